Background: an optimization exercise with open tools, aiming at small area, a short achievable clock period and few clock cycles per item. Do not read the settings as production practice. RTL that was checked went through simulation tests only; none was proved equivalent to the original. Order is by start time. A run may have started before the one above it ended, and the first run may already hold edits. The series may have gaps, and a smaller design here may also do less where the tests do not look. For run 14, only the layout was checked, not whether the RTL still works. Power figures rest on the tool's default switching activity, not on a simulated workload.

`flow/run.sh`:
```
#!/bin/bash
# synth_recipe.tcl (not shown) runs the flow's synth.tcl, then flattens the netlist and writes it again
# the make line also repeats each setting of config.mk as NAME=value (left out here)
make -C /OpenROAD-flow-scripts/flow DESIGN_CONFIG=/design/flow/config.mk WORK_HOME=/design/flow/orfs CLKGATE_MAP_FILE= SYNTH_SCRIPT=/design/flow/synth_recipe.tcl finish
```
`flow/config.mk`:
```
export PLATFORM = sky130hd
export DESIGN_NAME = wbps_top
export DESIGN_NICKNAME = wbps_top
export VERILOG_FILES = /design/flow/design.v
export SDC_FILE = /design/flow/constraint.sdc
export NUM_CORES = 4
export LEC_CHECK = 0
export CAP_MARGIN = 20
export CORE_MARGIN = 2
export CORE_UTILIZATION = 18
export PLACE_DENSITY = 0.22
export SLEW_MARGIN = 20
```
`flow/constraint.sdc`:
```
create_clock -name core_clock -period 7.5 [get_ports {clk_i}]
set_input_delay 1.5000 -clock core_clock [delete_from_list [all_inputs] [get_ports {clk_i}]]
set_output_delay 1.5000 -clock core_clock [all_outputs]
set_load 0.01 [all_outputs]
```
`flow/design.v`:
```
`default_nettype none
package wbps_pkg;
  localparam int MAX_PATTERN_DEFAULT = 32;
  localparam int OFFSET_BITS_DEFAULT = 16;
  localparam int CFG_DATA_W  = 64;
  localparam int CFG_IDX_W   = 3;
  localparam int LEN_REG_W   = 6;
  localparam int PAT_REGS    = 4;
  localparam int PAT_BYTES   = PAT_REGS * CFG_DATA_W / 8;
  localparam int OFFSET_OUT_W = 16;
  localparam logic [7:0] WILDCARD_BYTE = 8'h2A;
  typedef enum logic [CFG_IDX_W-1:0] {
    CFG_PATTERN_LENGTH = 3'd0,
    CFG_PATTERN_0_7    = 3'd1,
    CFG_PATTERN_8_15   = 3'd2,
    CFG_PATTERN_16_23  = 3'd3,
    CFG_PATTERN_24_31  = 3'd4
  } cfg_idx_e;
  typedef struct packed {
    logic [7:0] region_byte;
    logic       region_end;
  } in_t;
  typedef struct packed {
    logic                    found;
    logic [OFFSET_OUT_W-1:0] match_offset;
  } out_t;
  typedef struct packed {
    logic valid;
    logic last;
    logic armed;
  } win_stat_t;
endpackage
`default_nettype wire
`default_nettype none
module wbps_cfg #(
  parameter int MAX_PATTERN = wbps_pkg::MAX_PATTERN_DEFAULT,
  parameter int LEN_W       = $clog2(MAX_PATTERN + 1)
) (
  input  wire logic                                 clk_i,
  input  wire logic                                 rst_ni,
  input  wire logic                                 cfg_we_i,
  input  wire logic [wbps_pkg::CFG_IDX_W-1:0]       cfg_idx_i,
  input  wire logic [wbps_pkg::CFG_DATA_W-1:0]      cfg_data_i,
  output logic      [LEN_W-1:0]                     len_o,
  output logic      [MAX_PATTERN-1:0][7:0]          aligned_o
);
  localparam int RAW_W = wbps_pkg::LEN_REG_W + 1;
  logic [wbps_pkg::LEN_REG_W-1:0]                        len_q;
  logic [wbps_pkg::PAT_REGS-1:0][wbps_pkg::CFG_DATA_W-1:0] pat_q;
  logic [wbps_pkg::PAT_BYTES-1:0][7:0]                   pat_bytes;
  logic [RAW_W-1:0]                                      len_raw;
  always_ff @(posedge clk_i or negedge rst_ni) begin
    if (!rst_ni) begin
      len_q <= wbps_pkg::LEN_REG_W'(1);
      pat_q <= '0;
    end else if (cfg_we_i) begin
      unique case (cfg_idx_i)
        wbps_pkg::CFG_PATTERN_LENGTH: len_q    <= cfg_data_i[wbps_pkg::LEN_REG_W-1:0];
        wbps_pkg::CFG_PATTERN_0_7:    pat_q[0] <= cfg_data_i;
        wbps_pkg::CFG_PATTERN_8_15:   pat_q[1] <= cfg_data_i;
        wbps_pkg::CFG_PATTERN_16_23:  pat_q[2] <= cfg_data_i;
        wbps_pkg::CFG_PATTERN_24_31:  pat_q[3] <= cfg_data_i;
        default: ;
      endcase
    end
  end
  assign pat_bytes = pat_q;
  assign len_raw   = {1'b0, len_q};
  always_comb begin
    if (len_raw == '0) begin
      len_o = LEN_W'(1);
    end else if (len_raw > RAW_W'(MAX_PATTERN)) begin
      len_o = LEN_W'(MAX_PATTERN);
    end else begin
      len_o = LEN_W'(len_raw);
    end
  end
  always_comb begin
    for (int j = 0; j < MAX_PATTERN; j++) begin
      aligned_o[j] = (LEN_W'(j) < len_o) ? 8'h00 : wbps_pkg::WILDCARD_BYTE;
      for (int k = 0; k < MAX_PATTERN; k++) begin
        if (k + j + 1 <= MAX_PATTERN && k < wbps_pkg::PAT_BYTES) begin
          if (LEN_W'(k + j + 1) == len_o) begin
            aligned_o[j] = aligned_o[j] | pat_bytes[k];
          end
        end
      end
    end
  end
endmodule
`default_nettype wire
`default_nettype none
module wbps_window #(
  parameter int MAX_PATTERN = wbps_pkg::MAX_PATTERN_DEFAULT,
  parameter int OFFSET_BITS = wbps_pkg::OFFSET_BITS_DEFAULT,
  parameter int LEN_W       = $clog2(MAX_PATTERN + 1)
) (
  input  wire logic                          clk_i,
  input  wire logic                          rst_ni,
  input  wire logic                          load_i,
  input  wire logic                          drain_i,
  input  wire wbps_pkg::in_t                 in_data_i,
  input  wire logic [LEN_W-1:0]              len_i,
  output logic      [MAX_PATTERN-1:0][7:0]   window_o,
  output logic      [OFFSET_BITS-1:0]        count_o,
  output wbps_pkg::win_stat_t                stat_o
);
  logic [MAX_PATTERN-1:0][7:0] window_q;
  logic [OFFSET_BITS-1:0]      count_q, count_d, count_base;
  logic                        valid_q, valid_d;
  logic                        last_q;
  assign count_base = last_q ? '0 : count_q;
  assign count_d    = (&count_base) ? count_base : count_base + OFFSET_BITS'(1);
  always_comb begin
    valid_d = valid_q;
    if (load_i) begin
      valid_d = 1'b1;
    end else if (drain_i) begin
      valid_d = 1'b0;
    end
  end
  always_ff @(posedge clk_i or negedge rst_ni) begin
    if (!rst_ni) begin
      valid_q <= 1'b0;
      last_q  <= 1'b0;
      count_q <= '0;
    end else begin
      valid_q <= valid_d;
      if (load_i) begin
        last_q  <= in_data_i.region_end;
        count_q <= count_d;
      end
    end
  end
  always_ff @(posedge clk_i) begin
    if (load_i) begin
      window_q <= {window_q[MAX_PATTERN-2:0], in_data_i.region_byte};
    end
  end
  assign window_o     = window_q;
  assign count_o      = count_q;
  assign stat_o.valid = valid_q;
  assign stat_o.last  = last_q;
  assign stat_o.armed = (count_q >= OFFSET_BITS'(len_i));
endmodule
`default_nettype wire
`default_nettype none
module wbps_match #(
  parameter int MAX_PATTERN = wbps_pkg::MAX_PATTERN_DEFAULT,
  parameter int OFFSET_BITS = wbps_pkg::OFFSET_BITS_DEFAULT,
  parameter int LEN_W       = $clog2(MAX_PATTERN + 1)
) (
  input  wire logic                          clk_i,
  input  wire logic                          rst_ni,
  input  wire logic                          advance_i,
  input  wire wbps_pkg::win_stat_t           stat_i,
  input  wire logic [MAX_PATTERN-1:0][7:0]   window_i,
  input  wire logic [MAX_PATTERN-1:0][7:0]   aligned_i,
  input  wire logic [OFFSET_BITS-1:0]        count_i,
  input  wire logic [LEN_W-1:0]              len_i,
  output logic                               produce_o,
  output wbps_pkg::out_t                     result_o
);
  logic                   done_q;
  logic [MAX_PATTERN-1:0] byte_ok;
  logic                   hit;
  logic                   fire;
  logic [OFFSET_BITS-1:0] start;
  for (genvar j = 0; j < MAX_PATTERN; j++) begin : g_cmp
    assign byte_ok[j] = (aligned_i[j] == wbps_pkg::WILDCARD_BYTE) ||
                        (aligned_i[j] == window_i[j]);
  end
  assign fire      = stat_i.valid && advance_i;
  assign hit       = stat_i.armed && !done_q && (&byte_ok);
  assign produce_o = stat_i.valid && (hit || (stat_i.last && !done_q));
  assign start     = count_i - OFFSET_BITS'(len_i);
  assign result_o.found        = hit;
  assign result_o.match_offset = hit ? wbps_pkg::OFFSET_OUT_W'(start) : '0;
  always_ff @(posedge clk_i or negedge rst_ni) begin
    if (!rst_ni) begin
      done_q <= 1'b0;
    end else if (fire) begin
      if (stat_i.last) begin
        done_q <= 1'b0;
      end else if (hit) begin
        done_q <= 1'b1;
      end
    end
  end
endmodule
`default_nettype wire
`default_nettype none
module wildcard_byte_pattern_scanner_core #(
  parameter int MAX_PATTERN = wbps_pkg::MAX_PATTERN_DEFAULT,
  parameter int OFFSET_BITS = wbps_pkg::OFFSET_BITS_DEFAULT
) (
  input  wire logic                             clk_i,
  input  wire logic                             rst_ni,
  input  wire logic                             cfg_we_i,
  input  wire logic [wbps_pkg::CFG_IDX_W-1:0]   cfg_idx_i,
  input  wire logic [wbps_pkg::CFG_DATA_W-1:0]  cfg_data_i,
  input  wire logic                             in_valid_i,
  input  wire wbps_pkg::in_t                    in_data_i,
  output logic                                  in_stall_o,
  output logic                                  out_valid_o,
  output wbps_pkg::out_t                        out_data_o,
  input  wire logic                             out_stall_i
);
  localparam int LEN_W = $clog2(MAX_PATTERN + 1);
  logic [LEN_W-1:0]            len;
  logic [MAX_PATTERN-1:0][7:0] aligned;
  logic [MAX_PATTERN-1:0][7:0] window;
  logic [OFFSET_BITS-1:0]      count;
  wbps_pkg::win_stat_t         stat;
  logic                        advance;
  logic                        load;
  logic                        drain;
  logic                        produce;
  wbps_pkg::out_t              result;
  logic                        out_valid_q, out_valid_d;
  wbps_pkg::out_t              out_q;
  assign advance    = !out_valid_q || !out_stall_i;
  assign drain      = stat.valid && advance;
  assign in_stall_o = stat.valid && !advance;
  assign load       = in_valid_i && !in_stall_o;
  wbps_cfg #(
    .MAX_PATTERN (MAX_PATTERN),
    .LEN_W       (LEN_W)
  ) u_cfg (
    .clk_i      (clk_i),
    .rst_ni     (rst_ni),
    .cfg_we_i   (cfg_we_i),
    .cfg_idx_i  (cfg_idx_i),
    .cfg_data_i (cfg_data_i),
    .len_o      (len),
    .aligned_o  (aligned)
  );
  wbps_window #(
    .MAX_PATTERN (MAX_PATTERN),
    .OFFSET_BITS (OFFSET_BITS),
    .LEN_W       (LEN_W)
  ) u_window (
    .clk_i     (clk_i),
    .rst_ni    (rst_ni),
    .load_i    (load),
    .drain_i   (drain),
    .in_data_i (in_data_i),
    .len_i     (len),
    .window_o  (window),
    .count_o   (count),
    .stat_o    (stat)
  );
  wbps_match #(
    .MAX_PATTERN (MAX_PATTERN),
    .OFFSET_BITS (OFFSET_BITS),
    .LEN_W       (LEN_W)
  ) u_match (
    .clk_i     (clk_i),
    .rst_ni    (rst_ni),
    .advance_i (advance),
    .stat_i    (stat),
    .window_i  (window),
    .aligned_i (aligned),
    .count_i   (count),
    .len_i     (len),
    .produce_o (produce),
    .result_o  (result)
  );
  always_comb begin
    out_valid_d = out_valid_q;
    if (drain && produce) begin
      out_valid_d = 1'b1;
    end else if (!out_stall_i) begin
      out_valid_d = 1'b0;
    end
  end
  always_ff @(posedge clk_i or negedge rst_ni) begin
    if (!rst_ni) begin
      out_valid_q <= 1'b0;
    end else begin
      out_valid_q <= out_valid_d;
    end
  end
  always_ff @(posedge clk_i) begin
    if (drain && produce) begin
      out_q <= result;
    end
  end
  assign out_valid_o = out_valid_q;
  assign out_data_o  = out_q;
endmodule
`default_nettype wire
`default_nettype none
module wbps_top (
  input  wire logic        clk_i,
  input  wire logic        rst_ni,
  input  wire logic        cfg_we_i,
  input  wire logic [2:0]  cfg_idx_i,
  input  wire logic [63:0] cfg_data_i,
  input  wire logic        in_valid_i,
  input  wire logic [7:0]  in_byte_i,
  input  wire logic        in_last_i,
  output logic             in_stall_o,
  output logic             out_valid_o,
  output logic             out_found_o,
  output logic [15:0]      out_offset_o,
  input  wire logic        out_stall_i
);
  wbps_pkg::in_t  in_data;
  wbps_pkg::out_t out_data;
  assign in_data.region_byte = in_byte_i;
  assign in_data.region_end  = in_last_i;
  assign out_found_o         = out_data.found;
  assign out_offset_o        = out_data.match_offset;
  wildcard_byte_pattern_scanner_core u_core (
    .clk_i       (clk_i),
    .rst_ni      (rst_ni),
    .cfg_we_i    (cfg_we_i),
    .cfg_idx_i   (cfg_idx_i),
    .cfg_data_i  (cfg_data_i),
    .in_valid_i  (in_valid_i),
    .in_data_i   (in_data),
    .in_stall_o  (in_stall_o),
    .out_valid_o (out_valid_o),
    .out_data_o  (out_data),
    .out_stall_i (out_stall_i)
  );
endmodule
`default_nettype wire
```
==> results of run 1 <==
[flip-flops by register name, indices dropped and copies added, names as in the netlist]
name and cells:
u_core.u_window.valid_q 1, u_core.u_cfg.len_q 6, u_core.u_cfg.pat_q 256, u_core.u_window.count_q 16, u_core.out_q 17, u_core.u_window.last_q 1
u_core.out_valid_q 1, u_core.u_window.window_q 256, u_core.u_match.done_q 1
[cells by family after synthesis]
group	count (synthesis)	synth area share
AOI/OAI and AO/OA	1980	0.293
xor gates and xnor gates	263	0.0447
adders and majority gates	8	0.00209
buffers and inverters	931	0.0815
DFF	555	0.296
muxes	477	0.104
and+or+nand+nor	1665	0.179
[cell type report]
class,count,share of cell area
antenna,17,0.000691
clock inverter,35,0.00610
clock buffer,116,0.0391
inverter,38,0.00256
timing repair buffer,664,0.0966
sequential,555,0.248
multi-input combinational,4393,0.530
tap,3762,0.0765
[cell usage after synthesis (63+ instances only)]
cell	count
xnor2_1	155
buf_4	63
edfxtp_1	273
dfrtp_1	281
a222oi_1	75
mux2i_1	130
clkbuf_1	492
buf_1	102
nand4_1	219
nand3_1	280
and3_1	135
a21oi_1	171
nor3_1	125
xor2_1	108
a22o_1	146
buf_2	204
o21ai_0	173
nand2_1	345
a221oi_1	96
a22oi_1	693
a32oi_1	95
nor2_1	163
mux2_2	329
[metrics by stage]
| step | power (uW) | hold WS (ns) | TNS [ns] | setup WS [ns] |
|---|---|---|---|---|
| after global placement | 16600 | 0.458 | -15.84 | -0.570 |
| after CTS | 20900 | 0.454 | 0 | 0.130 |
| after detailed placement | 16600 | 0.458 | -2.51 | -0.149 |
| after global routing | 21400 | 0.481 | 0 | 0.211 |
| final | 21300 | 0.460 | 0 | 0.185 |
| after floorplan | 9410 | 0.436 | 0 | 1.32 |
[final timing paths]
kind	startpoint	end	slack, ns	depth (start not counted)
worst min register to register	u_core.u_window.window_q[43]	u_core.u_window.window_q[51]	0.46	0
min in group asynchronous	rst_ni	u_core.u_cfg.pat_q[83]	0.67	1
worst max register to register	u_core.u_cfg.len_q[5]	u_core.out_q[10]	0.19	14
worst max-delay path	u_core.u_cfg.len_q[5]	u_core.out_q[10]	0.19	14
max in group asynchronous	rst_ni	u_core.u_cfg.pat_q[78]	5.54	2
worst min-delay path	u_core.u_window.window_q[43]	u_core.u_window.window_q[51]	0.46	0
[routing by layer]
metal / GRT usage / part of all wire / vias up / wire length [um]
met2: 0.498 / 0.41 / 4722 / 214000
li1: - / - / 23100 / -
met3: 0.0931 / 0.10 / 1062 / 52500
met5: 0.00378 / 0.00073 / - / 383
met4: 0.190 / 0.067 / 36 / 35400
met1: 0.470 / 0.43 / 32800 / 224000
[worst reg2reg max path, delay by kind of cell, from the launching register on]
kind | cells | cell delay (ns)
AO/OA/AOI/OAI | 3 | 1.25
XOR/XNOR | 1 | 0.22
flip-flops | 1 | 0.71
AND/OR/NAND/NOR | 7 | 3.79
buffers and inverters | 3 | 1.09
[layout by cell type (no fill, tap or decap), types with 75 or more instances in the layout]
cell type        instances
a21oi_1                171
a221oi_1                94
a222oi_1                75
a22o_1                 146
a22oi_1                693
a32oi_1                 95
and3_1                 135
buf_4                  506
clkbuf_16               89
clkdlybuf4s50_1         98
dfrtp_1                274
edfxtp_1               273
mux2_2                 329
mux2i_1                130
nand2_1                344
nand3_1                279
nand4_1                219
nor2_1                 138
nor3_1                 119
o21ai_0                165
xnor2_1                155
xor2_1                 108
[power groups by stage]
| stage | Clock [uW] | Sequential [uW] | Combinational [uW] |
|---|---|---|---|
| after floorplan | 0 | 3980 | 5430 |
| after global placement | 0 | 4940 | 11700 |
| after detailed placement | 0 | 4920 | 11700 |
| after CTS | 4310 | 4860 | 11700 |
| after global routing | 4410 | 4910 | 12000 |
| final | 4150 | 4950 | 12200 |
[what timing repair did]
item,4_1_cts,5_1_grt
endpoints found under the hold margin,0,0
endpoints found under the setup margin,17,0
gates resized for setup,1,0
==> reports/results.ini, run 1 <==
[finish]
multi_input_comb_area_sq_um = 32600
sequential_cell_area_in_the_final_layout_sq_um = 15300
share_of_post_route_cells_with_drive_strength_above_1 = 0.205
layoutNonFillerInstCount = 9580
final_core_density = 0.216
n_fill_cell = 31300
layout_area_overhead_pct = 19.4
post-route-cell-area_sq_um = 61500
fin_nets = 5827

[power]
power.density_cell_area_nw_per_um2 = 345
sw_frac = 0.565
reported_leakage_power_uw = 0.0208
internal_power_uw = 9260
clock_power_share = 0.195
vdd.ir_drop.worst_uv = 158
p_sw_uw = 12000
seq_power_share = 0.233
power.share.combinational = 0.572

[run]
cap_violations = 0

[die]
initial_utilization = 0.181
floorplan.die.height_um = 539
die_width_um = 539
die_area_sq_um = 291000
i_o_pin_count = 100
core_region_area_sq_um = 285000
std_cell_rows = 196

[global_route]
grt_pass1_vias = 57700
grt_start_max_net_pins = 126
number_of_antenna_violations_at_the_first_check_in_global_routing = 72
grt_use_total = 0.348
grt_first_pass_wirelength_um = 673000
gr-total-overflow = 0

[logic_synthesis]
synth_sequential_area_ratio = 0.296
netlist.area_leader.share = 0.159
number_of_synthesized_flops_with_an_enable_pin = 273
yosys.cell_types.count = 113
asyncSetResetFlopFracSynth = 0.508
synthTopCellsByArea = edfxtp_1, dfrtp_1, a22oi_1
synth_area_leader_cell = edfxtp_1
synth.ff_latch_count = 555
mappedNetlistNets = 5968
syn-cell-area_sq_um = 51600
postSynthAreaPerCell_sq_um = 8.77
synth_top_flop_cell = dfrtp_1
ys.warnings.count = 4
number_of_instances_in_the_synthesized_netlist = 5879

[setup_path]
timing.critical_path.to_type = flop
critical_path_peak_fanout = 29
cp_num_buf_inv = 3
data_arrival_time_of_the_worst_path_ns = 7.85
worst_path_max_delay_cell = nor2_4
crit_family = simple AND/OR/NAND/NOR gates
cp.required_ns = 8.04
path_cells = buf_12 -> nand4bb_4 -> nor2_4 -> buf_4 -> a32oi_1 -> nand4_1 -> or4_1 -> xnor2_1 -> nand4_1 -> o31ai_2 -> nand4_1 -> or4b_1 -> o21ai_2 -> buf_12
most_numerous_cell_on_the_critical_path = nand4_1
critical-path-max-stage-delay_ns = 1.02
path_class = reg2reg
cp-start-kind = flop

[cts]
htree_levels = 3
clock_insertion_delay_worst_skew_ns = 0.84
cts-hold-fix-buffers = 0
clock_sink_count = 555
clock_path_buffers = 4
cts_buffers = 86
ctsRootBufferMaster = clkbuf_16
clkSlewWorstSetupHoldPaths_ns = 0.06
cts_setup_buffers = 0
clock_tree_from_tritoncts = built

[timing]
maxClockFrequency_mhz = 137
min_period_over_period = 0.975
slew_headroom = 0.143
fin_worst_skew_ns = 0.0485
max_slew.worst_pin.slew_ns = 1.25
period_needed_ns = 7.31
rsz0062_at_grt = false
timing_max_transition_violations_final = 0
finalSetupViolations = 0
final_report_hold_violation_count = 0

[drt]
drc = 0
detailroute.via_count = 61700
totalWireLength_um = 527000
average_routed_wire_per_standard_cell_um = 55.0
route.antenna.remaining_nets = 0
vias_per_cell = 6.44
drt_pre_antenna_iters = 9
drt_iter0_markers = 10400

[place]
place.detailed.hpwl_um = 377000
finalWeightedCongestion = 0.957
dpl-instance-area_sq_um = 58700
port-buffer-count = 99
dpl.cell_count = 9412

[hold_path]
class_of_the_most_critical_hold_timing_path = reg2reg

[run_status]
status = finished clean

Testbench counts, summed over its fixed seeds: cycles 110,095, items 109,783.
==> run 2, diff against run 1 <==
==> flow/design.v (replaced) <==
`default_nettype none
package wbps_pkg;
  localparam int MAX_PATTERN_DEFAULT = 32;
  localparam int OFFSET_BITS_DEFAULT = 16;
  localparam int CFG_DATA_W   = 64;
  localparam int CFG_IDX_W    = 3;
  localparam int LEN_REG_W    = 6;
  localparam int PAT_REGS     = 4;
  localparam int PAT_BYTES    = PAT_REGS * CFG_DATA_W / 8;
  localparam int OFFSET_OUT_W = 16;
  localparam logic [7:0] WILDCARD_BYTE = 8'h2A;
  typedef struct packed {
    logic [7:0] region_byte;
    logic       region_end;
  } in_t;
  typedef struct packed {
    logic                    found;
    logic [OFFSET_OUT_W-1:0] match_offset;
  } out_t;
endpackage
`default_nettype wire
`default_nettype none
module wbps_cfg (
  input  wire logic         clk_i,
  input  wire logic         rst_ni,
  input  wire logic         cfg_we_i,
  input  wire logic [2:0]   cfg_idx_i,
  input  wire logic [63:0]  cfg_data_i,
  output logic      [4:0]   nm1_o,
  output logic      [3:0]   wvld_o,
  output logic [3:0][63:0]  pat_o
);
  logic [4:0]       nm1_q;
  logic [3:0]       wvld_q;
  logic [3:0][63:0] pat_q;
  logic [5:0]       lw;
  logic [4:0]       nm1_d;
  assign lw    = cfg_data_i[5:0];
  assign nm1_d = (lw == 6'd0) ? 5'd0 : (lw > 6'd32) ? 5'd31 : 5'(lw - 6'd1);
  always_ff @(posedge clk_i or negedge rst_ni) begin
    if (!rst_ni) begin
      nm1_q  <= 5'd0;
      wvld_q <= 4'd0;
    end else if (cfg_we_i) begin
      if (cfg_idx_i == 3'd0) nm1_q <= nm1_d;
      for (int w = 0; w < 4; w++) begin
        if (cfg_idx_i == 3'(w + 1)) wvld_q[w] <= 1'b1;
      end
    end
  end
  always_ff @(posedge clk_i) begin
    for (int w = 0; w < 4; w++) begin
      if (cfg_we_i && cfg_idx_i == 3'(w + 1)) pat_q[w] <= cfg_data_i;
    end
  end
  assign nm1_o  = nm1_q;
  assign wvld_o = wvld_q;
  assign pat_o  = pat_q;
endmodule
`default_nettype wire
`default_nettype none
module wbps_window (
  input  wire logic         clk_i,
  input  wire logic         load_i,
  input  wire logic         restart_i,
  input  wire logic [4:0]   nm1_i,
  output logic      [15:0]  off_o
);
  logic [15:0] off_q;
  logic [15:0] n16;
  assign n16 = 16'(nm1_i) + 16'd1;
  always_ff @(posedge clk_i) begin
    if (load_i) begin
      if (restart_i) begin
        off_q <= 16'd1 - n16;
      end else if (off_q != ~n16) begin
        off_q <= off_q + 16'd1;
      end
    end
  end
  assign off_o = off_q;
endmodule
`default_nettype wire
`default_nettype none
module wbps_match (
  input  wire logic         clk_i,
  input  wire logic         load_i,
  input  wire logic         restart_i,
  input  wire logic [7:0]   byte_i,
  input  wire logic [3:0]   wvld_i,
  input  wire logic [3:0][63:0] pat_i,
  input  wire logic [4:0]   nm1_i,
  output logic              hit_o
);
  logic [31:0] eq;
  logic [31:0] st_q;
  logic        zero_byte;
  assign zero_byte = (byte_i == 8'h00);
  always_comb begin
    for (int k = 0; k < 32; k++) begin
      if (wvld_i[k / 8]) begin
        eq[k] = (pat_i[k / 8][(k % 8) * 8 +: 8] == wbps_pkg::WILDCARD_BYTE) ||
                (pat_i[k / 8][(k % 8) * 8 +: 8] == byte_i);
      end else begin
        eq[k] = zero_byte;
      end
    end
  end
  always_ff @(posedge clk_i) begin
    if (load_i) begin
      st_q <= eq & {st_q[30:0] & {31{!restart_i}}, 1'b1};
    end
  end
  assign hit_o = st_q[nm1_i];
endmodule
`default_nettype wire
`default_nettype none
module wildcard_byte_pattern_scanner_core (
  input  wire logic         clk_i,
  input  wire logic         rst_ni,
  input  wire logic         cfg_we_i,
  input  wire logic [2:0]   cfg_idx_i,
  input  wire logic [63:0]  cfg_data_i,
  input  wire logic         in_valid_i,
  input  wire wbps_pkg::in_t in_data_i,
  output logic              in_stall_o,
  output logic              out_valid_o,
  output wbps_pkg::out_t    out_data_o,
  input  wire logic         out_stall_i
);
  logic [4:0]       nm1;
  logic [3:0]       wvld;
  logic [3:0][63:0] pat;
  logic             load;
  logic             hit;
  logic [15:0]      off;
  logic             last_q;    
  logic             fresh_q;   
  logic             done_q;    
  assign in_stall_o = out_stall_i;
  assign load       = in_valid_i && !out_stall_i;
  wbps_cfg u_cfg (
    .clk_i      (clk_i),
    .rst_ni     (rst_ni),
    .cfg_we_i   (cfg_we_i),
    .cfg_idx_i  (cfg_idx_i),
    .cfg_data_i (cfg_data_i),
    .nm1_o      (nm1),
    .wvld_o     (wvld),
    .pat_o      (pat)
  );
  wbps_match u_match (
    .clk_i     (clk_i),
    .load_i    (load),
    .restart_i (last_q),
    .byte_i    (in_data_i.region_byte),
    .wvld_i    (wvld),
    .pat_i     (pat),
    .nm1_i     (nm1),
    .hit_o     (hit)
  );
  wbps_window u_window (
    .clk_i     (clk_i),
    .load_i    (load),
    .restart_i (last_q),
    .nm1_i     (nm1),
    .off_o     (off)
  );
  always_ff @(posedge clk_i or negedge rst_ni) begin
    if (!rst_ni) begin
      last_q  <= 1'b1;
      fresh_q <= 1'b0;
    end else begin
      fresh_q <= load || (fresh_q && out_stall_i);
      if (load) last_q <= in_data_i.region_end;
    end
  end
  always_ff @(posedge clk_i) begin
    if (load) done_q <= !last_q && (done_q || hit);
  end
  assign out_valid_o             = fresh_q && !done_q && (hit || last_q);
  assign out_data_o.found        = hit;
  assign out_data_o.match_offset = hit ? off : 16'd0;
endmodule
`default_nettype wire
`default_nettype none
module wbps_top (
  input  wire logic        clk_i,
  input  wire logic        rst_ni,
  input  wire logic        cfg_we_i,
  input  wire logic [2:0]  cfg_idx_i,
  input  wire logic [63:0] cfg_data_i,
  input  wire logic        in_valid_i,
  input  wire logic [7:0]  in_byte_i,
  input  wire logic        in_last_i,
  output logic             in_stall_o,
  output logic             out_valid_o,
  output logic             out_found_o,
  output logic [15:0]      out_offset_o,
  input  wire logic        out_stall_i
);
  wbps_pkg::in_t  in_data;
  wbps_pkg::out_t out_data;
  assign in_data.region_byte = in_byte_i;
  assign in_data.region_end  = in_last_i;
  assign out_found_o         = out_data.found;
  assign out_offset_o        = out_data.match_offset;
  wildcard_byte_pattern_scanner_core u_core (
    .clk_i       (clk_i),
    .rst_ni      (rst_ni),
    .cfg_we_i    (cfg_we_i),
    .cfg_idx_i   (cfg_idx_i),
    .cfg_data_i  (cfg_data_i),
    .in_valid_i  (in_valid_i),
    .in_data_i   (in_data),
    .in_stall_o  (in_stall_o),
    .out_valid_o (out_valid_o),
    .out_data_o  (out_data),
    .out_stall_i (out_stall_i)
  );
endmodule
`default_nettype wire
==> run 2 against run 1 <==
Largest cell class is now flip-flops and latches. Non-clock buffer count is 547 lower. Wire length is 90% lower. Combinational power is 95% lower. Still clean on timing, DRC and antenna. Register-to-register slack better by 4.0 ns. Clock skew is 0.023 ns lower. Clock-buffer cell count is 61 lower. Core utilization is 0.85 points higher. Area after synthesis is 71% lower. Sequential power is 58% lower.
==> reports/results.ini, run 2 <==
[timing]
setup_total_negative_slack_ns = 0  ; unchanged
finalSetupViolations = 0  ; unchanged
slew_headroom = 0.314  ; +0.171
period_needed_ns = 5.13  ; -2.18 ns
rsz0062_at_grt = false
finalWorstSetupSlack_ns = 2.37  ; +2.18 ns
final_report_hold_violation_count = 0  ; unchanged
min_period_over_period = 0.684  ; -0.291
fin_worst_skew_ns = 0.0253  ; -0.0231 ns
maxClockFrequency_mhz = 195  ; +43%
minimum_hold_slack_ns = 0.489  ; +0.0287 ns
max_slew.worst_pin.slew_ns = 1.03  ; -0.220 ns
timing_max_transition_violations_final = 0  ; unchanged

[place]
dpl-instance-area_sq_um = 17200  ; -71%
dp_worst_setup_slack_ns = 2.91  ; +3.06 ns
place.detailed.hpwl_um = 35000  ; -91%
finalWeightedCongestion = 0.670  ; -30%
port-buffer-count = 99  ; unchanged

[finish]
post-route-cell-area_sq_um = 18500  ; -70%
max_flop_register = u_core.u_cfg.pat_q
fin_nets = 1269  ; -78%
layout_common_cells = edfxtp_1, xnor2_1, clkdlybuf4s50_1, nand4_1, nand2_1
n_antenna_cell = 0  ; -17
largest_register_ffs = 256
share_of_post_route_cells_with_drive_strength_above_1 = 0.0761  ; -0.129
layout_commonest_cell = edfxtp_1
largestRegisters = u_core.u_cfg.pat_q x256, u_core.u_match.st_q x32, u_core.u_window.off_q x16
layout_area_overhead_pct = 23.3

[power]
power.density_cell_area_nw_per_um2 = 250  ; -28%
report.power.total_uw = 4620  ; -78%
vdd.ir_drop.worst_uv = 122  ; -23%
reported_leakage_power_uw = 0.00537  ; -74%

[logic_synthesis]
yosysMostFrequentCell = edfxtp_1
synth_sequential_area_ratio = 0.630  ; +0.334
synth.ff_latch_count = 316  ; -43%
syn-cell-area_sq_um = 15000  ; -71%
netlist.area_leader.share = 0.612  ; +0.453
synth_top_flop_cell = edfxtp_1
ys.warnings.count = 4  ; unchanged
yosys.cell_types.count = 48  ; -58%
number_of_synthesized_flops_with_an_enable_pin = 305  ; +12%
number_of_instances_in_the_synthesized_netlist = 1073  ; -82%
asyncSetResetFlopFracSynth = 0.0348  ; -0.473
synthTopCellsByArea = edfxtp_1, xnor2_1, nand4_1
synthTopCellsByCount = edfxtp_1, xnor2_1, nand4_1
synth_area_leader_cell = edfxtp_1
mappedNetlistNets = 1160  ; -81%
postSynthAreaPerCell_sq_um = 13.9  ; +59%

[setup_path]
timing.critical_path.to_type = output pin
cp.required_ns = 6.00  ; -2.04 ns
path_class = reg2out
data_arrival_time_of_the_worst_path_ns = 3.63  ; -4.22 ns
critical_path_peak_fanout = 22  ; -24%
critical_register_to_register_path_startpoint = u_core.u_cfg.nm1_q[1]
cp-start-kind = flop
setup.worst_path.start = u_core.u_cfg.nm1_q[1]

[cts]
ctsResizeCount = 0  ; -1
cts_setup_buffers = 0  ; unchanged
ctsRootBufferMaster = clkbuf_16
cts_buffers = 43  ; -50%
clkSlewWorstSetupHoldPaths_ns = 0.06  ; about the same
clock_insertion_delay_worst_skew_ns = 0.57  ; -0.27 ns
htree_levels = 2  ; -1
clock_path_buffers = 3  ; -1
clock_sink_count = 316  ; -43%
cts-hold-fix-buffers = 0  ; unchanged
clock_tree_from_tritoncts = built

[die]
core_region_area_sq_um = 82200  ; -71%
floorplan.die.height_um = 292  ; -46%
die_area_sq_um = 85500  ; -71%
die_width_um = 292  ; -46%
initial_utilization = 0.182  ; +0.00106
i_o_pin_count = 100  ; unchanged
std_cell_rows = 105  ; -46%

[global_route]
grt_pass1_vias = 9793  ; -83%
grt_start_max_net_pins = 66  ; -48%
grt_use_total = 0.122  ; -0.226
number_of_antenna_violations_at_the_first_check_in_global_routing = 0  ; -100%
gr-total-overflow = 0  ; unchanged
grt_first_pass_wirelength_um = 74400  ; -89%

[run]
cap_violations = 0  ; unchanged

[drt]
vias_per_cell = 3.89  ; -40%
average_routed_wire_per_standard_cell_um = 22.8  ; -59%
detailroute.via_count = 8875  ; -86%
drc = 0  ; unchanged
drt_iter0_markers = 360  ; -97%
drt_pre_antenna_iters = 4  ; -5
route.antenna.remaining_nets = 0  ; unchanged
totalWireLength_um = 52000  ; -90%

[hold_path]
class_of_the_most_critical_hold_timing_path = reg2reg

[run_status]
status = finished clean

-- run 2: worst max-delay path: stages, from the launching register on --
cell and delay (ns):
dfrtp_1 1.02, mux2i_1 0.17, mux4_2 0.52, a22oi_1 0.21, nand3_1 0.19, clkinv_2 0.23, o211a_1 0.17, clkdlybuf4s50_1 0.54
-- run 2: stage by stage --
step                utilization  instances
floorplan                     -       1073
global placement          0.209       2207
detailed placement        0.209       2207
CTS                       0.224       2279
global route              0.224       2279
finish                    0.224       2279
-- run 2: cell type report --
class | instances | area, sq um
Tap cell | 1070 | 1340
Clock inverter | 17 | 124
Clock buffer | 55 | 1160
Inverter | 10 | 38.8
Timing Repair Buffer | 117 | 1090
Fill cell | 8638 | 63800
Multi-Input combinational cell | 694 | 5270
Sequential cell | 316 | 9440
-- run 2: path summary, 6_finish.rpt --
| path | slack, ns | depth (start not counted) | to |
|---|---|---|---|
| setup / recovery | 2.37 | 7 | out_valid_o |
| min in group asynchronous | 1.35 | 1 | u_core.u_cfg.nm1_q[3] |
| hold / removal | 0.49 | 2 | flop |
| hold reg to reg | 0.49 | 2 | flop |
| max in group asynchronous | 5.68 | 1 | u_core.u_cfg.wvld_q[2] |
| setup reg to reg | 4.14 | 7 | u_core.u_window.off_q[1] |
-- run 2: logic make-up (layout without fill, tap and decap cells) --
logic type	count (synthesis)	count (layout)	synth area share
AO/OA/AOI/OAI	92	92	0.0327
XOR/XNOR	283	283	0.166
adder cells (fa/ha/maj)	9	9	0.00702
buffers and inverters	63	199	0.0196
flip-flops	316	316	0.630
multiplexers	27	27	0.0218
AND/OR/NAND/NOR	283	283	0.123
-- run 2: layer usage --
| metal | track usage | vias to the layer above | wire, um |
|---|---|---|---|
| li1 | - | 4200 | - |
| met4 | 0.0323 | 0 | 1120 |
| met1 | 0.156 | 4472 | 23500 |
| met5 | 0 | - | 0 |
| met2 | 0.215 | 140 | 25800 |
| met3 | 0.0192 | 63 | 1570 |
-- run 2: report_power, final --
| part | switching, uW | leakage (uW) | internal [uW] |
|---|---|---|---|
| registers | 84.0 | 0.00291 | 2020 |
| clock network | 796 | 0.000624 | 1150 |
| logic | 298 | 0.00184 | 274 |
Testbench counts for the RTL of run 2, summed over its fixed seeds: cycles 109,938, items 109,783.
==> run 3, diff against run 2 <==
--- a/flow/config.mk
+++ b/flow/config.mk
@@ -5,8 +5,10 @@
 export SDC_FILE = /design/flow/constraint.sdc
 export NUM_CORES = 4
 export LEC_CHECK = 0
+export ABC_CLOCK_PERIOD_IN_PS = 3000
 export CAP_MARGIN = 20
 export CORE_MARGIN = 2
-export CORE_UTILIZATION = 18
-export PLACE_DENSITY = 0.22
+export CORE_UTILIZATION = 40
+export PLACE_DENSITY = 0.55
+export SETUP_SLACK_MARGIN = 4.6
 export SLEW_MARGIN = 20
==> run 3 against run 2 <==
Global-route usage grew 7.3 points. Sequential share of layout area grew 2.1 points. Area after synthesis is the same. Final cell count shrank 26%. Sequential power is essentially flat. Clock skew shrank 0.0060 ns. Core utilization grew 26 points. Synthesized cell count is the same.
==> reports/results.ini, run 3 <==
[finish]
final_core_density = 0.483  ; +0.259
layout_common_cells = edfxtp_1, xnor2_1, nand4_1, clkdlybuf4s50_1, nand2_1
largest_register_ffs = 256  ; unchanged
n_fill_cell = 3217  ; -63%
fin_nets = 1273  ; +0.32%
max_flop_register = u_core.u_cfg.pat_q
largestRegisters = u_core.u_cfg.pat_q x256, u_core.u_match.st_q x32, u_core.u_window.off_q x16
layout_commonest_cell = edfxtp_1
layout_area_overhead_pct = 18.4
share_of_post_route_cells_with_drive_strength_above_1 = 0.115  ; +0.0393

[power]
power.share.combinational = 0.140  ; +0.016
p_sw_uw = 1080  ; -8.6%
clock_power_share = 0.378  ; -0.043
vdd.ir_drop.worst_uv = 191  ; +57%
seq_power_share = 0.482  ; +0.027
internal_power_uw = 3250  ; -5.5%
sw_frac = 0.249  ; -0.00640
reported_leakage_power_uw = 0.00540  ; +0.65%
power.density_cell_area_nw_per_um2 = 244  ; -2.4%

[logic_synthesis]
asyncSetResetFlopFracSynth = 0.0348  ; unchanged
synth.ff_latch_count = 316  ; unchanged
synth_sequential_area_ratio = 0.630  ; unchanged
synthTopCellsByCount = edfxtp_1, xnor2_1, nand4_1
synth_top_flop_cell = edfxtp_1
synthTopCellsByArea = edfxtp_1, xnor2_1, nand4_1
syn-cell-area_sq_um = 15000  ; unchanged
synth_area_leader_cell = edfxtp_1
number_of_synthesized_flops_with_an_enable_pin = 305  ; unchanged
netlist.area_leader.share = 0.612  ; unchanged
yosysMostFrequentCell = edfxtp_1
ys.warnings.count = 4  ; unchanged
yosys.cell_types.count = 48  ; unchanged
postSynthAreaPerCell_sq_um = 13.9  ; unchanged
mappedNetlistNets = 1160  ; unchanged
number_of_instances_in_the_synthesized_netlist = 1073  ; unchanged

[setup_path]
worst_r2r_path_depth = 7  ; unchanged
r2r_slack_ns = 4.89  ; +0.75 ns
critical-path-max-stage-delay_ns = 0.49  ; -0.53 ns
path_cells = buf_6 -> mux2i_1 -> mux4_2 -> a22oi_2 -> nand3_4 -> buf_6 -> clkinv_8 -> buf_6 -> and2_1 -> buf_2
crit_family = multiplexers
cp.required_ns = 6.00  ; about the same
r2r-end = u_core.u_window.off_q[7]
most_numerous_cell_on_the_critical_path = buf_6
cp-start-kind = flop
critical_register_to_register_path_startpoint = u_core.u_cfg.nm1_q[1]
path_class = reg2out
critical_path_peak_fanout = 5  ; -77%
timing.critical_path.to_type = output pin
data_arrival_time_of_the_worst_path_ns = 2.63  ; -1.00 ns
worst_path_max_delay_cell = dfrtp_4
cp_num_buf_inv = 5  ; +3

[drt]
average_routed_wire_per_standard_cell_um = 22.2  ; -2.5%
drt_iter0_markers = 491  ; +36%
drc = 0  ; unchanged
detailroute.via_count = 8946  ; +0.80%
route.antenna.remaining_nets = 0  ; unchanged
drt_pre_antenna_iters = 5  ; +1
totalWireLength_um = 37400  ; -28%
vias_per_cell = 5.32  ; +36%

[timing]
timing_max_transition_violations_final = 0  ; unchanged
maxClockFrequency_mhz = 242  ; +24%
final_report_hold_violation_count = 0  ; unchanged
period_needed_ns = 4.13  ; -0.997 ns
min_period_over_period = 0.551  ; -0.133
setup_total_negative_slack_ns = 0  ; unchanged
fin_worst_skew_ns = 0.0193  ; -0.00604 ns
max_slew.worst_pin.slew_ns = 0.816  ; -0.214 ns
finalSetupViolations = 0  ; unchanged
slew_headroom = 0.451  ; +0.138
rsz0062_at_grt = true

[die]
die_area_sq_um = 39000  ; -54%
i_o_pin_count = 100  ; unchanged
floorplan.die.height_um = 197  ; -32%
std_cell_rows = 70  ; -33%
core_region_area_sq_um = 36700  ; -55%
die_width_um = 197  ; -32%
initial_utilization = 0.408  ; +0.226

[hold_path]
min_path_cells = 2  ; unchanged
class_of_the_most_critical_hold_timing_path = reg2reg

[cts]
cts_buffers = 36  ; -16%
cts-hold-fix-buffers = 0  ; unchanged
clkSlewWorstSetupHoldPaths_ns = 0.06  ; about the same
clock_path_buffers = 3  ; unchanged
clock_insertion_delay_worst_skew_ns = 0.54  ; -0.03 ns
clock_sink_count = 316  ; unchanged
clock_tree_from_tritoncts = built
ctsRootBufferMaster = clkbuf_16
htree_levels = 2  ; unchanged

[global_route]
grt_pass1_vias = 9210  ; -6.0%
grt_use_total = 0.195  ; +0.0729
number_of_antenna_violations_at_the_first_check_in_global_routing = 3  ; +3
gr-total-overflow = 0  ; unchanged
grt_first_pass_wirelength_um = 56100  ; -25%
grt_start_max_net_pins = 66  ; unchanged

[run]
cap_violations = 0  ; unchanged

[place]
finalWeightedCongestion = 0.794  ; +18%
place.detailed.hpwl_um = 22200  ; -37%
port-buffer-count = 99  ; unchanged

[run_status]
status = finished clean

-- run 3: cell types whose count changed in the layout (fill, tap and decap cells not counted), sizes merged, moves of 2 or more --
cell | before | now
diode | 0 | 2
clkinv | 16 | 20
and3 | 6 | 9
buf | 26 | 50
clkdlybuf4s50 | 91 | 64
dlygate4sd2 | 0 | 5
clkinvlp | 1 | 3
clkbuf | 55 | 46
-- run 3: what timing repair did --
action	4_1_cts	5_1_grt
hold endpoints to repair	0	0
pin swaps	10	1
gates cloned	7	0
gates resized for setup	126	20
setup buffers	10	0
setup endpoints to repair	261	271
-- run 3: cells by family after synthesis --
group	Yosys count	share of synthesized area
fa+ha+maj	9	0.00702
buf+inv	63	0.0196
simple gates	283	0.123
xor+xnor	283	0.166
mux	27	0.0218
compound gates	92	0.0327
flops	316	0.630
-- run 3: final cells by class --
class                           count  area, sq um  share of cell area
Antenna cell                        2         5.00            0.000282
Inverter                           10         50.0             0.00282
Tap cell                          468          586              0.0330
Clock inverter                     20          135             0.00762
Timing Repair Buffer              121         1120              0.0634
Multi-Input combinational cell    698         5410               0.305
Clock buffer                       45          955              0.0539
Timing Repair inverter              3         22.5             0.00127
Sequential cell                   316         9440               0.533
-- run 3: metal layers --
metal  up-vias  track usage  share of wire
met5         -            0        0.00035
met1      4453        0.260           0.45
met4         2       0.0685          0.031
met2       194        0.321           0.47
li1       4231            -              -
met3        66       0.0350          0.046
-- run 3: how the worst max path moves through the flow --
stage,depth (start not counted),start,to,slack (ns)
finish,10,u_core.u_cfg.nm1_q[1],out_offset_o[4],3.37
global route,10,u_core.u_cfg.nm1_q[1],out_offset_o[4],3.24
CTS,10,u_core.u_cfg.nm1_q[1],out_offset_o[4],3.30
detailed placement,7,u_core.u_cfg.nm1_q[1],out_offset_o[3],3.09
global placement,7,u_core.u_cfg.nm1_q[1],out_offset_o[0],3.16
floorplan,8,u_core.u_cfg.nm1_q[1],out_offset_o[1],4.21
-- run 3: power by group through the flow --
stage                     Clock (uW)  Combinational [uW]  Sequential [uW]
after floorplan                    0                 380             2090
after global placement             0                 535             2130
after detailed placement           0                 542             2130
after CTS                       1680                 611             2080
after global routing            1740                 665             2090
final                           1640                 607             2090
-- run 3: through the flow --
| stage | worst slack, ns | power (uW) | hold slack [ns] | instances | instance area (sq um) |
|---|---|---|---|---|---|
| 2_1_floorplan | 4.21 | 2470 | 0.449 | 1073 | 15000 |
| 3_3_place_gp | 3.16 | 2670 | 0.479 | 1599 | 16400 |
| 3_5_place_dp | 3.09 | 2670 | 0.487 | 1599 | 16400 |
| 4_1_cts | 3.30 | 4370 | 0.499 | 1681 | 17700 |
| 5_1_grt | 3.24 | 4500 | 0.539 | 1682 | 17700 |
| 6_report | 3.37 | 4330 | 0.491 | 1683 | 17700 |
-- run 3: tightest hold or removal path: stages, from the launching register on --
cell,delay [ns]
dfrtp_1,0.35
nand2_1,0.06
nand2_1,0.05
==> run 4, diff against run 3 <==
==> flow/config.mk (replaced) <==
export PLATFORM = sky130hd
export DESIGN_NAME = wbps_top
export DESIGN_NICKNAME = wbps_top
export VERILOG_FILES = /design/flow/design.v
export SDC_FILE = /design/flow/constraint.sdc
export NUM_CORES = 4
export LEC_CHECK = 0
export CAP_MARGIN = 20
export CORE_MARGIN = 2
export CORE_UTILIZATION = 40
export PLACE_DENSITY = 0.55
export SETUP_SLACK_MARGIN = 4.0
export SLEW_MARGIN = 20
==> run 4 against run 3 <==
Still clean on timing, DRC and antenna. Final cell count down 0.42%. First-iteration DRC count is 16% lower. Core utilization is 0.078 points higher. Synthesized cell count did not move. Critical path type unchanged. Largest cell class unchanged.
==> reports/results.ini, run 4 <==
[logic_synthesis]
yosysMostFrequentCell = edfxtp_1
number_of_instances_in_the_synthesized_netlist = 1073  ; unchanged
asyncSetResetFlopFracSynth = 0.0348  ; unchanged
postSynthAreaPerCell_sq_um = 13.9  ; unchanged
netlist.area_leader.share = 0.612  ; unchanged
synth_top_flop_cell = edfxtp_1
synth_area_leader_cell = edfxtp_1
number_of_synthesized_flops_with_an_enable_pin = 305  ; unchanged
yosys.cell_types.count = 48  ; unchanged
ys.warnings.count = 4  ; unchanged
synth.ff_latch_count = 316  ; unchanged
synth_sequential_area_ratio = 0.630  ; unchanged
synthTopCellsByCount = edfxtp_1, xnor2_1, nand4_1
synthTopCellsByArea = edfxtp_1, xnor2_1, nand4_1
mappedNetlistNets = 1160  ; unchanged
syn-cell-area_sq_um = 15000  ; unchanged

[die]
i_o_pin_count = 100  ; unchanged
die_width_um = 197  ; unchanged
die_area_sq_um = 39000  ; unchanged
std_cell_rows = 70  ; unchanged
floorplan.die.height_um = 197  ; unchanged
core_region_area_sq_um = 36700  ; unchanged
initial_utilization = 0.408  ; unchanged

[finish]
largest_register_ffs = 256  ; unchanged
layout_area_overhead_pct = 18.6
max_flop_register = u_core.u_cfg.pat_q
share_of_post_route_cells_with_drive_strength_above_1 = 0.112  ; -0.00366
largestRegisters = u_core.u_cfg.pat_q x256, u_core.u_match.st_q x32, u_core.u_window.off_q x16
layout_common_cells = edfxtp_1, xnor2_1, clkdlybuf4s50_1, nand4_1, nand2_1
sequential_cell_area_in_the_final_layout_sq_um = 9440  ; unchanged
multi_input_comb_area_sq_um = 5310  ; -1.9%
layoutNonFillerInstCount = 1676  ; -0.42%
final_core_density = 0.484  ; +0.000784
n_fill_cell = 3173  ; -1.4%
n_antenna_cell = 0  ; -2
fin_nets = 1271  ; -0.16%
layout_commonest_cell = edfxtp_1

[cts]
clock_insertion_delay_worst_skew_ns = 0.52  ; -0.02 ns
clock_tree_from_tritoncts = built
clock_path_buffers = 3  ; unchanged
clock_sink_count = 316  ; unchanged
clkSlewWorstSetupHoldPaths_ns = 0.06  ; about the same
ctsRootBufferMaster = clkbuf_16
cts_buffers = 36  ; unchanged
htree_levels = 2  ; unchanged

[drt]
route.antenna.remaining_nets = 0  ; unchanged
drc = 0  ; unchanged
totalWireLength_um = 35700  ; -4.6%
vias_per_cell = 5.29  ; -0.54%
drt_iter0_markers = 413  ; -16%
detailroute.wirelength.met3_um = 1400  ; -18%
average_routed_wire_per_standard_cell_um = 21.3  ; -4.2%
wl_met2_um = 17300  ; -2.2%
top_layer = met5
m1WireLength_um = 16200  ; -3.7%
drt_pre_antenna_iters = 4  ; -1
detailroute.via_count = 8861  ; -0.95%

[power]
vdd.ir_drop.worst_uv = 144  ; -25%
reported_leakage_power_uw = 0.00545  ; +0.77%
power.density_cell_area_nw_per_um2 = 254  ; +4.0%

[global_route]
gr-total-overflow = 0  ; unchanged
grt_use_total = 0.186  ; -0.00962
grt_start_max_net_pins = 66  ; unchanged
grt_first_pass_wirelength_um = 54100  ; -3.4%
grt_pass1_vias = 9120  ; -0.98%
number_of_antenna_violations_at_the_first_check_in_global_routing = 1  ; -2

[timing]
setup_total_negative_slack_ns = 0  ; unchanged
period_needed_ns = 4.17  ; +0.0383 ns
rsz0062_at_grt = true
fin_worst_skew_ns = 0.0180  ; -0.00131 ns
final_report_hold_violation_count = 0  ; unchanged
max_slew.worst_pin.slew_ns = 0.981  ; +0.165 ns
timing_max_transition_violations_final = 0  ; unchanged
slew_headroom = 0.346  ; -0.106
finalSetupViolations = 0  ; unchanged
maxClockFrequency_mhz = 240  ; -0.92%
min_period_over_period = 0.556  ; +0.00510

[place]
dpl.cell_count = 1601  ; +0.13%
place.detailed.hpwl_um = 22400  ; +0.99%
port-buffer-count = 99  ; unchanged
finalWeightedCongestion = 0.770  ; -2.9%

[hold_path]
class_of_the_most_critical_hold_timing_path = reg2reg

[setup_path]
data_arrival_time_of_the_worst_path_ns = 2.67  ; +0.04 ns
timing.critical_path.to_type = output pin
critical_path_peak_fanout = 5  ; unchanged
cp.required_ns = 6.00  ; about the same
path_class = reg2out
cp-start-kind = flop

[run]
cap_violations = 0  ; unchanged

[run_status]
status = finished clean

## run 4: cell counts after synthesis
No cell type changed its count.
## run 4: worst max-delay path, cell delays in order, from the launching register on
cell and delay (ns):
dfrtp_4 0.50, buf_12 0.15, mux2i_1 0.11, mux4_2 0.48
a22oi_2 0.23, nand3_4 0.14, buf_12 0.16, buf_8 0.12
inv_8 0.05, and2_4 0.13, buf_6 0.09
## run 4: path summary, 6_finish.rpt
check | start | endpoint | slack [ns] | depth (start not counted)
setup / recovery | u_core.u_cfg.nm1_q[1] | out_offset_o[1] | 3.33 | 10
hold / removal | flop | flop | 0.48 | 2
setup reg to reg | u_core.u_cfg.nm1_q[1] | u_core.u_window.off_q[0] | 4.81 | 8
hold reg to reg | flop | flop | 0.48 | 2
max in group asynchronous | rst_ni | u_core.u_cfg.nm1_q[1] | 5.64 | 1
min in group asynchronous | rst_ni | asynchronous set/reset pin | 1.38 | 1
## run 4: area by class of cell
| cell class | instances | share of cell area |
|---|---|---|
| Multi-Input combinational cell | 694 | 0.299 |
| Timing Repair inverter | 3 | 0.00162 |
| Clock inverter | 22 | 0.0154 |
| Clock buffer | 40 | 0.0516 |
| Inverter | 10 | 0.00240 |
| Tap cell | 468 | 0.0330 |
| Timing Repair Buffer | 123 | 0.0654 |
| Sequential cell | 316 | 0.532 |
## run 4: logic make-up (layout without fill, tap and decap cells)
logic type | Yosys count | in the layout | share of synthesized area
AND/OR/NAND/NOR | 283 | 283 | 0.123
AO/OA/AOI/OAI | 92 | 92 | 0.0327
adder cells (fa/ha/maj) | 9 | 9 | 0.00702
buffers and inverters | 63 | 198 | 0.0196
XOR/XNOR | 283 | 283 | 0.166
flip-flops | 316 | 316 | 0.630
multiplexers | 27 | 27 | 0.0218
## run 4: routing by layer
layer / track usage / vias up
met5: 0 / -
met4: 0.0493 / 2
met3: 0.0287 / 54
met2: 0.318 / 160
met1: 0.245 / 4432
li1: - / 4213
## run 4: power by group
group / total (uW) / switching [uW] / internal, uW
clock network: 1780 / 694 / 1090
logic: 646 / 311 / 335
registers: 2080 / 65.6 / 2020
## run 4: through the flow
stage          power [uW]  instance area, sq um  hold slack [ns]  setup slack, ns
2_1_floorplan        2460                 15000            0.449             4.18
3_3_place_gp         2670                 16400            0.475             3.16
3_5_place_dp         2670                 16400            0.479             3.08
4_1_cts              4520                 17700            0.488             3.27
5_1_grt              4680                 17800            0.522             3.24
6_report             4510                 17800            0.483             3.33
## run 4: timing repair
| item | 4_1_cts | 5_1_grt |
|---|---|---|
| hold buffers | 0 | 0 |
| pin swaps | 4 | 2 |
| setup endpoints to repair | 19 | 18 |
| setup buffers | 10 | 0 |
| gates cloned | 3 | 0 |
| gates resized for setup | 100 | 20 |
==> run 5, diff against run 4 <==
--- a/flow/design.v
+++ b/flow/design.v
@@ -61,8 +61,9 @@
 `default_nettype none
 module wbps_window (
   input  wire logic         clk_i,
-  input  wire logic         load_i,
-  input  wire logic         restart_i,
+  input  wire logic         step_i,      
+  input  wire logic         first_i,     
+  input  wire logic         zero_i,      
   input  wire logic [4:0]   nm1_i,
   output logic      [15:0]  off_o
 );
@@ -70,8 +71,10 @@
   logic [15:0] n16;
   assign n16 = 16'(nm1_i) + 16'd1;
   always_ff @(posedge clk_i) begin
-    if (load_i) begin
-      if (restart_i) begin
+    if (step_i) begin
+      if (zero_i) begin
+        off_q <= 16'd0;
+      end else if (first_i) begin
         off_q <= 16'd1 - n16;
       end else if (off_q != ~n16) begin
         off_q <= off_q + 16'd1;
@@ -132,13 +135,18 @@
   logic [3:0]       wvld;
   logic [3:0][63:0] pat;
   logic             load;
+  logic             step;
   logic             hit;
   logic [15:0]      off;
   logic             last_q;    
+  logic             first_q;   
   logic             fresh_q;   
   logic             done_q;    
+  logic             ov_q;
+  logic             found_q;
   assign in_stall_o = out_stall_i;
   assign load       = in_valid_i && !out_stall_i;
+  assign step       = fresh_q && !out_stall_i;
   wbps_cfg u_cfg (
     .clk_i      (clk_i),
     .rst_ni     (rst_ni),
@@ -160,27 +168,34 @@
     .hit_o     (hit)
   );
   wbps_window u_window (
-    .clk_i     (clk_i),
-    .load_i    (load),
-    .restart_i (last_q),
-    .nm1_i     (nm1),
-    .off_o     (off)
+    .clk_i   (clk_i),
+    .step_i  (step),
+    .first_i (first_q),
+    .zero_i  (last_q && !hit),
+    .nm1_i   (nm1),
+    .off_o   (off)
   );
   always_ff @(posedge clk_i or negedge rst_ni) begin
     if (!rst_ni) begin
       last_q  <= 1'b1;
       fresh_q <= 1'b0;
-    end else begin
-      fresh_q <= load || (fresh_q && out_stall_i);
-      if (load) last_q <= in_data_i.region_end;
-    end
-  end
-  always_ff @(posedge clk_i) begin
-    if (load) done_q <= !last_q && (done_q || hit);
-  end
-  assign out_valid_o             = fresh_q && !done_q && (hit || last_q);
-  assign out_data_o.found        = hit;
-  assign out_data_o.match_offset = hit ? off : 16'd0;
+      ov_q    <= 1'b0;
+    end else if (!out_stall_i) begin
+      fresh_q <= in_valid_i;
+      ov_q    <= fresh_q && !done_q && (hit || last_q);
+      if (in_valid_i) last_q <= in_data_i.region_end;
+    end
+  end
+  always_ff @(posedge clk_i) begin
+    if (load) begin
+      first_q <= last_q;
+      done_q  <= !last_q && (done_q || hit);
+    end
+    if (!out_stall_i) found_q <= hit;
+  end
+  assign out_valid_o             = ov_q;
+  assign out_data_o.found        = found_q;
+  assign out_data_o.match_offset = off;
 endmodule
 `default_nettype wire
 `default_nettype none
--- a/flow/config.mk
+++ b/flow/config.mk
@@ -7,7 +7,8 @@
 export LEC_CHECK = 0
 export CAP_MARGIN = 20
 export CORE_MARGIN = 2
-export CORE_UTILIZATION = 40
-export PLACE_DENSITY = 0.55
-export SETUP_SLACK_MARGIN = 4.0
+export CORE_UTILIZATION = 45
+export CTS_BUF_LIST = sky130_fd_sc_hd__clkbuf_4 sky130_fd_sc_hd__clkbuf_8
+export PLACE_DENSITY = 0.6
+export SETUP_SLACK_MARGIN = 3.5
 export SLEW_MARGIN = 20
==> run 5 against run 4 <==
Still clean on timing, DRC and antenna. Global-route usage up 2.1 points. Final area shrank 2.2%. Core utilization increased by 4.7 points. Wire length rose by 0.70%. Clock-buffer cell count increased by 29. Setup slack better by 0.23 ns. Non-clock buffer count fell by 11. Clock skew is 0.017 ns higher. Register-to-register slack got worse by 0.75 ns. Synthesized cell count down 2.9%. Critical path type is now in2out. Highest routed layer is now met4.
==> reports/results.ini, run 5 <==
[finish]
layout_commonest_cell = edfxtp_1
layout_common_cells = edfxtp_1, xnor2_1, clkdlybuf4s50_1, nand4_1, clkbuf_8
final_core_density = 0.531  ; +0.0472
n_antenna_cell = 0  ; unchanged
fin_nets = 1252  ; -1.5%
share_of_post_route_cells_with_drive_strength_above_1 = 0.108  ; -0.00351
layout_area_overhead_pct = 15.8
largestRegisters = u_core.u_cfg.pat_q x256, u_core.u_match.st_q x32, u_core.u_window.off_q x16
max_flop_register = u_core.u_cfg.pat_q
largest_register_ffs = 256  ; unchanged

[logic_synthesis]
yosys.cell_types.count = 57  ; +19%
synth_compound_area_frac = 0.0455  ; +0.0128
synth-adder-area-share = 0.00701  ; -0.00000996
synth_area_leader_cell = edfxtp_1
synth.area.mux_share = 0.0165  ; -0.00529
asyncSetResetFlopFracSynth = 0.0376  ; +0.00281
synth_sequential_area_ratio = 0.635  ; +0.00478
netlist.area_leader.share = 0.615  ; +0.00314
synthSimpleGateAreaFrac = 0.110  ; -0.0134
synth.ff_latch_count = 319  ; +0.95%
synth_top_flop_cell = edfxtp_1
ys.warnings.count = 4  ; unchanged
synthTopCellsByCount = edfxtp_1, xnor2_1, nand4_1
syn-cell-area_sq_um = 15000  ; +0.14%
synth_comb_area_leader = XOR/XNOR gates
synthTopCellsByArea = edfxtp_1, xnor2_1, nand4_1
yosysMostFrequentCell = edfxtp_1
synth_xor_area_frac = 0.164  ; -0.00199
number_of_synthesized_flops_with_an_enable_pin = 307  ; +0.66%
postSynthAreaPerCell_sq_um = 14.4  ; +3.1%
mappedNetlistNets = 1129  ; -2.7%
number_of_instances_in_the_synthesized_netlist = 1042  ; -2.9%

[timing]
min_period_over_period = 0.525  ; -0.0311
timing_max_transition_violations_final = 0  ; unchanged
finalWorstSetupSlack_ns = 3.56  ; +0.234 ns
maxClockFrequency_mhz = 254  ; +5.9%
setup_total_negative_slack_ns = 0  ; unchanged
rsz0062_at_grt = false
period_needed_ns = 3.94  ; -0.234 ns
fin_worst_skew_ns = 0.0353  ; +0.0174 ns
final_report_hold_violation_count = 0  ; unchanged
slew_headroom = 0.258  ; -0.0881
finalSetupViolations = 0  ; unchanged
max_slew.worst_pin.slew_ns = 1.11  ; +0.130 ns

[hold_path]
class_of_the_most_critical_hold_timing_path = reg2reg
holdPathEnd = u_core.fresh_q
min_path_cells = 1  ; -1
min-delay-start = u_core.fresh_q

[die]
i_o_pin_count = 100  ; unchanged
core_region_area_sq_um = 32700  ; -11%
initial_utilization = 0.458  ; +0.0505
die_area_sq_um = 34800  ; -11%
floorplan.die.height_um = 187  ; -5.5%
std_cell_rows = 66  ; -5.7%
die_width_um = 187  ; -5.5%

[setup_path]
r2r_slack_ns = 4.06  ; -0.75 ns
r2r-end = u_core.u_window.off_q[10]
cp-start-kind = primary input
worst_path_max_delay_cell = clkdlybuf4s50_1
crit_family = buffers and inverters
path_cells = clkdlybuf4s15_1 -> clkdlybuf4s50_1
cp.required_ns = 6.00  ; about the same
path_class = in2out
critical_path_peak_fanout = 7  ; +2
cp_num_buf_inv = 2  ; -3
worst_r2r_path_depth = 6  ; -2
timing.critical_path.to_type = output pin
critical-path-max-stage-delay_ns = 0.60  ; +0.10 ns
data_arrival_time_of_the_worst_path_ns = 2.44  ; -0.23 ns
critical_register_to_register_path_startpoint = u_core.u_cfg.nm1_q[1]

[cts]
clock_sink_count = 319  ; +0.95%
cts-hold-fix-buffers = 0  ; unchanged
cts_buffers = 53  ; +47%
clock_insertion_delay_worst_skew_ns = 0.60  ; +0.08 ns
clock_path_buffers = 3  ; unchanged
clock_tree_from_tritoncts = built
htree_levels = 2  ; unchanged
clkSlewWorstSetupHoldPaths_ns = 0.06  ; about the same
cts_setup_buffers = 0  ; -10
ctsRootBufferMaster = clkbuf_8

[drt]
drt_iter0_markers = 516  ; +25%
drc = 0  ; unchanged
totalWireLength_um = 35900  ; +0.70%
average_routed_wire_per_standard_cell_um = 21.9  ; +2.7%
detailroute.via_count = 8919  ; +0.65%
drt_pre_antenna_iters = 7  ; +3
vias_per_cell = 5.43  ; +2.7%
route.antenna.remaining_nets = 0  ; unchanged

[global_route]
gr-total-overflow = 0  ; unchanged
grt_use_total = 0.206  ; +0.0208
grt_first_pass_wirelength_um = 54700  ; +1.1%
grt_start_max_net_pins = 66  ; unchanged
grt_pass1_vias = 9380  ; +2.9%
number_of_antenna_violations_at_the_first_check_in_global_routing = 0  ; -1

[place]
port-buffer-count = 99  ; unchanged
dp_worst_setup_slack_ns = 3.25  ; +0.170 ns
place.detailed.hpwl_um = 22200  ; -0.71%
finalWeightedCongestion = 0.770  ; -0.10%

[power]
power.density_cell_area_nw_per_um2 = 241  ; -5.2%
reported_leakage_power_uw = 0.00556  ; +2.1%
vdd.ir_drop.worst_uv = 129  ; -11%

[run]
cap_violations = 0  ; unchanged

[run_status]
status = finished clean

## run 5: cell types whose count changed after synthesis, sizes merged, moves of 10 or more
cell | before | now
nor3b | 31 | 0
and3 | 6 | 33
xnor2 | 266 | 238
clkbuf | 22 | 12
and2 | 19 | 5
nand2 | 50 | 31
xor2 | 17 | 42
o21ai | 44 | 26
nor4 | 3 | 14
## run 5: cells by family after synthesis
kind of cell               after synthesis
AOI/OAI and AO/OA                      105
xor gates and xnor gates               280
adders and majority gates                9
buffers and inverters                   58
DFF                                    319
muxes                                   24
and+or+nand+nor                        247
## run 5: layout make-up
class	instances	area, sq um
Inverter	14	52.6
Clock buffer	69	850
Multi-Input combinational cell	665	5150
Fill cell	2791	15300
Timing Repair Buffer	112	1050
Sequential cell	319	9520
Clock inverter	22	185
Tap cell	442	553
## run 5: power breakdown
part,internal [uW],total (uW),leakage (uW),switching (uW)
Clock,839,1520,0.000547,681
Combinational,251,531,0.00207,280
Sequential,2050,2130,0.00294,81.5
Total,3140,4180,0.00556,1040
## run 5: metal layers
layer | vias up | GRT usage | wire [um]
met5 | - | 0 | 0
met4 | 0 | 0.0644 | 836
met1 | 4423 | 0.266 | 15700
li1 | 4181 | - | -
met2 | 244 | 0.350 | 17400
met3 | 71 | 0.0438 | 1990
## run 5: worst max path at each step
stage / from / to / slack [ns] / cells after the start
6_report: out_stall_i / in_stall_o / 3.56 / 2
5_1_grt: out_stall_i / in_stall_o / 3.51 / 2
4_1_cts: out_stall_i / in_stall_o / 3.52 / 2
3_5_place_dp: out_stall_i / in_stall_o / 3.25 / 2
3_3_place_gp: out_stall_i / in_stall_o / 3.26 / 2
2_1_floorplan: cfg_we_i / u_core.u_cfg.pat_q[0] / 3.65 / 3
## run 5: stage by stage
| stage | std cells | instance area, sq um | hold slack, ns | total power [uW] |
|---|---|---|---|---|
| after global routing | 1643 | 17400 | 0.494 | 4350 |
| after detailed placement | 1552 | 16300 | 0.463 | 2700 |
| after CTS | 1643 | 17400 | 0.485 | 4230 |
| after global placement | 1552 | 16300 | 0.460 | 2690 |
| after floorplan | 1042 | 15000 | 0.448 | 2520 |
| final | 1643 | 17400 | 0.482 | 4180 |
## run 5: what timing repair did
action	CTS	global route
endpoints found under the setup margin	1	1
resized for setup	1	1
endpoints found under the hold margin	0	0
Testbench counts for the RTL of run 5, summed over its fixed seeds: cycles 110,095, items 109,783.
==> run 6, diff against run 5 <==
--- a/flow/config.mk
+++ b/flow/config.mk
@@ -8,7 +8,6 @@
 export CAP_MARGIN = 20
 export CORE_MARGIN = 2
 export CORE_UTILIZATION = 45
-export CTS_BUF_LIST = sky130_fd_sc_hd__clkbuf_4 sky130_fd_sc_hd__clkbuf_8
 export PLACE_DENSITY = 0.6
-export SETUP_SLACK_MARGIN = 3.5
+export SETUP_SLACK_MARGIN = 4.3
 export SLEW_MARGIN = 20
==> run 6 against run 5 <==
Non-clock buffer count did not move. Hold slack got worse by 0.0032 ns. Final area rose by 1.1%. Area after synthesis did not move. Register-to-register slack improved by 0.43 ns. Die area did not move. Clock skew fell by 0.014 ns. Fmax rose by 20%. Clock power rose by 18%. Core utilization rose by 0.58 points. Clock-buffer cell count fell by 29. Final cell count fell by 1.7%. Largest cell class unchanged.
==> reports/results.ini, run 6 <==
[logic_synthesis]
asyncSetResetFlopFracSynth = 0.0376  ; unchanged
synth_area_leader_cell = edfxtp_1
ys.warnings.count = 4  ; unchanged
synth_top_flop_cell = edfxtp_1
synthTopCellsByArea = edfxtp_1, xnor2_1, nand4_1
syn-cell-area_sq_um = 15000  ; unchanged
number_of_synthesized_flops_with_an_enable_pin = 307  ; unchanged
yosysMostFrequentCell = edfxtp_1
number_of_instances_in_the_synthesized_netlist = 1042  ; unchanged
synth.ff_latch_count = 319  ; unchanged
netlist.area_leader.share = 0.615  ; unchanged
synth_sequential_area_ratio = 0.635  ; unchanged
yosys.cell_types.count = 57  ; unchanged
synthTopCellsByCount = edfxtp_1, xnor2_1, nand4_1
postSynthAreaPerCell_sq_um = 14.4  ; unchanged
mappedNetlistNets = 1129  ; unchanged

[drt]
totalWireLength_um = 35300  ; -1.8%
route.antenna.remaining_nets = 0  ; unchanged
vias_per_cell = 5.48  ; +1.0%
drc = 0  ; unchanged
drt_pre_antenna_iters = 5  ; -2
detailroute.via_count = 8857  ; -0.70%
average_routed_wire_per_standard_cell_um = 21.8  ; -0.13%
drt_iter0_markers = 660  ; +28%

[timing]
max_slew.worst_pin.slew_ns = 1.04  ; -0.0686 ns
final_report_hold_violation_count = 0  ; unchanged
slew_headroom = 0.303  ; +0.0458
fin_worst_skew_ns = 0.0212  ; -0.0142 ns
timing_max_transition_violations_final = 0  ; unchanged
period_needed_ns = 3.28  ; -0.655 ns
setup_total_negative_slack_ns = 0  ; unchanged
minimum_hold_slack_ns = 0.479  ; -0.00324 ns
finalSetupViolations = 0  ; unchanged
min_period_over_period = 0.438  ; -0.0873
maxClockFrequency_mhz = 305  ; +20%
rsz0062_at_grt = true

[setup_path]
cp-start-kind = primary input
critical_path_peak_fanout = 7  ; unchanged
path_cells = buf_4 -> buf_2
path_class = in2out
setup.worst_path.start = out_stall_i
critical_register_to_register_path_startpoint = u_core.u_cfg.nm1_q[1]
worst_path_max_delay_cell = buf_4
data_arrival_time_of_the_worst_path_ns = 1.78  ; -0.66 ns
cp.required_ns = 6.00  ; about the same
timing.critical_path.to_type = output pin
cp_num_buf_inv = 2  ; unchanged
crit_family = buffers and inverters
critical-path-max-stage-delay_ns = 0.14  ; -0.46 ns

[finish]
n_antenna_cell = 0  ; unchanged
largest_register_ffs = 256  ; unchanged
layout_common_cells = edfxtp_1, xnor2_1, clkdlybuf4s50_1, nand4_1, xor2_1
final_core_density = 0.537  ; +0.00578
layout_area_overhead_pct = 17.1
layout_commonest_cell = edfxtp_1
fin_nets = 1235  ; -1.4%
share_of_post_route_cells_with_drive_strength_above_1 = 0.0989  ; -0.00935
max_flop_register = u_core.u_cfg.pat_q
largestRegisters = u_core.u_cfg.pat_q x256, u_core.u_match.st_q x32, u_core.u_window.off_q x16

[run_status]
status = finished clean

[hold_path]
min-delay-start = u_core.fresh_q
class_of_the_most_critical_hold_timing_path = reg2reg

[die]
die_width_um = 187  ; unchanged
die_area_sq_um = 34800  ; unchanged
core_region_area_sq_um = 32700  ; unchanged
i_o_pin_count = 100  ; unchanged
floorplan.die.height_um = 187  ; unchanged
initial_utilization = 0.458  ; unchanged
std_cell_rows = 66  ; unchanged

[cts]
ctsRootBufferMaster = clkbuf_16
cts_setup_buffers = 0  ; unchanged
clkSlewWorstSetupHoldPaths_ns = 0.06  ; about the same
clock_insertion_delay_worst_skew_ns = 0.52  ; -0.08 ns
clock_path_buffers = 3  ; unchanged
clock_sink_count = 319  ; unchanged
ctsResizeCount = 10  ; +9
cts-hold-fix-buffers = 0  ; unchanged
htree_levels = 2  ; unchanged
clock_tree_from_tritoncts = built
cts_buffers = 36  ; -32%

[place]
place.detailed.hpwl_um = 22000  ; -0.92%
port-buffer-count = 99  ; unchanged
finalWeightedCongestion = 0.794  ; +3.1%

[power]
sw_frac = 0.242  ; -0.00760
vdd.ir_drop.worst_uv = 133  ; +3.6%
p_sw_uw = 1080  ; +3.2%
clock_power_share = 0.404  ; +0.040
seq_power_share = 0.478  ; -0.031
reported_leakage_power_uw = 0.00561  ; +0.88%
internal_power_uw = 3380  ; +7.5%
power.density_cell_area_nw_per_um2 = 254  ; +5.3%
power.share.combinational = 0.118  ; -0.009

[global_route]
grt_use_total = 0.206  ; -0.000782
grt_start_max_net_pins = 66  ; unchanged
number_of_antenna_violations_at_the_first_check_in_global_routing = 0  ; unchanged
grt_first_pass_wirelength_um = 54800  ; +0.18%
grt_pass1_vias = 9405  ; +0.27%
gr-total-overflow = 0  ; unchanged

[run]
cap_violations = 0  ; unchanged

[run 6: cell counts after synthesis]
No cell type changed its count.
[run 6: cell type report]
class                      instances  area (sq um)
clock buffer                      40           968
clock inverter                    23           251
fill                            2729         15100
inverter                          14          52.6
multi-input combinational        665          5160
sequential                       319          9520
tap                              442           553
timing repair buffer             112          1040
[run 6: worst paths after layout]
check	endpoint	slack, ns	cells after the start
hold reg to reg	u_core.fresh_q	0.48	1
setup / recovery	in_stall_o	4.22	2
max in group asynchronous	u_core.u_cfg.nm1_q[1]	5.73	1
setup reg to reg	u_core.u_window.off_q[5]	4.49	6
min in group asynchronous	u_core.fresh_q	1.36	1
hold / removal	u_core.fresh_q	0.48	1
[run 6: cell families (layout without fill, tap and decap cells)]
family / Yosys count / in the layout / synth area share
xor gates and xnor gates: 280 / 280 / 0.164
adders and majority gates: 9 / 9 / 0.00701
DFF: 319 / 319 / 0.635
AOI/OAI and AO/OA: 105 / 105 / 0.0455
and+or+nand+nor: 247 / 247 / 0.110
muxes: 24 / 24 / 0.0165
buffers and inverters: 58 / 189 / 0.0226
[run 6: per-layer routing]
metal	wire length, um	vias up	GRT usage
met1	15300	4406	0.274
li1	-	4134	-
met5	0	-	0
met4	1050	0	0.0714
met3	2080	63	0.0401
met2	16900	254	0.338
[run 6: metrics by stage]
step	power (uW)	cell area (sq um)	setup WS [ns]	std cells
after floorplan	2520	15000	4.35	1042
final	4450	17600	4.22	1615
after detailed placement	2690	16300	3.24	1552
after global routing	4620	17600	4.20	1615
after global placement	2690	16300	3.26	1552
after CTS	4490	17500	4.13	1615
[run 6: power by group through the flow]
stage / Sequential (uW) / Clock (uW) / Combinational, uW
global placement: 2160 / 0 / 525
global route: 2140 / 1910 / 581
CTS: 2130 / 1830 / 533
floorplan: 2130 / 0 / 386
finish: 2130 / 1800 / 527
detailed placement: 2160 / 0 / 531
==> run 7, diff against run 6 <==
==> flow/flow/run.sh (new file) <==
#!/bin/bash
# Standard layout, with plain buf_1 cells as the port buffers.
set -euo pipefail
bash standard.sh "BUFFER_PORTS_ARGS=-buffer_cell sky130_fd_sc_hd__buf_1" finish > standard_flow.log 2>&1
==> flow/standard.sh (new file) <==
#!/bin/bash
# synth_recipe.tcl (not shown) runs the flow's synth.tcl, then flattens the netlist and writes it again
# the make line also repeats each setting of config.mk as NAME=value (left out here)
make -C /OpenROAD-flow-scripts/flow DESIGN_CONFIG=/design/flow/config.mk WORK_HOME=/design/flow/orfs CLKGATE_MAP_FILE= SYNTH_SCRIPT=/design/flow/synth_recipe.tcl "${@:-finish}"
removed: flow/run.sh
==> run 7 against run 6 <==
Final cell count rose by 0.12%. Fmax up 2.3%. Clock-buffer cell count grew 6. Critical path depth unchanged. Flip-flop and latch count unchanged. Hold slack lost 0.0025 ns. Sequential share of layout area grew 1.7 points. Power fell by 1.3%.
==> reports/results.ini, run 7 <==
[cts]
clock_insertion_delay_worst_skew_ns = 0.52  ; about the same
clock_sink_count = 319  ; unchanged
clock_tree_from_tritoncts = built
clkSlewWorstSetupHoldPaths_ns = 0.06  ; about the same
ctsRootBufferMaster = clkbuf_16
clock_path_buffers = 3  ; unchanged
htree_levels = 2  ; unchanged
cts_buffers = 35  ; -2.8%

[die]
die_area_sq_um = 34800  ; unchanged
floorplan.die.height_um = 187  ; unchanged
core_region_area_sq_um = 32700  ; unchanged
die_width_um = 187  ; unchanged
initial_utilization = 0.458  ; unchanged
i_o_pin_count = 100  ; unchanged
std_cell_rows = 66  ; unchanged

[setup_path]
critical_path_peak_fanout = 2  ; -5
timing.critical_path.to_type = output pin
critical-path-max-stage-delay_ns = 0.11  ; -0.03 ns
critical_register_to_register_path_startpoint = u_core.u_cfg.nm1_q[1]
cp_num_buf_inv = 2  ; unchanged
setup.worst_path.start = out_stall_i
data_arrival_time_of_the_worst_path_ns = 1.71  ; -0.07 ns
path_cells = buf_12 -> buf_6
path_class = in2out
crit_family = buffers and inverters
cp.required_ns = 6.00  ; about the same
cp-start-kind = primary input
worst_path_max_delay_cell = buf_6

[power]
power.density_cell_area_nw_per_um2 = 258  ; +1.8%
vdd.ir_drop.worst_uv = 171  ; +28%
reported_leakage_power_uw = 0.00536  ; -4.4%

[logic_synthesis]
yosysMostFrequentCell = edfxtp_1
synth.ff_latch_count = 319  ; unchanged
postSynthAreaPerCell_sq_um = 14.4  ; unchanged
number_of_synthesized_flops_with_an_enable_pin = 307  ; unchanged
asyncSetResetFlopFracSynth = 0.0376  ; unchanged
synth_top_flop_cell = edfxtp_1
yosys.cell_types.count = 57  ; unchanged
synth_area_leader_cell = edfxtp_1
synth_sequential_area_ratio = 0.635  ; unchanged
synthTopCellsByCount = edfxtp_1, xnor2_1, nand4_1
ys.warnings.count = 4  ; unchanged
syn-cell-area_sq_um = 15000  ; unchanged
mappedNetlistNets = 1129  ; unchanged
synthTopCellsByArea = edfxtp_1, xnor2_1, nand4_1
number_of_instances_in_the_synthesized_netlist = 1042  ; unchanged
netlist.area_leader.share = 0.615  ; unchanged

[finish]
layout_area_overhead_pct = 13.5
layout_commonest_cell = edfxtp_1
share_of_post_route_cells_with_drive_strength_above_1 = 0.0936  ; -0.00527
max_flop_register = u_core.u_cfg.pat_q
final_core_density = 0.520  ; -0.0166
n_fill_cell = 2792  ; +2.3%
largest_register_ffs = 256  ; unchanged
largestRegisters = u_core.u_cfg.pat_q x256, u_core.u_match.st_q x32, u_core.u_window.off_q x16
layoutNonFillerInstCount = 1617  ; +0.12%
layout_common_cells = edfxtp_1, xnor2_1, buf_1, nand4_1, xor2_1
post-route-cell-area_sq_um = 17000  ; -3.1%
n_antenna_cell = 0  ; unchanged
multi_input_comb_area_sq_um = 5190  ; +0.51%
sequential_cell_area_in_the_final_layout_sq_um = 9520  ; unchanged
fin_nets = 1236  ; +0.081%

[timing]
finalSetupViolations = 0  ; unchanged
maxClockFrequency_mhz = 312  ; +2.3%
timing_max_transition_violations_final = 0  ; unchanged
slew_headroom = 0.282  ; -0.0210
rsz0062_at_grt = true
minimum_hold_slack_ns = 0.476  ; -0.00246 ns
min_period_over_period = 0.428  ; -0.00982
final_report_hold_violation_count = 0  ; unchanged
fin_worst_skew_ns = 0.0187  ; -0.00242 ns
setup_total_negative_slack_ns = 0  ; unchanged
period_needed_ns = 3.21  ; -0.0736 ns
max_slew.worst_pin.slew_ns = 1.07  ; +0.0314 ns

[global_route]
number_of_antenna_violations_at_the_first_check_in_global_routing = 0  ; unchanged
gr-total-overflow = 0  ; unchanged
grt_pass1_vias = 9059  ; -3.7%
grt_first_pass_wirelength_um = 55400  ; +1.2%
grt_use_total = 0.207  ; +0.00165
grt_start_max_net_pins = 66  ; unchanged

[hold_path]
class_of_the_most_critical_hold_timing_path = reg2reg
min-delay-start = u_core.u_cfg.wvld_q[3]

[drt]
vias_per_cell = 5.54  ; +1.1%
drc = 0  ; unchanged
detailroute.via_count = 8966  ; +1.2%
drt_pre_antenna_iters = 5  ; unchanged
drt_iter0_markers = 687  ; +4.1%
route.antenna.remaining_nets = 0  ; unchanged
totalWireLength_um = 36000  ; +2.1%
average_routed_wire_per_standard_cell_um = 22.3  ; +2.0%

[place]
dpl-instance-area_sq_um = 15800  ; -3.5%
dpl.cell_count = 1552  ; unchanged
place.detailed.hpwl_um = 22900  ; +3.8%
finalWeightedCongestion = 0.782  ; -1.4%
port-buffer-count = 99  ; unchanged

[run]
cap_violations = 0  ; unchanged

[run_status]
status = finished clean

-- run 7: cell types whose count changed in the layout (fill, tap and decap cells not counted), moves of 2 or more --
cell             previous run  this run
clkdlybuf4s50_1            89         0
inv_6                       3         0
a21oi_1                    35        33
buf_4                      13        15
buf_1                       0        89
clkbuf_1                    1         8
clkinv_4                    5         0
clkinv_1                    6         9
clkbuf_2                    0         8
buf_2                       9         0
-- run 7: worst register-to-register path, delay by kind of cell (launching register included) --
kind | cells | cell delay, ns
flip-flops | 1 | 0.72
AO/OA/AOI/OAI | 1 | 0.54
XOR/XNOR | 2 | 0.50
adder cells (fa/ha/maj) | 1 | 0.30
buffers and inverters | 1 | 0.30
AND/OR/NAND/NOR | 2 | 0.28
-- run 7: final cells by class --
| class | count | area share |
|---|---|---|
| Clock buffer | 46 | 0.0570 |
| Clock inverter | 17 | 0.0123 |
| Inverter | 14 | 0.00309 |
| Multi-Input combinational cell | 665 | 0.305 |
| Sequential cell | 319 | 0.560 |
| Tap cell | 442 | 0.0325 |
| Timing Repair Buffer | 114 | 0.0305 |
-- run 7: cell families (layout without fill, tap and decap cells) --
| group | Yosys count | in the layout | synth area share |
|---|---|---|---|
| flops | 319 | 319 | 0.635 |
| mux | 24 | 24 | 0.0165 |
| fa+ha+maj | 9 | 9 | 0.00701 |
| xor+xnor | 280 | 280 | 0.164 |
| compound gates | 105 | 105 | 0.0455 |
| buf+inv | 58 | 191 | 0.0226 |
| simple gates | 247 | 247 | 0.110 |
-- run 7: report_power, final --
group / switching [uW] / internal, uW
sequential: 86.1 / 2050
combinational: 275 / 216
clock: 685 / 1080
total: 1050 / 3350
-- run 7: layer usage --
layer  global-route usage  wire length (um)  share of wire
met2                0.337             17100           0.48
met3               0.0282              1780          0.049
met4               0.0580               687          0.019
met1                0.293             16400           0.46
met5                    0                 0              0
-- run 7: worst paths after layout --
kind | to | slack (ns) | cells after the start
worst max-delay path | in_stall_o | 4.29 | 2
worst min-delay path | u_core.u_cfg.wvld_q[3] | 0.48 | 1
worst max register to register | u_core.u_window.off_q[12] | 4.56 | 7
worst min register to register | u_core.u_cfg.wvld_q[3] | 0.48 | 1
max in group asynchronous | u_core.u_cfg.nm1_q[1] | 6.04 | 1
min in group asynchronous | u_core.ov_q | 1.00 | 1
-- run 7: repair_timing --
action,in CTS,in global routing
setup buffers,2,0
pin swaps,1,0
setup endpoints to repair,25,36
gates resized for setup,9,5
hold buffers,0,0
-- run 7: per-stage QoR --
| step | setup WS (ns) | power [uW] |
|---|---|---|
| 4_1_cts | 4.29 | 4430 |
| 5_1_grt | 4.29 | 4560 |
| 3_3_place_gp | 3.76 | 2650 |
| 2_1_floorplan | 4.35 | 2520 |
| 6_report | 4.29 | 4390 |
| 3_5_place_dp | 3.71 | 2650 |
==> run 8, diff against run 7 <==
--- a/flow/config.mk
+++ b/flow/config.mk
@@ -7,7 +7,10 @@
 export LEC_CHECK = 0
 export CAP_MARGIN = 20
 export CORE_MARGIN = 2
-export CORE_UTILIZATION = 45
-export PLACE_DENSITY = 0.6
-export SETUP_SLACK_MARGIN = 4.3
+export CORE_UTILIZATION = 50
+export CTS_BUF_LIST = sky130_fd_sc_hd__clkbuf_4 sky130_fd_sc_hd__clkbuf_8
+export CTS_CLUSTER_DIAMETER = 40
+export CTS_CLUSTER_SIZE = 16
+export PLACE_DENSITY = 0.65
+export SETUP_SLACK_MARGIN = 4.4
 export SLEW_MARGIN = 20
==> run 8 against run 7 <==
Core utilization up 4.2 points. Still clean on timing, DRC and antenna. Critical path type unchanged. Clock skew down 0.0013 ns. Largest cell class unchanged. Power down 9.5%. Wire length down 4.7%. Sequential power about the same. Combinational power down 1%. Hold slack better by 0.0037 ns. Clock-buffer cell count down 1.
==> reports/results.ini, run 8 <==
[finish]
layoutNonFillerInstCount = 1575  ; -2.6%
layout_commonest_cell = edfxtp_1
max_flop_register = u_core.u_cfg.pat_q
largest_register_ffs = 256  ; unchanged
n_antenna_cell = 0  ; unchanged
fin_nets = 1243  ; +0.57%
post-route-cell-area_sq_um = 16600  ; -2.2%
largestRegisters = u_core.u_cfg.pat_q x256, u_core.u_match.st_q x32, u_core.u_window.off_q x16
layout_area_overhead_pct = 11.0
share_of_post_route_cells_with_drive_strength_above_1 = 0.105  ; +0.0110
final_core_density = 0.563  ; +0.0425
layout_common_cells = edfxtp_1, xnor2_1, buf_1, nand4_1, clkbuf_8

[power]
reported_leakage_power_uw = 0.00524  ; -2.3%
report.power.total_uw = 3980  ; -9.5%
vdd.ir_drop.worst_uv = 149  ; -13%
power.density_cell_area_nw_per_um2 = 239  ; -7.4%

[logic_synthesis]
mappedNetlistNets = 1129  ; unchanged
netlist.area_leader.share = 0.615  ; unchanged
ys.warnings.count = 4  ; unchanged
yosys.cell_types.count = 57  ; unchanged
synth_top_flop_cell = edfxtp_1
synth.ff_latch_count = 319  ; unchanged
number_of_synthesized_flops_with_an_enable_pin = 307  ; unchanged
synthTopCellsByCount = edfxtp_1, xnor2_1, nand4_1
number_of_instances_in_the_synthesized_netlist = 1042  ; unchanged
synth_sequential_area_ratio = 0.635  ; unchanged
syn-cell-area_sq_um = 15000  ; unchanged
synthTopCellsByArea = edfxtp_1, xnor2_1, nand4_1
postSynthAreaPerCell_sq_um = 14.4  ; unchanged
asyncSetResetFlopFracSynth = 0.0376  ; unchanged
synth_area_leader_cell = edfxtp_1
yosysMostFrequentCell = edfxtp_1

[place]
port-buffer-count = 99  ; unchanged
finalWeightedCongestion = 0.830  ; +6.1%
dpl.cell_count = 1500  ; -3.4%
place.detailed.hpwl_um = 21800  ; -4.6%
dpl-instance-area_sq_um = 15700  ; -0.36%

[drt]
vias_per_cell = 5.63  ; +1.5%
route.antenna.remaining_nets = 0  ; unchanged
drc = 0  ; unchanged
drt_iter0_markers = 637  ; -7.3%
detailroute.via_count = 8862  ; -1.2%
totalWireLength_um = 34300  ; -4.7%
drt_pre_antenna_iters = 5  ; unchanged
average_routed_wire_per_standard_cell_um = 21.8  ; -2.1%

[global_route]
grt_first_pass_wirelength_um = 52300  ; -5.6%
grt_start_max_net_pins = 66  ; unchanged
number_of_antenna_violations_at_the_first_check_in_global_routing = 1  ; +1
grt_use_total = 0.223  ; +0.0156
grt_pass1_vias = 8907  ; -1.7%
gr-total-overflow = 0  ; unchanged

[cts]
cts_buffers = 42  ; +20%
clock_insertion_delay_worst_skew_ns = 0.56  ; +0.04 ns
ctsRootBufferMaster = clkbuf_8
clkSlewWorstSetupHoldPaths_ns = 0.06  ; about the same
clock_sink_count = 319  ; unchanged
clock_tree_from_tritoncts = built
htree_levels = 2  ; unchanged
cts-hold-fix-buffers = 0  ; unchanged
clock_path_buffers = 3  ; unchanged

[die]
i_o_pin_count = 100  ; unchanged
core_region_area_sq_um = 29600  ; -9.6%
floorplan.die.height_um = 177  ; -5.0%
die_width_um = 177  ; -5.0%
std_cell_rows = 63  ; -4.5%
die_area_sq_um = 31400  ; -9.8%
initial_utilization = 0.507  ; +0.0487

[setup_path]
data_arrival_time_of_the_worst_path_ns = 1.71  ; about the same
critical_path_peak_fanout = 3  ; +1
path_class = in2out
crit_family = buffers and inverters
worst_path_max_delay_cell = buf_6
timing.critical_path.to_type = output pin
path_cells = buf_12 -> buf_6
critical-path-max-stage-delay_ns = 0.11  ; about the same
setup.worst_path.start = out_stall_i
cp.required_ns = 6.00  ; about the same
cp-start-kind = primary input
critical_register_to_register_path_startpoint = u_core.u_cfg.nm1_q[1]
cp_num_buf_inv = 2  ; unchanged

[timing]
final_report_hold_violation_count = 0  ; unchanged
max_slew.worst_pin.slew_ns = 1.07  ; -0.00634 ns
period_needed_ns = 3.21  ; -0.00122 ns
slew_headroom = 0.287  ; +0.00424
setup_total_negative_slack_ns = 0  ; unchanged
min_period_over_period = 0.428  ; about the same
maxClockFrequency_mhz = 312  ; about the same
rsz0062_at_grt = true
timing_max_transition_violations_final = 0  ; unchanged
finalSetupViolations = 0  ; unchanged
fin_worst_skew_ns = 0.0174  ; -0.00132 ns

[run_status]
status = finished clean

[run]
cap_violations = 0  ; unchanged

[hold_path]
min-delay-start = u_core.u_cfg.wvld_q[3]
class_of_the_most_critical_hold_timing_path = reg2reg

-- run 8: what timing repair did --
action / in CTS / in global routing
setup endpoints to repair: 17 / 17
pin swaps: 0 / 1
resized for setup: 2 / 8
setup buffers: 0 / 2
-- run 8: worst paths after layout --
check / endpoint / slack [ns] / cells after the start
worst min register to register: u_core.u_cfg.wvld_q[3] / 0.48 / 1
min in group asynchronous: u_core.ov_q / 0.95 / 1
worst min-delay path: u_core.u_cfg.wvld_q[3] / 0.48 / 1
max in group asynchronous: u_core.u_cfg.nm1_q[1] / 6.07 / 1
worst max-delay path: in_stall_o / 4.29 / 2
worst max register to register: u_core.u_window.off_q[5] / 4.96 / 6
-- run 8: metrics by stage --
step | hold slack (ns) | setup slack (ns)
finish | 0.480 | 4.29
global route | 0.495 | 4.29
CTS | 0.480 | 4.16
detailed placement | 0.462 | 3.97
global placement | 0.460 | 4.03
floorplan | 0.448 | 4.40
-- run 8: cells by family after synthesis --
| logic type | synth area share |
|---|---|
| xor+xnor | 0.164 |
| mux | 0.0165 |
| compound gates | 0.0455 |
| flops | 0.635 |
| simple gates | 0.110 |
| buf+inv | 0.0226 |
| fa+ha+maj | 0.00701 |
-- run 8: power by group --
| part | switching (uW) | internal (uW) | total [uW] |
|---|---|---|---|
| sequential | 83.7 | 2050 | 2130 |
| combinational | 270 | 214 | 484 |
| clock | 705 | 657 | 1360 |
| total | 1060 | 2920 | 3980 |
-- run 8: layer usage --
layer / routed length, um / vias to the layer above / GRT usage
met4: 847 / 2 / 0.0661
met2: 16600 / 246 / 0.366
li1: - / 4151 / -
met3: 1790 / 66 / 0.0382
met5: 13 / - / 0
met1: 15100 / 4397 / 0.305
-- run 8: area by class of cell --
class | instances | area, sq um
fill | 2443 | 12900
sequential | 319 | 9520
multi-input combinational | 665 | 5160
clock buffer | 45 | 607
timing repair buffer | 114 | 518
tap | 390 | 488
clock inverter | 28 | 283
inverter | 14 | 52.6
==> run 9, diff against run 8 <==
--- a/flow/config.mk
+++ b/flow/config.mk
@@ -8,9 +8,9 @@
 export CAP_MARGIN = 20
 export CORE_MARGIN = 2
 export CORE_UTILIZATION = 50
-export CTS_BUF_LIST = sky130_fd_sc_hd__clkbuf_4 sky130_fd_sc_hd__clkbuf_8
-export CTS_CLUSTER_DIAMETER = 40
-export CTS_CLUSTER_SIZE = 16
+export CTS_BUF_LIST = sky130_fd_sc_hd__clkbuf_8
+export CTS_CLUSTER_DIAMETER = 50
+export CTS_CLUSTER_SIZE = 24
 export PLACE_DENSITY = 0.65
 export SETUP_SLACK_MARGIN = 4.4
 export SLEW_MARGIN = 20
==> run 9 against run 8 <==
Clock power about the same. Critical path type unchanged. Core utilization about the same. Largest power group unchanged. Final cell count down 0.57%. Flip-flop and latch count unchanged. Die area unchanged. Critical path depth unchanged.
==> reports/results.ini, run 9 <==
[hold_path]
holdPathEnd = u_core.u_cfg.wvld_q[3]
class_of_the_most_critical_hold_timing_path = reg2reg
min-delay-start = u_core.u_cfg.wvld_q[3]
min_path_cells = 1  ; unchanged

[finish]
largest_register_ffs = 256  ; unchanged
fin_nets = 1237  ; -0.48%
layout_area_overhead_pct = 10.9  ; about the same
sequential_cell_area_in_the_final_layout_sq_um = 9520  ; unchanged
layout_common_cells = edfxtp_1, xnor2_1, buf_1, nand4_1, xor2_1
share_of_post_route_cells_with_drive_strength_above_1 = 0.103  ; -0.00175
layout_commonest_cell = edfxtp_1
n_fill_cell = 2441  ; -0.082%
post-route-cell-area_sq_um = 16600  ; about the same
max_flop_register = u_core.u_cfg.pat_q
layoutNonFillerInstCount = 1566  ; -0.57%
n_antenna_cell = 0  ; unchanged
largestRegisters = u_core.u_cfg.pat_q x256, u_core.u_match.st_q x32, u_core.u_window.off_q x16
multi_input_comb_area_sq_um = 5160  ; unchanged

[timing]
minimum_hold_slack_ns = 0.486  ; +0.00606 ns
setup_total_negative_slack_ns = 0  ; unchanged
timing_max_transition_violations_final = 0  ; unchanged
period_needed_ns = 3.21  ; unchanged
max_slew.worst_pin.slew_ns = 0.969  ; -0.0990 ns
fin_worst_skew_ns = 0.0249  ; +0.00752 ns
min_period_over_period = 0.428  ; unchanged
final_report_hold_violation_count = 0  ; unchanged
rsz0062_at_grt = true
maxClockFrequency_mhz = 312  ; unchanged
finalSetupViolations = 0  ; unchanged
slew_headroom = 0.354  ; +0.0675

[die]
die_area_sq_um = 31400  ; unchanged
std_cell_rows = 63  ; unchanged
initial_utilization = 0.507  ; unchanged
die_width_um = 177  ; unchanged
core_region_area_sq_um = 29600  ; unchanged
i_o_pin_count = 100  ; unchanged
floorplan.die.height_um = 177  ; unchanged

[setup_path]
critical_register_to_register_path_startpoint = u_core.u_cfg.nm1_q[1]
critical_path_cell_count = 2  ; unchanged
cp_num_buf_inv = 2  ; unchanged
path_cells = buf_12 -> buf_6
crit_family = buffers and inverters
worst_path_max_delay_cell = buf_6
path_class = in2out
r2r-end = u_core.u_window.off_q[9]
timing.critical_path.to_type = output pin
data_arrival_time_of_the_worst_path_ns = 1.71  ; about the same
cp.required_ns = 6.00  ; about the same
critical_path_peak_fanout = 3  ; unchanged
worst_r2r_path_depth = 6  ; unchanged
r2r_slack_ns = 4.95  ; about the same
critical-path-max-stage-delay_ns = 0.11  ; about the same
cp-start-kind = primary input
setup.worst_path.start = out_stall_i

[global_route]
grt_start_max_net_pins = 66  ; unchanged
grt_pass1_vias = 8829  ; -0.88%
grt_use_total = 0.222  ; -0.00118
gr-total-overflow = 0  ; unchanged
grt_first_pass_wirelength_um = 52100  ; -0.45%
number_of_antenna_violations_at_the_first_check_in_global_routing = 1  ; unchanged

[cts]
ctsRootBufferMaster = clkbuf_8
clock_tree_from_tritoncts = built
cts-hold-fix-buffers = 0  ; unchanged
cts_buffers = 35  ; -17%
clock_sink_count = 319  ; unchanged
clkSlewWorstSetupHoldPaths_ns = 0.09  ; +0.03 ns
htree_levels = 2  ; unchanged
clock_insertion_delay_worst_skew_ns = 0.55  ; about the same
clock_path_buffers = 3  ; unchanged

[logic_synthesis]
netlist.area_leader.share = 0.615  ; unchanged
synth_sequential_area_ratio = 0.635  ; unchanged
syn-cell-area_sq_um = 15000  ; unchanged
synthTopCellsByArea = edfxtp_1, xnor2_1, nand4_1
number_of_synthesized_flops_with_an_enable_pin = 307  ; unchanged
number_of_instances_in_the_synthesized_netlist = 1042  ; unchanged
synthTopCellsByCount = edfxtp_1, xnor2_1, nand4_1
synth_area_leader_cell = edfxtp_1
synth_top_flop_cell = edfxtp_1
yosys.cell_types.count = 57  ; unchanged
mappedNetlistNets = 1129  ; unchanged
asyncSetResetFlopFracSynth = 0.0376  ; unchanged
postSynthAreaPerCell_sq_um = 14.4  ; unchanged
ys.warnings.count = 4  ; unchanged
yosysMostFrequentCell = edfxtp_1
synth.ff_latch_count = 319  ; unchanged

[power]
p_sw_uw = 1090  ; +2.8%
sw_frac = 0.275  ; +0.00921
reported_leakage_power_uw = 0.00522  ; -0.32%
power.density_cell_area_nw_per_um2 = 238  ; -0.61%
internal_power_uw = 2860  ; -1.9%
seq_power_share = 0.539  ; +0.003
vdd.ir_drop.worst_uv = 168  ; +13%
power.share.combinational = 0.124  ; +0.002
clock_power_share = 0.338  ; -0.005

[place]
dpl.cell_count = 1500  ; unchanged
dpl-instance-area_sq_um = 15700  ; unchanged
place.detailed.hpwl_um = 21800  ; unchanged
port-buffer-count = 99  ; unchanged
finalWeightedCongestion = 0.830  ; unchanged

[drt]
detailroute.via_count = 8851  ; -0.12%
drt_iter0_markers = 659  ; +3.5%
totalWireLength_um = 34100  ; -0.56%
average_routed_wire_per_standard_cell_um = 21.8  ; about the same
drt_pre_antenna_iters = 4  ; -1
route.antenna.remaining_nets = 0  ; unchanged
vias_per_cell = 5.65  ; +0.45%
drc = 0  ; unchanged

[run_status]
status = finished clean

[run]
cap_violations = 0  ; unchanged

-- run 9: cell counts after synthesis --
Identical to the previous run, type by type.
-- run 9: kinds of logic (layout without fill, tap and decap cells) --
group / after synthesis / in the layout / share of synthesized area
AOI/OAI and AO/OA: 105 / 105 / 0.0455
muxes: 24 / 24 / 0.0165
DFF: 319 / 319 / 0.635
xor gates and xnor gates: 280 / 280 / 0.164
adders and majority gates: 9 / 9 / 0.00701
buffers and inverters: 58 / 192 / 0.0226
and+or+nand+nor: 247 / 247 / 0.110
-- run 9: worst max-delay path by stage --
stage	slack [ns]	end
2_1_floorplan	4.40	u_core.u_cfg.pat_q[0]
3_3_place_gp	4.03	in_stall_o
3_5_place_dp	3.97	u_core.u_match.st_q[27]
4_1_cts	4.16	in_stall_o
5_1_grt	4.29	in_stall_o
6_report	4.29	in_stall_o
-- run 9: power groups by stage --
stage	sequential (uW)	clock, uW	combinational, uW
after floorplan	2130	0	387
after global placement	2170	0	473
after detailed placement	2170	0	482
after CTS	2130	1370	485
after global routing	2140	1440	537
final	2130	1330	488
-- run 9: per-layer routing --
metal	global-route usage	share of wire
met1	0.302	0.44
met4	0.0596	0.023
met2	0.368	0.48
met5	0	0.00038
met3	0.0395	0.057
-- run 9: layout make-up --
cell class	count	share of cell area
repair buffers	115	0.0328
inverters	14	0.00316
clock buffers	37	0.0306
clock inverters	26	0.0209
well taps	390	0.0293
multi-input cells	665	0.310
flip-flops and latches	319	0.573
-- run 9: timing repair --
action                                  4_1_cts  5_1_grt
pin swaps                                     0        1
setup buffers                                 0        2
endpoints found under the setup margin       17       17
resized for setup                             2        8
-- run 9: through the flow --
stage	total power [uW]	setup slack, ns	util
3_5_place_dp	2650	3.97	0.531
5_1_grt	4120	4.29	0.562
2_1_floorplan	2520	4.40	-
4_1_cts	3980	4.16	0.560
3_3_place_gp	2640	4.03	0.531
6_report	3950	4.29	0.562
==> run 10, diff against run 9 <==
--- a/flow/config.mk
+++ b/flow/config.mk
@@ -8,9 +8,9 @@
 export CAP_MARGIN = 20
 export CORE_MARGIN = 2
 export CORE_UTILIZATION = 50
-export CTS_BUF_LIST = sky130_fd_sc_hd__clkbuf_8
-export CTS_CLUSTER_DIAMETER = 50
-export CTS_CLUSTER_SIZE = 24
+export CTS_BUF_LIST = sky130_fd_sc_hd__clkbuf_16
+export CTS_CLUSTER_DIAMETER = 80
+export CTS_CLUSTER_SIZE = 32
 export PLACE_DENSITY = 0.65
 export SETUP_SLACK_MARGIN = 4.4
 export SLEW_MARGIN = 20
==> run 10 against run 9 <==
Core utilization fell by 1.4 points. Critical path depth did not move. Power fell by 9.3%. Fmax barely moved. Sequential share of layout area rose by 1.4 points. Largest power group unchanged. Synthesized cell count did not move.
==> reports/results.ini, run 10 <==
[run_status]
status = finished clean

[setup_path]
worst_path_max_delay_cell = buf_6
critical-path-max-stage-delay_ns = 0.11  ; about the same
critical_path_peak_fanout = 3  ; unchanged
crit_family = buffers and inverters
path_class = in2out
cp-start-kind = primary input
path_cells = buf_12 -> buf_6
data_arrival_time_of_the_worst_path_ns = 1.71  ; about the same
cp_num_buf_inv = 2  ; unchanged
timing.critical_path.to_type = output pin
cp.required_ns = 6.00  ; about the same

[die]
core_region_area_sq_um = 29600  ; unchanged
initial_utilization = 0.507  ; unchanged
die_width_um = 177  ; unchanged
floorplan.die.height_um = 177  ; unchanged
die_area_sq_um = 31400  ; unchanged
std_cell_rows = 63  ; unchanged
i_o_pin_count = 100  ; unchanged

[timing]
finalSetupViolations = 0  ; unchanged
setup_total_negative_slack_ns = 0  ; unchanged
min_period_over_period = 0.428  ; about the same
rsz0062_at_grt = true
period_needed_ns = 3.21  ; -0.0000100 ns
final_report_hold_violation_count = 0  ; unchanged
maxClockFrequency_mhz = 312  ; about the same
slew_headroom = 0.268  ; -0.0863
timing_max_transition_violations_final = 0  ; unchanged
fin_worst_skew_ns = 0.0232  ; -0.00173 ns
max_slew.worst_pin.slew_ns = 1.10  ; +0.127 ns

[cts]
clock_insertion_delay_worst_skew_ns = 0.51  ; -0.04 ns
clock_tree_from_tritoncts = built
clock_sink_count = 319  ; unchanged
htree_levels = 1  ; -1
cts-hold-fix-buffers = 0  ; unchanged
clock_path_buffers = 3  ; unchanged
cts_buffers = 15  ; -57%
ctsRootBufferMaster = clkbuf_16
clkSlewWorstSetupHoldPaths_ns = 0.12  ; +0.03 ns

[drt]
detailroute.via_count = 8695  ; -1.8%
drt_iter0_markers = 703  ; +6.7%
drc = 0  ; unchanged
drt_pre_antenna_iters = 5  ; +1
average_routed_wire_per_standard_cell_um = 22.1  ; +1.6%
vias_per_cell = 5.70  ; +0.88%
route.antenna.remaining_nets = 0  ; unchanged
totalWireLength_um = 33800  ; -1.1%

[logic_synthesis]
synth-adder-area-share = 0.00701  ; unchanged
yosys.cell_types.count = 57  ; unchanged
netlist.area_leader.share = 0.615  ; unchanged
ys.warnings.count = 4  ; unchanged
synthTopCellsByArea = edfxtp_1, xnor2_1, nand4_1
mappedNetlistNets = 1129  ; unchanged
asyncSetResetFlopFracSynth = 0.0376  ; unchanged
synth_xor_area_frac = 0.164  ; unchanged
synth_comb_area_leader = XOR/XNOR gates
synth_top_flop_cell = edfxtp_1
synth.ff_latch_count = 319  ; unchanged
synth_compound_area_frac = 0.0455  ; unchanged
number_of_synthesized_flops_with_an_enable_pin = 307  ; unchanged
yosysMostFrequentCell = edfxtp_1
synth.area.mux_share = 0.0165  ; unchanged
synthTopCellsByCount = edfxtp_1, xnor2_1, nand4_1
postSynthAreaPerCell_sq_um = 14.4  ; unchanged
number_of_instances_in_the_synthesized_netlist = 1042  ; unchanged
synth_sequential_area_ratio = 0.635  ; unchanged
synthSimpleGateAreaFrac = 0.110  ; unchanged
synth_area_leader_cell = edfxtp_1
syn-cell-area_sq_um = 15000  ; unchanged

[power]
power.density_cell_area_nw_per_um2 = 221  ; -7.0%
vdd.ir_drop.worst_uv = 239  ; +42%
reported_leakage_power_uw = 0.00503  ; -3.7%
report.power.total_uw = 3580  ; -9.3%

[finish]
n_antenna_cell = 0  ; unchanged
max_flop_register = u_core.u_cfg.pat_q
layout_area_overhead_pct = 8.23
sequential_cell_area_in_the_final_layout_sq_um = 9520  ; unchanged
layout_common_cells = edfxtp_1, xnor2_1, buf_1, nand4_1, xor2_1
largestRegisters = u_core.u_cfg.pat_q x256, u_core.u_match.st_q x32, u_core.u_window.off_q x16
n_fill_cell = 2468  ; +1.1%
largest_register_ffs = 256  ; unchanged
post-route-cell-area_sq_um = 16200  ; -2.4%
fin_nets = 1216  ; -1.7%
layout_commonest_cell = edfxtp_1
share_of_post_route_cells_with_drive_strength_above_1 = 0.0714  ; -0.0315
multi_input_comb_area_sq_um = 5170  ; about the same

[place]
finalWeightedCongestion = 0.830  ; unchanged
place.detailed.hpwl_um = 21800  ; unchanged
port-buffer-count = 99  ; unchanged
dpl-instance-area_sq_um = 15700  ; unchanged

[run]
cap_violations = 0  ; unchanged

[global_route]
grt_pass1_vias = 8582  ; -2.8%
grt_first_pass_wirelength_um = 51600  ; -1.0%
gr-total-overflow = 0  ; unchanged
number_of_antenna_violations_at_the_first_check_in_global_routing = 1  ; unchanged
grt_use_total = 0.219  ; -0.00261
grt_start_max_net_pins = 66  ; unchanged

[hold_path]
class_of_the_most_critical_hold_timing_path = reg2reg

run 10: path summary, 6_finish.rpt:
check	end	slack [ns]	from	cells past startpoint
max	in_stall_o	4.29	out_stall_i	2
min	u_core.u_cfg.wvld_q[3]	0.49	u_core.u_cfg.wvld_q[3]	1
max reg2reg	u_core.u_window.off_q[9]	4.94	u_core.u_cfg.nm1_q[1]	7
min reg2reg	u_core.u_cfg.wvld_q[3]	0.49	u_core.u_cfg.wvld_q[3]	1
max in group asynchronous	u_core.u_cfg.nm1_q[1]	6.06	rst_ni	1
min in group asynchronous	u_core.ov_q	0.98	rst_ni	1
run 10: area by class of cell:
type	count	share of cell area
Clock buffer	16	0.0247
Inverter	14	0.00324
Multi-Input combinational cell	665	0.318
Clock inverter	7	0.00470
Timing Repair Buffer	114	0.0319
Sequential cell	319	0.587
Tap cell	390	0.0301
run 10: repair_timing:
action	CTS	global route
setup endpoints to repair	17	18
setup buffers	0	2
pin swaps	0	1
resized for setup	2	9
run 10: metrics by stage:
step                utilization  hold slack (ns)  setup slack (ns)  instances
floorplan                     -            0.448              4.40       1042
CTS                       0.547            0.494              4.16       1523
global placement          0.531            0.460              4.03       1500
detailed placement        0.531            0.462              3.97       1500
global route              0.549            0.505              4.29       1525
finish                    0.549            0.492              4.29       1525
run 10: logic make-up after synthesis:
| logic type | Yosys count |
|---|---|
| flops | 319 |
| xor+xnor | 280 |
| simple gates | 247 |
| compound gates | 105 |
| buf+inv | 58 |
| mux | 24 |
| fa+ha+maj | 9 |
run 10: metal layers:
layer | global-route usage | vias up | part of all wire
li1 | - | 4069 | -
met1 | 0.308 | 4368 | 0.45
met2 | 0.365 | 205 | 0.49
met3 | 0.0258 | 51 | 0.042
met4 | 0.0537 | 2 | 0.023
met5 | 0 | - | 0.00038
run 10: report_power, final:
part | total (uW) | switching, uW | internal, uW
registers | 2130 | 83.6 | 2040
clock network | 970 | 561 | 410
logic | 486 | 271 | 214
==> run 11, diff against run 10 <==
--- a/flow/config.mk
+++ b/flow/config.mk
@@ -12,5 +12,5 @@
 export CTS_CLUSTER_DIAMETER = 80
 export CTS_CLUSTER_SIZE = 32
 export PLACE_DENSITY = 0.65
-export SETUP_SLACK_MARGIN = 4.4
+export SETUP_SLACK_MARGIN = 3.0
 export SLEW_MARGIN = 20
==> run 11 against run 10 <==
Global-route usage increased by 0.33 points. Non-clock buffer count decreased by 2. Die area unchanged. Core utilization increased by 0.19 points. Via count increased by 1.1%. Clock skew increased by 0.012 ns. Flip-flop and latch count unchanged. Sequential power about the same. Still clean on timing, DRC and antenna. Critical path depth increased by 4. Wire length increased by 1.9%. Register-to-register slack got worse by 0.78 ns.
==> reports/results.ini, run 11 <==
[setup_path]
cp_num_buf_inv = 2  ; unchanged
path_cells = clkbuf_2 -> buf_4 -> nor4_1 -> nand2_1 -> a21oi_1 -> and3_1
critical-path-max-stage-delay_ns = 0.61  ; +0.50 ns
path_class = in2reg
cp.required_ns = 7.88  ; +1.88 ns
worst_path_max_delay_cell = a21oi_1
cp-start-kind = primary input
crit_family = buffers and inverters
data_arrival_time_of_the_worst_path_ns = 3.94  ; +2.23 ns
critical_path_peak_fanout = 22  ; +19
timing.critical_path.to_type = flop

[place]
port-buffer-count = 99  ; unchanged
dpl-instance-area_sq_um = 15700  ; about the same
finalWeightedCongestion = 0.800  ; -3.6%
place.detailed.hpwl_um = 22200  ; +1.6%
dp_worst_setup_slack_ns = 3.48  ; -0.491 ns

[logic_synthesis]
netlist.area_leader.share = 0.615  ; unchanged
synth.ff_latch_count = 319  ; unchanged
synth.area.mux_share = 0.0165  ; unchanged
syn-cell-area_sq_um = 15000  ; unchanged
synth_comb_area_leader = XOR/XNOR gates
number_of_synthesized_flops_with_an_enable_pin = 307  ; unchanged
asyncSetResetFlopFracSynth = 0.0376  ; unchanged
synthTopCellsByArea = edfxtp_1, xnor2_1, nand4_1
yosysMostFrequentCell = edfxtp_1
synth_area_leader_cell = edfxtp_1
mappedNetlistNets = 1129  ; unchanged
synth_top_flop_cell = edfxtp_1
synth_xor_area_frac = 0.164  ; unchanged
synthSimpleGateAreaFrac = 0.110  ; unchanged
yosys.cell_types.count = 57  ; unchanged
synth_sequential_area_ratio = 0.635  ; unchanged
synth-adder-area-share = 0.00701  ; unchanged
synth_compound_area_frac = 0.0455  ; unchanged
number_of_instances_in_the_synthesized_netlist = 1042  ; unchanged
ys.warnings.count = 4  ; unchanged
postSynthAreaPerCell_sq_um = 14.4  ; unchanged
synthTopCellsByCount = edfxtp_1, xnor2_1, nand4_1

[power]
internal_power_uw = 2770  ; +3.7%
power.density_cell_area_nw_per_um2 = 228  ; +3.1%
reported_leakage_power_uw = 0.00505  ; +0.48%
vdd.ir_drop.worst_uv = 196  ; -18%
power.share.combinational = 0.130  ; -0.005
clock_power_share = 0.296  ; +0.025
seq_power_share = 0.573  ; -0.021
p_sw_uw = 941  ; +2.8%
sw_frac = 0.254  ; -0.00161

[timing]
maxClockFrequency_mhz = 281  ; -9.9%
period_needed_ns = 3.56  ; +0.351 ns
max_slew.worst_pin.slew_ns = 1.03  ; -0.0681 ns
minimum_hold_slack_ns = 0.486  ; -0.00603 ns
fin_worst_skew_ns = 0.0355  ; +0.0123 ns
final_report_hold_violation_count = 0  ; unchanged
finalSetupViolations = 0  ; unchanged
rsz0062_at_grt = false
min_period_over_period = 0.475  ; +0.0468
timing_max_transition_violations_final = 0  ; unchanged
slew_headroom = 0.313  ; +0.0455
setup_total_negative_slack_ns = 0  ; unchanged
finalWorstSetupSlack_ns = 3.94  ; -0.351 ns

[die]
die_width_um = 177  ; unchanged
die_area_sq_um = 31400  ; unchanged
i_o_pin_count = 100  ; unchanged
floorplan.die.height_um = 177  ; unchanged
std_cell_rows = 63  ; unchanged
initial_utilization = 0.507  ; unchanged
core_region_area_sq_um = 29600  ; unchanged

[run_status]
status = finished clean

[cts]
clock_tree_from_tritoncts = built
ctsRootBufferMaster = clkbuf_16
clock_insertion_delay_worst_skew_ns = 0.53  ; +0.02 ns
htree_levels = 1  ; unchanged
cts_setup_buffers = 0  ; unchanged
cts_buffers = 16  ; +1
clock_sink_count = 319  ; unchanged
clkSlewWorstSetupHoldPaths_ns = 0.10  ; -0.02 ns
cts-hold-fix-buffers = 0  ; unchanged
ctsResizeCount = 0  ; -2
clock_path_buffers = 3  ; unchanged

[drt]
average_routed_wire_per_standard_cell_um = 22.5  ; +1.7%
drt_pre_antenna_iters = 5  ; unchanged
vias_per_cell = 5.76  ; +0.96%
totalWireLength_um = 34400  ; +1.9%
drc = 0  ; unchanged
drt_iter0_markers = 796  ; +13%
route.antenna.remaining_nets = 0  ; unchanged
detailroute.via_count = 8790  ; +1.1%

[finish]
largestRegisters = u_core.u_cfg.pat_q x256, u_core.u_match.st_q x32, u_core.u_window.off_q x16
fin_nets = 1215  ; -0.082%
share_of_post_route_cells_with_drive_strength_above_1 = 0.0686  ; -0.00276
n_antenna_cell = 0  ; unchanged
n_fill_cell = 2423  ; -1.8%
layout_commonest_cell = edfxtp_1
layout_common_cells = edfxtp_1, xnor2_1, buf_1, nand4_1, xor2_1
max_flop_register = u_core.u_cfg.pat_q
largest_register_ffs = 256  ; unchanged
layout_area_overhead_pct = 8.61
post-route-cell-area_sq_um = 16300  ; +0.35%

[run]
cap_violations = 0  ; unchanged

[global_route]
grt_pass1_vias = 8777  ; +2.3%
grt_start_max_net_pins = 66  ; unchanged
grt_first_pass_wirelength_um = 51800  ; +0.47%
gr-total-overflow = 0  ; unchanged
grt_use_total = 0.222  ; +0.00325
number_of_antenna_violations_at_the_first_check_in_global_routing = 1  ; unchanged

[hold_path]
class_of_the_most_critical_hold_timing_path = reg2reg

==> run 11: routing by layer <==
| layer | routed length (um) | vias up | share of wire | GRT usage |
|---|---|---|---|---|
| met5 | 17 | - | 0.00049 | 0 |
| met4 | 834 | 2 | 0.024 | 0.0637 |
| met3 | 1650 | 54 | 0.048 | 0.0299 |
| li1 | - | 4080 | - | - |
| met1 | 15000 | 4385 | 0.44 | 0.295 |
| met2 | 16900 | 269 | 0.49 | 0.383 |
==> run 11: through the flow <==
| step | utilization | instances | power, uW |
|---|---|---|---|
| finish | 0.551 | 1527 | 3710 |
| global route | 0.551 | 1527 | 3850 |
| global placement | 0.531 | 1500 | 2640 |
| detailed placement | 0.531 | 1500 | 2650 |
| floorplan | - | 1042 | 2520 |
| CTS | 0.551 | 1527 | 3740 |
==> run 11: final timing paths <==
path	startpoint	to	slack (ns)	cells after the start
min in group asynchronous	rst_ni	u_core.u_cfg.wvld_q[1]	0.99	1
max in group asynchronous	rst_ni	u_core.ov_q	6.08	1
max	in_byte_i[2]	u_core.u_match.st_q[31]	3.94	6
min	u_core.u_cfg.wvld_q[3]	u_core.u_cfg.wvld_q[3]	0.49	1
max reg2reg	u_core.u_cfg.nm1_q[1]	u_core.u_window.off_q[3]	4.16	6
min reg2reg	u_core.u_cfg.wvld_q[3]	u_core.u_cfg.wvld_q[3]	0.49	1
==> run 11: final cells by class <==
class,count,area (sq um),share of cell area
Clock inverter,10,160,0.00984
Clock buffer,17,425,0.0261
Timing Repair Buffer,112,479,0.0294
Multi-Input combinational cell,665,5150,0.317
Inverter,14,52.6,0.00323
Tap cell,390,488,0.0300
Sequential cell,319,9520,0.585
==> run 11: logic make-up after synthesis <==
| kind of cell | Yosys count |
|---|---|
| XOR/XNOR | 280 |
| adder cells (fa/ha/maj) | 9 |
| AND/OR/NAND/NOR | 247 |
| AO/OA/AOI/OAI | 105 |
| multiplexers | 24 |
| buffers and inverters | 58 |
| flip-flops | 319 |
==> run 11: power by group through the flow <==
| stage | clock network (uW) | registers [uW] | logic [uW] |
|---|---|---|---|
| after floorplan | 0 | 2130 | 385 |
| after global placement | 0 | 2160 | 478 |
| after detailed placement | 0 | 2170 | 486 |
| after CTS | 1130 | 2120 | 488 |
| after global routing | 1190 | 2140 | 533 |
| final | 1100 | 2130 | 484 |
==> run 12, diff against run 11 <==
--- a/flow/config.mk
+++ b/flow/config.mk
@@ -8,9 +8,9 @@
 export CAP_MARGIN = 20
 export CORE_MARGIN = 2
 export CORE_UTILIZATION = 50
-export CTS_BUF_LIST = sky130_fd_sc_hd__clkbuf_16
+export CTS_BUF_LIST = sky130_fd_sc_hd__clkbuf_8
 export CTS_CLUSTER_DIAMETER = 80
-export CTS_CLUSTER_SIZE = 32
+export CTS_CLUSTER_SIZE = 20
 export PLACE_DENSITY = 0.65
-export SETUP_SLACK_MARGIN = 3.0
+export SETUP_SLACK_MARGIN = 4.4
 export SLEW_MARGIN = 20
==> run 12 against run 11 <==
Combinational power grew 1%. Clock-buffer cell count is 3 higher. Area after synthesis unchanged. Final area shrank 0.83%. Hold slack improved by 0.0043 ns. Still clean on timing, DRC and antenna. Register-to-register slack improved by 0.68 ns. Largest power group unchanged. Clock power fell by 23%. Final cell count grew 0.33%. Fmax increased by 11%.
==> reports/results.ini, run 12 <==
[timing]
maxClockFrequency_mhz = 312  ; +11%
minimum_hold_slack_ns = 0.491  ; +0.00430 ns
finalWorstSetupSlack_ns = 4.29  ; +0.351 ns
timing_max_transition_violations_final = 0  ; unchanged
finalSetupViolations = 0  ; unchanged
fin_worst_skew_ns = 0.0257  ; -0.00981 ns
final_report_hold_violation_count = 0  ; unchanged
rsz0062_at_grt = true
setup_total_negative_slack_ns = 0  ; unchanged
slew_headroom = 0.351  ; +0.0380
max_slew.worst_pin.slew_ns = 0.973  ; -0.0548 ns
period_needed_ns = 3.21  ; -0.351 ns
min_period_over_period = 0.428  ; -0.0468

[global_route]
grt.busiest_layer = met2
gr-total-overflow = 0  ; unchanged
grt_first_pass_wirelength_um = 51700  ; -0.27%
grt_pass1_vias = 8633  ; -1.6%
grt_use_met3 = 0.0228  ; -0.00709
grt_use_total = 0.218  ; -0.00396
number_of_antenna_violations_at_the_first_check_in_global_routing = 0  ; -1
grtUsageMet1 = 0.310  ; +0.0151
grt_start_max_net_pins = 66  ; unchanged
grt_use_met2 = 0.368  ; -0.0156

[power]
vdd.ir_drop.worst_uv = 131  ; -33%
power.share.combinational = 0.141  ; +0.011
sw_frac = 0.254  ; about the same
power.density_cell_area_nw_per_um2 = 214  ; -5.8%
clock_power_share = 0.244  ; -0.052
p_sw_uw = 878  ; -6.7%
seq_power_share = 0.615  ; +0.042
reported_leakage_power_uw = 0.00501  ; -0.83%
internal_power_uw = 2580  ; -6.6%

[logic_synthesis]
synth_sequential_area_ratio = 0.635  ; unchanged
yosysMostFrequentCell = edfxtp_1
synth_area_leader_cell = edfxtp_1
syn-cell-area_sq_um = 15000  ; unchanged
synthTopCellsByCount = edfxtp_1, xnor2_1, nand4_1
synthTopCellsByArea = edfxtp_1, xnor2_1, nand4_1
mappedNetlistNets = 1129  ; unchanged
number_of_instances_in_the_synthesized_netlist = 1042  ; unchanged
asyncSetResetFlopFracSynth = 0.0376  ; unchanged
netlist.area_leader.share = 0.615  ; unchanged
synth.ff_latch_count = 319  ; unchanged
synth_top_flop_cell = edfxtp_1
yosys.cell_types.count = 57  ; unchanged
postSynthAreaPerCell_sq_um = 14.4  ; unchanged
ys.warnings.count = 4  ; unchanged
number_of_synthesized_flops_with_an_enable_pin = 307  ; unchanged

[setup_path]
critical_register_to_register_path_startpoint = u_core.u_cfg.nm1_q[1]
critical_path_peak_fanout = 3  ; -86%
timing.critical_path.to_type = output pin
cp.required_ns = 6.00  ; -1.88 ns
worst_path_max_delay_cell = buf_6
cp-start-kind = primary input
cp_num_buf_inv = 2  ; unchanged
worst_r2r_path_depth = 7  ; +1
r2r_slack_ns = 4.84  ; +0.68 ns
r2r-end = u_core.u_window.off_q[0]
data_arrival_time_of_the_worst_path_ns = 1.71  ; -2.23 ns
crit_family = buffers and inverters
critical-path-max-stage-delay_ns = 0.11  ; -0.50 ns
path_cells = buf_12 -> buf_6
path_class = in2out

[die]
die_area_sq_um = 31400  ; unchanged
core_region_area_sq_um = 29600  ; unchanged
std_cell_rows = 63  ; unchanged
initial_utilization = 0.507  ; unchanged
floorplan.die.height_um = 177  ; unchanged
i_o_pin_count = 100  ; unchanged
die_width_um = 177  ; unchanged

[finish]
share_of_post_route_cells_with_drive_strength_above_1 = 0.0727  ; +0.00408
largest_register_ffs = 256  ; unchanged
fin_nets = 1223  ; +0.66%
max_flop_register = u_core.u_cfg.pat_q
post-route-cell-area_sq_um = 16100  ; -0.83%
layout_area_overhead_pct = 7.71
largestRegisters = u_core.u_cfg.pat_q x256, u_core.u_match.st_q x32, u_core.u_window.off_q x16
n_antenna_cell = 0  ; unchanged
layout_commonest_cell = edfxtp_1
final_core_density = 0.546  ; -0.00457
layout_common_cells = edfxtp_1, xnor2_1, buf_1, nand4_1, xor2_1

[cts]
clock_path_buffers = 3  ; unchanged
clock_tree_from_tritoncts = built
clkSlewWorstSetupHoldPaths_ns = 0.11  ; about the same
clock_sink_count = 319  ; unchanged
clock_insertion_delay_worst_skew_ns = 0.57  ; +0.04 ns
htree_levels = 1  ; unchanged
cts_buffers = 20  ; +4
ctsRootBufferMaster = clkbuf_8

[drt]
drt_pre_antenna_iters = 5  ; unchanged
average_routed_wire_per_standard_cell_um = 22.1  ; -2.0%
vias_per_cell = 5.76  ; about the same
drt_iter0_markers = 711  ; -11%
route.antenna.remaining_nets = 0  ; unchanged
drc = 0  ; unchanged
detailroute.via_count = 8823  ; +0.38%
totalWireLength_um = 33800  ; -1.7%

[hold_path]
holdPathEnd = u_core.u_cfg.wvld_q[3]
class_of_the_most_critical_hold_timing_path = reg2reg
min_path_cells = 1  ; unchanged
min-delay-start = u_core.u_cfg.wvld_q[3]

[place]
dp_worst_setup_slack_ns = 3.97  ; +0.491 ns
port-buffer-count = 99  ; unchanged
dpl-instance-area_sq_um = 15700  ; about the same
place.detailed.hpwl_um = 21800  ; -1.6%
finalWeightedCongestion = 0.830  ; +3.8%

[run]
cap_violations = 0  ; unchanged

[run_status]
status = finished clean

## run 12: cell counts after synthesis
Identical to the previous run, type by type.
## run 12: cell type report
cell class	instances	area, sq um
Fill cell	2474	13400
Sequential cell	319	9520
Multi-Input combinational cell	665	5160
Timing Repair Buffer	116	546
Tap cell	390	488
Clock buffer	20	275
Clock inverter	8	100
Inverter	14	52.6
## run 12: how the worst max path moves through the flow
stage	start	to	slack (ns)	cells after the start
2_1_floorplan	cfg_we_i	u_core.u_cfg.pat_q[0]	4.40	3
3_3_place_gp	out_stall_i	in_stall_o	4.03	2
3_5_place_dp	in_byte_i[4]	u_core.u_match.st_q[27]	3.97	6
4_1_cts	out_stall_i	in_stall_o	4.16	2
5_1_grt	out_stall_i	in_stall_o	4.29	2
6_report	out_stall_i	in_stall_o	4.29	2
## run 12: kinds of logic after synthesis
logic type               share of synthesized area
AO/OA/AOI/OAI                               0.0455
XOR/XNOR                                     0.164
multiplexers                                0.0165
buffers and inverters                       0.0226
adder cells (fa/ha/maj)                    0.00701
AND/OR/NAND/NOR                              0.110
flip-flops                                   0.635
## run 12: repair_timing
item | in CTS | in global routing
hold buffers | 0 | 0
setup buffers | 0 | 3
setup endpoints to repair | 17 | 17
gates resized for setup | 2 | 8
gates cloned | 0 | 0
pin swaps | 0 | 1
## run 12: metal layers
metal	vias up	wire length [um]
met1	4441	14900
met5	-	0
met2	263	16600
met3	40	1660
li1	4079	-
met4	0	644
## run 12: metrics by stage
step,instances,power [uW]
after global routing,1532,3610
after detailed placement,1500,2650
after floorplan,1042,2520
after global placement,1500,2640
after CTS,1528,3480
final,1532,3460
## run 12: power by group through the flow
stage | Combinational, uW | Sequential, uW | Clock (uW)
CTS | 484 | 2130 | 872
global route | 538 | 2140 | 932
detailed placement | 482 | 2170 | 0
floorplan | 387 | 2130 | 0
global placement | 473 | 2170 | 0
finish | 490 | 2130 | 844
==> run 13, diff against run 12 <==
==> flow/config.mk (replaced) <==
export PLATFORM = sky130hd
export DESIGN_NAME = wbps_top
export DESIGN_NICKNAME = wbps_top
export VERILOG_FILES = /design/flow/design.v
export SDC_FILE = /design/flow/constraint.sdc
export NUM_CORES = 4
export LEC_CHECK = 0
export CAP_MARGIN = 20
export CORE_MARGIN = 2
export CORE_UTILIZATION = 62
export CTS_BUF_LIST = sky130_fd_sc_hd__clkbuf_16
export CTS_CLUSTER_DIAMETER = 80
export CTS_CLUSTER_SIZE = 32
export PLACE_DENSITY = 0.75
export SETUP_SLACK_MARGIN = 4.4
export SLEW_MARGIN = 20
==> run 13 against run 12 <==
Still clean. Die area is 19% lower. Wire length shrank 2.0%. Clock skew rose by 0.0051 ns. Clock-buffer cell count fell by 5. Critical path depth unchanged. Global-route usage increased by 4.1 points. Sequential power hardly changed. Setup slack improved by 0.0017 ns. Register-to-register slack better by 0.10 ns. First-iteration DRC count is 30% higher. Critical path type unchanged.
==> reports/results.ini, run 13 <==
[die]
die_area_sq_um = 25400  ; -19%
initial_utilization = 0.635  ; +0.128
std_cell_rows = 56  ; -11%
i_o_pin_count = 100  ; unchanged
die_width_um = 159  ; -10%
floorplan.die.height_um = 159  ; -10%
core_region_area_sq_um = 23600  ; -20%

[run]
cap_violations = 0  ; unchanged

[finish]
sequential_cell_area_in_the_final_layout_sq_um = 9520  ; unchanged
largestRegisters = u_core.u_cfg.pat_q x256, u_core.u_match.st_q x32, u_core.u_window.off_q x16
n_fill_cell = 1717  ; -31%
layout_common_cells = edfxtp_1, xnor2_1, buf_1, nand4_1, xor2_1
layout_area_overhead_pct = 7.42
n_antenna_cell = 0  ; unchanged
max_flop_register = u_core.u_cfg.pat_q
layout_commonest_cell = edfxtp_1
share_of_post_route_cells_with_drive_strength_above_1 = 0.0731  ; +0.000384
multi_input_comb_area_sq_um = 5180  ; +0.27%
largest_register_ffs = 256  ; unchanged
fin_nets = 1217  ; -0.49%

[cts]
cts_buffers = 15  ; -25%
ctsRootBufferMaster = clkbuf_16
clock_insertion_delay_worst_skew_ns = 0.51  ; -0.06 ns
clock_sink_count = 319  ; unchanged
clock_tree_from_tritoncts = built
cts-hold-fix-buffers = 0  ; unchanged
clock_path_buffers = 3  ; unchanged
htree_levels = 1  ; unchanged
clkSlewWorstSetupHoldPaths_ns = 0.09  ; -0.02 ns

[setup_path]
timing.critical_path.to_type = output pin
cp_num_buf_inv = 2  ; unchanged
worst_path_max_delay_cell = buf_6
cp-start-kind = primary input
critical-path-max-stage-delay_ns = 0.11  ; about the same
path_cells = buf_12 -> buf_6
data_arrival_time_of_the_worst_path_ns = 1.71  ; about the same
path_class = in2out
critical_path_peak_fanout = 2  ; -1
cp.required_ns = 6.00  ; about the same
crit_family = buffers and inverters

[drt]
average_routed_wire_per_standard_cell_um = 22.8  ; +3.2%
totalWireLength_um = 33200  ; -2.0%
vias_per_cell = 6.12  ; +6.2%
route.antenna.remaining_nets = 0  ; unchanged
drt_iter0_markers = 923  ; +30%
detailroute.via_count = 8902  ; +0.90%
drt_pre_antenna_iters = 5  ; unchanged
drc = 0  ; unchanged

[global_route]
gr-total-overflow = 0  ; unchanged
grt_use_met3 = 0.0417  ; +0.0189
grt_start_max_net_pins = 66  ; unchanged
grt_pass1_vias = 8821  ; +2.2%
grt.busiest_layer = met2
grt_use_total = 0.260  ; +0.0414
number_of_antenna_violations_at_the_first_check_in_global_routing = 0  ; unchanged
grt_first_pass_wirelength_um = 50600  ; -2.1%
grtUsageMet1 = 0.362  ; +0.0523
grt_use_met2 = 0.429  ; +0.0616

[logic_synthesis]
synth_sequential_area_ratio = 0.635  ; unchanged
mappedNetlistNets = 1129  ; unchanged
synth_area_leader_cell = edfxtp_1
synthTopCellsByArea = edfxtp_1, xnor2_1, nand4_1
number_of_instances_in_the_synthesized_netlist = 1042  ; unchanged
number_of_synthesized_flops_with_an_enable_pin = 307  ; unchanged
netlist.area_leader.share = 0.615  ; unchanged
syn-cell-area_sq_um = 15000  ; unchanged
synthTopCellsByCount = edfxtp_1, xnor2_1, nand4_1
synth_top_flop_cell = edfxtp_1
ys.warnings.count = 4  ; unchanged
synth.ff_latch_count = 319  ; unchanged
yosys.cell_types.count = 57  ; unchanged
postSynthAreaPerCell_sq_um = 14.4  ; unchanged
yosysMostFrequentCell = edfxtp_1
asyncSetResetFlopFracSynth = 0.0376  ; unchanged

[timing]
rsz0062_at_grt = true
setup_total_negative_slack_ns = 0  ; unchanged
finalSetupViolations = 0  ; unchanged
final_report_hold_violation_count = 0  ; unchanged
timing_max_transition_violations_final = 0  ; unchanged
period_needed_ns = 3.21  ; -0.00175 ns
min_period_over_period = 0.428  ; about the same
max_slew.worst_pin.slew_ns = 1.02  ; +0.0475 ns
fin_worst_skew_ns = 0.0309  ; +0.00512 ns
maxClockFrequency_mhz = 312  ; about the same
minimum_hold_slack_ns = 0.488  ; -0.00312 ns
slew_headroom = 0.318  ; -0.0331

[place]
port-buffer-count = 99  ; unchanged
finalWeightedCongestion = 0.849  ; +2.3%
place.detailed.hpwl_um = 21300  ; -2.3%

[power]
reported_leakage_power_uw = 0.00501  ; about the same
vdd.ir_drop.worst_uv = 188  ; +44%
power.density_cell_area_nw_per_um2 = 218  ; +1.7%

[hold_path]
class_of_the_most_critical_hold_timing_path = reg2reg

[run_status]
status = finished clean

## run 13: power breakdown
part	switching [uW]	internal (uW)
logic	269	215
registers	82.2	2040
clock network	525	374
## run 13: final timing paths
path,startpoint,end,slack (ns),cells after the start
worst max-delay path,out_stall_i,in_stall_o,4.29,2
worst min-delay path,u_core.fresh_q,u_core.fresh_q,0.49,1
worst max register to register,u_core.u_cfg.nm1_q[1],u_core.u_window.off_q[14],4.94,7
worst min register to register,u_core.fresh_q,u_core.fresh_q,0.49,1
max in group asynchronous,rst_ni,u_core.u_cfg.nm1_q[1],6.03,1
min in group asynchronous,rst_ni,u_core.u_cfg.nm1_q[4],1.00,1
## run 13: cell type report
type	count	share of cell area
timing repair buffer	115	0.0329
clock inverter	8	0.00295
tap	319	0.0248
multi-input combinational	665	0.321
sequential	319	0.591
clock buffer	15	0.0233
inverter	14	0.00326
## run 13: routing by layer
| metal | up-vias | part of all wire |
|---|---|---|
| met4 | 0 | 0.026 |
| met2 | 354 | 0.48 |
| met5 | - | 0 |
| met3 | 54 | 0.073 |
| li1 | 4077 | - |
| met1 | 4417 | 0.42 |
## run 13: cells by family after synthesis
group,Yosys count,synth area share
buf+inv,58,0.0226
xor+xnor,280,0.164
simple gates,247,0.110
compound gates,105,0.0455
fa+ha+maj,9,0.00701
mux,24,0.0165
flops,319,0.635
## run 13: metrics by stage
step	cell area, sq um	std cells	power (uW)	util	setup slack [ns]
3_3_place_gp	15600	1429	2630	0.661	3.81
4_1_cts	16100	1452	3520	0.680	4.22
6_report	16100	1455	3510	0.682	4.29
3_5_place_dp	15600	1429	2640	0.661	3.77
5_1_grt	16100	1455	3630	0.682	4.29
2_1_floorplan	15000	1042	2520	-	4.40
## run 13: what timing repair did
action	4_1_cts	5_1_grt
endpoints found under the hold margin	0	0
setup endpoints to repair	36	40
gates cloned	0	0
setup buffers	0	3
pin swaps	0	1
resized for setup	7	7
==> run 14, diff against run 13 <==
--- a/flow/design.v
+++ b/flow/design.v
@@ -63,7 +63,6 @@
   input  wire logic         clk_i,
   input  wire logic         step_i,      
   input  wire logic         first_i,     
-  input  wire logic         zero_i,      
   input  wire logic [4:0]   nm1_i,
   output logic      [15:0]  off_o
 );
@@ -72,9 +71,7 @@
   assign n16 = 16'(nm1_i) + 16'd1;
   always_ff @(posedge clk_i) begin
     if (step_i) begin
-      if (zero_i) begin
-        off_q <= 16'd0;
-      end else if (first_i) begin
+      if (first_i) begin
         off_q <= 16'd1 - n16;
       end else if (off_q != ~n16) begin
         off_q <= off_q + 16'd1;
@@ -171,7 +168,6 @@
     .clk_i   (clk_i),
     .step_i  (step),
     .first_i (first_q),
-    .zero_i  (last_q && !hit),
     .nm1_i   (nm1),
     .off_o   (off)
   );
@@ -195,7 +191,7 @@
   end
   assign out_valid_o             = ov_q;
   assign out_data_o.found        = found_q;
-  assign out_data_o.match_offset = off;
+  assign out_data_o.match_offset = found_q ? off : 16'd0;
 endmodule
 `default_nettype wire
 `default_nettype none
==> run 14 against run 13 <==
Core utilization rose by 0.30 points. Area after synthesis fell by 0.53%. Final cell count rose by 0.89%. Sequential share of layout area fell by 0.090 points. Global-route usage rose by 0.46 points. Non-clock buffer count did not move. Sequential power barely moved. Clock-buffer cell count did not move. Die area fell by 0.52%. Hold slack got worse by 0.0020 ns. Via count rose by 0.94%.
==> reports/results.ini, run 14 <==
[drt]
vias_per_cell = 6.12  ; about the same
detailroute.via_count = 8986  ; +0.94%
drt_iter0_markers = 871  ; -5.6%
drc = 0  ; unchanged
route.antenna.remaining_nets = 0  ; unchanged
totalWireLength_um = 33600  ; +1.2%
drt_pre_antenna_iters = 5  ; unchanged
average_routed_wire_per_standard_cell_um = 22.9  ; +0.27%

[cts]
clkSlewWorstSetupHoldPaths_ns = 0.11  ; +0.02 ns
clock_sink_count = 319  ; unchanged
clock_tree_from_tritoncts = built
cts-hold-fix-buffers = 0  ; unchanged
ctsRootBufferMaster = clkbuf_16
clock_insertion_delay_worst_skew_ns = 0.51  ; about the same
clock_path_buffers = 3  ; unchanged
htree_levels = 1  ; unchanged
cts_buffers = 15  ; unchanged

[place]
port-buffer-count = 99  ; unchanged
place.detailed.hpwl_um = 21500  ; +0.64%
finalWeightedCongestion = 0.831  ; -2.1%

[finish]
largest_register_ffs = 256  ; unchanged
n_fill_cell = 1662  ; -3.2%
fin_nets = 1229  ; +0.99%
layout_common_cells = edfxtp_1, xnor2_1, buf_1, nand4_1, o21ai_0
max_flop_register = u_core.u_cfg.pat_q
layout_area_overhead_pct = 8.15
largestRegisters = u_core.u_cfg.pat_q x256, u_core.u_match.st_q x32, u_core.u_window.off_q x16
multi_input_comb_area_sq_um = 5170  ; -0.19%
sequential_cell_area_in_the_final_layout_sq_um = 9520  ; about the same
layout_commonest_cell = edfxtp_1
share_of_post_route_cells_with_drive_strength_above_1 = 0.0557  ; -0.0173

[logic_synthesis]
synth-adder-area-share = 0.00571  ; -0.00131
synth_xor_area_frac = 0.167  ; +0.00323
mappedNetlistNets = 1143  ; +1.2%
asyncSetResetFlopFracSynth = 0.0376  ; unchanged
synth_comb_area_leader = XOR/XNOR gates
number_of_instances_in_the_synthesized_netlist = 1056  ; +1.3%
synth.area.mux_share = 0.0150  ; -0.00151
synth_area_leader_cell = edfxtp_1
postSynthAreaPerCell_sq_um = 14.1  ; -1.9%
synth_sequential_area_ratio = 0.639  ; +0.00341
yosysMostFrequentCell = edfxtp_1
synth_top_flop_cell = edfxtp_1
synthTopCellsByCount = edfxtp_1, xnor2_1, nand4_1
number_of_synthesized_flops_with_an_enable_pin = 307  ; unchanged
synth.ff_latch_count = 319  ; unchanged
synth_compound_area_frac = 0.0398  ; -0.00571
synthTopCellsByArea = edfxtp_1, xnor2_1, nand4_1
yosys.cell_types.count = 44  ; -23%
synthSimpleGateAreaFrac = 0.117  ; +0.00705
syn-cell-area_sq_um = 14900  ; -0.53%
netlist.area_leader.share = 0.618  ; +0.00330
ys.warnings.count = 4  ; unchanged

[timing]
slew_headroom = 0.264  ; -0.0539
max_slew.worst_pin.slew_ns = 1.10  ; +0.0808 ns
period_needed_ns = 3.20  ; -0.00570 ns
min_period_over_period = 0.427  ; -0.000760
maxClockFrequency_mhz = 312  ; +0.18%
setup_total_negative_slack_ns = 0  ; unchanged
timing_max_transition_violations_final = 0  ; unchanged
final_report_hold_violation_count = 0  ; unchanged
rsz0062_at_grt = true
finalSetupViolations = 0  ; unchanged
fin_worst_skew_ns = 0.0220  ; -0.00882 ns

[hold_path]
min-delay-start = u_core.u_cfg.wvld_q[2]
class_of_the_most_critical_hold_timing_path = reg2reg
holdPathEnd = u_core.u_cfg.wvld_q[2]
min_path_cells = 1  ; unchanged

[global_route]
grt_start_max_net_pins = 66  ; unchanged
grt_use_total = 0.264  ; +0.00456
grt_pass1_vias = 8856  ; +0.40%
number_of_antenna_violations_at_the_first_check_in_global_routing = 1  ; +1
gr-total-overflow = 0  ; unchanged
grt_first_pass_wirelength_um = 51300  ; +1.5%

[setup_path]
cp-start-kind = primary input
worst_path_max_delay_cell = buf_6
critical-path-max-stage-delay_ns = 0.11  ; about the same
cp.required_ns = 6.00  ; about the same
critical_register_to_register_path_startpoint = u_core.u_cfg.nm1_q[0]
cp_num_buf_inv = 2  ; unchanged
crit_family = buffers and inverters
timing.critical_path.to_type = output pin
path_cells = buf_8 -> buf_6
path_class = in2out
data_arrival_time_of_the_worst_path_ns = 1.70  ; about the same
worst_r2r_path_depth = 7  ; unchanged
r2r_slack_ns = 4.82  ; -0.12 ns
critical_path_peak_fanout = 2  ; unchanged
r2r-end = u_core.u_window.off_q[9]
critical_path_cell_count = 2  ; unchanged

[die]
core_region_area_sq_um = 23500  ; -0.30%
i_o_pin_count = 100  ; unchanged
std_cell_rows = 56  ; unchanged
die_area_sq_um = 25300  ; -0.52%
die_width_um = 159  ; -0.26%
floorplan.die.height_um = 159  ; -0.26%
initial_utilization = 0.633  ; -0.00151

[power]
power.density_cell_area_nw_per_um2 = 218  ; -0.19%
vdd.ir_drop.worst_uv = 272  ; +44%
reported_leakage_power_uw = 0.00497  ; -0.80%
report.power.total_uw = 3510  ; about the same

[run_status]
status = finished clean

[run]
cap_violations = 0  ; unchanged

[run 14: cell types whose count changed after synthesis, moves of 6 or more]
cell      delta
xnor2_1     +26
xor2_1      -22
and2_1      +16
o21ai_0     +16
nor4_1       -8
nand4_1      +7
o21a_1       -7
clkbuf_1     +6
o211a_1      -6
[run 14: worst max-delay path by stage]
stage                     slack, ns          from                       to
after floorplan                4.39      cfg_we_i    u_core.u_cfg.pat_q[0]
after global placement         3.82  in_byte_i[0]  u_core.u_match.st_q[16]
after detailed placement       3.84  in_byte_i[4]  u_core.u_match.st_q[16]
after CTS                      4.30   out_stall_i               in_stall_o
after global routing           4.29   out_stall_i               in_stall_o
final                          4.30   out_stall_i               in_stall_o
[run 14: logic make-up (layout without fill, tap and decap cells)]
group	count (synthesis)	count (layout)
mux	22	22
fa+ha+maj	7	7
simple gates	261	261
compound gates	106	106
buf+inv	57	149
flops	319	319
xor+xnor	284	284
other cells	0	1
[run 14: report_power, final]
part | total, uW | leakage (uW) | internal [uW] | switching, uW
clock network | 945 | 0.000240 | 392 | 554
registers | 2110 | 0.00294 | 2040 | 75.9
logic | 452 | 0.00179 | 192 | 260
total | 3510 | 0.00497 | 2620 | 890
[run 14: layer usage]
layer | GRT usage | part of all wire | vias up | wire (um)
met5 | 0 | 0 | - | 0
met1 | 0.367 | 0.42 | 4466 | 14100
met2 | 0.453 | 0.50 | 368 | 16700
met3 | 0.0318 | 0.069 | 38 | 2320
li1 | - | - | 4114 | -
met4 | 0.0607 | 0.015 | 0 | 497
[run 14: cell type report]
cell class | instances | area share
inverters | 11 | 0.00256
diodes | 1 | 0.000155
well taps | 319 | 0.0248
repair buffers | 115 | 0.0323
clock inverters | 8 | 0.00613
multi-input cells | 680 | 0.320
flip-flops and latches | 319 | 0.590
clock buffers | 15 | 0.0233
[run 14: per-stage QoR]
stage	setup slack, ns	std cells	util	hold slack (ns)	area [sq um]
after global placement	3.82	1442	0.663	0.459	15600
after global routing	4.29	1467	0.685	0.510	16100
after detailed placement	3.84	1442	0.663	0.460	15600
after floorplan	4.39	1056	-	0.448	14900
after CTS	4.30	1466	0.684	0.486	16100
final	4.30	1468	0.685	0.486	16100
[run 14: repair_timing]
item                       CTS  global route
hold endpoints to repair     0             0
pin swaps                    0             0
setup buffers                1             1
resized for setup            8             1
setup endpoints to repair    9             9
gates cloned                 0             0
==> run 15, diff against run 14 <==
--- a/flow/design.v
+++ b/flow/design.v
@@ -69,13 +69,13 @@
   logic [15:0] off_q;
   logic [15:0] n16;
   assign n16 = 16'(nm1_i) + 16'd1;
-  always_ff @(posedge clk_i) begin
-    if (step_i) begin
-      if (first_i) begin
-        off_q <= 16'd1 - n16;
-      end else if (off_q != ~n16) begin
-        off_q <= off_q + 16'd1;
-      end
+  logic inc;
+  assign inc = step_i && (off_q != ~n16);
+  always_ff @(posedge clk_i) begin
+    if (step_i && first_i) begin
+      off_q <= 16'd1 - n16;
+    end else begin
+      off_q <= off_q + 16'(inc);
     end
   end
   assign off_o = off_q;
==> run 15 against run 14 <==
First-iteration DRC count fell by 7.9%. Final cell count did not move. Combinational power increased by 18%. Highest routed layer unchanged. Clock-buffer cell count unchanged. Still clean on timing, DRC and antenna. Core utilization fell by 0.39 points. Largest power group unchanged. Wire length fell by 2.4%. Non-clock buffer count fell by 1. Critical path type unchanged.
==> reports/results.ini, run 15 <==
[drt]
average_routed_wire_per_standard_cell_um = 22.3  ; -2.4%
drc = 0  ; unchanged
route.antenna.remaining_nets = 0  ; unchanged
drt_iter0_markers = 802  ; -7.9%
drt_pre_antenna_iters = 5  ; unchanged
totalWireLength_um = 32800  ; -2.4%
detailroute.via_count = 8892  ; -1.0%
vias_per_cell = 6.06  ; -1.0%

[cts]
clock_sink_count = 319  ; unchanged
cts_buffers = 15  ; unchanged
clock_insertion_delay_worst_skew_ns = 0.52  ; about the same
htree_levels = 1  ; unchanged
clock_tree_from_tritoncts = built
ctsRootBufferMaster = clkbuf_16
clkSlewWorstSetupHoldPaths_ns = 0.10  ; about the same
cts-hold-fix-buffers = 0  ; unchanged
clock_path_buffers = 3  ; unchanged

[global_route]
gr-total-overflow = 0  ; unchanged
grt_pass1_vias = 8712  ; -1.6%
number_of_antenna_violations_at_the_first_check_in_global_routing = 0  ; -1
grt_start_max_net_pins = 66  ; unchanged
grt_first_pass_wirelength_um = 49300  ; -3.9%
grt_use_total = 0.264  ; about the same

[setup_path]
crit_family = buffers and inverters
critical-path-max-stage-delay_ns = 0.11  ; about the same
path_cells = buf_12 -> buf_6
critical_register_to_register_path_startpoint = u_core.u_cfg.nm1_q[0]
critPathCapture = in_stall_o
r2r-end = u_core.u_window.off_q[10]
critical_path_cell_count = 2  ; unchanged
r2r_slack_ns = 4.58  ; -0.24 ns
cp.required_ns = 6.00  ; about the same
worst_path_max_delay_cell = buf_6
cp_num_buf_inv = 2  ; unchanged
timing.critical_path.to_type = output pin
setup.worst_path.start = out_stall_i
worst_r2r_path_depth = 11  ; +4
critical_path_peak_fanout = 2  ; unchanged
path_class = in2out
cp-start-kind = primary input
data_arrival_time_of_the_worst_path_ns = 1.70  ; about the same

[die]
i_o_pin_count = 100  ; unchanged
die_area_sq_um = 25100  ; -0.73%
initial_utilization = 0.630  ; -0.00291
std_cell_rows = 56  ; unchanged
core_region_area_sq_um = 23500  ; -0.30%
floorplan.die.height_um = 158  ; -0.37%
die_width_um = 158  ; -0.37%

[timing]
fin_worst_skew_ns = 0.0242  ; +0.00217 ns
slew_headroom = 0.297  ; +0.0330
setup_total_negative_slack_ns = 0  ; unchanged
finalSetupViolations = 0  ; unchanged
maxClockFrequency_mhz = 312  ; -0.11%
timing_max_transition_violations_final = 0  ; unchanged
rsz0062_at_grt = true
period_needed_ns = 3.20  ; +0.00357 ns
max_slew.worst_pin.slew_ns = 1.05  ; -0.0494 ns
final_report_hold_violation_count = 0  ; unchanged
min_period_over_period = 0.427  ; +0.000476

[hold_path]
class_of_the_most_critical_hold_timing_path = reg2reg

[finish]
fin_nets = 1231  ; +0.16%
max_flop_register = u_core.u_cfg.pat_q
layout_area_overhead_pct = 8.03
share_of_post_route_cells_with_drive_strength_above_1 = 0.0635  ; +0.00778
n_fill_cell = 1651  ; -0.66%
n_antenna_cell = 0  ; -1
layout_common_cells = edfxtp_1, xnor2_1, buf_1, nand4_1
sequential_cell_area_in_the_final_layout_sq_um = 9360  ; -1.6%
layoutNonFillerInstCount = 1468  ; unchanged
layout_commonest_cell = edfxtp_1
final_core_density = 0.681  ; -0.00387
multi_input_comb_area_sq_um = 5220  ; +1.0%
largest_register_ffs = 256  ; unchanged
largestRegisters = u_core.u_cfg.pat_q x256, u_core.u_match.st_q x32, u_core.u_window.off_q x16

[place]
place.detailed.hpwl_um = 21000  ; -2.0%
finalWeightedCongestion = 0.847  ; +1.9%
dpl.cell_count = 1442  ; unchanged
port-buffer-count = 99  ; unchanged

[run_status]
status = finished clean

[logic_synthesis]
synthTopCellsByCount = edfxtp_1, xnor2_1, nand4_1
number_of_instances_in_the_synthesized_netlist = 1056  ; unchanged
netlist.area_leader.share = 0.591  ; -0.0278
synthTopCellsByArea = edfxtp_1, xnor2_1, nand4_1
synth_area_leader_cell = edfxtp_1
yosysMostFrequentCell = edfxtp_1
syn-cell-area_sq_um = 14800  ; -0.76%
postSynthAreaPerCell_sq_um = 14.0  ; -0.76%
asyncSetResetFlopFracSynth = 0.0376  ; unchanged
synth_top_flop_cell = edfxtp_1
mappedNetlistNets = 1144  ; +0.087%
ys.warnings.count = 4  ; unchanged
number_of_synthesized_flops_with_an_enable_pin = 291  ; -5.2%
yosys.cell_types.count = 50  ; +14%
synth_sequential_area_ratio = 0.633  ; -0.00596
synth.ff_latch_count = 319  ; unchanged

[run]
cap_violations = 0  ; unchanged

[power]
vdd.ir_drop.worst_uv = 216  ; -20%
power.density_cell_area_nw_per_um2 = 226  ; +3.9%
report.power.total_uw = 3610  ; +3.0%
reported_leakage_power_uw = 0.00499  ; +0.29%

## run 15: stage by stage
step | cell area (sq um) | hold slack (ns) | setup slack (ns)
CTS | 15900 | 0.498 | 4.30
finish | 16000 | 0.490 | 4.30
floorplan | 14800 | 0.448 | 4.40
global route | 16000 | 0.514 | 4.29
global placement | 15500 | 0.461 | 3.84
detailed placement | 15500 | 0.468 | 3.78
## run 15: power breakdown
group	total, uW	leakage, uW	switching, uW	internal, uW
combinational	535	0.00184	297	239
clock	932	0.000224	547	385
sequential	2150	0.00292	103	2040
## run 15: worst min path at each step
stage / depth (start not counted) / to / slack, ns / from
4_1_cts: 1 / u_core.u_cfg.wvld_q[3] / 0.50 / u_core.u_cfg.wvld_q[3]
2_1_floorplan: 1 / u_core.u_cfg.wvld_q[1] / 0.45 / u_core.u_cfg.wvld_q[1]
3_3_place_gp: 1 / u_core.u_cfg.wvld_q[3] / 0.46 / u_core.u_cfg.wvld_q[3]
5_1_grt: 1 / u_core.u_cfg.wvld_q[2] / 0.51 / u_core.u_cfg.wvld_q[2]
3_5_place_dp: 1 / u_core.u_cfg.wvld_q[3] / 0.47 / u_core.u_cfg.wvld_q[3]
6_report: 1 / u_core.u_cfg.wvld_q[3] / 0.49 / u_core.u_cfg.wvld_q[3]
## run 15: final cells by class
type | instances | area share
sequential | 319 | 0.586
inverter | 10 | 0.00235
clock inverter | 8 | 0.00423
multi-input combinational | 683 | 0.327
timing repair buffer | 114 | 0.0326
tap | 319 | 0.0250
clock buffer | 15 | 0.0235
## run 15: kinds of logic after synthesis
kind of cell,count (synthesis),synth area share
mux,22,0.0154
buf+inv,54,0.0189
flops,319,0.633
fa+ha+maj,10,0.00795
xor+xnor,283,0.168
compound gates,102,0.0389
simple gates,266,0.119
## run 15: timing repair
action / 4_1_cts / 5_1_grt
hold endpoints to repair: 0 / 0
resized for setup: 12 / 5
endpoints found under the setup margin: 35 / 31
setup buffers: 1 / 2
## run 15: layer usage
layer	GRT usage	wire length (um)	up-vias
li1	-	-	4101
met1	0.364	14000	4431
met2	0.450	16200	301
met3	0.0259	1740	59
met4	0.0807	779	0
met5	0	0	-
Testbench counts for the RTL of run 15, summed over its fixed seeds: cycles 110,095, items 109,783.
==> run 16, diff against run 15 <==
--- a/flow/config.mk
+++ b/flow/config.mk
@@ -8,9 +8,9 @@
 export CAP_MARGIN = 20
 export CORE_MARGIN = 2
 export CORE_UTILIZATION = 62
-export CTS_BUF_LIST = sky130_fd_sc_hd__clkbuf_16
-export CTS_CLUSTER_DIAMETER = 80
-export CTS_CLUSTER_SIZE = 32
+export CTS_BUF_LIST = sky130_fd_sc_hd__clkbuf_8 sky130_fd_sc_hd__clkbuf_16
+export CTS_CLUSTER_DIAMETER = 70
+export CTS_CLUSTER_SIZE = 24
 export PLACE_DENSITY = 0.75
 export SETUP_SLACK_MARGIN = 4.4
 export SLEW_MARGIN = 20
==> run 16 against run 15 <==
Wire length is 0.23% lower. Critical endpoint unchanged. Still clean on timing, DRC and antenna. Global-route usage grew 0.15 points. Combinational power barely moved. Non-clock buffer count stayed put. Die area did not move. Clock skew is 0.0084 ns lower. Sequential power hardly changed.
==> reports/results.ini, run 16 <==
[run_status]
status = finished clean

[finish]
n_fill_cell = 1647  ; -0.24%
layout_area_overhead_pct = 8.92
layout_common_cells = edfxtp_1, xnor2_1, buf_1, nand4_1
largestRegisters = u_core.u_cfg.pat_q x256, u_core.u_match.st_q x32, u_core.u_window.off_q x16
layout_commonest_cell = edfxtp_1
layoutNonFillerInstCount = 1473  ; +0.34%
n_antenna_cell = 0  ; unchanged
fin_nets = 1235  ; +0.32%
largest_register_ffs = 256  ; unchanged
max_flop_register = u_core.u_cfg.pat_q
share_of_post_route_cells_with_drive_strength_above_1 = 0.0676  ; +0.00406

[drt]
totalWireLength_um = 32700  ; -0.23%
route.antenna.remaining_nets = 0  ; unchanged
average_routed_wire_per_standard_cell_um = 22.2  ; -0.57%
vias_per_cell = 6.05  ; about the same
drc = 0  ; unchanged
drt_pre_antenna_iters = 5  ; unchanged
detailroute.via_count = 8917  ; +0.28%
drt_iter0_markers = 695  ; -13%

[place]
finalWeightedCongestion = 0.847  ; unchanged
place.detailed.hpwl_um = 21000  ; unchanged
dpl.cell_count = 1442  ; unchanged
port-buffer-count = 99  ; unchanged

[global_route]
grt_start_max_net_pins = 66  ; unchanged
gr-total-overflow = 0  ; unchanged
grt_pass1_vias = 8720  ; +0.092%
grt_use_total = 0.266  ; +0.00153
number_of_antenna_violations_at_the_first_check_in_global_routing = 0  ; unchanged
grt_first_pass_wirelength_um = 49500  ; +0.42%

[power]
power.density_cell_area_nw_per_um2 = 232  ; +2.7%
reported_leakage_power_uw = 0.00504  ; +1.0%
vdd.ir_drop.worst_uv = 199  ; -8.1%

[setup_path]
path_cells = buf_12 -> buf_6
cp_num_buf_inv = 2  ; unchanged
cp.required_ns = 6.00  ; about the same
critical_register_to_register_path_startpoint = u_core.u_cfg.nm1_q[2]
data_arrival_time_of_the_worst_path_ns = 1.70  ; about the same
critical-path-max-stage-delay_ns = 0.11  ; about the same
critical_path_peak_fanout = 2  ; unchanged
crit_family = buffers and inverters
worst_r2r_path_depth = 11  ; unchanged
r2r-end = u_core.u_window.off_q[10]
path_class = in2out
cp-start-kind = primary input
timing.critical_path.to_type = output pin
r2r_slack_ns = 4.60  ; +0.02 ns
worst_path_max_delay_cell = buf_6

[hold_path]
holdPathEnd = u_core.u_cfg.wvld_q[3]
class_of_the_most_critical_hold_timing_path = reg2reg
min-delay-start = u_core.u_cfg.wvld_q[3]
min_path_cells = 1  ; unchanged

[die]
die_area_sq_um = 25100  ; unchanged
i_o_pin_count = 100  ; unchanged
floorplan.die.height_um = 158  ; unchanged
die_width_um = 158  ; unchanged
std_cell_rows = 56  ; unchanged
initial_utilization = 0.630  ; unchanged
core_region_area_sq_um = 23500  ; unchanged

[timing]
slew_headroom = 0.301  ; +0.00328
maxClockFrequency_mhz = 312  ; about the same
fin_worst_skew_ns = 0.0158  ; -0.00845 ns
min_period_over_period = 0.427  ; about the same
timing_max_transition_violations_final = 0  ; unchanged
max_slew.worst_pin.slew_ns = 1.05  ; -0.00490 ns
setup_total_negative_slack_ns = 0  ; unchanged
finalSetupViolations = 0  ; unchanged
period_needed_ns = 3.20  ; -0.0000200 ns
final_report_hold_violation_count = 0  ; unchanged
rsz0062_at_grt = true

[logic_synthesis]
synth_compound_area_frac = 0.0389  ; unchanged
ys.warnings.count = 4  ; unchanged
syn-cell-area_sq_um = 14800  ; unchanged
synth.ff_latch_count = 319  ; unchanged
synth_top_flop_cell = edfxtp_1
yosysMostFrequentCell = edfxtp_1
synthTopCellsByArea = edfxtp_1, xnor2_1, nand4_1
synth_area_leader_cell = edfxtp_1
yosys.cell_types.count = 50  ; unchanged
synth-adder-area-share = 0.00795  ; unchanged
mappedNetlistNets = 1144  ; unchanged
netlist.area_leader.share = 0.591  ; unchanged
number_of_instances_in_the_synthesized_netlist = 1056  ; unchanged
postSynthAreaPerCell_sq_um = 14.0  ; unchanged
number_of_synthesized_flops_with_an_enable_pin = 291  ; unchanged
synth_sequential_area_ratio = 0.633  ; unchanged
synth_comb_area_leader = XOR/XNOR gates
synthTopCellsByCount = edfxtp_1, xnor2_1, nand4_1
asyncSetResetFlopFracSynth = 0.0376  ; unchanged
synthSimpleGateAreaFrac = 0.119  ; unchanged
synth.area.mux_share = 0.0154  ; unchanged
synth_xor_area_frac = 0.168  ; unchanged

[cts]
clock_insertion_delay_worst_skew_ns = 0.53  ; about the same
cts_buffers = 19  ; +4
ctsRootBufferMaster = clkbuf_16
clock_sink_count = 319  ; unchanged
clock_tree_from_tritoncts = built
clkSlewWorstSetupHoldPaths_ns = 0.09  ; about the same
clock_path_buffers = 3  ; unchanged
htree_levels = 1  ; unchanged
cts-hold-fix-buffers = 0  ; unchanged

[run]
cap_violations = 0  ; unchanged

run 16: changes by cell type in the layout (fill, tap and decap cells not counted), sizes merged:
cell    change
clkbuf      +4
inv         -4
clkinv      +5
run 16: per-layer routing:
metal / vias to the layer above / global-route usage / wire (um)
li1: 4108 / - / -
met4: 0 / 0.0656 / 648
met5: - / 0 / 0
met1: 4442 / 0.366 / 13800
met3: 51 / 0.0280 / 2030
met2: 316 / 0.460 / 16200
run 16: how the worst max path moves through the flow:
stage | start | cells after the start | slack [ns] | to
final | out_stall_i | 2 | 4.30 | in_stall_o
after global routing | out_stall_i | 2 | 4.29 | in_stall_o
after CTS | out_stall_i | 2 | 4.30 | in_stall_o
after detailed placement | in_byte_i[1] | 6 | 3.78 | u_core.u_match.st_q[28]
after global placement | in_byte_i[1] | 6 | 3.84 | u_core.u_match.st_q[28]
after floorplan | cfg_we_i | 3 | 4.40 | u_core.u_cfg.pat_q[0]
run 16: timing repair:
item,4_1_cts,5_1_grt
resized for setup,12,6
setup buffers,1,2
setup endpoints to repair,35,34
run 16: cell type report:
class | count | area [sq um] | area share
Clock inverter | 9 | 97.6 | 0.00606
Inverter | 10 | 37.5 | 0.00233
Multi-Input combinational cell | 683 | 5220 | 0.324
Tap cell | 319 | 399 | 0.0248
Sequential cell | 319 | 9370 | 0.581
Timing Repair Buffer | 114 | 522 | 0.0324
Clock buffer | 19 | 475 | 0.0295
run 16: kinds of logic after synthesis:
kind of cell	after synthesis
flops	319
xor+xnor	283
simple gates	266
compound gates	102
buf+inv	54
mux	22
fa+ha+maj	10
run 16: stage by stage:
| stage | total power [uW] | hold slack [ns] | instance area, sq um | setup WS (ns) | utilization |
|---|---|---|---|---|---|
| finish | 3740 | 0.490 | 16100 | 4.30 | 0.687 |
| global route | 3890 | 0.509 | 16100 | 4.29 | 0.687 |
| global placement | 2700 | 0.461 | 15500 | 3.84 | 0.658 |
| CTS | 3750 | 0.494 | 16100 | 4.30 | 0.685 |
| detailed placement | 2710 | 0.468 | 15500 | 3.78 | 0.658 |
| floorplan | 2550 | 0.448 | 14800 | 4.40 | - |
run 16: where the power goes:
group | internal (uW) | leakage (uW) | switching, uW
Combinational | 239 | 0.00184 | 295
Clock | 481 | 0.000277 | 579
Sequential | 2040 | 0.00292 | 103
==> run 17, diff against run 16 <==
--- a/flow/config.mk
+++ b/flow/config.mk
@@ -8,9 +8,9 @@
 export CAP_MARGIN = 20
 export CORE_MARGIN = 2
 export CORE_UTILIZATION = 62
-export CTS_BUF_LIST = sky130_fd_sc_hd__clkbuf_8 sky130_fd_sc_hd__clkbuf_16
+export CTS_BUF_LIST = sky130_fd_sc_hd__clkbuf_16
 export CTS_CLUSTER_DIAMETER = 70
-export CTS_CLUSTER_SIZE = 24
+export CTS_CLUSTER_SIZE = 36
 export PLACE_DENSITY = 0.75
 export SETUP_SLACK_MARGIN = 4.4
 export SLEW_MARGIN = 20
==> run 17 against run 16 <==
Synthesized cell count unchanged. Sequential share of layout area decreased by 0.054 points. Global-route usage increased by 0.073 points. First-iteration DRC count increased by 2.6%. Wire length increased by 0.85%. Sequential power about the same. Power increased by 0.52%. Combinational power about the same. Final area about the same. Hold slack improved by 0.0014 ns. Register-to-register slack about the same. Largest cell class unchanged.
==> reports/results.ini, run 17 <==
[setup_path]
critical_path_peak_fanout = 2  ; unchanged
worst_r2r_path_depth = 11  ; unchanged
critical_path_cell_count = 2  ; unchanged
path_class = in2out
worst_path_max_delay_cell = buf_6
r2r_slack_ns = 4.60  ; about the same
critical-path-max-stage-delay_ns = 0.11  ; about the same
cp-start-kind = primary input
data_arrival_time_of_the_worst_path_ns = 1.70  ; about the same
crit_family = buffers and inverters
timing.critical_path.to_type = output pin
cp.required_ns = 6.00  ; about the same
path_cells = buf_12 -> buf_6
cp_num_buf_inv = 2  ; unchanged

[logic_synthesis]
number_of_instances_in_the_synthesized_netlist = 1056  ; unchanged
postSynthAreaPerCell_sq_um = 14.0  ; unchanged
number_of_synthesized_flops_with_an_enable_pin = 291  ; unchanged
synthTopCellsByCount = edfxtp_1, xnor2_1, nand4_1
synth_sequential_area_ratio = 0.633  ; unchanged
synth_top_flop_cell = edfxtp_1
yosys.cell_types.count = 50  ; unchanged
synth.ff_latch_count = 319  ; unchanged
syn-cell-area_sq_um = 14800  ; unchanged
synth_area_leader_cell = edfxtp_1
yosysMostFrequentCell = edfxtp_1
synthTopCellsByArea = edfxtp_1, xnor2_1, nand4_1
mappedNetlistNets = 1144  ; unchanged
asyncSetResetFlopFracSynth = 0.0376  ; unchanged
netlist.area_leader.share = 0.591  ; unchanged
ys.warnings.count = 4  ; unchanged

[die]
floorplan.die.height_um = 158  ; unchanged
std_cell_rows = 56  ; unchanged
core_region_area_sq_um = 23500  ; unchanged
die_area_sq_um = 25100  ; unchanged
i_o_pin_count = 100  ; unchanged
die_width_um = 158  ; unchanged
initial_utilization = 0.630  ; unchanged

[finish]
max_flop_register = u_core.u_cfg.pat_q
layout_commonest_cell = edfxtp_1
largest_register_ffs = 256  ; unchanged
fin_nets = 1233  ; -0.16%
n_fill_cell = 1644  ; -0.18%
layout_area_overhead_pct = 9.02  ; about the same
share_of_post_route_cells_with_drive_strength_above_1 = 0.0685  ; +0.000867
largestRegisters = u_core.u_cfg.pat_q x256, u_core.u_match.st_q x32, u_core.u_window.off_q x16
n_antenna_cell = 0  ; unchanged
layout_common_cells = edfxtp_1, xnor2_1, buf_1, nand4_1

[drt]
totalWireLength_um = 33000  ; +0.85%
drt_iter0_markers = 713  ; +2.6%
average_routed_wire_per_standard_cell_um = 22.4  ; +0.85%
drc = 0  ; unchanged
detailroute.via_count = 8934  ; +0.19%
vias_per_cell = 6.07  ; +0.19%
route.antenna.remaining_nets = 0  ; unchanged
drt_pre_antenna_iters = 5  ; unchanged

[global_route]
gr-total-overflow = 0  ; unchanged
grt_use_total = 0.266  ; +0.000734
number_of_antenna_violations_at_the_first_check_in_global_routing = 0  ; unchanged
grt_pass1_vias = 8747  ; +0.31%
grt_start_max_net_pins = 66  ; unchanged
grt_first_pass_wirelength_um = 49700  ; +0.33%

[run]
cap_violations = 0  ; unchanged

[timing]
period_needed_ns = 3.20  ; unchanged
finalSetupViolations = 0  ; unchanged
rsz0062_at_grt = true
max_slew.worst_pin.slew_ns = 1.06  ; +0.0119 ns
slew_headroom = 0.293  ; -0.00798
setup_total_negative_slack_ns = 0  ; unchanged
maxClockFrequency_mhz = 312  ; unchanged
final_report_hold_violation_count = 0  ; unchanged
min_period_over_period = 0.427  ; unchanged
timing_max_transition_violations_final = 0  ; unchanged
minimum_hold_slack_ns = 0.492  ; +0.00142 ns
fin_worst_skew_ns = 0.0308  ; +0.0150 ns

[power]
internal_power_uw = 2760  ; about the same
p_sw_uw = 994  ; +1.7%
reported_leakage_power_uw = 0.00505  ; +0.12%
seq_power_share = 0.571  ; -0.003
clock_power_share = 0.287  ; +0.004
vdd.ir_drop.worst_uv = 229  ; +15%
power.share.combinational = 0.142  ; about the same
sw_frac = 0.264  ; +0.00310
power.density_cell_area_nw_per_um2 = 233  ; +0.42%

[cts]
cts-hold-fix-buffers = 0  ; unchanged
cts_buffers = 17  ; -2
clock_path_buffers = 3  ; unchanged
clock_insertion_delay_worst_skew_ns = 0.53  ; about the same
clock_sink_count = 319  ; unchanged
clock_tree_from_tritoncts = built
ctsRootBufferMaster = clkbuf_16
htree_levels = 1  ; unchanged
clkSlewWorstSetupHoldPaths_ns = 0.09  ; about the same

[place]
port-buffer-count = 99  ; unchanged
finalWeightedCongestion = 0.847  ; unchanged
place.detailed.hpwl_um = 21000  ; unchanged

[run_status]
status = finished clean

[hold_path]
min_path_cells = 1  ; unchanged
class_of_the_most_critical_hold_timing_path = reg2reg

[run 17: cell counts after synthesis]
Identical to the previous run, type by type.
[run 17: area by class of cell]
| cell class | count | area, sq um | share of cell area |
|---|---|---|---|
| timing repair buffer | 114 | 522 | 0.0323 |
| multi-input combinational | 683 | 5220 | 0.324 |
| tap | 319 | 399 | 0.0247 |
| clock inverter | 11 | 163 | 0.0101 |
| clock buffer | 17 | 425 | 0.0264 |
| inverter | 10 | 37.5 | 0.00233 |
| sequential | 319 | 9370 | 0.581 |
[run 17: through the flow]
step	instances	cell area (sq um)	setup slack (ns)	util	total power, uW
after floorplan	1056	14800	4.40	-	2550
after CTS	1471	16100	4.30	0.685	3770
after detailed placement	1442	15500	3.78	0.658	2710
final	1473	16100	4.30	0.687	3760
after global placement	1442	15500	3.84	0.658	2700
after global routing	1473	16100	4.29	0.687	3900
[run 17: layer usage]
layer  GRT usage  vias to the layer above  share of wire
met3      0.0278                       57          0.058
met1       0.365                     4474           0.42
met5           0                        -              0
met2       0.460                      295           0.50
met4      0.0704                        0          0.023
li1            -                     4108              -
[run 17: worst paths after layout]
path                                         from                        end
hold / removal             u_core.u_cfg.wvld_q[2]     u_core.u_cfg.wvld_q[2]
setup / recovery                      out_stall_i                 in_stall_o
max in group asynchronous                  rst_ni      u_core.u_cfg.nm1_q[1]
hold reg to reg            u_core.u_cfg.wvld_q[2]     u_core.u_cfg.wvld_q[2]
min in group asynchronous                  rst_ni                u_core.ov_q
setup reg to reg            u_core.u_cfg.nm1_q[2]  u_core.u_window.off_q[10]
[run 17: logic make-up (layout without fill, tap and decap cells)]
family | after synthesis | after routing | share of synthesized area
AOI/OAI and AO/OA | 102 | 102 | 0.0389
muxes | 22 | 22 | 0.0154
xor gates and xnor gates | 283 | 283 | 0.168
DFF | 319 | 319 | 0.633
adders and majority gates | 10 | 10 | 0.00795
and+or+nand+nor | 266 | 266 | 0.119
buffers and inverters | 54 | 152 | 0.0189
[run 17: power groups by stage]
| stage | sequential [uW] | combinational, uW | clock, uW |
|---|---|---|---|
| after floorplan | 2140 | 410 | 0 |
| after global placement | 2190 | 508 | 0 |
| after detailed placement | 2190 | 516 | 0 |
| after CTS | 2150 | 520 | 1100 |
| after global routing | 2160 | 592 | 1150 |
| final | 2150 | 535 | 1080 |
[run 17: timing repair]
item                       CTS  global route
setup endpoints to repair   34            34
setup buffers                1             2
gates resized for setup     12             7
==> run 18, diff against run 17 <==
==> flow/config.mk (replaced) <==
export PLATFORM = sky130hd
export DESIGN_NAME = wbps_top
export DESIGN_NICKNAME = wbps_top
export VERILOG_FILES = /design/flow/design.v
export SDC_FILE = /design/flow/constraint.sdc
export NUM_CORES = 4
export LEC_CHECK = 0
export CAP_MARGIN = 0
export CORE_MARGIN = 2
export CORE_UTILIZATION = 62
export CTS_BUF_LIST = sky130_fd_sc_hd__clkbuf_16
export CTS_CLUSTER_DIAMETER = 80
export CTS_CLUSTER_SIZE = 32
export PLACE_DENSITY = 0.75
export SETUP_SLACK_MARGIN = 4.4
export SLEW_MARGIN = 0
==> run 18 against run 17 <==
Highest routed layer unchanged. Clock skew down 0.0065 ns. Critical endpoint unchanged. Largest cell class unchanged. Setup slack about the same. Critical path type unchanged. Combinational power barely moved. Clock-buffer cell count fell by 2. Sequential share of layout area is 0.52 points higher. Still clean on timing, DRC and antenna. Hold slack worse by 0.0013 ns. Via count down 0.47%.
==> reports/results.ini, run 18 <==
[drt]
m1WireLength_um = 14000  ; +1.3%
drt_pre_antenna_iters = 5  ; unchanged
drc = 0  ; unchanged
wl_met2_um = 16200  ; -1.4%
detailroute.wirelength.met3_um = 1740  ; -9.5%
totalWireLength_um = 32800  ; -0.61%
drt_iter0_markers = 802  ; +12%
vias_per_cell = 6.06  ; -0.13%
detailroute.via_count = 8892  ; -0.47%
top_layer = met4
average_routed_wire_per_standard_cell_um = 22.3  ; -0.27%
route.antenna.remaining_nets = 0  ; unchanged

[global_route]
grt_pass1_vias = 8712  ; -0.40%
grt_start_max_net_pins = 66  ; unchanged
number_of_antenna_violations_at_the_first_check_in_global_routing = 0  ; unchanged
gr-total-overflow = 0  ; unchanged
grt_first_pass_wirelength_um = 49300  ; -0.75%
grt_use_total = 0.264  ; -0.00227

[power]
vdd.ir_drop.worst_uv = 216  ; -5.7%
seq_power_share = 0.594  ; +0.023
power.share.combinational = 0.148  ; +0.006
clock_power_share = 0.258  ; -0.029
internal_power_uw = 2670  ; -3.6%
power.density_cell_area_nw_per_um2 = 226  ; -3.0%
p_sw_uw = 947  ; -4.7%
reported_leakage_power_uw = 0.00499  ; -1.2%
sw_frac = 0.262  ; -0.00230

[cts]
cts-hold-fix-buffers = 0  ; unchanged
clkSlewWorstSetupHoldPaths_ns = 0.10  ; about the same
cts_buffers = 15  ; -2
clock_tree_from_tritoncts = built
htree_levels = 1  ; unchanged
clock_path_buffers = 3  ; unchanged
clock_insertion_delay_worst_skew_ns = 0.52  ; about the same
clock_sink_count = 319  ; unchanged
ctsRootBufferMaster = clkbuf_16

[timing]
final_report_hold_violation_count = 0  ; unchanged
timing_max_transition_violations_final = 0  ; unchanged
setup_total_negative_slack_ns = 0  ; unchanged
max_slew.worst_pin.slew_ns = 1.05  ; -0.00704 ns
finalWorstSetupSlack_ns = 4.30  ; -0.0000200 ns
min_period_over_period = 0.427  ; about the same
rsz0062_at_grt = true
finalSetupViolations = 0  ; unchanged
period_needed_ns = 3.20  ; +0.0000200 ns
slew_headroom = 0.297  ; +0.00470
fin_worst_skew_ns = 0.0242  ; -0.00655 ns
maxClockFrequency_mhz = 312  ; about the same

[logic_synthesis]
postSynthAreaPerCell_sq_um = 14.0  ; unchanged
syn-cell-area_sq_um = 14800  ; unchanged
synth.ff_latch_count = 319  ; unchanged
ys.warnings.count = 4  ; unchanged
synth_top_flop_cell = edfxtp_1
asyncSetResetFlopFracSynth = 0.0376  ; unchanged
synth_area_leader_cell = edfxtp_1
synth_sequential_area_ratio = 0.633  ; unchanged
number_of_instances_in_the_synthesized_netlist = 1056  ; unchanged
mappedNetlistNets = 1144  ; unchanged
netlist.area_leader.share = 0.591  ; unchanged
yosysMostFrequentCell = edfxtp_1
synthTopCellsByArea = edfxtp_1, xnor2_1, nand4_1
synthTopCellsByCount = edfxtp_1, xnor2_1, nand4_1
yosys.cell_types.count = 50  ; unchanged
number_of_synthesized_flops_with_an_enable_pin = 291  ; unchanged

[finish]
largest_register_ffs = 256  ; unchanged
layout_area_overhead_pct = 8.03
layoutNonFillerInstCount = 1468  ; -0.34%
share_of_post_route_cells_with_drive_strength_above_1 = 0.0635  ; -0.00492
fin_nets = 1231  ; -0.16%
n_antenna_cell = 0  ; unchanged
max_flop_register = u_core.u_cfg.pat_q
layout_common_cells = edfxtp_1, xnor2_1, buf_1, nand4_1
layout_commonest_cell = edfxtp_1
largestRegisters = u_core.u_cfg.pat_q x256, u_core.u_match.st_q x32, u_core.u_window.off_q x16

[die]
initial_utilization = 0.630  ; unchanged
i_o_pin_count = 100  ; unchanged
core_region_area_sq_um = 23500  ; unchanged
floorplan.die.height_um = 158  ; unchanged
die_area_sq_um = 25100  ; unchanged
die_width_um = 158  ; unchanged
std_cell_rows = 56  ; unchanged

[place]
place.detailed.hpwl_um = 21000  ; unchanged
dpl.cell_count = 1442  ; unchanged
dp_worst_setup_slack_ns = 3.78  ; unchanged
finalWeightedCongestion = 0.847  ; unchanged
port-buffer-count = 99  ; unchanged

[hold_path]
class_of_the_most_critical_hold_timing_path = reg2reg

[setup_path]
path_class = in2out
path_cells = buf_12 -> buf_6
critical_path_peak_fanout = 2  ; unchanged
timing.critical_path.to_type = output pin
worst_path_max_delay_cell = buf_6
cp_num_buf_inv = 2  ; unchanged
cp-start-kind = primary input
data_arrival_time_of_the_worst_path_ns = 1.70  ; about the same
crit_family = buffers and inverters
critical-path-max-stage-delay_ns = 0.11  ; about the same
cp.required_ns = 6.00  ; about the same

[run_status]
status = finished clean

[run]
cap_violations = 0  ; unchanged

[run 18: cell count changes in the layout (fill, tap and decap cells not counted), sizes merged]
cell      change
buf           -1
clkinv        -3
clkinvlp      -1
bufinv        -1
clkbuf        -1
inv           +2
[run 18: kinds of logic after synthesis]
family | after synthesis | share of synthesized area
flops | 319 | 0.633
xor+xnor | 283 | 0.168
simple gates | 266 | 0.119
compound gates | 102 | 0.0389
buf+inv | 54 | 0.0189
mux | 22 | 0.0154
fa+ha+maj | 10 | 0.00795
[run 18: power by group through the flow]
| stage | Clock, uW | Sequential [uW] | Combinational, uW |
|---|---|---|---|
| 5_1_grt | 1000 | 2160 | 592 |
| 2_1_floorplan | 0 | 2140 | 410 |
| 3_3_place_gp | 0 | 2190 | 508 |
| 3_5_place_dp | 0 | 2190 | 516 |
| 4_1_cts | 947 | 2150 | 521 |
| 6_report | 932 | 2150 | 535 |
[run 18: cell type report]
cell class	count	area, sq um
sequential	319	9360
fill	1651	7490
multi-input combinational	683	5220
timing repair buffer	114	522
tap	319	399
clock buffer	15	375
clock inverter	8	67.6
inverter	10	37.5
[run 18: metrics by stage]
step	total power, uW	utilization	hold slack, ns	area, sq um
final	3610	0.681	0.490	16000
after global routing	3760	0.681	0.514	16000
after CTS	3620	0.679	0.498	15900
after detailed placement	2710	0.658	0.468	15500
after global placement	2700	0.658	0.461	15500
after floorplan	2550	-	0.448	14800
[run 18: worst paths after layout]
path	startpoint	endpoint	slack [ns]	depth (start not counted)
worst max-delay path	out_stall_i	in_stall_o	4.30	2
worst min-delay path	u_core.u_cfg.wvld_q[3]	u_core.u_cfg.wvld_q[3]	0.49	1
max in group asynchronous	rst_ni	u_core.u_cfg.nm1_q[1]	6.08	1
worst min register to register	u_core.u_cfg.wvld_q[3]	u_core.u_cfg.wvld_q[3]	0.49	1
worst max register to register	u_core.u_cfg.nm1_q[0]	u_core.u_window.off_q[10]	4.58	11
min in group asynchronous	rst_ni	u_core.ov_q	0.97	1
[run 18: layer usage]
layer,vias to the layer above,GRT usage
li1,4101,-
met1,4431,0.364
met2,301,0.450
met3,59,0.0259
met4,0,0.0807
met5,-,0
[run 18: repair_timing]
action	in CTS	in global routing
resized for setup	12	5
setup endpoints to repair	35	31
setup buffers	1	2
pin swaps	0	0
==> run 19, diff against run 18 <==
--- a/flow/config.mk
+++ b/flow/config.mk
@@ -5,7 +5,7 @@
 export SDC_FILE = /design/flow/constraint.sdc
 export NUM_CORES = 4
 export LEC_CHECK = 0
-export CAP_MARGIN = 0
+export CAP_MARGIN = 5
 export CORE_MARGIN = 2
 export CORE_UTILIZATION = 62
 export CTS_BUF_LIST = sky130_fd_sc_hd__clkbuf_16
@@ -13,4 +13,4 @@
 export CTS_CLUSTER_SIZE = 32
 export PLACE_DENSITY = 0.75
 export SETUP_SLACK_MARGIN = 4.4
-export SLEW_MARGIN = 0
+export SLEW_MARGIN = 5
==> run 19 against run 18 <==
Sequential share of layout area stayed put. Sequential power hardly changed. Core utilization stayed put. Register-to-register slack hardly changed. Wire length stayed put. Final area stayed put. Global-route usage stayed put. Critical endpoint unchanged. Flip-flop and latch count stayed put.
==> reports/results.ini, run 19 <==
[run_status]
status = finished clean

[logic_synthesis]
synth.ff_latch_count = 319  ; unchanged
synthTopCellsByCount = edfxtp_1, xnor2_1, nand4_1
yosys.cell_types.count = 50  ; unchanged
postSynthAreaPerCell_sq_um = 14.0  ; unchanged
synth_top_flop_cell = edfxtp_1
synth_area_leader_cell = edfxtp_1
syn-cell-area_sq_um = 14800  ; unchanged
synthTopCellsByArea = edfxtp_1, xnor2_1, nand4_1
synth_sequential_area_ratio = 0.633  ; unchanged
asyncSetResetFlopFracSynth = 0.0376  ; unchanged
number_of_synthesized_flops_with_an_enable_pin = 291  ; unchanged
mappedNetlistNets = 1144  ; unchanged
yosysMostFrequentCell = edfxtp_1
netlist.area_leader.share = 0.591  ; unchanged
number_of_instances_in_the_synthesized_netlist = 1056  ; unchanged
ys.warnings.count = 4  ; unchanged

[die]
std_cell_rows = 56  ; unchanged
die_area_sq_um = 25100  ; unchanged
floorplan.die.height_um = 158  ; unchanged
i_o_pin_count = 100  ; unchanged
die_width_um = 158  ; unchanged
initial_utilization = 0.630  ; unchanged
core_region_area_sq_um = 23500  ; unchanged

[global_route]
gr-total-overflow = 0  ; unchanged
grt_start_max_net_pins = 66  ; unchanged
grt_first_pass_wirelength_um = 49300  ; unchanged
number_of_antenna_violations_at_the_first_check_in_global_routing = 0  ; unchanged
grt_pass1_vias = 8712  ; unchanged
grt_use_total = 0.264  ; unchanged

[timing]
finalWorstSetupSlack_ns = 4.30  ; unchanged
period_needed_ns = 3.20  ; unchanged
slew_headroom = 0.297  ; unchanged
rsz0062_at_grt = true
finalSetupViolations = 0  ; unchanged
timing_max_transition_violations_final = 0  ; unchanged
max_slew.worst_pin.slew_ns = 1.05  ; unchanged
min_period_over_period = 0.427  ; unchanged
maxClockFrequency_mhz = 312  ; unchanged
setup_total_negative_slack_ns = 0  ; unchanged
fin_worst_skew_ns = 0.0242  ; unchanged
final_report_hold_violation_count = 0  ; unchanged

[setup_path]
cp-start-kind = primary input
timing.critical_path.to_type = output pin
critical-path-max-stage-delay_ns = 0.11  ; about the same
crit_family = buffers and inverters
cp_num_buf_inv = 2  ; unchanged
worst_path_max_delay_cell = buf_6
data_arrival_time_of_the_worst_path_ns = 1.70  ; about the same
path_class = in2out
critical_path_peak_fanout = 2  ; unchanged
cp.required_ns = 6.00  ; about the same
path_cells = buf_12 -> buf_6

[drt]
detailroute.via_count = 8892  ; unchanged
drt_iter0_markers = 802  ; unchanged
totalWireLength_um = 32800  ; unchanged
average_routed_wire_per_standard_cell_um = 22.3  ; unchanged
route.antenna.remaining_nets = 0  ; unchanged
drt_pre_antenna_iters = 5  ; unchanged
drc = 0  ; unchanged
vias_per_cell = 6.06  ; unchanged

[finish]
largest_register_ffs = 256  ; unchanged
n_antenna_cell = 0  ; unchanged
post-route-cell-area_sq_um = 16000  ; unchanged
max_flop_register = u_core.u_cfg.pat_q
layout_common_cells = edfxtp_1, xnor2_1, buf_1, nand4_1
largestRegisters = u_core.u_cfg.pat_q x256, u_core.u_match.st_q x32, u_core.u_window.off_q x16
layout_commonest_cell = edfxtp_1
share_of_post_route_cells_with_drive_strength_above_1 = 0.0635  ; unchanged
layout_area_overhead_pct = 8.03  ; unchanged
layoutNonFillerInstCount = 1468  ; unchanged
fin_nets = 1231  ; unchanged

[place]
dpl-instance-area_sq_um = 15500  ; unchanged
finalWeightedCongestion = 0.847  ; unchanged
place.detailed.hpwl_um = 21000  ; unchanged
dpl.cell_count = 1442  ; unchanged
dp_worst_setup_slack_ns = 3.78  ; unchanged
port-buffer-count = 99  ; unchanged

[cts]
clock_sink_count = 319  ; unchanged
cts_buffers = 15  ; unchanged
ctsRootBufferMaster = clkbuf_16
clkSlewWorstSetupHoldPaths_ns = 0.10  ; about the same
clock_path_buffers = 3  ; unchanged
clock_insertion_delay_worst_skew_ns = 0.52  ; about the same
clock_tree_from_tritoncts = built
htree_levels = 1  ; unchanged

[power]
report.power.total_uw = 3610  ; unchanged
vdd.ir_drop.worst_uv = 216  ; unchanged
reported_leakage_power_uw = 0.00499  ; unchanged
power.density_cell_area_nw_per_um2 = 226  ; unchanged

[hold_path]
class_of_the_most_critical_hold_timing_path = reg2reg

[run]
cap_violations = 0  ; unchanged

[run 19: kinds of logic after synthesis]
| family | after synthesis | share of synthesized area |
|---|---|---|
| AO/OA/AOI/OAI | 102 | 0.0389 |
| XOR/XNOR | 283 | 0.168 |
| buffers and inverters | 54 | 0.0189 |
| flip-flops | 319 | 0.633 |
| multiplexers | 22 | 0.0154 |
| adder cells (fa/ha/maj) | 10 | 0.00795 |
| AND/OR/NAND/NOR | 266 | 0.119 |
[run 19: stage by stage]
stage | hold WS, ns | util
after floorplan | 0.448 | -
after global placement | 0.461 | 0.658
after detailed placement | 0.468 | 0.658
after CTS | 0.498 | 0.679
after global routing | 0.514 | 0.681
final | 0.490 | 0.681
[run 19: layout make-up]
class | instances | area (sq um)
repair buffers | 114 | 522
clock inverters | 8 | 67.6
well taps | 319 | 399
flip-flops and latches | 319 | 9360
fillers | 1651 | 7490
clock buffers | 15 | 375
multi-input cells | 683 | 5220
inverters | 10 | 37.5
[run 19: power breakdown]
| part | switching (uW) | leakage, uW | internal [uW] | total, uW |
|---|---|---|---|---|
| registers | 103 | 0.00292 | 2040 | 2150 |
| clock network | 547 | 0.000224 | 385 | 932 |
| logic | 297 | 0.00184 | 239 | 535 |
[run 19: layer usage]
layer	vias up	routed length, um	global-route usage
met1	4431	14000	0.364
met3	59	1740	0.0259
met4	0	779	0.0807
met5	-	0	0
met2	301	16200	0.450
li1	4101	-	-
[run 19: path summary, 6_finish.rpt]
check | from | endpoint | slack, ns | cells after the start
min in group asynchronous | rst_ni | u_core.ov_q | 0.97 | 1
min reg2reg | u_core.u_cfg.wvld_q[3] | u_core.u_cfg.wvld_q[3] | 0.49 | 1
max reg2reg | u_core.u_cfg.nm1_q[0] | u_core.u_window.off_q[10] | 4.58 | 11
max | out_stall_i | in_stall_o | 4.30 | 2
max in group asynchronous | rst_ni | u_core.u_cfg.nm1_q[1] | 6.08 | 1
min | u_core.u_cfg.wvld_q[3] | u_core.u_cfg.wvld_q[3] | 0.49 | 1
[run 19: timing repair]
item	4_1_cts	5_1_grt
setup endpoints to repair	35	31
hold buffers	0	0
gates resized for setup	12	5
setup buffers	1	2
pin swaps	0	0
endpoints found under the hold margin	0	0
==> run 20, diff against run 19 <==
==> flow/run.sh (new file) <==
#!/bin/bash
# synth_recipe.tcl (not shown) runs the flow's synth.tcl, then flattens the netlist and writes it again
# the make line also repeats each setting of config.mk as NAME=value (left out here)
make -C /OpenROAD-flow-scripts/flow DESIGN_CONFIG=/design/flow/config.mk WORK_HOME=/design/flow/orfs CLKGATE_MAP_FILE= SYNTH_SCRIPT=/design/flow/synth_recipe.tcl finish
--- a/flow/config.mk
+++ b/flow/config.mk
@@ -5,7 +5,7 @@
 export SDC_FILE = /design/flow/constraint.sdc
 export NUM_CORES = 4
 export LEC_CHECK = 0
-export CAP_MARGIN = 5
+export CAP_MARGIN = 20
 export CORE_MARGIN = 2
 export CORE_UTILIZATION = 62
 export CTS_BUF_LIST = sky130_fd_sc_hd__clkbuf_16
@@ -13,4 +13,4 @@
 export CTS_CLUSTER_SIZE = 32
 export PLACE_DENSITY = 0.75
 export SETUP_SLACK_MARGIN = 4.4
-export SLEW_MARGIN = 5
+export SLEW_MARGIN = 20
removed: flow/flow/run.sh
removed: flow/standard.sh
==> run 20 against run 19 <==
Largest power group unchanged. Critical endpoint unchanged. Clock-buffer cell count is the same. Synthesized cell count unchanged. Flip-flop and latch count unchanged.
==> reports/results.ini, run 20 <==
[place]
port-buffer-count = 99  ; unchanged
dpl.cell_count = 1442  ; unchanged
place.detailed.hpwl_um = 20300  ; -3.5%
finalWeightedCongestion = 0.813  ; -4.0%

[timing]
final_report_hold_violation_count = 0  ; unchanged
min_period_over_period = 0.428  ; +0.000675
max_slew.worst_pin.slew_ns = 1.02  ; -0.0303 ns
maxClockFrequency_mhz = 312  ; -0.16%
timing_max_transition_violations_final = 0  ; unchanged
finalSetupViolations = 0  ; unchanged
setup_total_negative_slack_ns = 0  ; unchanged
period_needed_ns = 3.21  ; +0.00506 ns
slew_headroom = 0.318  ; +0.0202
rsz0062_at_grt = true
fin_worst_skew_ns = 0.0194  ; -0.00483 ns

[logic_synthesis]
number_of_synthesized_flops_with_an_enable_pin = 291  ; unchanged
postSynthAreaPerCell_sq_um = 14.0  ; unchanged
synth.ff_latch_count = 319  ; unchanged
asyncSetResetFlopFracSynth = 0.0376  ; unchanged
synthTopCellsByArea = edfxtp_1, xnor2_1, nand4_1
number_of_instances_in_the_synthesized_netlist = 1056  ; unchanged
synth_top_flop_cell = edfxtp_1
mappedNetlistNets = 1144  ; unchanged
netlist.area_leader.share = 0.591  ; unchanged
yosys.cell_types.count = 50  ; unchanged
synth_sequential_area_ratio = 0.633  ; unchanged
synthTopCellsByCount = edfxtp_1, xnor2_1, nand4_1
synth_area_leader_cell = edfxtp_1
ys.warnings.count = 4  ; unchanged
yosysMostFrequentCell = edfxtp_1
syn-cell-area_sq_um = 14800  ; unchanged

[drt]
vias_per_cell = 5.98  ; -1.3%
route.antenna.remaining_nets = 0  ; unchanged
drt_iter0_markers = 738  ; -8.0%
drc = 0  ; unchanged
totalWireLength_um = 32100  ; -2.0%
drt_pre_antenna_iters = 5  ; unchanged
detailroute.via_count = 8807  ; -0.96%
average_routed_wire_per_standard_cell_um = 21.8  ; -2.3%

[setup_path]
critical_path_peak_fanout = 2  ; unchanged
r2r-end = u_core.u_window.off_q[12]
path_class = in2out
data_arrival_time_of_the_worst_path_ns = 1.71  ; about the same
critical-path-max-stage-delay_ns = 0.11  ; about the same
timing.critical_path.to_type = output pin
cp_num_buf_inv = 2  ; unchanged
cp.required_ns = 6.00  ; about the same
crit_family = buffers and inverters
cp-start-kind = primary input
path_cells = buf_12 -> buf_6
critical_register_to_register_path_startpoint = u_core.u_cfg.nm1_q[1]
r2r_slack_ns = 4.66  ; +0.08 ns
worst_path_max_delay_cell = buf_6
worst_r2r_path_depth = 11  ; unchanged

[finish]
share_of_post_route_cells_with_drive_strength_above_1 = 0.0676  ; +0.00406
fin_nets = 1234  ; +0.24%
largestRegisters = u_core.u_cfg.pat_q x256, u_core.u_match.st_q x32, u_core.u_window.off_q x16
n_fill_cell = 1621  ; -1.8%
layoutNonFillerInstCount = 1473  ; +0.34%
largest_register_ffs = 256  ; unchanged
max_flop_register = u_core.u_cfg.pat_q
n_antenna_cell = 0  ; unchanged
layout_common_cells = edfxtp_1, xnor2_1, clkdlybuf4s50_1, nand4_1
layout_commonest_cell = edfxtp_1
layout_area_overhead_pct = 12.1

[die]
initial_utilization = 0.630  ; unchanged
std_cell_rows = 56  ; unchanged
die_width_um = 158  ; unchanged
core_region_area_sq_um = 23500  ; unchanged
die_area_sq_um = 25100  ; unchanged
i_o_pin_count = 100  ; unchanged
floorplan.die.height_um = 158  ; unchanged

[cts]
ctsRootBufferMaster = clkbuf_16
clock_tree_from_tritoncts = built
clock_insertion_delay_worst_skew_ns = 0.51  ; about the same
clock_path_buffers = 3  ; unchanged
cts-hold-fix-buffers = 0  ; unchanged
clkSlewWorstSetupHoldPaths_ns = 0.12  ; +0.02 ns
clock_sink_count = 319  ; unchanged
htree_levels = 1  ; unchanged
cts_buffers = 15  ; unchanged

[global_route]
gr-total-overflow = 0  ; unchanged
grt_start_max_net_pins = 66  ; unchanged
grt_pass1_vias = 8712  ; unchanged
number_of_antenna_violations_at_the_first_check_in_global_routing = 0  ; unchanged
grt_use_total = 0.261  ; -0.00300
grt_first_pass_wirelength_um = 48500  ; -1.6%

[power]
clock_power_share = 0.264  ; +0.006
power.share.combinational = 0.159  ; +0.011
vdd.ir_drop.worst_uv = 191  ; -11%
report.power.total_uw = 3710  ; +2.8%
seq_power_share = 0.578  ; -0.016
sw_frac = 0.257  ; -0.00537
power.density_cell_area_nw_per_um2 = 224  ; -0.88%
internal_power_uw = 2760  ; +3.6%
reported_leakage_power_uw = 0.00532  ; +6.6%
p_sw_uw = 953  ; +0.70%

[run]
cap_violations = 0  ; unchanged

[hold_path]
class_of_the_most_critical_hold_timing_path = reg2reg
min-delay-start = u_core.u_cfg.wvld_q[2]
min_path_cells = 1  ; unchanged
holdPathEnd = u_core.u_cfg.wvld_q[2]

[run_status]
status = finished clean

-- run 20: cell count changes in the layout (fill, tap and decap cells not counted), sizes merged --
cell,previous run,this run
clkdlybuf4s50,0,71
dlymetal6s2s,0,2
bufinv,0,1
clkinvlp,0,1
clkinv,4,3
inv,14,15
dlygate4sd2,0,16
buf,106,28
clkbuf,23,15
-- run 20: metal layers --
metal,up-vias,part of all wire,global-route usage
met5,-,0,0
met4,0,0.030,0.0751
met3,62,0.048,0.0250
met2,244,0.51,0.466
met1,4399,0.41,0.343
li1,4102,-,-
-- run 20: per-stage QoR --
| stage | area [sq um] | util | worst slack, ns | hold WS (ns) |
|---|---|---|---|---|
| global route | 16600 | 0.706 | 4.29 | 0.505 |
| global placement | 16000 | 0.683 | 3.29 | 0.460 |
| detailed placement | 16000 | 0.683 | 3.26 | 0.467 |
| finish | 16600 | 0.706 | 4.29 | 0.494 |
| CTS | 16500 | 0.704 | 4.29 | 0.494 |
| floorplan | 14800 | - | 4.40 | 0.448 |
-- run 20: cell families (layout without fill, tap and decap cells) --
| kind of cell | count (synthesis) | in the layout | synth area share |
|---|---|---|---|
| muxes | 22 | 22 | 0.0154 |
| xor gates and xnor gates | 283 | 283 | 0.168 |
| DFF | 319 | 319 | 0.633 |
| buffers and inverters | 54 | 152 | 0.0189 |
| and+or+nand+nor | 266 | 266 | 0.119 |
| AOI/OAI and AO/OA | 102 | 102 | 0.0389 |
| adders and majority gates | 10 | 10 | 0.00795 |
-- run 20: area by class of cell --
class | instances | area [sq um] | area share
clock buffers | 15 | 375 | 0.0226
clock inverters | 10 | 115 | 0.00694
inverters | 10 | 37.5 | 0.00226
multi-input cells | 683 | 5190 | 0.313
flip-flops and latches | 319 | 9370 | 0.565
well taps | 319 | 399 | 0.0241
repair buffers | 117 | 1090 | 0.0660
-- run 20: how the worst max path moves through the flow --
stage                      startpoint                    end  cells after the start
after global placement    out_stall_i             in_stall_o                      2
after floorplan              cfg_we_i  u_core.u_cfg.pat_q[0]                      3
after detailed placement  out_stall_i             in_stall_o                      2
after CTS                 out_stall_i             in_stall_o                      2
final                     out_stall_i             in_stall_o                      2
after global routing      out_stall_i             in_stall_o                      2
-- run 20: power by group through the flow --
stage                     Combinational [uW]  Clock (uW)  Sequential, uW
after global routing                     650        1060            2160
after floorplan                          410           0            2140
after CTS                                577         998            2150
after detailed placement                 584           0            2190
final                                    589         980            2140
after global placement                   572           0            2190
-- run 20: repair_timing --
item,CTS,global route
setup buffers,2,4
endpoints found under the setup margin,32,18
pin swaps,0,0
gates resized for setup,32,6
==> run 21, diff against run 20 <==
==> flow/flow/run.sh (new file) <==
#!/bin/bash
# Standard layout, with plain buf_1 cells as the port buffers.
set -euo pipefail
bash standard.sh "BUFFER_PORTS_ARGS=-buffer_cell sky130_fd_sc_hd__buf_1" finish > standard_flow.log 2>&1
==> flow/standard.sh (new file) <==
#!/bin/bash
# synth_recipe.tcl (not shown) runs the flow's synth.tcl, then flattens the netlist and writes it again
# the make line also repeats each setting of config.mk as NAME=value (left out here)
make -C /OpenROAD-flow-scripts/flow DESIGN_CONFIG=/design/flow/config.mk WORK_HOME=/design/flow/orfs CLKGATE_MAP_FILE= SYNTH_SCRIPT=/design/flow/synth_recipe.tcl "${@:-finish}"
--- a/flow/config.mk
+++ b/flow/config.mk
@@ -7,10 +7,10 @@
 export LEC_CHECK = 0
 export CAP_MARGIN = 20
 export CORE_MARGIN = 2
-export CORE_UTILIZATION = 62
+export CORE_UTILIZATION = 72
 export CTS_BUF_LIST = sky130_fd_sc_hd__clkbuf_16
 export CTS_CLUSTER_DIAMETER = 80
 export CTS_CLUSTER_SIZE = 32
-export PLACE_DENSITY = 0.75
+export PLACE_DENSITY = 0.85
 export SETUP_SLACK_MARGIN = 4.4
 export SLEW_MARGIN = 20
removed: flow/run.sh
==> run 21 against run 20 <==
Still clean. Sequential power about the same. Flip-flop and latch count unchanged. Via count up 2.7%. Clock power down 5.7%. Non-clock buffer count down 2. Setup slack worse by 0.0024 ns. Synthesized cell count unchanged. Fmax about the same. Core utilization up 8.2 points. Critical endpoint unchanged. Highest routed layer unchanged.
==> reports/results.ini, run 21 <==
[drt]
vias_per_cell = 6.37  ; +6.6%
drt_iter0_markers = 739  ; +0.14%
top_layer = met4
drt_pre_antenna_iters = 5  ; unchanged
drc = 0  ; unchanged
route.antenna.remaining_nets = 0  ; unchanged
detailroute.via_count = 9043  ; +2.7%
detailroute.wirelength.met3_um = 2070  ; +35%
m1WireLength_um = 12300  ; -6.8%
wl_met2_um = 16600  ; +1.4%
average_routed_wire_per_standard_cell_um = 22.5  ; +3.0%
totalWireLength_um = 31900  ; -0.79%

[cts]
ctsRootBufferMaster = clkbuf_16
clock_tree_from_tritoncts = built
clock_sink_count = 319  ; unchanged
htree_levels = 1  ; unchanged
cts_buffers = 15  ; unchanged
clock_path_buffers = 3  ; unchanged
clock_insertion_delay_worst_skew_ns = 0.50  ; about the same
cts-hold-fix-buffers = 0  ; unchanged
clkSlewWorstSetupHoldPaths_ns = 0.10  ; -0.02 ns

[setup_path]
cp-start-kind = primary input
path_cells = buf_12 -> buf_6
critical-path-max-stage-delay_ns = 0.11  ; about the same
critical_register_to_register_path_startpoint = u_core.u_cfg.nm1_q[2]
timing.critical_path.to_type = output pin
cp_num_buf_inv = 2  ; unchanged
worst_r2r_path_depth = 11  ; unchanged
crit_family = buffers and inverters
data_arrival_time_of_the_worst_path_ns = 1.71  ; about the same
cp.required_ns = 6.00  ; about the same
r2r-end = u_core.u_window.off_q[12]
r2r_slack_ns = 4.73  ; +0.07 ns
critical_path_peak_fanout = 4  ; +2
path_class = in2out
worst_path_max_delay_cell = buf_6

[die]
i_o_pin_count = 100  ; unchanged
initial_utilization = 0.734  ; +0.103
die_area_sq_um = 21700  ; -14%
floorplan.die.height_um = 147  ; -7.0%
die_width_um = 147  ; -7.0%
core_region_area_sq_um = 20200  ; -14%
std_cell_rows = 52  ; -7.1%

[finish]
largest_register_ffs = 256  ; unchanged
layout_common_cells = edfxtp_1, xnor2_1, buf_1, nand4_1
max_flop_register = u_core.u_cfg.pat_q
n_antenna_cell = 0  ; unchanged
share_of_post_route_cells_with_drive_strength_above_1 = 0.0618  ; -0.00580
fin_nets = 1232  ; -0.16%
post-route-cell-area_sq_um = 15900  ; -4.1%
layoutNonFillerInstCount = 1419  ; -3.7%
largestRegisters = u_core.u_cfg.pat_q x256, u_core.u_match.st_q x32, u_core.u_window.off_q x16
layout_area_overhead_pct = 7.48
layout_commonest_cell = edfxtp_1

[logic_synthesis]
synthSimpleGateAreaFrac = 0.119  ; unchanged
ys.warnings.count = 4  ; unchanged
netlist.area_leader.share = 0.591  ; unchanged
syn-cell-area_sq_um = 14800  ; unchanged
yosysMostFrequentCell = edfxtp_1
synthTopCellsByArea = edfxtp_1, xnor2_1, nand4_1
synthTopCellsByCount = edfxtp_1, xnor2_1, nand4_1
synth_area_leader_cell = edfxtp_1
postSynthAreaPerCell_sq_um = 14.0  ; unchanged
asyncSetResetFlopFracSynth = 0.0376  ; unchanged
synth_top_flop_cell = edfxtp_1
synth-adder-area-share = 0.00795  ; unchanged
yosys.cell_types.count = 50  ; unchanged
synth.area.mux_share = 0.0154  ; unchanged
synth.ff_latch_count = 319  ; unchanged
mappedNetlistNets = 1144  ; unchanged
synth_sequential_area_ratio = 0.633  ; unchanged
number_of_instances_in_the_synthesized_netlist = 1056  ; unchanged
synth_comb_area_leader = XOR/XNOR gates
synth_compound_area_frac = 0.0389  ; unchanged
synth_xor_area_frac = 0.168  ; unchanged
number_of_synthesized_flops_with_an_enable_pin = 291  ; unchanged

[timing]
maxClockFrequency_mhz = 311  ; about the same
period_needed_ns = 3.21  ; +0.00243 ns
slew_headroom = 0.320  ; +0.00234
rsz0062_at_grt = true
fin_worst_skew_ns = 0.0101  ; -0.00930 ns
final_report_hold_violation_count = 0  ; unchanged
minimum_hold_slack_ns = 0.486  ; -0.00865 ns
min_period_over_period = 0.428  ; about the same
setup_total_negative_slack_ns = 0  ; unchanged
timing_max_transition_violations_final = 0  ; unchanged
max_slew.worst_pin.slew_ns = 1.02  ; -0.00351 ns
finalSetupViolations = 0  ; unchanged

[power]
power.density_cell_area_nw_per_um2 = 227  ; +1.2%
vdd.ir_drop.worst_uv = 221  ; +16%
reported_leakage_power_uw = 0.00498  ; -6.3%

[hold_path]
holdPathEnd = u_core.u_cfg.wvld_q[2]
min-delay-start = u_core.u_cfg.wvld_q[2]
min_path_cells = 1  ; unchanged
class_of_the_most_critical_hold_timing_path = reg2reg

[global_route]
number_of_antenna_violations_at_the_first_check_in_global_routing = 0  ; unchanged
grt_use_total = 0.298  ; +0.0364
grt_start_max_net_pins = 66  ; unchanged
gr-total-overflow = 0  ; unchanged
grt_pass1_vias = 9035  ; +3.7%
grt_first_pass_wirelength_um = 49000  ; +1.0%

[place]
port-buffer-count = 99  ; unchanged
dpl-instance-area_sq_um = 15400  ; -3.9%
dpl.cell_count = 1393  ; -3.4%
finalWeightedCongestion = 0.857  ; +5.4%
place.detailed.hpwl_um = 20500  ; +0.76%

[run_status]
status = finished clean

[run]
cap_violations = 0  ; unchanged

==> run 21: stage by stage <==
stage                     setup slack (ns)  total power [uW]  utilization
after floorplan                       4.40              2550            -
after detailed placement              4.04              2710        0.763
final                                 4.29              3600        0.789
after global placement                4.07              2690        0.763
after global routing                  4.28              3740        0.789
after CTS                             4.17              3600        0.786
==> run 21: kinds of logic after synthesis <==
logic type | count (synthesis)
flip-flops | 319
buffers and inverters | 54
multiplexers | 22
AO/OA/AOI/OAI | 102
adder cells (fa/ha/maj) | 10
AND/OR/NAND/NOR | 266
XOR/XNOR | 283
==> run 21: worst max-delay path by stage <==
stage                startpoint  cells after the start  slack [ns]                    end
CTS                 out_stall_i                      2        4.17             in_stall_o
global placement    out_stall_i                      2        4.07             in_stall_o
finish              out_stall_i                      2        4.29             in_stall_o
floorplan              cfg_we_i                      3        4.40  u_core.u_cfg.pat_q[0]
detailed placement  out_stall_i                      2        4.04             in_stall_o
global route        out_stall_i                      2        4.28             in_stall_o
==> run 21: where the power goes <==
group          switching, uW  internal (uW)
registers                104           2040
clock network            536            388
logic                    297            236
==> run 21: final cells by class <==
cell class | instances | area [sq um]
Tap cell | 270 | 338
Timing Repair Buffer | 115 | 526
Clock buffer | 15 | 375
Sequential cell | 319 | 9370
Inverter | 10 | 37.5
Multi-Input combinational cell | 683 | 5180
Clock inverter | 7 | 78.8
Fill cell | 1207 | 4270
==> run 21: metal layers <==
layer  vias to the layer above  track usage
met5                         -            0
met4                         0        0.100
met3                        74       0.0307
met2                       400        0.525
met1                      4478        0.391
li1                       4091            -
==> run 21: repair_timing <==
action / CTS / global route
pin swaps: 0 / 0
setup buffers: 0 / 4
resized for setup: 2 / 10
endpoints found under the setup margin: 8 / 5
==> run 21: worst reg2reg max path, stage by stage (launching register included) <==
cell and delay (ns):
dfrtp_1 0.50, nand3_1 0.27, or2_2 0.39, xor2_1 0.15
nor4_1 0.22, a21oi_1 0.11, ha_1 0.23, ha_1 0.26
and3_1 0.20, nand4_1 0.11, xor2_1 0.14, o21ai_0 0.08

what the ideal ports hide:
In the flow no input, the clock included, has a driving cell. The finished layouts below were timed again as built, in two steps. Step 1 (the two cells are an assumption about what drives the block):
set clk [get_ports {clk_i}]
set_driving_cell -lib_cell sky130_fd_sc_hd__clkbuf_16 $clk
set_driving_cell -lib_cell sky130_fd_sc_hd__buf_2 [delete_from_list [all_inputs] $clk]
Step 2 adds t to the input delays and takes it off the output delays; t is the mean of the earliest and latest rising clock arrival at the registers after step 1. Input paths then give back, and output paths get back, about the clock's delay inside the block. Slacks: ideal / step 1 / step 2; pairs: ideal / step 1.
| run | t (ns) | setup slack, ns | latest minus earliest clock arrival (ns) |
|---|---|---|---|
| run 1 | 0.926 | 0.185 / 0.185 / 0.185 | 0.056 / 0.055 |
| run 2 | 0.621 | 2.370 / 2.309 / 2.931 | 0.025 / 0.025 |
| run 3 | 0.580 | 3.367 / 3.313 / 3.893 | 0.020 / 0.020 |
| run 4 | 0.563 | 3.328 / 3.277 / 3.779 | 0.020 / 0.020 |
| run 5 | 0.636 | 3.562 / 3.535 / 3.535 | 0.036 / 0.036 |
| run 6 | 0.567 | 4.217 / 4.192 / 3.809 | 0.023 / 0.023 |
| run 7 | 0.553 | 4.290 / 4.238 / 3.900 | 0.023 / 0.023 |
| run 8 | 0.593 | 4.292 / 4.240 / 3.988 | 0.024 / 0.023 |
| run 9 | 0.580 | 4.292 / 4.240 / 3.946 | 0.035 / 0.034 |
| run 10 | 0.551 | 4.292 / 4.240 / 4.053 | 0.029 / 0.029 |
| run 11 | 0.567 | 3.941 / 3.969 / 3.402 | 0.036 / 0.036 |
| run 12 | 0.602 | 4.292 / 4.240 / 3.910 | 0.029 / 0.030 |
| run 13 | 0.545 | 4.293 / 4.246 / 3.950 | 0.032 / 0.032 |
| run 14 | 0.548 | 4.299 / 4.258 / 4.046 | 0.029 / 0.029 |
| run 15 | 0.560 | 4.295 / 4.247 / 3.966 | 0.030 / 0.030 |
| run 16 | 0.561 | 4.296 / 4.247 / 3.979 | 0.022 / 0.023 |
| run 17 | 0.560 | 4.296 / 4.247 / 4.004 | 0.035 / 0.035 |
| run 18 | 0.560 | 4.295 / 4.247 / 3.966 | 0.030 / 0.030 |
| run 19 | 0.560 | 4.295 / 4.247 / 3.966 | 0.030 / 0.030 |
| run 20 | 0.552 | 4.290 / 4.243 / 3.975 | 0.021 / 0.021 |
| run 21 | 0.540 | 4.288 / 4.239 / 4.091 | 0.010 / 0.011 |
After both steps setup and hold are still met in every run listed. For run 11, which loses most, drivers alone change the setup slack by +0.028 ns; drivers and shift together by -0.539 ns.
